Source: an optimization exercise on an open RTL-to-GDS flow (aim: small area, a short achievable clock period and few clock cycles). Production flows keep margins and buffers that such runs may drop.
Where RTL was checked, it was by simulation tests only, not by an equivalence proof against the original.
Order is by start time. A run may have started before the one above it ended, and the first run may already hold edits.
Some runs may be left out. An edit can pass the tests and still lose a function that they never use.
Only the layout flow was run in runs 5, 6, 9, 10 and 13; the RTL was not checked for function there.
Power figures rest on the tool's default switching activity, not on a simulated workload.

**design/flow/design.v**
```verilog
`timescale 1ns / 1ps
package sexp_pkg;
   localparam logic [5:0] MAX_DEPTH = 6'd32;
   localparam logic [7:0] CH_TAB    = 8'h09;
   localparam logic [7:0] CH_LF     = 8'h0A;
   localparam logic [7:0] CH_CR     = 8'h0D;
   localparam logic [7:0] CH_SPACE  = 8'h20;
   localparam logic [7:0] CH_QUOTE  = 8'h22;
   localparam logic [7:0] CH_SEMI   = 8'h3B;
   localparam logic [7:0] CH_BSLASH = 8'h5C;
   localparam logic [7:0] CH_LPAREN = 8'h28;
   localparam logic [7:0] CH_RPAREN = 8'h29;
   localparam logic [7:0] CH_LBRACK = 8'h5B;
   localparam logic [7:0] CH_RBRACK = 8'h5D;
   localparam logic [7:0] CH_LBRACE = 8'h7B;
   localparam logic [7:0] CH_RBRACE = 8'h7D;
   localparam logic [7:0] CH_ZERO   = 8'h30;
   localparam logic [7:0] CH_LOWER_N = 8'h6E;
   localparam logic [7:0] CH_LOWER_R = 8'h72;
   localparam logic [7:0] CH_LOWER_T = 8'h74;
   localparam logic [3:0] RADIX     = 4'd10;
   localparam logic [1:0] ERR_STRAY  = 2'd0;
   localparam logic [1:0] ERR_ESCAPE = 2'd1;
   localparam logic [1:0] ERR_DEEP   = 2'd2;
   localparam logic [1:0] ERR_NONE   = 2'd0;
   typedef enum logic [2:0] {
      TK_LBEGIN = 3'd0,
      TK_LEND   = 3'd1,
      TK_ABYTE  = 3'd2,
      TK_AEND   = 3'd3,
      TK_IEND   = 3'd4,
      TK_SBYTE  = 3'd5,
      TK_SEND   = 3'd6,
      TK_ERROR  = 3'd7
   } token_type;
   typedef enum logic [2:0] {
      PH_START   = 3'd0,
      PH_LIST    = 3'd1,
      PH_ATOM    = 3'd2,
      PH_STRING  = 3'd3,
      PH_ESCAPE  = 3'd4,
      PH_COMMENT = 3'd5,
      PH_DONE    = 3'd6
   } phase_type;
   typedef struct packed {
      logic        s0_vld;
      token_type   s0_tok;
      logic [63:0] s0_val;
      logic [5:0]  s0_lvl;
      logic        s1_vld;
      token_type   s1_tok;
      logic [7:0]  s1_chr;
      logic [1:0]  s1_err;
      logic [5:0]  s1_lvl;
      logic [5:0]  unw;
   } bundle_type;
   function automatic logic is_ws(input logic [7:0] c);
      is_ws = (c == CH_TAB) || (c == CH_LF) || (c == CH_SPACE);
   endfunction
   function automatic logic is_digit(input logic [7:0] c);
      is_digit = (c >= 8'h30) && (c <= 8'h39);
   endfunction
   function automatic logic is_atom(input logic [7:0] c);
      logic r;
      r = is_digit(c) || ((c >= 8'h61) && (c <= 8'h7A)) || ((c >= 8'h41) && (c <= 8'h5A));
      unique case (c)
         8'h5F, 8'h24, 8'h23, 8'h3F, 8'h2E, 8'h40, 8'h2B, 8'h2D, 8'h21, 8'h7E,
         8'h2A, 8'h2F, 8'h25, 8'h3C, 8'h3E, 8'h26, 8'h5E, 8'h7C, 8'h3D: r = 1'b1;
         default: ;
      endcase
      is_atom = r;
   endfunction
   function automatic logic is_open(input logic [7:0] c);
      is_open = (c == CH_LPAREN) || (c == CH_LBRACK) || (c == CH_LBRACE);
   endfunction
   function automatic logic is_close(input logic [7:0] c);
      is_close = (c == CH_RPAREN) || (c == CH_RBRACK) || (c == CH_RBRACE);
   endfunction
endpackage
`timescale 1ns / 1ps
module sexp_fifo (
   input  logic       clock,
   input  logic       reset,
   input  logic       push,
   input  sexp_pkg::bundle_type wr_data,
   input  logic       pop,
   output logic       not_empty,
   output logic       full,
   output sexp_pkg::bundle_type rd_data
);
   sexp_pkg::bundle_type mem0_ff;
   sexp_pkg::bundle_type mem1_ff;
   logic       wr_ptr_ff, wr_ptr_in;
   logic       rd_ptr_ff, rd_ptr_in;
   logic [1:0] count_ff, count_in;
   logic       do_pop;
   assign not_empty = (count_ff != 2'd0);
   assign full      = (count_ff == 2'd2);
   assign rd_data   = rd_ptr_ff ? mem1_ff : mem0_ff;
   assign do_pop    = pop && not_empty;
   always_comb begin
      wr_ptr_in = push ? ~wr_ptr_ff : wr_ptr_ff;
      rd_ptr_in = do_pop ? ~rd_ptr_ff : rd_ptr_ff;
      count_in  = 2'(count_ff + {1'b0, push} - {1'b0, do_pop});
   end
   always_ff @(posedge clock) begin
      if (push && !wr_ptr_ff) mem0_ff <= wr_data;
      if (push && wr_ptr_ff) mem1_ff <= wr_data;
   end
   always_ff @(posedge clock) begin
      if (reset) begin
         wr_ptr_ff <= 1'b0;
         rd_ptr_ff <= 1'b0;
         count_ff  <= 2'd0;
      end else begin
         wr_ptr_ff <= wr_ptr_in;
         rd_ptr_ff <= rd_ptr_in;
         count_ff  <= count_in;
      end
   end
endmodule
`timescale 1ns / 1ps
module sexp_scan (
   input  logic       clock,
   input  logic       reset,
   input  logic       accept,
   input  logic       kind,
   input  logic [7:0] chr,
   output logic       push,
   output sexp_pkg::bundle_type bundle
);
   sexp_pkg::phase_type   phase_ff, phase_in;
   logic [5:0]  depth_ff, depth_in;
   logic        digits_ff, digits_in;
   logic [63:0] accum_ff, accum_in;
   logic        live;
   logic        start;
   sexp_pkg::phase_type   p;
   logic [5:0]  d0;
   logic        between_en;
   logic [3:0]  digit;
   logic [67:0] prod;
   logic [63:0] acc_next;
   logic [7:0]  esc_chr;
   logic        esc_ok;
   assign live  = accept && (phase_ff != sexp_pkg::PH_DONE);
   assign start = (phase_ff == sexp_pkg::PH_START);
   assign p     = start ? sexp_pkg::PH_LIST : phase_ff;
   assign d0    = start ? 6'd1 : depth_ff;
   assign digit = 4'(chr - sexp_pkg::CH_ZERO);
   assign prod     = ({4'd0, accum_ff} << 3) + ({4'd0, accum_ff} << 1) + {64'd0, digit};
   assign acc_next = (|prod[67:64]) ? {64{1'b1}} : prod[63:0];
   assign between_en = live && !kind &&
                       ((p == sexp_pkg::PH_LIST) || ((p == sexp_pkg::PH_ATOM) && !sexp_pkg::is_atom(chr)));
   always_comb begin
      esc_ok  = 1'b1;
      esc_chr = chr;
      unique case (chr)
         sexp_pkg::CH_BSLASH:  esc_chr = sexp_pkg::CH_BSLASH;
         sexp_pkg::CH_QUOTE:   esc_chr = sexp_pkg::CH_QUOTE;
         sexp_pkg::CH_LOWER_N: esc_chr = sexp_pkg::CH_LF;
         sexp_pkg::CH_LOWER_R: esc_chr = sexp_pkg::CH_CR;
         sexp_pkg::CH_LOWER_T: esc_chr = sexp_pkg::CH_TAB;
         default:    esc_ok  = 1'b0;
      endcase
   end
   always_comb begin
      phase_in  = phase_ff;
      depth_in  = depth_ff;
      digits_in = digits_ff;
      accum_in  = accum_ff;
      if (live) begin
         phase_in = p;
         depth_in = d0;
         if (kind) begin
            phase_in = sexp_pkg::PH_DONE;
            depth_in = 6'd0;
         end else begin
            unique case (p)
               sexp_pkg::PH_ATOM: begin
                  if (sexp_pkg::is_atom(chr)) begin
                     if (sexp_pkg::is_digit(chr)) accum_in = acc_next;
                     else digits_in = 1'b0;
                  end else begin
                     phase_in = sexp_pkg::PH_LIST;
                  end
               end
               sexp_pkg::PH_STRING: begin
                  if (chr == sexp_pkg::CH_QUOTE) phase_in = sexp_pkg::PH_LIST;
                  else if (chr == sexp_pkg::CH_BSLASH) phase_in = sexp_pkg::PH_ESCAPE;
               end
               sexp_pkg::PH_ESCAPE: phase_in = sexp_pkg::PH_STRING;
               sexp_pkg::PH_COMMENT: begin
                  if (chr == sexp_pkg::CH_LF) phase_in = sexp_pkg::PH_LIST;
               end
               default: ;
            endcase
            if (between_en) begin
               if (sexp_pkg::is_ws(chr)) begin
                  phase_in = sexp_pkg::PH_LIST;
               end else if (chr == sexp_pkg::CH_SEMI) begin
                  phase_in = sexp_pkg::PH_COMMENT;
               end else if (sexp_pkg::is_open(chr)) begin
                  if (d0 < sexp_pkg::MAX_DEPTH) depth_in = 6'(d0 + 6'd1);
               end else if (sexp_pkg::is_close(chr)) begin
                  depth_in = (d0 != 6'd0) ? 6'(d0 - 6'd1) : 6'd0;
                  if (d0 <= 6'd1) phase_in = sexp_pkg::PH_DONE;
               end else if (chr == sexp_pkg::CH_QUOTE) begin
                  phase_in = sexp_pkg::PH_STRING;
               end else if (sexp_pkg::is_atom(chr)) begin
                  phase_in  = sexp_pkg::PH_ATOM;
                  digits_in = sexp_pkg::is_digit(chr);
                  accum_in  = sexp_pkg::is_digit(chr) ? {60'd0, digit} : 64'd0;
               end
            end
         end
      end
   end
   always_comb begin
      bundle = '0;
      if (live) begin
         if (start) begin
            bundle.s0_vld = 1'b1;
            bundle.s0_tok = sexp_pkg::TK_LBEGIN;
            bundle.s0_lvl = 6'd1;
         end else if ((p == sexp_pkg::PH_ATOM) && (kind || !sexp_pkg::is_atom(chr))) begin
            bundle.s0_vld = 1'b1;
            bundle.s0_tok = digits_ff ? sexp_pkg::TK_IEND : sexp_pkg::TK_AEND;
            bundle.s0_val = digits_ff ? accum_ff : 64'd0;
            bundle.s0_lvl = d0;
         end else if (kind && ((p == sexp_pkg::PH_STRING) || (p == sexp_pkg::PH_ESCAPE))) begin
            bundle.s0_vld = 1'b1;
            bundle.s0_tok = sexp_pkg::TK_SEND;
            bundle.s0_lvl = d0;
         end
         if (kind) begin
            bundle.unw = d0;
         end else begin
            bundle.s1_lvl = d0;
            unique case (p)
               sexp_pkg::PH_ATOM: begin
                  if (sexp_pkg::is_atom(chr)) begin
                     bundle.s1_vld = 1'b1;
                     bundle.s1_tok = sexp_pkg::TK_ABYTE;
                     bundle.s1_chr = chr;
                  end
               end
               sexp_pkg::PH_STRING: begin
                  if (chr == sexp_pkg::CH_QUOTE) begin
                     bundle.s1_vld = 1'b1;
                     bundle.s1_tok = sexp_pkg::TK_SEND;
                  end else if (chr != sexp_pkg::CH_BSLASH) begin
                     bundle.s1_vld = 1'b1;
                     bundle.s1_tok = sexp_pkg::TK_SBYTE;
                     bundle.s1_chr = chr;
                  end
               end
               sexp_pkg::PH_ESCAPE: begin
                  bundle.s1_vld = 1'b1;
                  bundle.s1_tok = esc_ok ? sexp_pkg::TK_SBYTE : sexp_pkg::TK_ERROR;
                  bundle.s1_chr = esc_chr;
                  bundle.s1_err = esc_ok ? sexp_pkg::ERR_NONE : sexp_pkg::ERR_ESCAPE;
               end
               default: ;
            endcase
            if (between_en) begin
               if (sexp_pkg::is_ws(chr) || (chr == sexp_pkg::CH_SEMI) || (chr == sexp_pkg::CH_QUOTE)) begin
                  bundle.s1_vld = 1'b0;
               end else if (sexp_pkg::is_open(chr)) begin
                  bundle.s1_vld = 1'b1;
                  if (d0 >= sexp_pkg::MAX_DEPTH) begin
                     bundle.s1_tok = sexp_pkg::TK_ERROR;
                     bundle.s1_chr = chr;
                     bundle.s1_err = sexp_pkg::ERR_DEEP;
                  end else begin
                     bundle.s1_tok = sexp_pkg::TK_LBEGIN;
                     bundle.s1_lvl = 6'(d0 + 6'd1);
                  end
               end else if (sexp_pkg::is_close(chr)) begin
                  bundle.s1_vld = 1'b1;
                  bundle.s1_tok = sexp_pkg::TK_LEND;
                  bundle.s1_lvl = (d0 != 6'd0) ? 6'(d0 - 6'd1) : 6'd0;
               end else if (sexp_pkg::is_atom(chr)) begin
                  bundle.s1_vld = 1'b1;
                  bundle.s1_tok = sexp_pkg::TK_ABYTE;
                  bundle.s1_chr = chr;
               end else begin
                  bundle.s1_vld = 1'b1;
                  bundle.s1_tok = sexp_pkg::TK_ERROR;
                  bundle.s1_chr = chr;
                  bundle.s1_err = sexp_pkg::ERR_STRAY;
               end
            end
         end
      end
   end
   assign push = bundle.s0_vld || bundle.s1_vld || (bundle.unw != 6'd0);
   always_ff @(posedge clock) begin
      if (reset) begin
         phase_ff  <= sexp_pkg::PH_START;
         depth_ff  <= 6'd0;
         digits_ff <= 1'b1;
         accum_ff  <= 64'd0;
      end else begin
         phase_ff  <= phase_in;
         depth_ff  <= depth_in;
         digits_ff <= digits_in;
         accum_ff  <= accum_in;
      end
   end
endmodule
`timescale 1ns / 1ps
module sexp_emit (
   input  logic        clock,
   input  logic        reset,
   input  logic        q_not_empty,
   input  sexp_pkg::bundle_type  q_data,
   output logic        q_pop,
   output logic        rsp_valid,
   input  logic        rsp_ready,
   output logic [2:0]  rsp_token,
   output logic [7:0]  rsp_char_out,
   output logic [63:0] rsp_int_value,
   output logic [1:0]  rsp_error_code,
   output logic [5:0]  rsp_level,
   output logic        rsp_last
);
   sexp_pkg::bundle_type  work_ff, work_in;
   logic        work_vld_ff, work_vld_in;
   logic        valid_ff, valid_in;
   sexp_pkg::token_type   tok_ff, tok_in;
   logic [7:0]  chr_ff, chr_in;
   logic [63:0] val_ff, val_in;
   logic [1:0]  err_ff, err_in;
   logic [5:0]  lvl_ff, lvl_in;
   logic        last_ff, last_in;
   logic        out_free;
   logic        fire;
   sexp_pkg::bundle_type  rest;
   logic        more;
   assign out_free = !valid_ff || rsp_ready;
   assign fire     = out_free && work_vld_ff;
   always_comb begin
      rest   = work_ff;
      tok_in = tok_ff;
      chr_in = chr_ff;
      val_in = val_ff;
      err_in = err_ff;
      lvl_in = lvl_ff;
      priority if (work_ff.s0_vld) begin
         rest.s0_vld = 1'b0;
         tok_in = work_ff.s0_tok;
         chr_in = 8'd0;
         val_in = work_ff.s0_val;
         err_in = sexp_pkg::ERR_NONE;
         lvl_in = work_ff.s0_lvl;
      end else if (work_ff.s1_vld) begin
         rest.s1_vld = 1'b0;
         tok_in = work_ff.s1_tok;
         chr_in = work_ff.s1_chr;
         val_in = 64'd0;
         err_in = work_ff.s1_err;
         lvl_in = work_ff.s1_lvl;
      end else begin
         rest.unw = 6'(work_ff.unw - 6'd1);
         tok_in = sexp_pkg::TK_LEND;
         chr_in = 8'd0;
         val_in = 64'd0;
         err_in = sexp_pkg::ERR_NONE;
         lvl_in = 6'(work_ff.unw - 6'd1);
      end
      more    = rest.s0_vld || rest.s1_vld || (rest.unw != 6'd0);
      last_in = !more;
   end
   always_comb begin
      work_in     = work_ff;
      work_vld_in = work_vld_ff;
      q_pop       = 1'b0;
      if (fire && more) begin
         work_in = rest;
      end else if (fire || !work_vld_ff) begin
         q_pop       = q_not_empty;
         work_vld_in = q_not_empty;
         work_in     = q_data;
      end
      valid_in = out_free ? work_vld_ff : valid_ff;
   end
   always_ff @(posedge clock) begin
      if (reset) begin
         work_vld_ff <= 1'b0;
         valid_ff    <= 1'b0;
      end else begin
         work_vld_ff <= work_vld_in;
         valid_ff    <= valid_in;
      end
   end
   always_ff @(posedge clock) begin
      work_ff <= work_in;
      if (fire) begin
         tok_ff  <= tok_in;
         chr_ff  <= chr_in;
         val_ff  <= val_in;
         err_ff  <= err_in;
         lvl_ff  <= lvl_in;
         last_ff <= last_in;
      end
   end
   assign rsp_valid      = valid_ff;
   assign rsp_token      = 3'(tok_ff);
   assign rsp_char_out   = chr_ff;
   assign rsp_int_value  = val_ff;
   assign rsp_error_code = err_ff;
   assign rsp_level      = lvl_ff;
   assign rsp_last       = last_ff;
endmodule
`timescale 1ns / 1ps
module s_expression_tokenizer (
   input  logic        clock,
   input  logic        reset,
   input  logic        req_valid,
   output logic        req_ready,
   input  logic        req_kind,
   input  logic [7:0]  req_byte_req,
   output logic        rsp_valid,
   input  logic        rsp_ready,
   output logic [2:0]  rsp_token,
   output logic [7:0]  rsp_char_out,
   output logic [63:0] rsp_int_value,
   output logic [1:0]  rsp_error_code,
   output logic [5:0]  rsp_level,
   output logic        rsp_last
);
   logic       accept;
   logic       push;
   sexp_pkg::bundle_type bundle;
   logic       q_full;
   logic       q_not_empty;
   logic       q_pop;
   sexp_pkg::bundle_type q_data;
   assign req_ready = !q_full;
   assign accept    = req_valid && req_ready;
   sexp_scan u_scan (
      .clock  (clock),
      .reset  (reset),
      .accept (accept),
      .kind   (req_kind),
      .chr    (req_byte_req),
      .push   (push),
      .bundle (bundle)
   );
   sexp_fifo u_fifo (
      .clock     (clock),
      .reset     (reset),
      .push      (push),
      .wr_data   (bundle),
      .pop       (q_pop),
      .not_empty (q_not_empty),
      .full      (q_full),
      .rd_data   (q_data)
   );
   sexp_emit u_emit (
      .clock          (clock),
      .reset          (reset),
      .q_not_empty    (q_not_empty),
      .q_data         (q_data),
      .q_pop          (q_pop),
      .rsp_valid      (rsp_valid),
      .rsp_ready      (rsp_ready),
      .rsp_token      (rsp_token),
      .rsp_char_out   (rsp_char_out),
      .rsp_int_value  (rsp_int_value),
      .rsp_error_code (rsp_error_code),
      .rsp_level      (rsp_level),
      .rsp_last       (rsp_last)
   );
endmodule
```
**design/flow/run.sh**
```bash
#!/bin/bash
# synth_recipe.tcl (not shown) runs the flow's synth.tcl, then flattens the netlist and writes it again
# the make line also repeats each setting of config.mk as NAME=value (left out here)
make -C /OpenROAD-flow-scripts/flow DESIGN_CONFIG=/design/flow/config.mk WORK_HOME=/design/flow/orfs CLKGATE_MAP_FILE= SYNTH_SCRIPT=/design/flow/synth_recipe.tcl finish
```
**design/flow/config.mk**
```make
export PLATFORM = sky130hd
export DESIGN_NAME = s_expression_tokenizer
export DESIGN_NICKNAME = s_expression_tokenizer
export VERILOG_FILES = /design/flow/design.v
export SDC_FILE = /design/flow/constraint.sdc
export NUM_CORES = 4
export LEC_CHECK = 0
export CAP_MARGIN = 20
export CORE_MARGIN = 2
export CORE_UTILIZATION = 40
export SLEW_MARGIN = 20
```
**design/flow/constraint.sdc**
```tcl
create_clock -name core_clock -period 5.0 [get_ports {clock}]
set_input_delay 1.0000 -clock core_clock [delete_from_list [all_inputs] [get_ports {clock}]]
set_output_delay 1.0000 -clock core_clock [all_outputs]
set_load 0.01 [all_outputs]
```
==> results.json, run 1 <==
{
  "setup_viol": 0,
  "cap_violations": 0,
  "p_int_mw": 8.86,
  "timing.critical_path.cells": "clkdlybuf4s50_1 -> fa_1 -> inv_1 -> fa_1 -> nand2b_1 -> a21oi_1 -> o211ai_1 -> a31oi_1 -> o2111ai_1 -> a21boi_0 -> o2111ai_1 -> buf_4 -> nor2_4 -> buf_4 -> a21oi_1 -> o22a_1",
  "grt-ovfl-total": 0,
  "path_clk_slew_ps": 60,
  "place.gp.congestion": 0.913,
  "initial_core_util": 0.405,
  "p_switching_mw": 3.33,
  "yosysUniqueCellTypes": 90,
  "antennaDiodeCount": 0,
  "skew_ps": 17.9,
  "clk_latency_ps": 590,
  "rsz0062_at_grt": "no",
  "dieArea_um2": 61700,
  "fmax_mhz": 213,
  "path_class": "in2reg",
  "ant_nets": 0,
  "drt_pass1_iterations": 5,
  "avgSynthCellArea_um2": 11.6,
  "cts-root-buf": "clkbuf_16",
  "swShare": 0.273,
  "end_kind": "register",
  "finalHoldViolCount": 0,
  "drv_slew": 0,
  "fillers": 5338,
  "tightest_slew_ps": 1030,
  "pwr-share-seq": 0.490,
  "async_reset_ff_frac": 0,
  "slowest_delay_ps": 610,
  "post-route-util": 0.469,
  "final_cell_area_um2": 27700,
  "final_net_count": 2331,
  "clock_power_share": 0.285,
  "crit_path_start_kind": "primary input",
  "cts_resized": 0,
  "crit_required_ps": 5460,
  "synth_area_um2": 23900,
  "drc": 0,
  "layout-drive-gt1-share": 0.128,
  "finalCriticalPeriod_ps": 4690,
  "cp_slowest_cell": "fa_1",
  "viasPerCell": 5.49,
  "syn2layout_area_growth_pct": 15.8,
  "dp_slack_ps": -241,
  "comb_power_share": 0.225,
  "synth_flop_cell": "edfxtp_1",
  "clockBufferDepth": 3,
  "yosysWarnings": 3,
  "rows": 89,
  "synth_nets": 2210,
  "hold_buffers": 0,
  "setup_ws_ps": 309,
  "synth_edf_count": 383,
  "clock_sinks": 464,
  "path_max_fanout": 14,
  "ys_seq_area_frac": 0.549,
  "initialDrtViolationCount": 1100,
  "io_buffers": 98,
  "wl_per_cell_um": 19.1,
  "coreArea_um2": 59000,
  "antenna_found_initial": 0,
  "post_cts_buffers": 0,
  "cp_data_arrival_time_ps": 5150,
  "ir_drop_mv": 0.399,
  "numCtsBuffers": 49,
  "die_h_um": 248,
  "outcome": "finished clean",
  "yosys_register_bits": 464,
  "grt.total_usage": 0.187,
  "final_common_cell": "edfxtp_1",
  "grt_pass1_vias": 16441,
  "die_w_um": 248,
  "cts_tree": "built",
  "h-tree-depth": 2,
  "grt_pass1_wl_um": 90500,
  "power.density_nw_per_um2": 441,
  "fin_total_pwr_mw": 12.2,
  "synthCells": 2059,
  "finalSetupTns_ps": 0,
  "hp-class": "reg2reg",
  "fin_crit_sh": 0.938,
  "vias": 16422,
  "final_cell_mix": "edfxtp_1, a21oi_1, and2_1",
  "grt_max_degree": 82,
  "post-dp-hpwl_um": 40900,
  "routed_wl_um": 57200,
  "max-slew-margin-rel": 0.316,
  "placedInstanceArea_um2": 26100,
  "cellLeakagePower_nw": 10.7,
  "io_pins": 99
}
[flip-flops by register name (all words and copies together), names as in the netlist, 2 cells and up]
register / cells
u_emit.lvl_ff: 6
u_emit.val_ff: 64
u_emit.chr_ff: 8
u_emit.tok_ff: 3
u_scan.phase_ff: 3
u_fifo.count_ff: 2
u_scan.accum_ff: 64
u_fifo.mem0_ff: 100
u_fifo.mem1_ff: 100
u_emit.err_ff: 2
u_scan.depth_ff: 6
u_emit.work_ff: 100
[synth_stat cells, types with 22 or more instances]
library cell,instances,area (um2)
a21o_1,35,263
a21oi_1,162,811
a31oi_1,42,263
and2_1,149,932
buf_2,23,115
clkbuf_1,70,263
dfxtp_1,81,1620
edfxtp_1,383,11500
ha_1,136,1700
inv_1,47,176
mux2_2,93,1050
nand2_1,135,507
nand3_1,32,160
nand4_1,29,181
nor2_1,106,398
o21ai_0,119,596
o22a_1,22,193
xnor2_1,47,412
xor2_1,24,210
[cell type report]
class | count | area (um2) | share of cell area
Clock buffer | 62 | 1320 | 0.0476
Inverter | 48 | 183 | 0.00661
Clock inverter | 27 | 216 | 0.00783
Tap cell | 773 | 967 | 0.0350
Timing Repair Buffer | 185 | 1760 | 0.0636
Sequential cell | 464 | 13100 | 0.475
Multi-Input combinational cell | 1432 | 10100 | 0.365
[power by group through the flow]
stage / logic, mW / clock network [mW] / registers, mW
global placement: 2.75 / 0 / 6.03
finish: 2.74 / 3.48 / 5.97
CTS: 2.79 / 3.58 / 5.99
detailed placement: 2.77 / 0 / 6.07
global route: 3.02 / 3.73 / 6.08
floorplan: 1.62 / 0 / 6.02
[stage by stage]
stage | hold WS (ps) | instances
detailed placement | 510 | 2901
global route | 532 | 2991
finish | 519 | 2991
CTS | 523 | 2990
floorplan | 464 | 2059
global placement | 505 | 2901
[critical path: cells and delay by family]
kind	cells	cell delay, ps
buffers and inverters	4	1030
AND/OR/NAND/NOR	2	430
AO/OA/AOI/OAI	8	1620
adder cells (fa/ha/maj)	2	1060
[metal layers]
layer,track usage,routed length [um],vias up
li1,-,-,7986
met1,0.253,26200,8000
met2,0.311,27200,358
met3,0.0303,2480,78
met4,0.0504,1250,0
met5,0,0,-
[cells by family (layout without fill, tap and decap cells)]
group,after synthesis,in the layout,synth area share
DFF,464,464,0.549
buffers and inverters,163,322,0.0301
xor gates and xnor gates,71,71,0.0260
and+or+nand+nor,577,577,0.126
muxes,102,102,0.0476
adders and majority gates,138,138,0.0729
AOI/OAI and AO/OA,544,544,0.148
[path summary, 6_finish.rpt]
path                            start                  end  slack [ps]  cells after the start
setup / recovery      req_byte_req[3]  u_scan.accum_ff[10]         310                     16
hold / removal     u_emit.work_ff[31]     u_emit.lvl_ff[5]         520                      2
hold reg to reg    u_emit.work_ff[31]     u_emit.lvl_ff[5]         520                      2
setup reg to reg  u_scan.accum_ff[44]  u_scan.accum_ff[10]         910                     14
Testbench counts, summed over its fixed seeds: cycles 20,586.
==> run 2, diff against run 1 <==
==> design/flow/design.v (replaced) <==
`timescale 1ns / 1ps
package sexp_pkg;
   localparam logic [5:0] MAX_DEPTH = 6'd32;
   localparam logic [7:0] CH_TAB    = 8'h09;
   localparam logic [7:0] CH_LF     = 8'h0A;
   localparam logic [7:0] CH_CR     = 8'h0D;
   localparam logic [7:0] CH_SPACE  = 8'h20;
   localparam logic [7:0] CH_QUOTE  = 8'h22;
   localparam logic [7:0] CH_SEMI   = 8'h3B;
   localparam logic [7:0] CH_BSLASH = 8'h5C;
   localparam logic [7:0] CH_LPAREN = 8'h28;
   localparam logic [7:0] CH_RPAREN = 8'h29;
   localparam logic [7:0] CH_LBRACK = 8'h5B;
   localparam logic [7:0] CH_RBRACK = 8'h5D;
   localparam logic [7:0] CH_LBRACE = 8'h7B;
   localparam logic [7:0] CH_RBRACE = 8'h7D;
   localparam logic [7:0] CH_ZERO   = 8'h30;
   localparam logic [7:0] CH_LOWER_N = 8'h6E;
   localparam logic [7:0] CH_LOWER_R = 8'h72;
   localparam logic [7:0] CH_LOWER_T = 8'h74;
   localparam logic [3:0] RADIX     = 4'd10;
   localparam logic [1:0] ERR_STRAY  = 2'd0;
   localparam logic [1:0] ERR_ESCAPE = 2'd1;
   localparam logic [1:0] ERR_DEEP   = 2'd2;
   localparam logic [1:0] ERR_NONE   = 2'd0;
   typedef enum logic [2:0] {
      TK_LBEGIN = 3'd0,
      TK_LEND   = 3'd1,
      TK_ABYTE  = 3'd2,
      TK_AEND   = 3'd3,
      TK_IEND   = 3'd4,
      TK_SBYTE  = 3'd5,
      TK_SEND   = 3'd6,
      TK_ERROR  = 3'd7
   } token_type;
   typedef enum logic [2:0] {
      PH_START   = 3'd0,
      PH_LIST    = 3'd1,
      PH_ATOM    = 3'd2,
      PH_STRING  = 3'd3,
      PH_ESCAPE  = 3'd4,
      PH_COMMENT = 3'd5,
      PH_DONE    = 3'd6
   } phase_type;
   typedef struct packed {
      logic        s0_vld;
      token_type   s0_tok;
      logic [63:0] s0_val;
      logic [5:0]  s0_lvl;
      logic        s1_vld;
      token_type   s1_tok;
      logic [7:0]  s1_chr;
      logic [1:0]  s1_err;
      logic [5:0]  s1_lvl;
      logic [5:0]  unw;
   } bundle_type;
   function automatic logic is_ws(input logic [7:0] c);
      is_ws = (c == CH_TAB) || (c == CH_LF) || (c == CH_SPACE);
   endfunction
   function automatic logic is_digit(input logic [7:0] c);
      is_digit = (c >= 8'h30) && (c <= 8'h39);
   endfunction
   function automatic logic is_atom(input logic [7:0] c);
      logic r;
      r = is_digit(c) || ((c >= 8'h61) && (c <= 8'h7A)) || ((c >= 8'h41) && (c <= 8'h5A));
      unique case (c)
         8'h5F, 8'h24, 8'h23, 8'h3F, 8'h2E, 8'h40, 8'h2B, 8'h2D, 8'h21, 8'h7E,
         8'h2A, 8'h2F, 8'h25, 8'h3C, 8'h3E, 8'h26, 8'h5E, 8'h7C, 8'h3D: r = 1'b1;
         default: ;
      endcase
      is_atom = r;
   endfunction
   function automatic logic is_open(input logic [7:0] c);
      is_open = (c == CH_LPAREN) || (c == CH_LBRACK) || (c == CH_LBRACE);
   endfunction
   function automatic logic is_close(input logic [7:0] c);
      is_close = (c == CH_RPAREN) || (c == CH_RBRACK) || (c == CH_RBRACE);
   endfunction
endpackage
`timescale 1ns / 1ps
`timescale 1ns / 1ps
`timescale 1ns / 1ps
`timescale 1ns / 1ps
module s_expression_tokenizer (
   input  logic        clock,
   input  logic        reset,
   input  logic        req_valid,
   output logic        req_ready,
   input  logic        req_kind,
   input  logic [7:0]  req_byte_req,
   output logic        rsp_valid,
   input  logic        rsp_ready,
   output logic [2:0]  rsp_token,
   output logic [7:0]  rsp_char_out,
   output logic [63:0] rsp_int_value,
   output logic [1:0]  rsp_error_code,
   output logic [5:0]  rsp_level,
   output logic        rsp_last
);
   sexp_pkg::phase_type phase_ff, phase_in;
   logic [5:0]  depth_ff, depth_in;
   logic        digits_ff, digits_in;
   logic        sat_ff, sat_in;
   logic [63:0] accum_ff, accum_in;
   logic        in_vld_ff;
   logic        in_kind_ff;
   logic [7:0]  in_chr_ff;
   logic        valid_ff;
   sexp_pkg::token_type tok_ff, tok_in;
   logic [7:0]  chr_ff, chr_in;
   logic [1:0]  err_ff, err_in;
   logic        last_ff, last_in;
   logic        out_free;
   logic        step;
   logic        emit;
   logic        consume;
   logic        k;
   logic [7:0]  c;
   logic        quiet;
   sexp_pkg::phase_type quiet_ph;
   logic [7:0]  esc_chr;
   logic        esc_ok;
   logic [67:0] prod;
   logic        ovf;
   assign k        = in_kind_ff;
   assign c        = in_chr_ff;
   assign out_free = !valid_ff || rsp_ready;
   assign step     = in_vld_ff && out_free;
   assign quiet    = !k && (sexp_pkg::is_ws(c) || (c == sexp_pkg::CH_SEMI) ||
                            (c == sexp_pkg::CH_QUOTE));
   assign quiet_ph = sexp_pkg::is_ws(c) ? sexp_pkg::PH_LIST :
                     (c == sexp_pkg::CH_SEMI) ? sexp_pkg::PH_COMMENT : sexp_pkg::PH_STRING;
   always_comb begin
      esc_ok  = 1'b1;
      esc_chr = c;
      unique case (c)
         sexp_pkg::CH_BSLASH:  esc_chr = sexp_pkg::CH_BSLASH;
         sexp_pkg::CH_QUOTE:   esc_chr = sexp_pkg::CH_QUOTE;
         sexp_pkg::CH_LOWER_N: esc_chr = sexp_pkg::CH_LF;
         sexp_pkg::CH_LOWER_R: esc_chr = sexp_pkg::CH_CR;
         sexp_pkg::CH_LOWER_T: esc_chr = sexp_pkg::CH_TAB;
         default:              esc_ok  = 1'b0;
      endcase
   end
   assign prod = ({4'd0, accum_ff} << 3) + ({4'd0, accum_ff} << 1) + {64'd0, c[3:0]};
   assign ovf  = (accum_ff > 64'h1999_9999_9999_9999) ||
                 ((accum_ff == 64'h1999_9999_9999_9999) && (c[3:0] > 4'd5));
   always_comb begin
      phase_in = phase_ff;
      depth_in = depth_ff;
      emit     = 1'b0;
      consume  = 1'b1;
      tok_in   = sexp_pkg::TK_LEND;
      chr_in   = 8'd0;
      err_in   = sexp_pkg::ERR_NONE;
      last_in  = 1'b1;
      unique case (phase_ff)
         sexp_pkg::PH_START: begin
            emit     = 1'b1;
            tok_in   = sexp_pkg::TK_LBEGIN;
            depth_in = 6'd1;
            if (quiet) begin
               phase_in = quiet_ph;
            end else begin
               phase_in = sexp_pkg::PH_LIST;
               consume  = 1'b0;
               last_in  = 1'b0;
            end
         end
         sexp_pkg::PH_ATOM: begin
            if (!k && sexp_pkg::is_atom(c)) begin
               emit   = 1'b1;
               tok_in = sexp_pkg::TK_ABYTE;
               chr_in = c;
            end else begin
               emit   = 1'b1;
               tok_in = digits_ff ? sexp_pkg::TK_IEND : sexp_pkg::TK_AEND;
               if (quiet) begin
                  phase_in = quiet_ph;
               end else begin
                  phase_in = sexp_pkg::PH_LIST;
                  consume  = 1'b0;
                  last_in  = 1'b0;
               end
            end
         end
         sexp_pkg::PH_STRING, sexp_pkg::PH_ESCAPE: begin
            if (k) begin
               emit     = 1'b1;
               tok_in   = sexp_pkg::TK_SEND;
               phase_in = sexp_pkg::PH_LIST;
               consume  = 1'b0;
               last_in  = 1'b0;
            end else if (phase_ff == sexp_pkg::PH_ESCAPE) begin
               emit     = 1'b1;
               phase_in = sexp_pkg::PH_STRING;
               if (esc_ok) begin
                  tok_in = sexp_pkg::TK_SBYTE;
                  chr_in = esc_chr;
               end else begin
                  tok_in = sexp_pkg::TK_ERROR;
                  chr_in = c;
                  err_in = sexp_pkg::ERR_ESCAPE;
               end
            end else if (c == sexp_pkg::CH_QUOTE) begin
               emit     = 1'b1;
               tok_in   = sexp_pkg::TK_SEND;
               phase_in = sexp_pkg::PH_LIST;
            end else if (c == sexp_pkg::CH_BSLASH) begin
               phase_in = sexp_pkg::PH_ESCAPE;
            end else begin
               emit   = 1'b1;
               tok_in = sexp_pkg::TK_SBYTE;
               chr_in = c;
            end
         end
         sexp_pkg::PH_LIST, sexp_pkg::PH_COMMENT: begin
            if (k) begin
               emit     = 1'b1;
               tok_in   = sexp_pkg::TK_LEND;
               depth_in = 6'(depth_ff - 6'd1);
               phase_in = sexp_pkg::PH_LIST;
               if (depth_ff == 6'd1) begin
                  phase_in = sexp_pkg::PH_DONE;
               end else begin
                  consume = 1'b0;
                  last_in = 1'b0;
               end
            end else if (phase_ff == sexp_pkg::PH_COMMENT) begin
               if (c == sexp_pkg::CH_LF) phase_in = sexp_pkg::PH_LIST;
            end else if (quiet) begin
               phase_in = quiet_ph;
            end else if (sexp_pkg::is_open(c)) begin
               emit = 1'b1;
               if (depth_ff[5]) begin
                  tok_in = sexp_pkg::TK_ERROR;
                  chr_in = c;
                  err_in = sexp_pkg::ERR_DEEP;
               end else begin
                  tok_in   = sexp_pkg::TK_LBEGIN;
                  depth_in = 6'(depth_ff + 6'd1);
               end
            end else if (sexp_pkg::is_close(c)) begin
               emit     = 1'b1;
               tok_in   = sexp_pkg::TK_LEND;
               depth_in = 6'(depth_ff - 6'd1);
               if (depth_ff == 6'd1) phase_in = sexp_pkg::PH_DONE;
            end else if (sexp_pkg::is_atom(c)) begin
               emit     = 1'b1;
               tok_in   = sexp_pkg::TK_ABYTE;
               chr_in   = c;
               phase_in = sexp_pkg::PH_ATOM;
            end else begin
               emit   = 1'b1;
               tok_in = sexp_pkg::TK_ERROR;
               chr_in = c;
               err_in = sexp_pkg::ERR_STRAY;
            end
         end
         default: ;   
      endcase
   end
   always_comb begin
      accum_in  = accum_ff;
      sat_in    = sat_ff;
      digits_in = digits_ff;
      if (phase_ff != sexp_pkg::PH_ATOM) begin
         accum_in  = {60'd0, c[3:0]};
         sat_in    = 1'b0;
         digits_in = sexp_pkg::is_digit(c);
      end else if (!k && sexp_pkg::is_digit(c)) begin
         accum_in  = prod[63:0];
         sat_in    = sat_ff || ovf;
      end else begin
         digits_in = 1'b0;
      end
   end
   assign req_ready = !in_vld_ff || (out_free && consume);
   always_ff @(posedge clock) begin
      if (reset) begin
         phase_ff  <= sexp_pkg::PH_START;
         in_vld_ff <= 1'b0;
         valid_ff  <= 1'b0;
      end else begin
         if (step) phase_ff <= phase_in;
         if (req_ready) in_vld_ff <= req_valid;
         if (out_free) valid_ff <= step && emit;
      end
   end
   always_ff @(posedge clock) begin
      if (req_ready) begin
         in_kind_ff <= req_kind;
         in_chr_ff  <= req_byte_req;
      end
      if (step) begin
         depth_ff  <= depth_in;
         accum_ff  <= accum_in;
         sat_ff    <= sat_in;
         digits_ff <= digits_in;
         tok_ff    <= tok_in;
         chr_ff    <= chr_in;
         err_ff    <= err_in;
         last_ff   <= last_in;
      end
   end
   assign rsp_valid      = valid_ff;
   assign rsp_token      = 3'(tok_ff);
   assign rsp_char_out   = chr_ff;
   assign rsp_int_value  = (accum_ff | {64{sat_ff}}) & {64{tok_ff == sexp_pkg::TK_IEND}};
   assign rsp_error_code = err_ff;
   assign rsp_level      = depth_ff;
   assign rsp_last       = last_ff;
endmodule
==> run 2 against run 1 <==
Cell area decreased by 57%; maximum frequency grew 1.6%; register-to-register slack worse by 20 ps; die area decreased by 56%; global-route usage increased by 4.2 points; synthesized area is 57% lower; via count fell by 41%; worst setup slack better by 74 ps; highest routed layer unchanged; flip-flop and latch count fell by 364; critical path type is now reg2out.
==> results.json, run 2 <==
{
  "p_switching_mw": 1.18,
  "dp.cells": 1586,
  "hp-class": "reg2reg",
  "power.density_nw_per_um2": 253,
  "comb_power_share": 0.380,
  "synth_nets": 1361,
  "wl_per_cell_um": 19.0,
  "synth_area_um2": 10300,
  "synthTopCellsByArea": "edfxtp_1, ha_1, o21a_1, a21oi_1, nor2_1",
  "post-dp-hpwl_um": 22500,
  "synthSimpleGateAreaFrac": 0.207,
  "clockBufferDepth": 2,
  "yosys_register_bits": 100,
  "setup_viol": 0,
  "max-slew-margin-rel": 0.368,
  "vias": 9672,
  "synth_edf_count": 95,
  "hold_buffers": 0,
  "fin_total_pwr_mw": 2.99,
  "drv_slew": 0,
  "whs_ps": 544,
  "setup_ws_ps": 382,
  "antennaDiodeCount": 0,
  "async_reset_ff_frac": 0,
  "synthCells": 1221,
  "final_net_count": 1407,
  "grt.total_usage": 0.229,
  "p_int_mw": 1.81,
  "grt-ovfl-total": 0,
  "final_cell_area_um2": 11800,
  "io_pins": 99,
  "routed_wl_um": 30500,
  "coreArea_um2": 25300,
  "dp_slack_ps": 856,
  "viasPerCell": 6.04,
  "finalHoldViolCount": 0,
  "initialDrtViolationCount": 748,
  "clock_sinks": 100,
  "final_common_cell": "ha_1",
  "swShare": 0.396,
  "end_kind": "output pin",
  "drt_pass1_iterations": 5,
  "dieArea_um2": 27200,
  "crit_path_start_kind": "register",
  "cp_data_arrival_time_ps": 3620,
  "layout.cells.non_filler": 1602,
  "syn2layout_area_growth_pct": 14.2,
  "synth_top_area_cell": "edfxtp_1",
  "finalSetupTns_ps": 0,
  "cellLeakagePower_nw": 4.56,
  "outcome": "finished clean",
  "synth_top_area_share": 0.276,
  "synthXorXnorAreaFrac": 0.0322,
  "tightest_slew_ps": 949,
  "finalCriticalPeriod_ps": 4620,
  "drc": 0,
  "synth_flop_cell": "edfxtp_1",
  "yosysWarnings": 1,
  "grt_max_degree": 66,
  "numCtsBuffers": 9,
  "ys_seq_area_frac": 0.286,
  "ir_drop_mv": 0.156,
  "clk_latency_ps": 370,
  "rows": 58,
  "cts_tree": "built",
  "skew_ps": 17.1,
  "pwr-share-seq": 0.366,
  "io_buffers": 98,
  "cap_violations": 0,
  "final_cell_mix": "ha_1, nor2_1, nand2_1",
  "grt_pass1_vias": 9114,
  "antenna_found_initial": 0,
  "cts_resized": 0,
  "synth_comb_area_leader": "compound AO/OA/AOI/OAI gates",
  "fin_crit_sh": 0.924,
  "post_cts_buffers": 0,
  "placedInstanceArea_um2": 11500,
  "synth_fa_ha_area_frac": 0.155,
  "die_h_um": 165,
  "place.gp.congestion": 0.878,
  "fmax_mhz": 217,
  "path_class": "reg2out",
  "regMostFlops": "accum_ff",
  "ant_nets": 0,
  "muxShareOfSynthArea": 0.00605,
  "top_regs": "accum_ff (64), chr_ff (8), in_chr_ff (8)",
  "rsz0062_at_grt": "no",
  "yosysUniqueCellTypes": 85,
  "die_w_um": 165,
  "clock_power_share": 0.253,
  "post-route-util": 0.468,
  "synth-compound-area-share": 0.276,
  "initial_core_util": 0.409,
  "largest_reg_flops": 64,
  "layout-drive-gt1-share": 0.0401,
  "synth_common_cells": "ha_1, nor2_1, nand2_1",
  "crit_required_ps": 4000,
  "avgSynthCellArea_um2": 8.47,
  "h-tree-depth": 3,
  "cts-root-buf": "clkbuf_16",
  "grt_pass1_wl_um": 49300,
  "path_max_fanout": 16,
  "path_clk_slew_ps": 90,
  "post-synth-top-count-cell": "ha_1"
}
-- run 2: cell types whose count changed after synthesis, sizes merged, moves of 26 or more --
cell    change
a21oi      -64
a31oi      -33
and2      -139
buf        -26
dfxtp      -76
edfxtp    -288
mux2       -91
nand2      -36
nor3       +28
o21a       +67
o21ai      -47
xnor2      -28
-- run 2: power groups by stage --
stage	Sequential, mW	Clock (mW)	Combinational, mW
after floorplan	1.07	0	0.830
after global placement	1.11	0	1.12
after detailed placement	1.11	0	1.12
after CTS	1.09	0.771	1.13
after global routing	1.11	0.798	1.27
final	1.10	0.758	1.14
-- run 2: cell type report --
| cell class | count | area (um2) |
|---|---|---|
| fill | 2468 | 13400 |
| multi-input combinational | 1024 | 7010 |
| sequential | 100 | 2950 |
| timing repair buffer | 104 | 1030 |
| tap | 330 | 413 |
| clock buffer | 9 | 225 |
| inverter | 28 | 105 |
| clock inverter | 7 | 71.3 |
-- run 2: logic make-up (layout without fill, tap and decap cells) --
kind of cell / after synthesis / in the layout
AOI/OAI and AO/OA: 417 / 417
xor gates and xnor gates: 38 / 38
adders and majority gates: 127 / 127
buffers and inverters: 97 / 148
DFF: 100 / 100
muxes: 6 / 6
and+or+nand+nor: 436 / 436
-- run 2: per-layer routing --
metal	wire length, um	vias up	part of all wire	track usage
li1	-	4750	-	-
met1	14800	4575	0.49	0.327
met2	13300	312	0.44	0.356
met3	1620	35	0.053	0.0339
met4	721	0	0.024	0.0708
met5	0	-	0	0
-- run 2: worst max-delay path: stages, from the launching register on --
cell	delay, ps
edfxtp_1	670
nor4b_1	530
and3_1	460
or3_1	240
a211oi_1	80
o21ai_0	340
a21bo_2	350
clkdlybuf4s50_1	590
-- run 2: path summary, 6_finish.rpt --
| path | to | slack [ps] | cells after the start | startpoint |
|---|---|---|---|---|
| min reg2reg | in_vld_ff | 540 | 2 | in_vld_ff |
| max | req_ready | 380 | 7 | in_chr_ff[5] |
| max reg2reg | accum_ff[63] | 890 | 10 | in_chr_ff[3] |
| min | in_vld_ff | 540 | 2 | in_vld_ff |
Testbench counts for the RTL of run 2, summed over its fixed seeds: cycles 20,739.
==> run 3, diff against run 2 <==
--- a/design/flow/config.mk
+++ b/design/flow/config.mk
@@ -10,2 +10,3 @@
 export CORE_UTILIZATION = 40
+export SETUP_SLACK_MARGIN = 1.5
 export SLEW_MARGIN = 20
==> run 3 against run 2 <==
Largest cell class unchanged; still clean; hold slack better by 9.9 ps; highest routed layer unchanged; non-clock buffer count is 54 higher; global-route usage is 1.0 points higher; synthesized cell count stayed put; clock power is 2% lower; utilization is 3.1 points higher.
==> results.json, run 3 <==
{
  "timing.rr.end": "accum_ff[51]",
  "fillers": 2422,
  "grt_pass1_wl_um": 51500,
  "post-dp-hpwl_um": 23000,
  "ant_nets": 0,
  "crit_required_ps": 4000,
  "rsz0062_at_grt": "yes",
  "io_pins": 99,
  "avgSynthCellArea_um2": 8.47,
  "yosysUniqueCellTypes": 85,
  "fmax_mhz": 290,
  "clockBufferDepth": 2,
  "grt_max_degree": 66,
  "fin_total_pwr_mw": 3.10,
  "ir_drop_mv": 0.145,
  "yosys_register_bits": 100,
  "grt_pass1_vias": 9748,
  "hp-class": "reg2reg",
  "power.density_nw_per_um2": 247,
  "drv_slew": 0,
  "synth_flop_cell": "edfxtp_1",
  "largest_reg_flops": 64,
  "worstHoldStart": "in_vld_ff",
  "slowest_delay_ps": 440,
  "finalHoldViolCount": 0,
  "cp_data_arrival_time_ps": 2440,
  "dp_slack_ps": 929,
  "setup_viol": 0,
  "grt.total_usage": 0.239,
  "place.gp.congestion": 0.880,
  "min_to": "valid_ff",
  "clk_latency_ps": 360,
  "regToRegSetupSlack_ps": 1580,
  "h-tree-depth": 3,
  "rr_worst_depth": 10,
  "final_net_count": 1461,
  "drt_pass1_iterations": 7,
  "drc": 0,
  "cp_slowest_cell": "edfxtp_1",
  "coreArea_um2": 25300,
  "path_clk_slew_ps": 90,
  "synthTopCellsByArea": "edfxtp_1, ha_1, o21a_1, a21oi_1, nor2_1",
  "grt-ovfl-total": 0,
  "cap_violations": 0,
  "synth_nets": 1361,
  "synth_area_um2": 10300,
  "timing.critical_path.cells": "buf_4 -> nor2b_2 -> nand4_1 -> o211ai_1 -> or3_4 -> a211oi_4 -> o21ai_2 -> a21bo_4 -> clkbuf_2",
  "synth_common_cells": "ha_1, nor2_1, nand2_1",
  "ys_seq_area_frac": 0.286,
  "path_class": "reg2out",
  "synth_top_area_share": 0.276,
  "end_kind": "output pin",
  "wl_per_cell_um": 19.3,
  "vias": 9924,
  "die_h_um": 165,
  "post-synth-top-count-cell": "ha_1",
  "syn2layout_area_growth_pct": 21.7,
  "path_max_fanout": 6,
  "antennaDiodeCount": 0,
  "holdPathStages": 2,
  "top_regs": "accum_ff (64), chr_ff (8), in_chr_ff (8)",
  "synth_edf_count": 95,
  "layout-drive-gt1-share": 0.117,
  "regMostFlops": "accum_ff",
  "setup_ws_ps": 1560,
  "clock_sinks": 100,
  "hold_buffers": 0,
  "reg2reg_from": "accum_ff[13]",
  "rows": 58,
  "tightest_slew_ps": 962,
  "cellLeakagePower_nw": 4.89,
  "final_cell_mix": "nor2_1, ha_1, nand2_1",
  "initial_core_util": 0.409,
  "finalSetupTns_ps": 0,
  "finalCriticalPeriod_ps": 3440,
  "synth_top_area_cell": "edfxtp_1",
  "dieArea_um2": 27200,
  "io_buffers": 98,
  "max-slew-margin-rel": 0.359,
  "numCtsBuffers": 9,
  "fin_crit_sh": 0.689,
  "yosysWarnings": 1,
  "final_common_cell": "nor2_1",
  "cp_num_buf_inv": 2,
  "outcome": "finished clean",
  "cts-root-buf": "clkbuf_16",
  "initialDrtViolationCount": 828,
  "routed_wl_um": 31900,
  "crit_path_start_kind": "register",
  "skew_ps": 10.4,
  "viasPerCell": 5.99,
  "cts_tree": "built",
  "antenna_found_initial": 0,
  "async_reset_ff_frac": 0,
  "die_w_um": 165,
  "critPathTopFamily": "simple AND/OR/NAND/NOR gates",
  "synthCells": 1221
}
[run 3: timing repair]
item                                    4_1_cts  5_1_grt
hold endpoints to repair                      0        0
gates resized for setup                      38       44
cloned                                        0        0
endpoints found under the setup margin       66       35
pin swaps                                    13       17
setup buffers                                29       23
[run 3: per-layer routing]
metal	wire length (um)	GRT usage	share of wire
met4	706	0.0727	0.022
met2	14200	0.373	0.44
met1	15400	0.337	0.48
met5	0	0	0
met3	1650	0.0414	0.052
[run 3: cell type report]
type / count / area [um2] / area share
clock buffer: 9 / 225 / 0.0179
clock inverter: 7 / 66.3 / 0.00527
inverter: 28 / 105 / 0.00835
multi-input combinational: 1024 / 7370 / 0.586
sequential: 100 / 2950 / 0.235
tap: 330 / 413 / 0.0328
timing repair buffer: 158 / 1450 / 0.115
[run 3: worst max-delay path by stage]
| stage | start | end | slack (ps) | depth (start not counted) |
|---|---|---|---|---|
| after floorplan | phase_ff[2] | accum_ff[0] | 1540 | 6 |
| after global placement | in_chr_ff[5] | req_ready | 1020 | 8 |
| after detailed placement | in_chr_ff[5] | req_ready | 930 | 8 |
| after CTS | in_chr_ff[5] | req_ready | 1440 | 9 |
| after global routing | in_chr_ff[3] | req_ready | 1410 | 10 |
| final | in_chr_ff[3] | req_ready | 1560 | 9 |
[run 3: logic make-up after synthesis]
group / share of synthesized area
AO/OA/AOI/OAI: 0.276
XOR/XNOR: 0.0322
adder cells (fa/ha/maj): 0.155
buffers and inverters: 0.0379
flip-flops: 0.286
multiplexers: 0.00605
AND/OR/NAND/NOR: 0.207
[run 3: power by group]
part	leakage (nW)	switching [mW]	internal [mW]	total, mW
registers	0.969	0.0904	0.992	1.08
clock network	0.145	0.391	0.354	0.745
logic	3.78	0.747	0.530	1.28
total	4.89	1.23	1.88	3.10
[run 3: metrics by stage]
stage / hold slack, ps / std cells / util / cell area, um2
after floorplan: 492 / 1221 / - / 10300
after detailed placement: 524 / 1588 / 0.456 / 11500
after CTS: 548 / 1633 / 0.484 / 12200
final: 554 / 1656 / 0.498 / 12600
after global routing: 590 / 1656 / 0.498 / 12600
after global placement: 528 / 1588 / 0.456 / 11500
[run 3: tightest hold or removal path, stage by stage (launching register included)]
cell and delay, ps:
dfxtp_1 340, a21oi_1 130, nor2_1 50
==> run 4, diff against run 3 <==
--- a/design/flow/config.mk
+++ b/design/flow/config.mk
@@ -7,2 +7,3 @@
 export LEC_CHECK = 0
+export ABC_CLOCK_PERIOD_IN_PS = 3000
 export CAP_MARGIN = 20
==> run 4 against run 3 <==
Still clean on timing, DRC and antenna; die area unchanged; sequential power about the same; register-to-register slack about the same; clock skew unchanged; clock-buffer cell count unchanged; critical path depth unchanged; maximum frequency unchanged; cell count unchanged; clock power about the same; non-clock buffer count unchanged; global-route usage unchanged; largest cell class unchanged; largest power group unchanged.
==> results.json, run 4 <==
{
  "cellLeakagePower_nw": 4.89,
  "drt_pass1_iterations": 7,
  "final_common_cell": "nor2_1",
  "ys_seq_area_frac": 0.286,
  "setup_viol": 0,
  "path_max_fanout": 6,
  "post-dp-hpwl_um": 23000,
  "fmax_mhz": 290,
  "avgSynthCellArea_um2": 8.47,
  "end_kind": "output pin",
  "drc": 0,
  "path_clk_slew_ps": 90,
  "grt-ovfl-total": 0,
  "die_w_um": 165,
  "cp_num_buf_inv": 2,
  "regToRegSetupSlack_ps": 1580,
  "dp.cells": 1588,
  "synthCells": 1221,
  "synth_flop_cell": "edfxtp_1",
  "crit_required_ps": 4000,
  "slowest_delay_ps": 440,
  "worstHoldStart": "in_vld_ff",
  "fin_crit_sh": 0.689,
  "wl_per_cell_um": 19.3,
  "antennaDiodeCount": 0,
  "io_buffers": 98,
  "layout.cells.non_filler": 1656,
  "regMostFlops": "accum_ff",
  "coreArea_um2": 25300,
  "synth_common_cells": "ha_1, nor2_1, nand2_1",
  "cts_tree": "built",
  "drv_slew": 0,
  "cap_violations": 0,
  "crit_path_start_kind": "register",
  "viasPerCell": 5.99,
  "synth_top_area_cell": "edfxtp_1",
  "async_reset_ff_frac": 0,
  "synth_nets": 1361,
  "ir_drop_mv": 0.145,
  "seqCellArea_um2": 2950,
  "skew_ps": 10.4,
  "antenna_found_initial": 0,
  "finalHoldViolCount": 0,
  "synth_area_um2": 10300,
  "cp_slowest_cell": "edfxtp_1",
  "initial_core_util": 0.409,
  "synth_edf_count": 95,
  "grt_max_degree": 66,
  "final_net_count": 1461,
  "outcome": "finished clean",
  "vias": 9924,
  "reg2reg_from": "accum_ff[13]",
  "grt_pass1_wl_um": 51500,
  "holdPathStages": 2,
  "top_regs": "accum_ff (64), chr_ff (8), in_chr_ff (8)",
  "grt_pass1_vias": 9748,
  "fillers": 2422,
  "routed_wl_um": 31900,
  "cp_data_arrival_time_ps": 2440,
  "clockBufferDepth": 2,
  "post-synth-top-count-cell": "ha_1",
  "io_pins": 99,
  "place.gp.congestion": 0.880,
  "synthTopCellsByArea": "edfxtp_1, ha_1, o21a_1, a21oi_1, nor2_1",
  "clk_latency_ps": 360,
  "dieArea_um2": 27200,
  "grt.total_usage": 0.239,
  "layout-drive-gt1-share": 0.117,
  "clock_sinks": 100,
  "initialDrtViolationCount": 828,
  "hold_buffers": 0,
  "numCtsBuffers": 9,
  "max-slew-margin-rel": 0.359,
  "rows": 58,
  "largest_reg_flops": 64,
  "hp-class": "reg2reg",
  "final_cell_mix": "nor2_1, ha_1, nand2_1",
  "cts-root-buf": "clkbuf_16",
  "fin_total_pwr_mw": 3.10,
  "timing.critical_path.cells": "buf_4 -> nor2b_2 -> nand4_1 -> o211ai_1 -> or3_4 -> a211oi_4 -> o21ai_2 -> a21bo_4 -> clkbuf_2",
  "power.density_nw_per_um2": 247,
  "min_to": "valid_ff",
  "syn2layout_area_growth_pct": 21.7,
  "path_class": "reg2out",
  "finalCriticalPeriod_ps": 3440,
  "tightest_slew_ps": 962,
  "yosysWarnings": 1,
  "critPathTopFamily": "simple AND/OR/NAND/NOR gates",
  "h-tree-depth": 3,
  "yosys_register_bits": 100,
  "timing.rr.end": "accum_ff[51]",
  "rsz0062_at_grt": "yes",
  "die_h_um": 165,
  "rr_worst_depth": 10,
  "yosysUniqueCellTypes": 85,
  "finalSetupTns_ps": 0,
  "multi_input_area_um2": 7370,
  "whs_ps": 554,
  "ant_nets": 0,
  "synth_top_area_share": 0.276
}
## run 4: area by class of cell
| type | instances | area share |
|---|---|---|
| timing repair buffer | 158 | 0.115 |
| sequential | 100 | 0.235 |
| clock inverter | 7 | 0.00527 |
| tap | 330 | 0.0328 |
| clock buffer | 9 | 0.0179 |
| multi-input combinational | 1024 | 0.586 |
| inverter | 28 | 0.00835 |
## run 4: logic make-up (layout without fill, tap and decap cells)
logic type	Yosys count	after routing	share of synthesized area
adders and majority gates	127	127	0.155
muxes	6	6	0.00605
DFF	100	100	0.286
buffers and inverters	97	202	0.0379
AOI/OAI and AO/OA	417	417	0.276
xor gates and xnor gates	38	38	0.0322
and+or+nand+nor	436	436	0.207
## run 4: repair_timing
item / 4_1_cts / 5_1_grt
resized for setup: 38 / 44
setup buffers: 29 / 23
setup endpoints to repair: 66 / 35
endpoints found under the hold margin: 0 / 0
pin swaps: 13 / 17
## run 4: worst max-delay path by stage
stage	from	end	slack [ps]	cells after the start
after CTS	in_chr_ff[5]	req_ready	1440	9
final	in_chr_ff[3]	req_ready	1560	9
after global routing	in_chr_ff[3]	req_ready	1410	10
after global placement	in_chr_ff[5]	req_ready	1020	8
after detailed placement	in_chr_ff[5]	req_ready	930	8
after floorplan	phase_ff[2]	accum_ff[0]	1540	6
## run 4: through the flow
stage | setup slack, ps | utilization | cell area [um2]
finish | 1560 | 0.498 | 12600
global placement | 1020 | 0.456 | 11500
CTS | 1440 | 0.484 | 12200
global route | 1410 | 0.498 | 12600
floorplan | 1540 | - | 10300
detailed placement | 929 | 0.456 | 11500
## run 4: power breakdown
part	leakage (nW)	total, mW	switching [mW]	internal [mW]
Combinational	3.78	1.28	0.747	0.530
Sequential	0.969	1.08	0.0904	0.992
Clock	0.145	0.745	0.391	0.354
## run 4: per-layer routing
| metal | GRT usage | vias up | routed length (um) |
|---|---|---|---|
| li1 | - | 4855 | - |
| met1 | 0.337 | 4735 | 15400 |
| met2 | 0.373 | 297 | 14200 |
| met3 | 0.0414 | 37 | 1650 |
| met4 | 0.0727 | 0 | 706 |
| met5 | 0 | - | 0 |
## run 4: worst register-to-register path: stages, from the launching register on
cell	delay [ps]
edfxtp_1	480
ha_1	370
ha_4	330
a21oi_1	130
o21a_1	250
a2111oi_4	310
a31oi_1	130
o311a_4	480
a2111oi_4	360
o21ai_0	160
nor3b_2	180
==> run 5, diff against run 4 <==
--- a/design/flow/design.v
+++ b/design/flow/design.v
@@ -81,2 +81,49 @@
 `timescale 1ns / 1ps
+module sexp_mul10 (
+   input  logic [63:0] a,
+   input  logic [3:0]  d,
+   output logic [63:0] sum,
+   output logic        ovf
+);
+   localparam int N = 61;   
+   logic [63:0] x, y;
+   logic [4:0]  lo;
+   logic [63:4] p0, g0;
+   logic [N-1:0] gg [0:11];
+   logic [N-1:0] pp [0:11];
+   assign x  = {a[62:0], 1'b0};
+   assign y  = {a[60:0], 3'b000};
+   assign lo = 5'(x[3:0] + y[3:0] + d);
+   assign p0 = x[63:4] ^ y[63:4];
+   assign g0 = x[63:4] & y[63:4];
+   assign gg[0] = {g0, lo[4]};
+   assign pp[0] = {p0, 1'b0};
+   genvar l, i;
+   generate
+      for (l = 0; l < 6; l = l + 1) begin : g_up
+         for (i = 0; i < N; i = i + 1) begin : g_bit
+            if (((i + 1) % (2 << l)) == 0) begin : g_node
+               assign gg[l+1][i] = gg[l][i] | (pp[l][i] & gg[l][i-(1<<l)]);
+               assign pp[l+1][i] = pp[l][i] & pp[l][i-(1<<l)];
+            end else begin : g_pass
+               assign gg[l+1][i] = gg[l][i];
+               assign pp[l+1][i] = pp[l][i];
+            end
+         end
+      end
+      for (l = 5; l >= 1; l = l - 1) begin : g_dn
+         for (i = 0; i < N; i = i + 1) begin : g_bit
+            if ((((i + 1) % (1 << l)) == (1 << (l - 1))) && (i >= (1 << l))) begin : g_node
+               assign gg[12-l][i] = gg[11-l][i] | (pp[11-l][i] & gg[11-l][i-(1<<(l-1))]);
+               assign pp[12-l][i] = pp[11-l][i] & pp[11-l][i-(1<<(l-1))];
+            end else begin : g_pass
+               assign gg[12-l][i] = gg[11-l][i];
+               assign pp[12-l][i] = pp[11-l][i];
+            end
+         end
+      end
+   endgenerate
+   assign sum = {p0 ^ gg[11][N-2:0], lo[3:0]};
+   assign ovf = a[63] | a[62] | a[61] | gg[11][N-1];
+endmodule
 `timescale 1ns / 1ps
@@ -122,3 +169,3 @@
    logic        esc_ok;
-   logic [67:0] prod;
+   logic [63:0] prod;
    logic        ovf;
@@ -144,5 +191,8 @@
    end
-   assign prod = ({4'd0, accum_ff} << 3) + ({4'd0, accum_ff} << 1) + {64'd0, c[3:0]};
-   assign ovf  = (accum_ff > 64'h1999_9999_9999_9999) ||
-                 ((accum_ff == 64'h1999_9999_9999_9999) && (c[3:0] > 4'd5));
+   sexp_mul10 u_mul10 (
+      .a   (accum_ff),
+      .d   (c[3:0]),
+      .sum (prod),
+      .ovf (ovf)
+   );
    always_comb begin
--- a/design/flow/config.mk
+++ b/design/flow/config.mk
@@ -7,3 +7,2 @@
 export LEC_CHECK = 0
-export ABC_CLOCK_PERIOD_IN_PS = 3000
 export CAP_MARGIN = 20
@@ -11,3 +10,3 @@
 export CORE_UTILIZATION = 40
-export SETUP_SLACK_MARGIN = 1.5
+export SETUP_SLACK_MARGIN = 2.0
 export SLEW_MARGIN = 20
==> run 5 against run 4 <==
Critical path type is now reg2reg; power down 14%; largest power group is now sequential cells; register-to-register slack worse by 970 ps; wire length decreased by 31%; non-clock buffer count decreased by 6.
==> results.json, run 5 <==
{
  "yosysWarnings": 4,
  "synthCells": 789,
  "die_h_um": 145,
  "yosys_register_bits": 100,
  "layout-drive-gt1-share": 0.165,
  "hold_buffers": 0,
  "ant_nets": 0,
  "ir_drop_mv": 0.161,
  "pwr-share-seq": 0.409,
  "path_class": "reg2reg",
  "slowest_delay_ps": 510,
  "finalHoldViolCount": 0,
  "rsz0062_at_grt": "yes",
  "grt.total_usage": 0.206,
  "wl_per_cell_um": 18.8,
  "reg2reg_from": "accum_ff[2]",
  "outcome": "finished clean",
  "synth_top_area_cell": "edfxtp_1",
  "synth_top_area_share": 0.357,
  "final_cell_mix": "edfxtp_1, nor2_1, o21a_1",
  "critPathTopFamily": "adder cells",
  "fin_total_pwr_mw": 2.67,
  "dp_slack_ps": 374,
  "yosysUniqueCellTypes": 67,
  "drt_pass1_iterations": 5,
  "fmax_mhz": 228,
  "crit_required_ps": 5120,
  "routed_wl_um": 22100,
  "synthTopCellsByArea": "edfxtp_1, ha_1, fa_1, o21a_1, xnor2_1",
  "p_int_mw": 1.77,
  "grt-ovfl-total": 0,
  "final_cell_area_um2": 10200,
  "crit_start": "accum_ff[2]",
  "viasPerCell": 5.72,
  "cts-root-buf": "clkbuf_16",
  "crit_path_start_kind": "register",
  "comb_power_share": 0.330,
  "vias": 6741,
  "path_clk_slew_ps": 80,
  "power.density_nw_per_um2": 262,
  "coreArea_um2": 19500,
  "worstHoldStart": "in_vld_ff",
  "top_regs": "accum_ff (64), chr_ff (8), in_chr_ff (8)",
  "synth_area_um2": 7990,
  "cp_slowest_cell": "fa_1",
  "clock_power_share": 0.261,
  "dieArea_um2": 21100,
  "multi_input_area_um2": 5120,
  "fillers": 1799,
  "setup_viol": 0,
  "final_net_count": 1018,
  "synth_edf_count": 95,
  "grt_pass1_vias": 6711,
  "clock_sinks": 100,
  "grt_max_degree": 66,
  "async_reset_ff_frac": 0,
  "final_common_cell": "edfxtp_1",
  "antennaDiodeCount": 0,
  "place.gp.congestion": 0.917,
  "largest_reg_flops": 64,
  "tightest_slew_ps": 895,
  "timing.critical_path.cells": "fa_1 -> fa_2 -> xor2_1 -> fa_2 -> a211oi_2 -> o211ai_1 -> nor3b_2 -> o311a_1 -> a21o_4 -> nor4b_4 -> o41ai_2 -> fa_2 -> and3_1",
  "initial_core_util": 0.409,
  "post-dp-hpwl_um": 14600,
  "antenna_found_initial": 0,
  "numCtsBuffers": 9,
  "post-synth-top-count-cell": "edfxtp_1",
  "synth_flop_cell": "edfxtp_1",
  "max-slew-margin-rel": 0.403,
  "p_switching_mw": 0.901,
  "avgSynthCellArea_um2": 10.1,
  "post-route-util": 0.523,
  "end_kind": "register",
  "grt_pass1_wl_um": 35300,
  "drv_slew": 0,
  "path_max_fanout": 4,
  "clk_latency_ps": 350,
  "skew_ps": 16.1,
  "clockBufferDepth": 2,
  "synth_nets": 899,
  "setup_ws_ps": 614,
  "ys_seq_area_frac": 0.370,
  "cp_data_arrival_time_ps": 4500,
  "cp_num_buf_inv": 0,
  "cap_violations": 0,
  "regMostFlops": "accum_ff",
  "syn2layout_area_growth_pct": 27.9,
  "cpMostUsedCell": "fa_2",
  "placedInstanceArea_um2": 9320,
  "die_w_um": 145,
  "seqCellArea_um2": 2950,
  "io_pins": 99,
  "hp-class": "reg2reg",
  "drc": 0,
  "swShare": 0.337,
  "finalSetupTns_ps": 0,
  "synth_common_cells": "edfxtp_1, nor2_1, o21a_1",
  "initialDrtViolationCount": 392,
  "io_buffers": 98,
  "finalCriticalPeriod_ps": 4390,
  "fin_crit_sh": 0.877,
  "rows": 51,
  "cts_tree": "built",
  "h-tree-depth": 3,
  "cellLeakagePower_nw": 4.33
}
run 5: kinds of logic after synthesis:
kind of cell | share of synthesized area
and+or+nand+nor | 0.171
AOI/OAI and AO/OA | 0.200
DFF | 0.370
adders and majority gates | 0.183
buffers and inverters | 0.0327
xor gates and xnor gates | 0.0384
muxes | 0.00501
run 5: routing by layer:
layer,GRT usage,share of wire,vias to the layer above
met2,0.344,0.48,251
li1,-,-,3170
met4,0.0681,0.026,0
met5,0,0,-
met3,0.0302,0.055,47
met1,0.276,0.43,3273
run 5: final cells by class:
| type | instances | share of cell area |
|---|---|---|
| tap | 265 | 0.0324 |
| inverter | 19 | 0.00734 |
| timing repair buffer | 152 | 0.143 |
| clock buffer | 10 | 0.0224 |
| sequential | 100 | 0.289 |
| multi-input combinational | 626 | 0.501 |
| clock inverter | 6 | 0.00539 |
run 5: stage by stage:
| step | instances | hold WS (ps) |
|---|---|---|
| after floorplan | 789 | 466 |
| after global placement | 1119 | 541 |
| after detailed placement | 1119 | 542 |
| after CTS | 1163 | 566 |
| after global routing | 1178 | 619 |
| final | 1178 | 551 |
run 5: power by group through the flow:
stage | Sequential (mW) | Combinational, mW | Clock, mW
floorplan | 1.08 | 0.540 | 0
global placement | 1.12 | 0.737 | 0
detailed placement | 1.12 | 0.762 | 0
CTS | 1.09 | 0.835 | 0.715
global route | 1.11 | 0.974 | 0.742
finish | 1.09 | 0.882 | 0.698
run 5: path summary, 6_finish.rpt:
kind                                      to  slack (ps)  cells after the start
worst max-delay path            accum_ff[41]         610                     13
worst min-delay path                valid_ff         550                      2
worst max register to register  accum_ff[41]         610                     13
worst min register to register      valid_ff         550                      2
run 5: worst register-to-register path, delay by kind of cell (launching register included):
kind	cells	cell delay (ps)
fa+ha+maj	4	1690
compound gates	5	1160
simple gates	3	640
flops	1	480
xor+xnor	1	190
run 5: repair_timing:
item                       4_1_cts  5_1_grt
pin swaps                       21        9
setup endpoints to repair      139       87
resized for setup               88       30
gates cloned                     3        0
setup buffers                   25       15
==> run 6, diff against run 5 <==
--- a/design/flow/config.mk
+++ b/design/flow/config.mk
@@ -10,3 +10,3 @@
 export CORE_UTILIZATION = 40
-export SETUP_SLACK_MARGIN = 2.0
+export SETUP_SLACK_MARGIN = 2.5
 export SLEW_MARGIN = 20
==> run 6 against run 5 <==
Still clean; synthesized cell count stayed put; synthesized area unchanged; die area unchanged; clock power is 14% higher; hold slack better by 11 ps; non-clock buffer count grew 59; critical path type unchanged; highest routed layer unchanged.
==> results.json, run 6 <==
{
  "outcome": "finished clean",
  "fin_crit_sh": 0.865,
  "syn2layout_area_growth_pct": 37.6,
  "synth_edf_count": 95,
  "cellLeakagePower_nw": 4.52,
  "final_cell_mix": "edfxtp_1, o21a_1, nor2_1",
  "post-dp-hpwl_um": 14500,
  "yosysUniqueCellTypes": 67,
  "drc": 0,
  "cts-root-buf": "clkbuf_16",
  "routed_wl_um": 24000,
  "path_clk_slew_ps": 70,
  "fmax_mhz": 231,
  "slowest_delay_ps": 420,
  "final_common_cell": "edfxtp_1",
  "viasPerCell": 5.74,
  "place.gp.congestion": 0.938,
  "rows": 51,
  "cp_data_arrival_time_ps": 4430,
  "tightest_slew_ps": 745,
  "cp_slowest_cell": "fa_2",
  "skew_ps": 13.0,
  "synthCells": 789,
  "layout-drive-gt1-share": 0.306,
  "ant_nets": 0,
  "path_max_fanout": 3,
  "rsz0062_at_grt": "yes",
  "hold_buffers": 0,
  "async_reset_ff_frac": 0,
  "synth_top_area_share": 0.357,
  "initial_core_util": 0.409,
  "seqCellArea_um2": 2950,
  "crit_path_start_kind": "register",
  "finalHoldViolCount": 0,
  "reg2reg_from": "in_chr_ff[1]",
  "io_buffers": 98,
  "rr_worst_depth": 16,
  "timing.critical_path.cells": "buf_4 -> ha_1 -> ha_2 -> fa_2 -> xor2_1 -> fa_2 -> a211oi_2 -> o211ai_1 -> buf_4 -> nor4b_1 -> or3_1 -> a21o_1 -> a31oi_4 -> inv_1 -> fa_2 -> and3_1",
  "worstSetupEndpoint": "accum_ff[23]",
  "final_net_count": 1077,
  "grt_max_degree": 52,
  "regMostFlops": "accum_ff",
  "finalCriticalPeriod_ps": 4320,
  "coreArea_um2": 19500,
  "finalSetupTns_ps": 0,
  "power.density_nw_per_um2": 266,
  "dieArea_um2": 21100,
  "ys_seq_area_frac": 0.370,
  "path_class": "reg2reg",
  "die_w_um": 145,
  "crit_start": "in_chr_ff[1]",
  "grt-ovfl-total": 0,
  "clock_sinks": 100,
  "die_h_um": 145,
  "yosys_register_bits": 100,
  "numCtsBuffers": 9,
  "initialDrtViolationCount": 597,
  "top_regs": "accum_ff (64), chr_ff (8), in_chr_ff (8)",
  "ir_drop_mv": 0.207,
  "h-tree-depth": 3,
  "largest_reg_flops": 64,
  "cap_violations": 0,
  "grt.total_usage": 0.220,
  "avgSynthCellArea_um2": 10.1,
  "end_kind": "register",
  "crit_required_ps": 5110,
  "wl_per_cell_um": 19.4,
  "regToRegSetupSlack_ps": 680,
  "synthTopCellsByArea": "edfxtp_1, ha_1, fa_1, o21a_1, xnor2_1",
  "synth_common_cells": "edfxtp_1, nor2_1, o21a_1",
  "multi_input_area_um2": 5300,
  "antennaDiodeCount": 0,
  "synth_nets": 899,
  "vias": 7100,
  "clockBufferDepth": 2,
  "clk_latency_ps": 360,
  "grt_pass1_wl_um": 37500,
  "drv_slew": 0,
  "fillers": 1703,
  "synth_flop_cell": "edfxtp_1",
  "drt_pass1_iterations": 6,
  "grt_pass1_vias": 6960,
  "whs_ps": 562,
  "setup_viol": 0,
  "cts_tree": "built",
  "io_pins": 99,
  "synth_top_area_cell": "edfxtp_1",
  "max-slew-margin-rel": 0.498,
  "hp-class": "reg2reg",
  "yosysWarnings": 4,
  "antenna_found_initial": 0,
  "synth_area_um2": 7990,
  "post-synth-top-count-cell": "edfxtp_1",
  "timing.rr.end": "accum_ff[23]",
  "cpMostUsedCell": "fa_2"
}
-- run 6: timing repair --
item,in CTS,in global routing
setup buffers,48,48
pin swaps,28,31
cloned,7,0
endpoints found under the setup margin,214,163
gates resized for setup,307,95
-- run 6: critical path, delay by kind of cell, from the launching register on --
kind | cells | cell delay (ps)
compound gates | 4 | 850
xor+xnor | 1 | 190
fa+ha+maj | 5 | 1570
buf+inv | 3 | 400
flops | 1 | 390
simple gates | 3 | 660
-- run 6: final cells by class --
| cell class | count | area share |
|---|---|---|
| clock inverters | 5 | 0.00774 |
| repair buffers | 211 | 0.182 |
| flip-flops and latches | 100 | 0.269 |
| inverters | 19 | 0.00683 |
| multi-input cells | 626 | 0.483 |
| clock buffers | 11 | 0.0221 |
| well taps | 265 | 0.0302 |
-- run 6: how the worst min path moves through the flow --
stage,startpoint,endpoint,slack [ps],cells past startpoint
3_5_place_dp,valid_ff,valid_ff,560,2
3_3_place_gp,valid_ff,valid_ff,540,2
5_1_grt,valid_ff,valid_ff,600,2
2_1_floorplan,in_chr_ff[0],accum_ff[0],470,0
4_1_cts,valid_ff,valid_ff,570,2
6_report,valid_ff,valid_ff,560,2
-- run 6: cells by family after synthesis --
logic type      after synthesis  synth area share
simple gates                261             0.171
compound gates              229             0.200
flops                       100             0.370
fa+ha+maj                    97             0.183
buf+inv                      63            0.0327
xor+xnor                     35            0.0384
mux                           4           0.00501
-- run 6: routing by layer --
| layer | global-route usage | vias to the layer above | wire length (um) |
|---|---|---|---|
| met5 | 0 | - | 0 |
| met4 | 0.0794 | 0 | 490 |
| met3 | 0.0358 | 35 | 1200 |
| met2 | 0.368 | 261 | 12000 |
| met1 | 0.289 | 3508 | 10300 |
| li1 | - | 3296 | - |
-- run 6: power by group --
| group | total [mW] | switching, mW | internal [mW] |
|---|---|---|---|
| Combinational | 1.03 | 0.518 | 0.517 |
| Clock | 0.796 | 0.339 | 0.456 |
| Sequential | 1.09 | 0.0897 | 1.00 |
-- run 6: stage by stage --
step,instances,setup WS [ps],area (um2),total power [mW],utilization
after CTS,1189,568,10200,2.78,0.520
final,1237,677,11000,2.92,0.563
after detailed placement,1118,464,9340,1.88,0.478
after global placement,1118,558,9340,1.86,0.478
after global routing,1237,467,11000,3.07,0.563
after floorplan,789,778,8130,1.63,-
==> run 7, diff against run 6 <==
--- a/design/flow/design.v
+++ b/design/flow/design.v
@@ -81,49 +81,2 @@
 `timescale 1ns / 1ps
-module sexp_mul10 (
-   input  logic [63:0] a,
-   input  logic [3:0]  d,
-   output logic [63:0] sum,
-   output logic        ovf
-);
-   localparam int N = 61;   
-   logic [63:0] x, y;
-   logic [4:0]  lo;
-   logic [63:4] p0, g0;
-   logic [N-1:0] gg [0:11];
-   logic [N-1:0] pp [0:11];
-   assign x  = {a[62:0], 1'b0};
-   assign y  = {a[60:0], 3'b000};
-   assign lo = 5'(x[3:0] + y[3:0] + d);
-   assign p0 = x[63:4] ^ y[63:4];
-   assign g0 = x[63:4] & y[63:4];
-   assign gg[0] = {g0, lo[4]};
-   assign pp[0] = {p0, 1'b0};
-   genvar l, i;
-   generate
-      for (l = 0; l < 6; l = l + 1) begin : g_up
-         for (i = 0; i < N; i = i + 1) begin : g_bit
-            if (((i + 1) % (2 << l)) == 0) begin : g_node
-               assign gg[l+1][i] = gg[l][i] | (pp[l][i] & gg[l][i-(1<<l)]);
-               assign pp[l+1][i] = pp[l][i] & pp[l][i-(1<<l)];
-            end else begin : g_pass
-               assign gg[l+1][i] = gg[l][i];
-               assign pp[l+1][i] = pp[l][i];
-            end
-         end
-      end
-      for (l = 5; l >= 1; l = l - 1) begin : g_dn
-         for (i = 0; i < N; i = i + 1) begin : g_bit
-            if ((((i + 1) % (1 << l)) == (1 << (l - 1))) && (i >= (1 << l))) begin : g_node
-               assign gg[12-l][i] = gg[11-l][i] | (pp[11-l][i] & gg[11-l][i-(1<<(l-1))]);
-               assign pp[12-l][i] = pp[11-l][i] & pp[11-l][i-(1<<(l-1))];
-            end else begin : g_pass
-               assign gg[12-l][i] = gg[11-l][i];
-               assign pp[12-l][i] = pp[11-l][i];
-            end
-         end
-      end
-   endgenerate
-   assign sum = {p0 ^ gg[11][N-2:0], lo[3:0]};
-   assign ovf = a[63] | a[62] | a[61] | gg[11][N-1];
-endmodule
 `timescale 1ns / 1ps
@@ -169,3 +122,3 @@
    logic        esc_ok;
-   logic [63:0] prod;
+   logic [67:0] prod;
    logic        ovf;
@@ -191,8 +144,5 @@
    end
-   sexp_mul10 u_mul10 (
-      .a   (accum_ff),
-      .d   (c[3:0]),
-      .sum (prod),
-      .ovf (ovf)
-   );
+   assign prod = ({4'd0, accum_ff} << 3) + ({4'd0, accum_ff} << 1) + {64'd0, c[3:0]};
+   assign ovf  = (accum_ff > 64'h1999_9999_9999_9999) ||
+                 ((accum_ff == 64'h1999_9999_9999_9999) && (c[3:0] > 4'd5));
    always_comb begin
--- a/design/flow/config.mk
+++ b/design/flow/config.mk
@@ -10,3 +10,3 @@
 export CORE_UTILIZATION = 40
-export SETUP_SLACK_MARGIN = 2.5
+export SETUP_SLACK_MARGIN = 2.0
 export SLEW_MARGIN = 20
==> run 7 against run 6 <==
Sequential share of layout area is 5.3 points lower; cell count up 39%; power rose by 13%; combinational power is 44% higher; die area increased by 29%; utilization down 2.0 points; wire length rose by 43%; sequential power is essentially flat; flip-flop and latch count unchanged; via count is 45% higher; clock skew down 1.5 ps.
==> results.json, run 7 <==
{
  "outcome": "finished clean",
  "path_class": "reg2reg",
  "max-slew-margin-rel": 0.392,
  "rows": 58,
  "post-dp-hpwl_um": 22700,
  "antenna_found_initial": 0,
  "ir_drop_mv": 0.164,
  "async_reset_ff_frac": 0,
  "yosysWarnings": 1,
  "swShare": 0.392,
  "synth_top_area_cell": "edfxtp_1",
  "synth_common_cells": "ha_1, nor2_1, nand2_1",
  "drv_slew": 0,
  "initialDrtViolationCount": 868,
  "grt-ovfl-total": 0,
  "synth_flop_cell": "edfxtp_1",
  "ys_seq_area_frac": 0.286,
  "io_buffers": 98,
  "final_common_cell": "ha_1",
  "antennaDiodeCount": 0,
  "p_switching_mw": 1.30,
  "largest_reg_flops": 64,
  "cts_tree": "built",
  "met3_length_um": 1740,
  "regToRegSetupSlack_ps": 1360,
  "numCtsBuffers": 9,
  "grt_pass1_wl_um": 53300,
  "rr_worst_depth": 14,
  "timing.rr.end": "accum_ff[56]",
  "fmax_mhz": 275,
  "syn2layout_area_growth_pct": 32.5,
  "synth_edf_count": 95,
  "wl_per_cell_um": 20.0,
  "drt-met1-wl_um": 16000,
  "yosys_register_bits": 100,
  "final_cell_mix": "ha_1, nor2_1, nand2_1",
  "skew_ps": 11.5,
  "synthCells": 1221,
  "regMostFlops": "accum_ff",
  "synth_area_um2": 10300,
  "p_int_mw": 2.01,
  "vias": 10321,
  "coreArea_um2": 25300,
  "cellLeakagePower_nw": 5.60,
  "avgSynthCellArea_um2": 8.47,
  "drc": 0,
  "clock_power_share": 0.224,
  "synth_top_area_share": 0.276,
  "post-synth-top-count-cell": "ha_1",
  "fin_crit_sh": 0.727,
  "initial_core_util": 0.409,
  "routed_wl_um": 34400,
  "yosysUniqueCellTypes": 85,
  "synth_nets": 1361,
  "clock_sinks": 100,
  "end_kind": "register",
  "top_regs": "accum_ff (64), chr_ff (8), in_chr_ff (8)",
  "comb_power_share": 0.449,
  "viasPerCell": 6.01,
  "finalSetupTns_ps": 0,
  "power.density_nw_per_um2": 241,
  "ant_nets": 0,
  "crit_required_ps": 5120,
  "layout-drive-gt1-share": 0.216,
  "clk_latency_ps": 370,
  "cts-root-buf": "clkbuf_16",
  "grt.total_usage": 0.250,
  "final_net_count": 1521,
  "place.gp.congestion": 0.882,
  "path_clk_slew_ps": 80,
  "path_max_fanout": 3,
  "crit_start": "in_chr_ff[3]",
  "die_w_um": 165,
  "tightest_slew_ps": 912,
  "cap_violations": 0,
  "rsz0062_at_grt": "yes",
  "hp-class": "reg2reg",
  "synthTopCellsByArea": "edfxtp_1, ha_1, o21a_1, a21oi_1, nor2_1",
  "io_pins": 99,
  "crit_path_start_kind": "register",
  "grt_pass1_vias": 9809,
  "reg2reg_from": "in_chr_ff[3]",
  "grt_max_degree": 66,
  "die_h_um": 165,
  "fillers": 2342,
  "finalHoldViolCount": 0,
  "clockBufferDepth": 2,
  "setup_viol": 0,
  "worstSetupEndpoint": "accum_ff[56]",
  "finalCriticalPeriod_ps": 3640,
  "cp_data_arrival_time_ps": 3750,
  "maxUsedRoutingLayer": "met4",
  "fin_total_pwr_mw": 3.30,
  "wl_met2_um": 16000,
  "pwr-share-seq": 0.327,
  "dieArea_um2": 27200,
  "h-tree-depth": 3,
  "drt_pass1_iterations": 5
}
-- run 7: cell types whose count changed in the layout (fill, tap and decap cells not counted), moves of 24 or more --
cell           change
a21oi_1           +44
buf_2             -57
dlygate4sd2_1     +51
fa_2              -24
ha_1              +54
nand2_1           +53
nand4_1           +26
nor2_1            +49
nor3_1            +25
o21ai_0           +28
-- run 7: worst min path at each step --
stage,depth (start not counted),startpoint,slack (ps),endpoint
2_1_floorplan,2,in_vld_ff,490,valid_ff
3_3_place_gp,2,in_vld_ff,520,in_vld_ff
3_5_place_dp,2,in_vld_ff,520,in_vld_ff
4_1_cts,2,in_vld_ff,540,in_vld_ff
5_1_grt,2,in_vld_ff,580,in_vld_ff
6_report,2,in_vld_ff,540,in_vld_ff
-- run 7: final cells by class --
type / count / area, um2 / share of cell area
clock buffers: 11 / 254 / 0.0185
clock inverters: 5 / 42.5 / 0.00310
inverters: 28 / 113 / 0.00822
multi-input cells: 1024 / 7870 / 0.575
flip-flops and latches: 100 / 2960 / 0.216
well taps: 330 / 413 / 0.0301
repair buffers: 218 / 2050 / 0.150
-- run 7: per-stage QoR --
step	utilization	instances	hold WS (ps)	instance area [um2]	setup slack (ps)
CTS	0.515	1680	543	13000	1390
floorplan	-	1221	492	10400	1950
detailed placement	0.459	1586	524	11600	885
global placement	0.459	1586	523	11600	961
global route	0.543	1716	577	13700	1260
finish	0.543	1716	541	13700	1360
-- run 7: cell families (layout without fill, tap and decap cells) --
| kind of cell | Yosys count | in the layout | share of synthesized area |
|---|---|---|---|
| flops | 100 | 100 | 0.286 |
| compound gates | 417 | 417 | 0.276 |
| mux | 6 | 6 | 0.00605 |
| buf+inv | 97 | 262 | 0.0379 |
| simple gates | 436 | 436 | 0.207 |
| fa+ha+maj | 127 | 127 | 0.155 |
| xor+xnor | 38 | 38 | 0.0322 |
-- run 7: routing by layer --
layer,global-route usage,up-vias
li1,-,4975
met1,0.350,4940
met2,0.416,350
met3,0.0244,56
met4,0.0628,0
met5,0,-
-- run 7: power by group through the flow --
stage                     registers [mW]  logic [mW]  clock network (mW)
after detailed placement            1.11        1.14                   0
after CTS                           1.08        1.32               0.745
after global placement              1.11        1.14                   0
after floorplan                     1.06       0.850                   0
final                               1.08        1.48               0.740
after global routing                1.09        1.61               0.777
-- run 7: critical path, cell delays in order, from the launching register on --
cell	delay (ps)
edfxtp_1	430
buf_6	150
buf_6	110
buf_6	110
fa_2	470
buf_6	140
fa_2	350
a211oi_2	280
o21ba_4	190
a211oi_4	70
o21ai_4	280
o221ai_4	170
nand3_2	160
a2111oi_2	70
or3_1	410
-- run 7: timing repair --
action                     CTS  global route
gates resized for setup    171           134
hold buffers                 0             0
gates cloned                 5             0
setup endpoints to repair  114            86
setup buffers               73            36
pin swaps                   53            70
Testbench counts for the RTL of run 7, summed over its fixed seeds: cycles 20,739.
==> run 8, diff against run 7 <==
--- a/design/flow/config.mk
+++ b/design/flow/config.mk
@@ -10,3 +10,3 @@
 export CORE_UTILIZATION = 40
-export SETUP_SLACK_MARGIN = 2.0
+export SETUP_SLACK_MARGIN = 2.5
 export SLEW_MARGIN = 20
==> run 8 against run 7 <==
Still clean; non-clock buffer count is 94 higher; clock skew hardly changed; sequential power hardly changed; global-route usage is 1.3 points higher; critical endpoint is now req_ready; largest power group unchanged; highest routed layer unchanged.
==> results.json, run 8 <==
{
  "outcome": "finished clean",
  "fmax_mhz": 290,
  "antenna_found_initial": 0,
  "timing.critical_path.cells": "buf_6 -> buf_6 -> nor2b_4 -> nand4_1 -> o211ai_1 -> or3_4 -> a211oi_2 -> o21ai_2 -> a21bo_4 -> buf_2",
  "final_net_count": 1616,
  "h-tree-depth": 3,
  "fin_crit_sh": 0.690,
  "crit_path_start_kind": "register",
  "end_kind": "output pin",
  "synth_nets": 1361,
  "slowest_delay_ps": 460,
  "multi_input_area_um2": 8400,
  "cp_slowest_cell": "edfxtp_1",
  "hp-class": "reg2reg",
  "reg2reg_from": "accum_ff[16]",
  "place.gp.congestion": 0.906,
  "layout-drive-gt1-share": 0.348,
  "post-synth-top-count-cell": "ha_1",
  "drv_slew": 0,
  "clockBufferDepth": 2,
  "synth_top_area_cell": "edfxtp_1",
  "skew_ps": 11.5,
  "rr_worst_depth": 9,
  "synthCells": 1221,
  "cap_violations": 0,
  "regToRegSetupSlack_ps": 1570,
  "grt_max_degree": 66,
  "rsz0062_at_grt": "yes",
  "ir_drop_mv": 0.174,
  "finalHoldViolCount": 0,
  "synth_flop_cell": "edfxtp_1",
  "top_regs": "accum_ff (64), chr_ff (8), in_chr_ff (8)",
  "fin_total_pwr_mw": 3.52,
  "synth_area_um2": 10300,
  "antennaDiodeCount": 0,
  "initialDrtViolationCount": 907,
  "path_clk_slew_ps": 80,
  "crit_start": "in_chr_ff[2]",
  "async_reset_ff_frac": 0,
  "path_class": "reg2out",
  "yosys_register_bits": 100,
  "timing.rr.end": "accum_ff[56]",
  "worstHoldStart": "in_vld_ff",
  "drc": 0,
  "synth_edf_count": 95,
  "grt_pass1_vias": 10237,
  "finalSetupTns_ps": 0,
  "fillers": 2135,
  "grt.total_usage": 0.263,
  "seqCellArea_um2": 2960,
  "initial_core_util": 0.409,
  "synthTopCellsByArea": "edfxtp_1, ha_1, o21a_1, a21oi_1, nor2_1",
  "min_to": "in_vld_ff",
  "post-route-util": 0.599,
  "holdPathStages": 2,
  "synth_common_cells": "ha_1, nor2_1, nand2_1",
  "clk_latency_ps": 370,
  "cts-root-buf": "clkbuf_16",
  "dieArea_um2": 27200,
  "cp_data_arrival_time_ps": 2450,
  "drt_pass1_iterations": 6,
  "vias": 11098,
  "io_buffers": 98,
  "viasPerCell": 6.13,
  "coreArea_um2": 25300,
  "post-dp-hpwl_um": 23000,
  "setup_viol": 0,
  "syn2layout_area_growth_pct": 46.2,
  "placedInstanceArea_um2": 11700,
  "cts_tree": "built",
  "path_max_fanout": 6,
  "max-slew-margin-rel": 0.417,
  "numCtsBuffers": 9,
  "crit_required_ps": 4000,
  "routed_wl_um": 37800,
  "final_cell_mix": "nor2_1, buf_4, ha_1",
  "clock_sinks": 100,
  "avgSynthCellArea_um2": 8.47,
  "tightest_slew_ps": 875,
  "finalCriticalPeriod_ps": 3450,
  "final_cell_area_um2": 15100,
  "yosysWarnings": 1,
  "die_h_um": 165,
  "synth_top_area_share": 0.276,
  "largest_reg_flops": 64,
  "grt_pass1_wl_um": 55700,
  "ys_seq_area_frac": 0.286,
  "yosysUniqueCellTypes": 85,
  "die_w_um": 165,
  "power.density_nw_per_um2": 232,
  "grt-ovfl-total": 0,
  "wl_per_cell_um": 20.8,
  "cpMostUsedCell": "buf_6",
  "ant_nets": 0,
  "regMostFlops": "accum_ff",
  "rows": 58,
  "io_pins": 99,
  "final_common_cell": "nor2_1",
  "cellLeakagePower_nw": 6.17
}
## run 8: cell type report
class / count / share of cell area
clock buffers: 9 / 0.0149
clock inverters: 7 / 0.00389
inverters: 28 / 0.00728
multi-input cells: 1025 / 0.556
flip-flops and latches: 100 / 0.196
well taps: 330 / 0.0273
repair buffers: 312 / 0.195
## run 8: worst max-delay path by stage
stage | cells past startpoint | slack (ps) | to
2_1_floorplan | 12 | 1960 | accum_ff[51]
3_3_place_gp | 8 | 1200 | req_ready
3_5_place_dp | 7 | 1130 | req_ready
4_1_cts | 10 | 1590 | accum_ff[49]
5_1_grt | 9 | 1460 | req_ready
6_report | 10 | 1550 | req_ready
## run 8: layer usage
metal | vias to the layer above | global-route usage | routed length (um)
li1 | 5173 | - | -
met1 | 5408 | 0.355 | 16600
met2 | 436 | 0.429 | 17700
met3 | 81 | 0.0377 | 2280
met4 | 0 | 0.0984 | 1170
met5 | - | 0 | 0
## run 8: kinds of logic after synthesis
family / count (synthesis) / share of synthesized area
flip-flops: 100 / 0.286
multiplexers: 6 / 0.00605
XOR/XNOR: 38 / 0.0322
buffers and inverters: 97 / 0.0379
AND/OR/NAND/NOR: 436 / 0.207
adder cells (fa/ha/maj): 127 / 0.155
AO/OA/AOI/OAI: 417 / 0.276
## run 8: critical path, delay by kind of cell, from the launching register on
family          cells  cell delay (ps)
simple gates        3              530
compound gates      4              720
flops               1              460
buf+inv             3              360
## run 8: through the flow
stage,setup slack (ps),instances,hold slack [ps]
after floorplan,1960,1221,492
after global placement,1200,1587,525
after detailed placement,1130,1587,522
after CTS,1590,1742,553
after global routing,1460,1811,568
final,1550,1811,553
## run 8: power by group
group          leakage (nW)  total (mW)  internal, mW  switching [mW]
Sequential            0.970        1.08         0.991          0.0852
Clock                 0.133       0.727         0.346           0.380
Combinational          5.07        1.71         0.776           0.936
## run 8: timing repair
action | CTS | global route
endpoints found under the setup margin | 221 | 191
setup buffers | 131 | 69
pin swaps | 63 | 75
hold buffers | 0 | 0
gates cloned | 8 | 0
resized for setup | 442 | 177
==> run 9, diff against run 8 <==
--- a/design/flow/design.v
+++ b/design/flow/design.v
@@ -107,2 +107,5 @@
    logic [7:0]  in_chr_ff;
+   logic        in_quiet_ff;   
+   logic        in_atom_ff;    
+   logic        in_digit_ff;   
    logic        valid_ff;
@@ -122,3 +125,6 @@
    logic        esc_ok;
-   logic [67:0] prod;
+   logic [1:0]  e_lo;
+   logic        e_ci;
+   logic [63:0] sum5;
+   logic [63:0] prod;
    logic        ovf;
@@ -128,4 +134,3 @@
    assign step     = in_vld_ff && out_free;
-   assign quiet    = !k && (sexp_pkg::is_ws(c) || (c == sexp_pkg::CH_SEMI) ||
-                            (c == sexp_pkg::CH_QUOTE));
+   assign quiet    = in_quiet_ff;
    assign quiet_ph = sexp_pkg::is_ws(c) ? sexp_pkg::PH_LIST :
@@ -144,5 +149,7 @@
    end
-   assign prod = ({4'd0, accum_ff} << 3) + ({4'd0, accum_ff} << 1) + {64'd0, c[3:0]};
-   assign ovf  = (accum_ff > 64'h1999_9999_9999_9999) ||
-                 ((accum_ff == 64'h1999_9999_9999_9999) && (c[3:0] > 4'd5));
+   assign e_lo = {c[2] | c[3], c[1] | c[3]};
+   assign e_ci = c[3];
+   assign sum5 = 64'({1'b0, accum_ff[60:0], e_lo} + {1'b0, accum_ff[62:0]} + {63'd0, e_ci});
+   assign prod = {sum5[62:0], c[0]};
+   assign ovf  = accum_ff[63] | accum_ff[62] | accum_ff[61] | sum5[63];
    always_comb begin
@@ -170,3 +177,3 @@
          sexp_pkg::PH_ATOM: begin
-            if (!k && sexp_pkg::is_atom(c)) begin
+            if (in_atom_ff) begin
                emit   = 1'b1;
@@ -247,3 +254,3 @@
                if (depth_ff == 6'd1) phase_in = sexp_pkg::PH_DONE;
-            end else if (sexp_pkg::is_atom(c)) begin
+            end else if (in_atom_ff) begin
                emit     = 1'b1;
@@ -269,4 +276,4 @@
          sat_in    = 1'b0;
-         digits_in = sexp_pkg::is_digit(c);
-      end else if (!k && sexp_pkg::is_digit(c)) begin
+         digits_in = in_digit_ff;
+      end else if (in_digit_ff) begin
          accum_in  = prod[63:0];
@@ -293,2 +300,7 @@
          in_chr_ff  <= req_byte_req;
+         in_quiet_ff <= !req_kind && (sexp_pkg::is_ws(req_byte_req) ||
+                                      (req_byte_req == sexp_pkg::CH_SEMI) ||
+                                      (req_byte_req == sexp_pkg::CH_QUOTE));
+         in_atom_ff  <= !req_kind && sexp_pkg::is_atom(req_byte_req);
+         in_digit_ff <= !req_kind && sexp_pkg::is_digit(req_byte_req);
       end
--- a/design/flow/config.mk
+++ b/design/flow/config.mk
@@ -10,3 +10,3 @@
 export CORE_UTILIZATION = 40
-export SETUP_SLACK_MARGIN = 2.5
+export SETUP_SLACK_MARGIN = 2.0
 export SLEW_MARGIN = 20
==> run 9 against run 8 <==
Global-route usage decreased by 4.3 points; combinational power decreased by 5%; worst setup slack better by 340 ps; sequential share of layout area rose by 5.4 points; clock power grew 2%; clock skew up 3.4 ps; register-to-register slack better by 320 ps; sequential power increased by 8%; critical path depth is 9 higher; hold slack improved by 12 ps; critical endpoint is now last_ff; largest cell class unchanged.
==> results.json, run 9 <==
{
  "h-tree-depth": 3,
  "synth_flop_cell": "edfxtp_1",
  "post-synth-top-count-cell": "nor2_1",
  "holdPathStages": 2,
  "finalHoldViolCount": 0,
  "multi_input_area_um2": 6460,
  "cpMostUsedCell": "buf_4",
  "synthTopCellsByArea": "edfxtp_1, ha_1, a21oi_1, o21a_1, nor2_1",
  "pwr-share-seq": 0.331,
  "met3_usage": 0.0321,
  "post-dp-hpwl_um": 19200,
  "final_net_count": 1331,
  "grtUsageMet2": 0.377,
  "placedInstanceArea_um2": 10500,
  "place.gp.congestion": 0.903,
  "vias": 8968,
  "initial_core_util": 0.410,
  "seqCellArea_um2": 3040,
  "yosysWarnings": 1,
  "final_cell_mix": "nor2_1, a21oi_1, edfxtp_1",
  "dieArea_um2": 24600,
  "crit_required_ps": 5250,
  "finalSetupTns_ps": 0,
  "io_buffers": 98,
  "clock_power_share": 0.209,
  "synth_common_cells": "nor2_1, a21oi_1, edfxtp_1",
  "synth_top_area_cell": "edfxtp_1",
  "cp_num_buf_inv": 14,
  "initialDrtViolationCount": 626,
  "skew_ps": 14.8,
  "cellLeakagePower_nw": 5.46,
  "rr_worst_depth": 19,
  "ys_seq_area_frac": 0.326,
  "dp.cells": 1474,
  "synth_area_um2": 9330,
  "rsz0062_at_grt": "yes",
  "async_reset_ff_frac": 0,
  "p_switching_mw": 1.38,
  "met1_usage": 0.292,
  "final_cell_area_um2": 12200,
  "fin_crit_sh": 0.622,
  "die_h_um": 157,
  "layout.cells.non_filler": 1569,
  "p_int_mw": 2.15,
  "clock_sinks": 103,
  "post-route-util": 0.535,
  "cap_violations": 0,
  "syn2layout_area_growth_pct": 30.7,
  "timing.critical_path.cells": "or3_4 -> nor3b_4 -> nor2_2 -> nor3b_2 -> o21ai_2 -> buf_4 -> buf_4 -> buf_4 -> buf_4 -> buf_4 -> buf_4 -> buf_4 -> buf_6 -> buf_6 -> buf_4 -> buf_4 -> buf_4 -> buf_6 -> inv_4",
  "path_max_fanout": 2,
  "grt_pass1_vias": 8454,
  "hp-class": "reg2reg",
  "critPathTopFamily": "buffers and inverters",
  "top_usage_layer": "met2",
  "synth_edf_count": 98,
  "grt_pass1_wl_um": 43600,
  "viasPerCell": 5.72,
  "largest_reg_flops": 64,
  "rows": 55,
  "drv_slew": 0,
  "yosys_register_bits": 103,
  "routed_wl_um": 28500,
  "cp.depth": 19,
  "fillers": 2098,
  "wl_per_cell_um": 18.2,
  "path_clk_slew_ps": 80,
  "crit_path_start_kind": "register",
  "synth_nets": 1210,
  "antenna_found_initial": 0,
  "numCtsBuffers": 9,
  "layout-drive-gt1-share": 0.160,
  "io_pins": 99,
  "coreArea_um2": 22800,
  "slowest_delay_ps": 420,
  "cts-root-buf": "clkbuf_16",
  "swShare": 0.391,
  "finalCriticalPeriod_ps": 3110,
  "cp_slowest_cell": "or3_4",
  "ant_nets": 0,
  "fmax_mhz": 322,
  "power.density_nw_per_um2": 290,
  "path_class": "reg2reg",
  "cts_tree": "built",
  "setup_viol": 0,
  "top_regs": "accum_ff (64), chr_ff (8), in_chr_ff (8)",
  "drc": 0,
  "final_common_cell": "nor2_1",
  "grt_max_degree": 39,
  "ir_drop_mv": 0.185,
  "regMostFlops": "accum_ff",
  "synthCells": 1130,
  "antennaDiodeCount": 0,
  "die_w_um": 157,
  "comb_power_share": 0.461,
  "cp_data_arrival_time_ps": 3360,
  "clk_latency_ps": 370,
  "synth_top_area_share": 0.315,
  "end_kind": "register",
  "outcome": "finished clean",
  "tightest_slew_ps": 935,
  "grt.total_usage": 0.220,
  "drt_pass1_iterations": 6,
  "avgSynthCellArea_um2": 8.26,
  "grt-ovfl-total": 0,
  "max-slew-margin-rel": 0.376,
  "yosysUniqueCellTypes": 71,
  "clockBufferDepth": 2
}
[run 9: cell count changes after synthesis, sizes merged, moves of 6 or more]
| cell | delta |
|---|---|
| a211oi | -14 |
| nand2 | -7 |
| a21o | -13 |
| xnor2 | +8 |
| a21oi | +16 |
| ha | -59 |
| a31oi | +7 |
| nand2b | +10 |
| clkbuf | +10 |
| o311ai | -6 |
| nor3 | -21 |
| buf | -6 |
[run 9: worst reg2reg max path: stages (launching register included)]
cell and delay [ps]:
edfxtp_1 390, or3_4 420, nor3b_4 210, nor2_2 70, nor3b_2 230, o21ai_2 100
buf_4 140, buf_4 120, buf_4 120, buf_4 120, buf_4 120, buf_4 120
buf_4 120, buf_6 100, buf_6 100, buf_4 120, buf_4 120, buf_4 120
buf_6 110, inv_4 40
[run 9: logic make-up (layout without fill, tap and decap cells)]
| logic type | Yosys count | after routing | share of synthesized area |
|---|---|---|---|
| AND/OR/NAND/NOR | 409 | 410 | 0.215 |
| AO/OA/AOI/OAI | 390 | 390 | 0.271 |
| buffers and inverters | 104 | 229 | 0.0424 |
| flip-flops | 103 | 103 | 0.326 |
| adder cells (fa/ha/maj) | 67 | 67 | 0.0906 |
| XOR/XNOR | 51 | 51 | 0.0479 |
| multiplexers | 6 | 6 | 0.00644 |
[run 9: power by group through the flow]
stage / registers, mW / logic [mW] / clock network [mW]
after floorplan: 1.14 / 0.980 / 0
after global placement: 1.19 / 1.32 / 0
after detailed placement: 1.19 / 1.32 / 0
after CTS: 1.16 / 1.47 / 0.756
after global routing: 1.18 / 1.78 / 0.777
final: 1.17 / 1.63 / 0.738
[run 9: metrics by stage]
step	hold slack (ps)	total power, mW	worst slack [ps]
2_1_floorplan	473	2.12	1860
3_3_place_gp	512	2.51	1410
3_5_place_dp	517	2.51	1350
4_1_cts	561	3.39	1880
5_1_grt	589	3.74	1770
6_report	564	3.54	1890
[run 9: what timing repair did]
action | in CTS | in global routing
setup endpoints to repair | 115 | 141
resized for setup | 47 | 151
setup buffers | 44 | 30
pin swaps | 21 | 31
hold buffers | 0 | 0
gates cloned | 1 | 4
[run 9: final timing paths]
path | slack (ps) | start | to
min | 560 | in_vld_ff | valid_ff
max reg2reg | 1890 | depth_ff[2] | last_ff
max | 1890 | depth_ff[2] | last_ff
min reg2reg | 560 | in_vld_ff | valid_ff
[run 9: cell type report]
class | instances | area share
Timing Repair Buffer | 182 | 0.153
Clock buffer | 10 | 0.0196
Clock inverter | 6 | 0.00523
Sequential cell | 103 | 0.250
Multi-Input combinational cell | 924 | 0.530
Inverter | 31 | 0.00975
Tap cell | 313 | 0.0321
[run 9: layer usage]
metal | vias to the layer above | wire, um | part of all wire
met3 | 27 | 1220 | 0.043
met5 | - | 0 | 0
li1 | 4436 | - | -
met1 | 4271 | 13100 | 0.46
met4 | 0 | 416 | 0.015
met2 | 234 | 13800 | 0.48
==> run 10, diff against run 9 <==
--- a/design/flow/config.mk
+++ b/design/flow/config.mk
@@ -10,3 +10,3 @@
 export CORE_UTILIZATION = 40
-export SETUP_SLACK_MARGIN = 2.0
+export SETUP_SLACK_MARGIN = 2.5
 export SLEW_MARGIN = 20
==> run 10 against run 9 <==
Register-to-register slack worse by 20 ps; cell count is 4.3% higher; clock-buffer cell count is 1 lower; synthesized cell count stayed put; sequential power hardly changed; die area stayed put; flip-flop and latch count stayed put; non-clock buffer count is 68 higher; via count is 6.5% higher; highest routed layer unchanged.
==> results.json, run 10 <==
{
  "outcome": "finished clean",
  "grt-ovfl-total": 0,
  "synth_edf_count": 98,
  "top_usage_layer": "met2",
  "routed_wl_um": 31100,
  "numCtsBuffers": 9,
  "slowest_delay_ps": 440,
  "finalSetupTns_ps": 0,
  "crit_start": "in_chr_ff[3]",
  "post-synth-top-count-cell": "nor2_1",
  "rsz0062_at_grt": "yes",
  "place.gp.congestion": 0.896,
  "finalCriticalPeriod_ps": 3130,
  "cap_violations": 0,
  "viasPerCell": 5.83,
  "clk_latency_ps": 370,
  "synth_area_um2": 9330,
  "cp_slowest_cell": "edfxtp_1",
  "initialDrtViolationCount": 729,
  "yosys_register_bits": 103,
  "timing.critical_path.cells": "or2_4 -> ha_4 -> buf_6 -> o211a_4 -> buf_6 -> o21ai_4 -> o211ai_1 -> o211ai_1 -> buf_4 -> nand4_1 -> a311oi_2 -> xor2_1 -> nor2_1",
  "multi_input_area_um2": 7160,
  "finalHoldViolCount": 0,
  "top_regs": "accum_ff (64), chr_ff (8), in_chr_ff (8)",
  "wl_per_cell_um": 19.0,
  "met1_usage": 0.311,
  "final_net_count": 1399,
  "yosysUniqueCellTypes": 71,
  "post-route-util": 0.585,
  "largest_reg_flops": 64,
  "h-tree-depth": 3,
  "clock_sinks": 103,
  "cts-root-buf": "clkbuf_16",
  "ir_drop_mv": 0.185,
  "grt_pass1_vias": 8960,
  "drc": 0,
  "max-slew-margin-rel": 0.490,
  "seqCellArea_um2": 3050,
  "synth_nets": 1210,
  "setup_viol": 0,
  "vias": 9551,
  "rr_worst_depth": 13,
  "cellLeakagePower_nw": 5.21,
  "cp_num_buf_inv": 3,
  "yosysWarnings": 1,
  "fillers": 1987,
  "path_clk_slew_ps": 80,
  "drt_pass1_iterations": 6,
  "initial_core_util": 0.410,
  "fin_crit_sh": 0.626,
  "coreArea_um2": 22800,
  "cp_data_arrival_time_ps": 3240,
  "skew_ps": 8.96,
  "final_common_cell": "nor2_1",
  "ys_seq_area_frac": 0.326,
  "whs_ps": 629,
  "antennaDiodeCount": 0,
  "syn2layout_area_growth_pct": 42.7,
  "worstSetupEndpoint": "accum_ff[60]",
  "regToRegSetupSlack_ps": 1870,
  "timing.rr.end": "accum_ff[60]",
  "synth_common_cells": "nor2_1, a21oi_1, edfxtp_1",
  "synth_flop_cell": "edfxtp_1",
  "final_cell_mix": "nor2_1, edfxtp_1, a21oi_1",
  "power.density_nw_per_um2": 288,
  "end_kind": "register",
  "p_switching_mw": 1.53,
  "synthCells": 1130,
  "critPathTopFamily": "compound AO/OA/AOI/OAI gates",
  "drv_slew": 0,
  "tightest_slew_ps": 764,
  "p_int_mw": 2.31,
  "antenna_found_initial": 0,
  "pwr-share-seq": 0.306,
  "met3_usage": 0.0382,
  "dieArea_um2": 24600,
  "path_max_fanout": 3,
  "fmax_mhz": 319,
  "ant_nets": 0,
  "cp.depth": 13,
  "io_buffers": 98,
  "clock_power_share": 0.187,
  "io_pins": 99,
  "layout-drive-gt1-share": 0.316,
  "worstHoldStart": "valid_ff",
  "grtUsageMet2": 0.421,
  "synth_top_area_share": 0.315,
  "swShare": 0.398,
  "grt.total_usage": 0.248,
  "post-dp-hpwl_um": 19400,
  "rows": 55,
  "hp-class": "reg2reg",
  "path_class": "reg2reg",
  "grt_pass1_wl_um": 48000,
  "async_reset_ff_frac": 0,
  "crit_path_start_kind": "register",
  "synthTopCellsByArea": "edfxtp_1, ha_1, a21oi_1, o21a_1, nor2_1",
  "grt_max_degree": 45,
  "cts_tree": "built",
  "fin_total_pwr_mw": 3.84,
  "die_h_um": 157,
  "avgSynthCellArea_um2": 8.26,
  "reg2reg_from": "in_chr_ff[3]",
  "comb_power_share": 0.507,
  "die_w_um": 157,
  "regMostFlops": "accum_ff",
  "synth_top_area_cell": "edfxtp_1",
  "clockBufferDepth": 2,
  "crit_required_ps": 5110
}
-- run 10: cell types whose count changed in the layout (fill, tap and decap cells not counted), sizes merged --
cell	before	now
buf	83	217
clkbuf	12	9
clkdlybuf4s50	33	28
dlygate4sd2	4	0
dlymetal6s2s	60	5
inv	34	35
-- run 10: cells by family after synthesis --
family | share of synthesized area
compound gates | 0.271
xor+xnor | 0.0479
fa+ha+maj | 0.0906
buf+inv | 0.0424
flops | 0.326
mux | 0.00644
simple gates | 0.215
-- run 10: final cells by class --
| class | instances | share of cell area |
|---|---|---|
| Sequential cell | 103 | 0.229 |
| Tap cell | 313 | 0.0294 |
| Timing Repair Buffer | 250 | 0.174 |
| Clock inverter | 7 | 0.00460 |
| Multi-Input combinational cell | 924 | 0.538 |
| Clock buffer | 9 | 0.0169 |
| Inverter | 31 | 0.00874 |
-- run 10: repair_timing --
action | CTS | global route
cloned | 7 | 0
gates resized for setup | 468 | 106
setup endpoints to repair | 191 | 226
setup buffers | 108 | 33
hold buffers | 0 | 0
endpoints found under the hold margin | 0 | 0
pin swaps | 62 | 55
-- run 10: power by group through the flow --
stage,combinational [mW],clock [mW],sequential [mW]
after global routing,2.10,0.761,1.19
final,1.95,0.718,1.17
after CTS,1.75,0.735,1.17
after floorplan,0.997,0,1.14
after detailed placement,1.33,0,1.20
after global placement,1.33,0,1.20
-- run 10: worst min path at each step --
stage                        endpoint  slack [ps]  depth (start not counted)
final                        valid_ff         630                          2
after global routing         valid_ff         680                          2
after CTS                    valid_ff         620                          2
after detailed placement     valid_ff         590                          2
after global placement       valid_ff         580                          2
after floorplan           accum_ff[0]         490                          0
-- run 10: per-layer routing --
layer | vias to the layer above | share of wire | wire [um]
met4 | 0 | 0.039 | 1220
met2 | 315 | 0.49 | 15200
met1 | 4589 | 0.43 | 13200
met5 | - | 0 | 0
li1 | 4573 | - | -
met3 | 74 | 0.046 | 1430
-- run 10: worst min-delay path, stage by stage (launching register included) --
cell	delay [ps]
dfxtp_1	310
nand2b_1	170
a21oi_1	100
-- run 10: through the flow --
| stage | cell area (um2) | setup WS, ps | instances |
|---|---|---|---|
| floorplan | 9490 | 1870 | 1130 |
| global route | 13300 | 1720 | 1637 |
| global placement | 10600 | 1290 | 1473 |
| CTS | 12600 | 1910 | 1604 |
| finish | 13300 | 1870 | 1637 |
| detailed placement | 10600 | 1290 | 1473 |
==> run 11, diff against run 10 <==
--- a/design/flow/design.v
+++ b/design/flow/design.v
@@ -81,2 +81,785 @@
 `timescale 1ns / 1ps
+module sexp_add63 (
+   input  logic [62:0] x,
+   input  logic [62:0] y,
+   input  logic        ci,
+   output logic [62:0] s,
+   output logic        co
+);
+   logic [62:0] p;
+   logic [63:0] g0, p0;
+   assign p  = x ^ y;
+   assign g0 = {x & y, ci};
+   assign p0 = {p, 1'b0};
+   logic g1_1;
+   assign g1_1 = g0[1] | (p0[1] & g0[0]);
+   logic g1_3;
+   assign g1_3 = g0[3] | (p0[3] & g0[2]);
+   logic g1_5;
+   assign g1_5 = g0[5] | (p0[5] & g0[4]);
+   logic g1_7;
+   assign g1_7 = g0[7] | (p0[7] & g0[6]);
+   logic g1_9;
+   assign g1_9 = g0[9] | (p0[9] & g0[8]);
+   logic g1_11;
+   assign g1_11 = g0[11] | (p0[11] & g0[10]);
+   logic g1_13;
+   assign g1_13 = g0[13] | (p0[13] & g0[12]);
+   logic g1_15;
+   assign g1_15 = g0[15] | (p0[15] & g0[14]);
+   logic g1_17;
+   assign g1_17 = g0[17] | (p0[17] & g0[16]);
+   logic g1_19;
+   assign g1_19 = g0[19] | (p0[19] & g0[18]);
+   logic g1_21;
+   assign g1_21 = g0[21] | (p0[21] & g0[20]);
+   logic g1_23;
+   assign g1_23 = g0[23] | (p0[23] & g0[22]);
+   logic g1_25;
+   assign g1_25 = g0[25] | (p0[25] & g0[24]);
+   logic g1_27;
+   assign g1_27 = g0[27] | (p0[27] & g0[26]);
+   logic g1_29;
+   assign g1_29 = g0[29] | (p0[29] & g0[28]);
+   logic g1_31;
+   assign g1_31 = g0[31] | (p0[31] & g0[30]);
+   logic g1_33;
+   assign g1_33 = g0[33] | (p0[33] & g0[32]);
+   logic g1_35;
+   assign g1_35 = g0[35] | (p0[35] & g0[34]);
+   logic g1_37;
+   assign g1_37 = g0[37] | (p0[37] & g0[36]);
+   logic g1_39;
+   assign g1_39 = g0[39] | (p0[39] & g0[38]);
+   logic g1_41;
+   assign g1_41 = g0[41] | (p0[41] & g0[40]);
+   logic g1_43;
+   assign g1_43 = g0[43] | (p0[43] & g0[42]);
+   logic g1_45;
+   assign g1_45 = g0[45] | (p0[45] & g0[44]);
+   logic g1_47;
+   assign g1_47 = g0[47] | (p0[47] & g0[46]);
+   logic g1_49;
+   assign g1_49 = g0[49] | (p0[49] & g0[48]);
+   logic g1_51;
+   assign g1_51 = g0[51] | (p0[51] & g0[50]);
+   logic g1_53;
+   assign g1_53 = g0[53] | (p0[53] & g0[52]);
+   logic g1_55;
+   assign g1_55 = g0[55] | (p0[55] & g0[54]);
+   logic g1_57;
+   assign g1_57 = g0[57] | (p0[57] & g0[56]);
+   logic g1_59;
+   assign g1_59 = g0[59] | (p0[59] & g0[58]);
+   logic g1_61;
+   assign g1_61 = g0[61] | (p0[61] & g0[60]);
+   logic g1_63;
+   assign g1_63 = g0[63] | (p0[63] & g0[62]);
+   logic p1_1;
+   assign p1_1 = p0[1] & p0[0];
+   logic p1_3;
+   assign p1_3 = p0[3] & p0[2];
+   logic p1_5;
+   assign p1_5 = p0[5] & p0[4];
+   logic p1_7;
+   assign p1_7 = p0[7] & p0[6];
+   logic p1_9;
+   assign p1_9 = p0[9] & p0[8];
+   logic p1_11;
+   assign p1_11 = p0[11] & p0[10];
+   logic p1_13;
+   assign p1_13 = p0[13] & p0[12];
+   logic p1_15;
+   assign p1_15 = p0[15] & p0[14];
+   logic p1_17;
+   assign p1_17 = p0[17] & p0[16];
+   logic p1_19;
+   assign p1_19 = p0[19] & p0[18];
+   logic p1_21;
+   assign p1_21 = p0[21] & p0[20];
+   logic p1_23;
+   assign p1_23 = p0[23] & p0[22];
+   logic p1_25;
+   assign p1_25 = p0[25] & p0[24];
+   logic p1_27;
+   assign p1_27 = p0[27] & p0[26];
+   logic p1_29;
+   assign p1_29 = p0[29] & p0[28];
+   logic p1_31;
+   assign p1_31 = p0[31] & p0[30];
+   logic p1_33;
+   assign p1_33 = p0[33] & p0[32];
+   logic p1_35;
+   assign p1_35 = p0[35] & p0[34];
+   logic p1_37;
+   assign p1_37 = p0[37] & p0[36];
+   logic p1_39;
+   assign p1_39 = p0[39] & p0[38];
+   logic p1_41;
+   assign p1_41 = p0[41] & p0[40];
+   logic p1_43;
+   assign p1_43 = p0[43] & p0[42];
+   logic p1_45;
+   assign p1_45 = p0[45] & p0[44];
+   logic p1_47;
+   assign p1_47 = p0[47] & p0[46];
+   logic p1_49;
+   assign p1_49 = p0[49] & p0[48];
+   logic p1_51;
+   assign p1_51 = p0[51] & p0[50];
+   logic p1_53;
+   assign p1_53 = p0[53] & p0[52];
+   logic p1_55;
+   assign p1_55 = p0[55] & p0[54];
+   logic p1_57;
+   assign p1_57 = p0[57] & p0[56];
+   logic p1_59;
+   assign p1_59 = p0[59] & p0[58];
+   logic p1_61;
+   assign p1_61 = p0[61] & p0[60];
+   logic p1_63;
+   assign p1_63 = p0[63] & p0[62];
+   logic g2_2;
+   assign g2_2 = g0[2] | (p0[2] & g1_1);
+   logic g2_3;
+   assign g2_3 = g1_3 | (p1_3 & g1_1);
+   logic g2_6;
+   assign g2_6 = g0[6] | (p0[6] & g1_5);
+   logic g2_7;
+   assign g2_7 = g1_7 | (p1_7 & g1_5);
+   logic g2_10;
+   assign g2_10 = g0[10] | (p0[10] & g1_9);
+   logic g2_11;
+   assign g2_11 = g1_11 | (p1_11 & g1_9);
+   logic g2_14;
+   assign g2_14 = g0[14] | (p0[14] & g1_13);
+   logic g2_15;
+   assign g2_15 = g1_15 | (p1_15 & g1_13);
+   logic g2_18;
+   assign g2_18 = g0[18] | (p0[18] & g1_17);
+   logic g2_19;
+   assign g2_19 = g1_19 | (p1_19 & g1_17);
+   logic g2_22;
+   assign g2_22 = g0[22] | (p0[22] & g1_21);
+   logic g2_23;
+   assign g2_23 = g1_23 | (p1_23 & g1_21);
+   logic g2_26;
+   assign g2_26 = g0[26] | (p0[26] & g1_25);
+   logic g2_27;
+   assign g2_27 = g1_27 | (p1_27 & g1_25);
+   logic g2_30;
+   assign g2_30 = g0[30] | (p0[30] & g1_29);
+   logic g2_31;
+   assign g2_31 = g1_31 | (p1_31 & g1_29);
+   logic g2_34;
+   assign g2_34 = g0[34] | (p0[34] & g1_33);
+   logic g2_35;
+   assign g2_35 = g1_35 | (p1_35 & g1_33);
+   logic g2_38;
+   assign g2_38 = g0[38] | (p0[38] & g1_37);
+   logic g2_39;
+   assign g2_39 = g1_39 | (p1_39 & g1_37);
+   logic g2_42;
+   assign g2_42 = g0[42] | (p0[42] & g1_41);
+   logic g2_43;
+   assign g2_43 = g1_43 | (p1_43 & g1_41);
+   logic g2_46;
+   assign g2_46 = g0[46] | (p0[46] & g1_45);
+   logic g2_47;
+   assign g2_47 = g1_47 | (p1_47 & g1_45);
+   logic g2_50;
+   assign g2_50 = g0[50] | (p0[50] & g1_49);
+   logic g2_51;
+   assign g2_51 = g1_51 | (p1_51 & g1_49);
+   logic g2_54;
+   assign g2_54 = g0[54] | (p0[54] & g1_53);
+   logic g2_55;
+   assign g2_55 = g1_55 | (p1_55 & g1_53);
+   logic g2_58;
+   assign g2_58 = g0[58] | (p0[58] & g1_57);
+   logic g2_59;
+   assign g2_59 = g1_59 | (p1_59 & g1_57);
+   logic g2_62;
+   assign g2_62 = g0[62] | (p0[62] & g1_61);
+   logic g2_63;
+   assign g2_63 = g1_63 | (p1_63 & g1_61);
+   logic p2_2;
+   assign p2_2 = p0[2] & p1_1;
+   logic p2_3;
+   assign p2_3 = p1_3 & p1_1;
+   logic p2_6;
+   assign p2_6 = p0[6] & p1_5;
+   logic p2_7;
+   assign p2_7 = p1_7 & p1_5;
+   logic p2_10;
+   assign p2_10 = p0[10] & p1_9;
+   logic p2_11;
+   assign p2_11 = p1_11 & p1_9;
+   logic p2_14;
+   assign p2_14 = p0[14] & p1_13;
+   logic p2_15;
+   assign p2_15 = p1_15 & p1_13;
+   logic p2_18;
+   assign p2_18 = p0[18] & p1_17;
+   logic p2_19;
+   assign p2_19 = p1_19 & p1_17;
+   logic p2_22;
+   assign p2_22 = p0[22] & p1_21;
+   logic p2_23;
+   assign p2_23 = p1_23 & p1_21;
+   logic p2_26;
+   assign p2_26 = p0[26] & p1_25;
+   logic p2_27;
+   assign p2_27 = p1_27 & p1_25;
+   logic p2_30;
+   assign p2_30 = p0[30] & p1_29;
+   logic p2_31;
+   assign p2_31 = p1_31 & p1_29;
+   logic p2_34;
+   assign p2_34 = p0[34] & p1_33;
+   logic p2_35;
+   assign p2_35 = p1_35 & p1_33;
+   logic p2_38;
+   assign p2_38 = p0[38] & p1_37;
+   logic p2_39;
+   assign p2_39 = p1_39 & p1_37;
+   logic p2_42;
+   assign p2_42 = p0[42] & p1_41;
+   logic p2_43;
+   assign p2_43 = p1_43 & p1_41;
+   logic p2_46;
+   assign p2_46 = p0[46] & p1_45;
+   logic p2_47;
+   assign p2_47 = p1_47 & p1_45;
+   logic p2_50;
+   assign p2_50 = p0[50] & p1_49;
+   logic p2_51;
+   assign p2_51 = p1_51 & p1_49;
+   logic p2_54;
+   assign p2_54 = p0[54] & p1_53;
+   logic p2_55;
+   assign p2_55 = p1_55 & p1_53;
+   logic p2_58;
+   assign p2_58 = p0[58] & p1_57;
+   logic p2_59;
+   assign p2_59 = p1_59 & p1_57;
+   logic p2_62;
+   assign p2_62 = p0[62] & p1_61;
+   logic p2_63;
+   assign p2_63 = p1_63 & p1_61;
+   logic g3_4;
+   assign g3_4 = g0[4] | (p0[4] & g2_3);
+   logic g3_5;
+   assign g3_5 = g1_5 | (p1_5 & g2_3);
+   logic g3_6;
+   assign g3_6 = g2_6 | (p2_6 & g2_3);
+   logic g3_7;
+   assign g3_7 = g2_7 | (p2_7 & g2_3);
+   logic g3_12;
+   assign g3_12 = g0[12] | (p0[12] & g2_11);
+   logic g3_13;
+   assign g3_13 = g1_13 | (p1_13 & g2_11);
+   logic g3_14;
+   assign g3_14 = g2_14 | (p2_14 & g2_11);
+   logic g3_15;
+   assign g3_15 = g2_15 | (p2_15 & g2_11);
+   logic g3_20;
+   assign g3_20 = g0[20] | (p0[20] & g2_19);
+   logic g3_21;
+   assign g3_21 = g1_21 | (p1_21 & g2_19);
+   logic g3_22;
+   assign g3_22 = g2_22 | (p2_22 & g2_19);
+   logic g3_23;
+   assign g3_23 = g2_23 | (p2_23 & g2_19);
+   logic g3_28;
+   assign g3_28 = g0[28] | (p0[28] & g2_27);
+   logic g3_29;
+   assign g3_29 = g1_29 | (p1_29 & g2_27);
+   logic g3_30;
+   assign g3_30 = g2_30 | (p2_30 & g2_27);
+   logic g3_31;
+   assign g3_31 = g2_31 | (p2_31 & g2_27);
+   logic g3_36;
+   assign g3_36 = g0[36] | (p0[36] & g2_35);
+   logic g3_37;
+   assign g3_37 = g1_37 | (p1_37 & g2_35);
+   logic g3_38;
+   assign g3_38 = g2_38 | (p2_38 & g2_35);
+   logic g3_39;
+   assign g3_39 = g2_39 | (p2_39 & g2_35);
+   logic g3_44;
+   assign g3_44 = g0[44] | (p0[44] & g2_43);
+   logic g3_45;
+   assign g3_45 = g1_45 | (p1_45 & g2_43);
+   logic g3_46;
+   assign g3_46 = g2_46 | (p2_46 & g2_43);
+   logic g3_47;
+   assign g3_47 = g2_47 | (p2_47 & g2_43);
+   logic g3_52;
+   assign g3_52 = g0[52] | (p0[52] & g2_51);
+   logic g3_53;
+   assign g3_53 = g1_53 | (p1_53 & g2_51);
+   logic g3_54;
+   assign g3_54 = g2_54 | (p2_54 & g2_51);
+   logic g3_55;
+   assign g3_55 = g2_55 | (p2_55 & g2_51);
+   logic g3_60;
+   assign g3_60 = g0[60] | (p0[60] & g2_59);
+   logic g3_61;
+   assign g3_61 = g1_61 | (p1_61 & g2_59);
+   logic g3_62;
+   assign g3_62 = g2_62 | (p2_62 & g2_59);
+   logic g3_63;
+   assign g3_63 = g2_63 | (p2_63 & g2_59);
+   logic p3_4;
+   assign p3_4 = p0[4] & p2_3;
+   logic p3_5;
+   assign p3_5 = p1_5 & p2_3;
+   logic p3_6;
+   assign p3_6 = p2_6 & p2_3;
+   logic p3_7;
+   assign p3_7 = p2_7 & p2_3;
+   logic p3_12;
+   assign p3_12 = p0[12] & p2_11;
+   logic p3_13;
+   assign p3_13 = p1_13 & p2_11;
+   logic p3_14;
+   assign p3_14 = p2_14 & p2_11;
+   logic p3_15;
+   assign p3_15 = p2_15 & p2_11;
+   logic p3_20;
+   assign p3_20 = p0[20] & p2_19;
+   logic p3_21;
+   assign p3_21 = p1_21 & p2_19;
+   logic p3_22;
+   assign p3_22 = p2_22 & p2_19;
+   logic p3_23;
+   assign p3_23 = p2_23 & p2_19;
+   logic p3_28;
+   assign p3_28 = p0[28] & p2_27;
+   logic p3_29;
+   assign p3_29 = p1_29 & p2_27;
+   logic p3_30;
+   assign p3_30 = p2_30 & p2_27;
+   logic p3_31;
+   assign p3_31 = p2_31 & p2_27;
+   logic p3_36;
+   assign p3_36 = p0[36] & p2_35;
+   logic p3_37;
+   assign p3_37 = p1_37 & p2_35;
+   logic p3_38;
+   assign p3_38 = p2_38 & p2_35;
+   logic p3_39;
+   assign p3_39 = p2_39 & p2_35;
+   logic p3_44;
+   assign p3_44 = p0[44] & p2_43;
+   logic p3_45;
+   assign p3_45 = p1_45 & p2_43;
+   logic p3_46;
+   assign p3_46 = p2_46 & p2_43;
+   logic p3_47;
+   assign p3_47 = p2_47 & p2_43;
+   logic p3_52;
+   assign p3_52 = p0[52] & p2_51;
+   logic p3_53;
+   assign p3_53 = p1_53 & p2_51;
+   logic p3_54;
+   assign p3_54 = p2_54 & p2_51;
+   logic p3_55;
+   assign p3_55 = p2_55 & p2_51;
+   logic p3_60;
+   assign p3_60 = p0[60] & p2_59;
+   logic p3_61;
+   assign p3_61 = p1_61 & p2_59;
+   logic p3_62;
+   assign p3_62 = p2_62 & p2_59;
+   logic p3_63;
+   assign p3_63 = p2_63 & p2_59;
+   logic g4_8;
+   assign g4_8 = g0[8] | (p0[8] & g3_7);
+   logic g4_9;
+   assign g4_9 = g1_9 | (p1_9 & g3_7);
+   logic g4_10;
+   assign g4_10 = g2_10 | (p2_10 & g3_7);
+   logic g4_11;
+   assign g4_11 = g2_11 | (p2_11 & g3_7);
+   logic g4_12;
+   assign g4_12 = g3_12 | (p3_12 & g3_7);
+   logic g4_13;
+   assign g4_13 = g3_13 | (p3_13 & g3_7);
+   logic g4_14;
+   assign g4_14 = g3_14 | (p3_14 & g3_7);
+   logic g4_15;
+   assign g4_15 = g3_15 | (p3_15 & g3_7);
+   logic g4_24;
+   assign g4_24 = g0[24] | (p0[24] & g3_23);
+   logic g4_25;
+   assign g4_25 = g1_25 | (p1_25 & g3_23);
+   logic g4_26;
+   assign g4_26 = g2_26 | (p2_26 & g3_23);
+   logic g4_27;
+   assign g4_27 = g2_27 | (p2_27 & g3_23);
+   logic g4_28;
+   assign g4_28 = g3_28 | (p3_28 & g3_23);
+   logic g4_29;
+   assign g4_29 = g3_29 | (p3_29 & g3_23);
+   logic g4_30;
+   assign g4_30 = g3_30 | (p3_30 & g3_23);
+   logic g4_31;
+   assign g4_31 = g3_31 | (p3_31 & g3_23);
+   logic g4_40;
+   assign g4_40 = g0[40] | (p0[40] & g3_39);
+   logic g4_41;
+   assign g4_41 = g1_41 | (p1_41 & g3_39);
+   logic g4_42;
+   assign g4_42 = g2_42 | (p2_42 & g3_39);
+   logic g4_43;
+   assign g4_43 = g2_43 | (p2_43 & g3_39);
+   logic g4_44;
+   assign g4_44 = g3_44 | (p3_44 & g3_39);
+   logic g4_45;
+   assign g4_45 = g3_45 | (p3_45 & g3_39);
+   logic g4_46;
+   assign g4_46 = g3_46 | (p3_46 & g3_39);
+   logic g4_47;
+   assign g4_47 = g3_47 | (p3_47 & g3_39);
+   logic g4_56;
+   assign g4_56 = g0[56] | (p0[56] & g3_55);
+   logic g4_57;
+   assign g4_57 = g1_57 | (p1_57 & g3_55);
+   logic g4_58;
+   assign g4_58 = g2_58 | (p2_58 & g3_55);
+   logic g4_59;
+   assign g4_59 = g2_59 | (p2_59 & g3_55);
+   logic g4_60;
+   assign g4_60 = g3_60 | (p3_60 & g3_55);
+   logic g4_61;
+   assign g4_61 = g3_61 | (p3_61 & g3_55);
+   logic g4_62;
+   assign g4_62 = g3_62 | (p3_62 & g3_55);
+   logic g4_63;
+   assign g4_63 = g3_63 | (p3_63 & g3_55);
+   logic p4_8;
+   assign p4_8 = p0[8] & p3_7;
+   logic p4_9;
+   assign p4_9 = p1_9 & p3_7;
+   logic p4_10;
+   assign p4_10 = p2_10 & p3_7;
+   logic p4_11;
+   assign p4_11 = p2_11 & p3_7;
+   logic p4_12;
+   assign p4_12 = p3_12 & p3_7;
+   logic p4_13;
+   assign p4_13 = p3_13 & p3_7;
+   logic p4_14;
+   assign p4_14 = p3_14 & p3_7;
+   logic p4_15;
+   assign p4_15 = p3_15 & p3_7;
+   logic p4_24;
+   assign p4_24 = p0[24] & p3_23;
+   logic p4_25;
+   assign p4_25 = p1_25 & p3_23;
+   logic p4_26;
+   assign p4_26 = p2_26 & p3_23;
+   logic p4_27;
+   assign p4_27 = p2_27 & p3_23;
+   logic p4_28;
+   assign p4_28 = p3_28 & p3_23;
+   logic p4_29;
+   assign p4_29 = p3_29 & p3_23;
+   logic p4_30;
+   assign p4_30 = p3_30 & p3_23;
+   logic p4_31;
+   assign p4_31 = p3_31 & p3_23;
+   logic p4_40;
+   assign p4_40 = p0[40] & p3_39;
+   logic p4_41;
+   assign p4_41 = p1_41 & p3_39;
+   logic p4_42;
+   assign p4_42 = p2_42 & p3_39;
+   logic p4_43;
+   assign p4_43 = p2_43 & p3_39;
+   logic p4_44;
+   assign p4_44 = p3_44 & p3_39;
+   logic p4_45;
+   assign p4_45 = p3_45 & p3_39;
+   logic p4_46;
+   assign p4_46 = p3_46 & p3_39;
+   logic p4_47;
+   assign p4_47 = p3_47 & p3_39;
+   logic p4_56;
+   assign p4_56 = p0[56] & p3_55;
+   logic p4_57;
+   assign p4_57 = p1_57 & p3_55;
+   logic p4_58;
+   assign p4_58 = p2_58 & p3_55;
+   logic p4_59;
+   assign p4_59 = p2_59 & p3_55;
+   logic p4_60;
+   assign p4_60 = p3_60 & p3_55;
+   logic p4_61;
+   assign p4_61 = p3_61 & p3_55;
+   logic p4_62;
+   assign p4_62 = p3_62 & p3_55;
+   logic p4_63;
+   assign p4_63 = p3_63 & p3_55;
+   logic g5_16;
+   assign g5_16 = g0[16] | (p0[16] & g4_15);
+   logic g5_17;
+   assign g5_17 = g1_17 | (p1_17 & g4_15);
+   logic g5_18;
+   assign g5_18 = g2_18 | (p2_18 & g4_15);
+   logic g5_19;
+   assign g5_19 = g2_19 | (p2_19 & g4_15);
+   logic g5_20;
+   assign g5_20 = g3_20 | (p3_20 & g4_15);
+   logic g5_21;
+   assign g5_21 = g3_21 | (p3_21 & g4_15);
+   logic g5_22;
+   assign g5_22 = g3_22 | (p3_22 & g4_15);
+   logic g5_23;
+   assign g5_23 = g3_23 | (p3_23 & g4_15);
+   logic g5_24;
+   assign g5_24 = g4_24 | (p4_24 & g4_15);
+   logic g5_25;
+   assign g5_25 = g4_25 | (p4_25 & g4_15);
+   logic g5_26;
+   assign g5_26 = g4_26 | (p4_26 & g4_15);
+   logic g5_27;
+   assign g5_27 = g4_27 | (p4_27 & g4_15);
+   logic g5_28;
+   assign g5_28 = g4_28 | (p4_28 & g4_15);
+   logic g5_29;
+   assign g5_29 = g4_29 | (p4_29 & g4_15);
+   logic g5_30;
+   assign g5_30 = g4_30 | (p4_30 & g4_15);
+   logic g5_31;
+   assign g5_31 = g4_31 | (p4_31 & g4_15);
+   logic g5_48;
+   assign g5_48 = g0[48] | (p0[48] & g4_47);
+   logic g5_49;
+   assign g5_49 = g1_49 | (p1_49 & g4_47);
+   logic g5_50;
+   assign g5_50 = g2_50 | (p2_50 & g4_47);
+   logic g5_51;
+   assign g5_51 = g2_51 | (p2_51 & g4_47);
+   logic g5_52;
+   assign g5_52 = g3_52 | (p3_52 & g4_47);
+   logic g5_53;
+   assign g5_53 = g3_53 | (p3_53 & g4_47);
+   logic g5_54;
+   assign g5_54 = g3_54 | (p3_54 & g4_47);
+   logic g5_55;
+   assign g5_55 = g3_55 | (p3_55 & g4_47);
+   logic g5_56;
+   assign g5_56 = g4_56 | (p4_56 & g4_47);
+   logic g5_57;
+   assign g5_57 = g4_57 | (p4_57 & g4_47);
+   logic g5_58;
+   assign g5_58 = g4_58 | (p4_58 & g4_47);
+   logic g5_59;
+   assign g5_59 = g4_59 | (p4_59 & g4_47);
+   logic g5_60;
+   assign g5_60 = g4_60 | (p4_60 & g4_47);
+   logic g5_61;
+   assign g5_61 = g4_61 | (p4_61 & g4_47);
+   logic g5_62;
+   assign g5_62 = g4_62 | (p4_62 & g4_47);
+   logic g5_63;
+   assign g5_63 = g4_63 | (p4_63 & g4_47);
+   logic p5_16;
+   assign p5_16 = p0[16] & p4_15;
+   logic p5_17;
+   assign p5_17 = p1_17 & p4_15;
+   logic p5_18;
+   assign p5_18 = p2_18 & p4_15;
+   logic p5_19;
+   assign p5_19 = p2_19 & p4_15;
+   logic p5_20;
+   assign p5_20 = p3_20 & p4_15;
+   logic p5_21;
+   assign p5_21 = p3_21 & p4_15;
+   logic p5_22;
+   assign p5_22 = p3_22 & p4_15;
+   logic p5_23;
+   assign p5_23 = p3_23 & p4_15;
+   logic p5_24;
+   assign p5_24 = p4_24 & p4_15;
+   logic p5_25;
+   assign p5_25 = p4_25 & p4_15;
+   logic p5_26;
+   assign p5_26 = p4_26 & p4_15;
+   logic p5_27;
+   assign p5_27 = p4_27 & p4_15;
+   logic p5_28;
+   assign p5_28 = p4_28 & p4_15;
+   logic p5_29;
+   assign p5_29 = p4_29 & p4_15;
+   logic p5_30;
+   assign p5_30 = p4_30 & p4_15;
+   logic p5_31;
+   assign p5_31 = p4_31 & p4_15;
+   logic p5_48;
+   assign p5_48 = p0[48] & p4_47;
+   logic p5_49;
+   assign p5_49 = p1_49 & p4_47;
+   logic p5_50;
+   assign p5_50 = p2_50 & p4_47;
+   logic p5_51;
+   assign p5_51 = p2_51 & p4_47;
+   logic p5_52;
+   assign p5_52 = p3_52 & p4_47;
+   logic p5_53;
+   assign p5_53 = p3_53 & p4_47;
+   logic p5_54;
+   assign p5_54 = p3_54 & p4_47;
+   logic p5_55;
+   assign p5_55 = p3_55 & p4_47;
+   logic p5_56;
+   assign p5_56 = p4_56 & p4_47;
+   logic p5_57;
+   assign p5_57 = p4_57 & p4_47;
+   logic p5_58;
+   assign p5_58 = p4_58 & p4_47;
+   logic p5_59;
+   assign p5_59 = p4_59 & p4_47;
+   logic p5_60;
+   assign p5_60 = p4_60 & p4_47;
+   logic p5_61;
+   assign p5_61 = p4_61 & p4_47;
+   logic p5_62;
+   assign p5_62 = p4_62 & p4_47;
+   logic p5_63;
+   assign p5_63 = p4_63 & p4_47;
+   logic g6_32;
+   assign g6_32 = g0[32] | (p0[32] & g5_31);
+   logic g6_33;
+   assign g6_33 = g1_33 | (p1_33 & g5_31);
+   logic g6_34;
+   assign g6_34 = g2_34 | (p2_34 & g5_31);
+   logic g6_35;
+   assign g6_35 = g2_35 | (p2_35 & g5_31);
+   logic g6_36;
+   assign g6_36 = g3_36 | (p3_36 & g5_31);
+   logic g6_37;
+   assign g6_37 = g3_37 | (p3_37 & g5_31);
+   logic g6_38;
+   assign g6_38 = g3_38 | (p3_38 & g5_31);
+   logic g6_39;
+   assign g6_39 = g3_39 | (p3_39 & g5_31);
+   logic g6_40;
+   assign g6_40 = g4_40 | (p4_40 & g5_31);
+   logic g6_41;
+   assign g6_41 = g4_41 | (p4_41 & g5_31);
+   logic g6_42;
+   assign g6_42 = g4_42 | (p4_42 & g5_31);
+   logic g6_43;
+   assign g6_43 = g4_43 | (p4_43 & g5_31);
+   logic g6_44;
+   assign g6_44 = g4_44 | (p4_44 & g5_31);
+   logic g6_45;
+   assign g6_45 = g4_45 | (p4_45 & g5_31);
+   logic g6_46;
+   assign g6_46 = g4_46 | (p4_46 & g5_31);
+   logic g6_47;
+   assign g6_47 = g4_47 | (p4_47 & g5_31);
+   logic g6_48;
+   assign g6_48 = g5_48 | (p5_48 & g5_31);
+   logic g6_49;
+   assign g6_49 = g5_49 | (p5_49 & g5_31);
+   logic g6_50;
+   assign g6_50 = g5_50 | (p5_50 & g5_31);
+   logic g6_51;
+   assign g6_51 = g5_51 | (p5_51 & g5_31);
+   logic g6_52;
+   assign g6_52 = g5_52 | (p5_52 & g5_31);
+   logic g6_53;
+   assign g6_53 = g5_53 | (p5_53 & g5_31);
+   logic g6_54;
+   assign g6_54 = g5_54 | (p5_54 & g5_31);
+   logic g6_55;
+   assign g6_55 = g5_55 | (p5_55 & g5_31);
+   logic g6_56;
+   assign g6_56 = g5_56 | (p5_56 & g5_31);
+   logic g6_57;
+   assign g6_57 = g5_57 | (p5_57 & g5_31);
+   logic g6_58;
+   assign g6_58 = g5_58 | (p5_58 & g5_31);
+   logic g6_59;
+   assign g6_59 = g5_59 | (p5_59 & g5_31);
+   logic g6_60;
+   assign g6_60 = g5_60 | (p5_60 & g5_31);
+   logic g6_61;
+   assign g6_61 = g5_61 | (p5_61 & g5_31);
+   logic g6_62;
+   assign g6_62 = g5_62 | (p5_62 & g5_31);
+   logic g6_63;
+   assign g6_63 = g5_63 | (p5_63 & g5_31);
+   logic p6_32;
+   assign p6_32 = p0[32] & p5_31;
+   logic p6_33;
+   assign p6_33 = p1_33 & p5_31;
+   logic p6_34;
+   assign p6_34 = p2_34 & p5_31;
+   logic p6_35;
+   assign p6_35 = p2_35 & p5_31;
+   logic p6_36;
+   assign p6_36 = p3_36 & p5_31;
+   logic p6_37;
+   assign p6_37 = p3_37 & p5_31;
+   logic p6_38;
+   assign p6_38 = p3_38 & p5_31;
+   logic p6_39;
+   assign p6_39 = p3_39 & p5_31;
+   logic p6_40;
+   assign p6_40 = p4_40 & p5_31;
+   logic p6_41;
+   assign p6_41 = p4_41 & p5_31;
+   logic p6_42;
+   assign p6_42 = p4_42 & p5_31;
+   logic p6_43;
+   assign p6_43 = p4_43 & p5_31;
+   logic p6_44;
+   assign p6_44 = p4_44 & p5_31;
+   logic p6_45;
+   assign p6_45 = p4_45 & p5_31;
+   logic p6_46;
+   assign p6_46 = p4_46 & p5_31;
+   logic p6_47;
+   assign p6_47 = p4_47 & p5_31;
+   logic p6_48;
+   assign p6_48 = p5_48 & p5_31;
+   logic p6_49;
+   assign p6_49 = p5_49 & p5_31;
+   logic p6_50;
+   assign p6_50 = p5_50 & p5_31;
+   logic p6_51;
+   assign p6_51 = p5_51 & p5_31;
+   logic p6_52;
+   assign p6_52 = p5_52 & p5_31;
+   logic p6_53;
+   assign p6_53 = p5_53 & p5_31;
+   logic p6_54;
+   assign p6_54 = p5_54 & p5_31;
+   logic p6_55;
+   assign p6_55 = p5_55 & p5_31;
+   logic p6_56;
+   assign p6_56 = p5_56 & p5_31;
+   logic p6_57;
+   assign p6_57 = p5_57 & p5_31;
+   logic p6_58;
+   assign p6_58 = p5_58 & p5_31;
+   logic p6_59;
+   assign p6_59 = p5_59 & p5_31;
+   logic p6_60;
+   assign p6_60 = p5_60 & p5_31;
+   logic p6_61;
+   assign p6_61 = p5_61 & p5_31;
+   logic p6_62;
+   assign p6_62 = p5_62 & p5_31;
+   logic p6_63;
+   assign p6_63 = p5_63 & p5_31;
+   assign s  = p ^ {g6_62, g6_61, g6_60, g6_59, g6_58, g6_57, g6_56, g6_55, g6_54, g6_53, g6_52, g6_51, g6_50, g6_49, g6_48, g6_47, g6_46, g6_45, g6_44, g6_43, g6_42, g6_41, g6_40, g6_39, g6_38, g6_37, g6_36, g6_35, g6_34, g6_33, g6_32, g5_31, g5_30, g5_29, g5_28, g5_27, g5_26, g5_25, g5_24, g5_23, g5_22, g5_21, g5_20, g5_19, g5_18, g5_17, g5_16, g4_15, g4_14, g4_13, g4_12, g4_11, g4_10, g4_9, g4_8, g3_7, g3_6, g3_5, g3_4, g2_3, g2_2, g1_1, g0[0]};
+   assign co = g6_63;
+endmodule
 `timescale 1ns / 1ps
@@ -151,3 +934,9 @@
    assign e_ci = c[3];
-   assign sum5 = 64'({1'b0, accum_ff[60:0], e_lo} + {1'b0, accum_ff[62:0]} + {63'd0, e_ci});
+   sexp_add63 u_add (
+      .x  ({accum_ff[60:0], e_lo}),
+      .y  (accum_ff[62:0]),
+      .ci (e_ci),
+      .s  (sum5[62:0]),
+      .co (sum5[63])
+   );
    assign prod = {sum5[62:0], c[0]};
--- a/design/flow/config.mk
+++ b/design/flow/config.mk
@@ -10,3 +10,3 @@
 export CORE_UTILIZATION = 40
-export SETUP_SLACK_MARGIN = 2.5
+export SETUP_SLACK_MARGIN = 2.0
 export SLEW_MARGIN = 20
==> run 11 against run 10 <==
Clock skew is 5.4 ps higher; cell count is 21% lower; critical endpoint is now rsp_int_value[2]; still clean on timing, DRC and antenna; critical path type is now reg2out; non-clock buffer count is 98 lower.
==> results.json, run 11 <==
{
  "fmax_mhz": 324,
  "avgSynthCellArea_um2": 9.11,
  "finalSetupTns_ps": 0,
  "largest_reg_flops": 64,
  "setup_ws_ps": 1910,
  "die_h_um": 148,
  "drt_pass1_iterations": 7,
  "drv_slew": 0,
  "ir_drop_mv": 0.202,
  "synth_flop_cell": "edfxtp_1",
  "antennaDiodeCount": 0,
  "grt_max_degree": 60,
  "outcome": "finished clean",
  "cp_data_arrival_time_ps": 2090,
  "max-slew-margin-rel": 0.506,
  "rows": 52,
  "placedInstanceArea_um2": 9500,
  "hold_buffers": 0,
  "yosys_register_bits": 103,
  "holdPathStages": 2,
  "final_cell_area_um2": 10700,
  "io_pins": 99,
  "numCtsBuffers": 9,
  "rr_worst_depth": 11,
  "ant_nets": 0,
  "antenna_found_initial": 0,
  "layout.cells.non_filler": 1299,
  "cap_violations": 0,
  "finalCriticalPeriod_ps": 3090,
  "viasPerCell": 5.67,
  "rsz0062_at_grt": "yes",
  "cts_tree": "built",
  "synth_nets": 990,
  "finalHoldViolCount": 0,
  "crit_path_start_kind": "register",
  "tightest_slew_ps": 741,
  "fin_crit_sh": 0.617,
  "drc": 0,
  "clock_sinks": 103,
  "synthCells": 906,
  "clk_latency_ps": 350,
  "synth_common_cells": "edfxtp_1, o21a_1, nor2_1",
  "routed_wl_um": 22600,
  "clockBufferDepth": 2,
  "regToRegSetupSlack_ps": 1990,
  "initialDrtViolationCount": 627,
  "path_class": "reg2out",
  "dieArea_um2": 21800,
  "end_kind": "output pin",
  "dp_slack_ps": 1160,
  "min_to": "valid_ff",
  "top_regs": "accum_ff (64), chr_ff (8), in_chr_ff (8)",
  "synth_edf_count": 98,
  "path_max_fanout": 16,
  "post-synth-top-count-cell": "edfxtp_1",
  "final_cell_mix": "edfxtp_1, o21a_1, clkdlybuf4s50_1",
  "ys_seq_area_frac": 0.369,
  "synth_top_area_share": 0.356,
  "skew_ps": 14.4,
  "synth_area_um2": 8260,
  "dp.cells": 1234,
  "yosysUniqueCellTypes": 67,
  "place.gp.congestion": 0.879,
  "grt_pass1_vias": 6786,
  "timing.rr.end": "accum_ff[32]",
  "async_reset_ff_frac": 0,
  "synth_top_area_cell": "edfxtp_1",
  "coreArea_um2": 20200,
  "final_net_count": 1108,
  "initial_core_util": 0.408,
  "cts-root-buf": "clkbuf_16",
  "grt_pass1_wl_um": 35100,
  "path_clk_slew_ps": 80,
  "vias": 7367,
  "syn2layout_area_growth_pct": 29.5,
  "final_common_cell": "edfxtp_1",
  "wl_per_cell_um": 17.4,
  "setup_viol": 0,
  "io_buffers": 98,
  "die_w_um": 148,
  "yosysWarnings": 1,
  "reg2reg_from": "in_chr_ff[3]",
  "crit_required_ps": 4000,
  "cellLeakagePower_nw": 4.41,
  "grt-ovfl-total": 0,
  "hp-class": "reg2reg",
  "post-dp-hpwl_um": 14600,
  "grt.total_usage": 0.198,
  "power.density_nw_per_um2": 276,
  "regMostFlops": "accum_ff",
  "h-tree-depth": 3,
  "layout-drive-gt1-share": 0.136,
  "synthTopCellsByArea": "edfxtp_1, ha_1, o21a_1, nor3_1, a21oi_1",
  "worstHoldStart": "in_vld_ff",
  "whs_ps": 602
}
==> run 11: cell types whose count changed in the layout (fill, tap and decap cells not counted), sizes merged, moves of 17 or more <==
cell / previous run / this run
nor3b: 8 / 25
buf: 217 / 53
dlymetal6s2s: 5 / 31
nor2: 121 / 66
a21oi: 115 / 59
nand2: 93 / 56
nor3: 32 / 61
xor2: 24 / 4
o21ai: 81 / 52
clkdlybuf4s50: 28 / 66
==> run 11: worst max path at each step <==
| stage | start | to | depth (start not counted) |
|---|---|---|---|
| after floorplan | in_chr_ff[2] | accum_ff[56] | 12 |
| after global placement | depth_ff[1] | req_ready | 9 |
| after detailed placement | depth_ff[2] | req_ready | 8 |
| after CTS | tok_ff[0] | rsp_int_value[61] | 5 |
| after global routing | depth_ff[1] | req_ready | 9 |
| final | tok_ff[0] | rsp_int_value[2] | 5 |
==> run 11: repair_timing <==
action,in CTS,in global routing
setup buffers,32,14
endpoints found under the setup margin,107,107
pin swaps,12,16
gates resized for setup,42,75
cloned,1,2
==> run 11: final cells by class <==
type,count,area (um2)
Clock buffer,10,229
Clock inverter,6,37.5
Fill cell,1805,9540
Inverter,37,143
Multi-Input combinational cell,721,5340
Sequential cell,103,3050
Tap cell,270,338
Timing Repair Buffer,152,1560
==> run 11: cells by family after synthesis <==
| group | Yosys count | share of synthesized area |
|---|---|---|
| multiplexers | 6 | 0.00728 |
| adder cells (fa/ha/maj) | 71 | 0.113 |
| XOR/XNOR | 16 | 0.0170 |
| AO/OA/AOI/OAI | 300 | 0.251 |
| flip-flops | 103 | 0.369 |
| buffers and inverters | 82 | 0.0386 |
| AND/OR/NAND/NOR | 328 | 0.205 |
==> run 11: power by group <==
group	internal [mW]	switching, mW	leakage (nW)
sequential	1.06	0.103	1.00
combinational	0.515	0.604	3.29
clock	0.337	0.340	0.126
==> run 11: through the flow <==
stage                     power [mW]  utilization
after floorplan                 1.84            -
after global placement          2.13        0.470
after detailed placement        2.13        0.470
after CTS                       2.89        0.505
after global routing            3.13        0.528
final                           2.95        0.528
==> run 11: critical path, cell delays in order (launching register included) <==
cell and delay [ps]:
edfxtp_1 430, nor3b_4 240, buf_6 170, buf_12 160, o21a_1 180, clkdlybuf4s50_1 540
==> run 11: routing by layer <==
metal	part of all wire	vias up	global-route usage	wire length, um
li1	-	3681	-	-
met1	0.48	3471	0.288	10800
met2	0.46	186	0.309	10400
met3	0.044	29	0.0253	993
met4	0.019	0	0.0543	437
met5	0	-	0	0
Testbench counts for the RTL of run 11, summed over its fixed seeds: cycles 20,739.
==> run 12, diff against run 11 <==
==> design/flow/flow/run.sh (new file) <==
#!/bin/bash
# The standard layout, with the ports buffered by the smallest plain buffer
# (buf_1) instead of the delay buffer that buffer_ports picks by default.
# Every input and output port still gets its own buffer.
set -euo pipefail
export BUFFER_PORTS_ARGS="-buffer_cell sky130_fd_sc_hd__buf_1"
bash standard.sh > flow_make.log 2>&1
==> design/flow/standard.sh (new file) <==
#!/bin/bash
# synth_recipe.tcl (not shown) runs the flow's synth.tcl, then flattens the netlist and writes it again
# the make line also repeats each setting of config.mk as NAME=value (left out here)
make -C /OpenROAD-flow-scripts/flow DESIGN_CONFIG=/design/flow/config.mk WORK_HOME=/design/flow/orfs CLKGATE_MAP_FILE= SYNTH_SCRIPT=/design/flow/synth_recipe.tcl "${@:-finish}"
removed: design/flow/run.sh
==> run 12 against run 11 <==
Cell count shrank 0.38%; first-iteration DRC count decreased by 24%; hold slack got worse by 17 ps; power shrank 1.8%; utilization decreased by 4.5 points; critical path depth is 3 higher; maximum frequency increased by 0.48%; sequential share of layout area increased by 2.6 points.
==> results.json, run 12 <==
{
  "synth_common_cells": "edfxtp_1, o21a_1, nor2_1",
  "die_w_um": 148,
  "clock_sinks": 103,
  "largest_reg_flops": 64,
  "synth_top_area_cell": "edfxtp_1",
  "io_buffers": 98,
  "synth_nets": 990,
  "rsz0062_at_grt": "yes",
  "io_pins": 99,
  "synthTopCellsByArea": "edfxtp_1, ha_1, o21a_1, nor3_1, a21oi_1",
  "drv_slew": 0,
  "fmax_mhz": 326,
  "grt_max_degree": 65,
  "routed_wl_um": 22200,
  "dieArea_um2": 21800,
  "viasPerCell": 5.71,
  "ant_nets": 0,
  "antennaDiodeCount": 0,
  "power.density_nw_per_um2": 296,
  "synth_edf_count": 98,
  "avgSynthCellArea_um2": 9.11,
  "path_max_fanout": 2,
  "h-tree-depth": 3,
  "max-slew-margin-rel": 0.525,
  "slowest_delay_ps": 430,
  "cap_violations": 0,
  "finalHoldViolCount": 0,
  "final_net_count": 1103,
  "synth_area_um2": 8260,
  "post-dp-hpwl_um": 15000,
  "layout-drive-gt1-share": 0.115,
  "regMostFlops": "accum_ff",
  "antenna_found_initial": 0,
  "ys_seq_area_frac": 0.369,
  "final_common_cell": "edfxtp_1",
  "dp.cells": 1235,
  "yosys_register_bits": 103,
  "initialDrtViolationCount": 475,
  "cp_data_arrival_time_ps": 2070,
  "crit_required_ps": 4000,
  "post-synth-top-count-cell": "edfxtp_1",
  "synthCells": 906,
  "grt-ovfl-total": 0,
  "die_h_um": 148,
  "skew_ps": 8.20,
  "setup_viol": 0,
  "rows": 52,
  "coreArea_um2": 20200,
  "finalCriticalPeriod_ps": 3070,
  "met1_usage": 0.291,
  "grt_pass1_wl_um": 35500,
  "layout.cells.non_filler": 1294,
  "synth_flop_cell": "edfxtp_1",
  "grt_pass1_vias": 6948,
  "top_usage_layer": "met2",
  "drc": 0,
  "drt_pass1_iterations": 5,
  "yosysWarnings": 1,
  "fin_crit_sh": 0.614,
  "met3_usage": 0.0269,
  "crit_path_start_kind": "register",
  "async_reset_ff_frac": 0,
  "clockBufferDepth": 2,
  "cp_num_buf_inv": 1,
  "wl_per_cell_um": 17.1,
  "cellLeakagePower_nw": 3.60,
  "final_cell_mix": "edfxtp_1, buf_1, o21a_1",
  "place.gp.congestion": 0.819,
  "yosysUniqueCellTypes": 67,
  "hp-class": "reg2reg",
  "cts-root-buf": "clkbuf_16",
  "synth_top_area_share": 0.356,
  "fillers": 1977,
  "cp_slowest_cell": "edfxtp_1",
  "timing.critical_path.cells": "nor2_2 -> nor4bb_4 -> nand2_1 -> nand3_1 -> o31ai_1 -> a21o_1 -> o21ai_4 -> buf_2",
  "path_class": "reg2out",
  "tightest_slew_ps": 712,
  "top_regs": "accum_ff (64), chr_ff (8), in_chr_ff (8)",
  "syn2layout_area_growth_pct": 18.5,
  "critPathTopFamily": "simple AND/OR/NAND/NOR gates",
  "cts_tree": "built",
  "numCtsBuffers": 9,
  "initial_core_util": 0.408,
  "grtUsageMet2": 0.315,
  "path_clk_slew_ps": 70,
  "ir_drop_mv": 0.167,
  "outcome": "finished clean",
  "end_kind": "output pin",
  "clk_latency_ps": 350,
  "finalSetupTns_ps": 0,
  "grt.total_usage": 0.200,
  "vias": 7384
}
## run 12: routing by layer
metal / vias up / share of wire
li1: 3664 / -
met1: 3505 / 0.48
met2: 197 / 0.46
met3: 18 / 0.041
met4: 0 / 0.010
met5: - / 0
## run 12: final timing paths
check / from / cells past startpoint / endpoint / slack [ps]
worst max-delay path: depth_ff[2] / 8 / req_ready / 1930
worst min-delay path: in_digit_ff / 1 / digits_ff / 580
worst max register to register: in_chr_ff[3] / 11 / sat_ff / 1950
worst min register to register: in_digit_ff / 1 / digits_ff / 580
## run 12: worst reg2reg max path: stages, from the launching register on
cell and delay (ps):
edfxtp_1 480, or2_4 290, ha_4 280, nand2b_4 60, a21oi_4 170, o21ai_4 90
a211o_4 410, a2111o_1 480, a21oi_4 220, buf_4 160, a2111oi_4 70, nor3_1 180
## run 12: metrics by stage
stage	total power [mW]	setup WS, ps	util	hold slack, ps	instance area, um2
final	2.90	1930	0.483	585	9780
after global routing	3.08	1830	0.483	634	9780
after floorplan	1.84	1990	-	535	8330
after detailed placement	2.07	1570	0.439	571	8880
after global placement	2.06	1630	0.439	574	8880
after CTS	2.85	1920	0.468	589	9460
## run 12: cell families (layout without fill, tap and decap cells)
kind of cell,Yosys count,count (layout),synth area share
flops,103,103,0.369
compound gates,300,300,0.251
simple gates,328,328,0.205
fa+ha+maj,71,71,0.113
xor+xnor,16,16,0.0170
mux,6,6,0.00728
buf+inv,82,200,0.0386
## run 12: cell type report
cell class,count,area [um2],share of cell area
Multi-Input combinational cell,721,5220,0.534
Sequential cell,103,3050,0.311
Timing Repair Buffer,147,751,0.0767
Tap cell,270,338,0.0345
Clock buffer,11,233,0.0238
Inverter,37,139,0.0142
Clock inverter,5,56.3,0.00576
## run 12: power by group
part / internal, mW / switching, mW
clock network: 0.390 / 0.335
logic: 0.422 / 0.595
registers: 1.06 / 0.102
## run 12: what timing repair did
item	CTS	global route
resized for setup	23	35
endpoints found under the setup margin	75	40
hold endpoints to repair	0	0
pin swaps	5	23
setup buffers	24	19
hold buffers	0	0
==> run 13, diff against run 12 <==
--- a/design/flow/design.v
+++ b/design/flow/design.v
@@ -36,8 +36,8 @@
    typedef enum logic [2:0] {
-      PH_START   = 3'd0,
-      PH_LIST    = 3'd1,
-      PH_ATOM    = 3'd2,
-      PH_STRING  = 3'd3,
-      PH_ESCAPE  = 3'd4,
-      PH_COMMENT = 3'd5,
+      PH_LIST    = 3'd0,
+      PH_COMMENT = 3'd1,
+      PH_STRING  = 3'd2,
+      PH_ESCAPE  = 3'd3,
+      PH_ATOM    = 3'd4,
+      PH_START   = 3'd5,
       PH_DONE    = 3'd6
@@ -81,6 +81,5 @@
 `timescale 1ns / 1ps
-module sexp_add63 (
-   input  logic [62:0] x,
-   input  logic [62:0] y,
-   input  logic        ci,
+module sexp_carry63 (
+   input  logic [62:0] g,
+   input  logic [62:0] p,
    output logic [62:0] s,
@@ -88,137 +87,128 @@
 );
-   logic [62:0] p;
-   logic [63:0] g0, p0;
-   assign p  = x ^ y;
-   assign g0 = {x & y, ci};
-   assign p0 = {p, 1'b0};
    logic g1_1;
-   assign g1_1 = g0[1] | (p0[1] & g0[0]);
+   assign g1_1 = g[1] | (p[1] & g[0]);
    logic g1_3;
-   assign g1_3 = g0[3] | (p0[3] & g0[2]);
+   assign g1_3 = g[3] | (p[3] & g[2]);
    logic g1_5;
-   assign g1_5 = g0[5] | (p0[5] & g0[4]);
+   assign g1_5 = g[5] | (p[5] & g[4]);
    logic g1_7;
-   assign g1_7 = g0[7] | (p0[7] & g0[6]);
+   assign g1_7 = g[7] | (p[7] & g[6]);
    logic g1_9;
-   assign g1_9 = g0[9] | (p0[9] & g0[8]);
+   assign g1_9 = g[9] | (p[9] & g[8]);
    logic g1_11;
-   assign g1_11 = g0[11] | (p0[11] & g0[10]);
+   assign g1_11 = g[11] | (p[11] & g[10]);
    logic g1_13;
-   assign g1_13 = g0[13] | (p0[13] & g0[12]);
+   assign g1_13 = g[13] | (p[13] & g[12]);
    logic g1_15;
-   assign g1_15 = g0[15] | (p0[15] & g0[14]);
+   assign g1_15 = g[15] | (p[15] & g[14]);
    logic g1_17;
-   assign g1_17 = g0[17] | (p0[17] & g0[16]);
+   assign g1_17 = g[17] | (p[17] & g[16]);
    logic g1_19;
-   assign g1_19 = g0[19] | (p0[19] & g0[18]);
+   assign g1_19 = g[19] | (p[19] & g[18]);
    logic g1_21;
-   assign g1_21 = g0[21] | (p0[21] & g0[20]);
+   assign g1_21 = g[21] | (p[21] & g[20]);
    logic g1_23;
-   assign g1_23 = g0[23] | (p0[23] & g0[22]);
+   assign g1_23 = g[23] | (p[23] & g[22]);
    logic g1_25;
-   assign g1_25 = g0[25] | (p0[25] & g0[24]);
+   assign g1_25 = g[25] | (p[25] & g[24]);
    logic g1_27;
-   assign g1_27 = g0[27] | (p0[27] & g0[26]);
+   assign g1_27 = g[27] | (p[27] & g[26]);
    logic g1_29;
-   assign g1_29 = g0[29] | (p0[29] & g0[28]);
+   assign g1_29 = g[29] | (p[29] & g[28]);
    logic g1_31;
-   assign g1_31 = g0[31] | (p0[31] & g0[30]);
+   assign g1_31 = g[31] | (p[31] & g[30]);
    logic g1_33;
-   assign g1_33 = g0[33] | (p0[33] & g0[32]);
+   assign g1_33 = g[33] | (p[33] & g[32]);
    logic g1_35;
-   assign g1_35 = g0[35] | (p0[35] & g0[34]);
+   assign g1_35 = g[35] | (p[35] & g[34]);
    logic g1_37;
-   assign g1_37 = g0[37] | (p0[37] & g0[36]);
+   assign g1_37 = g[37] | (p[37] & g[36]);
    logic g1_39;
-   assign g1_39 = g0[39] | (p0[39] & g0[38]);
+   assign g1_39 = g[39] | (p[39] & g[38]);
    logic g1_41;
-   assign g1_41 = g0[41] | (p0[41] & g0[40]);
+   assign g1_41 = g[41] | (p[41] & g[40]);
    logic g1_43;
-   assign g1_43 = g0[43] | (p0[43] & g0[42]);
+   assign g1_43 = g[43] | (p[43] & g[42]);
    logic g1_45;
-   assign g1_45 = g0[45] | (p0[45] & g0[44]);
+   assign g1_45 = g[45] | (p[45] & g[44]);
    logic g1_47;
-   assign g1_47 = g0[47] | (p0[47] & g0[46]);
+   assign g1_47 = g[47] | (p[47] & g[46]);
    logic g1_49;
-   assign g1_49 = g0[49] | (p0[49] & g0[48]);
+   assign g1_49 = g[49] | (p[49] & g[48]);
    logic g1_51;
-   assign g1_51 = g0[51] | (p0[51] & g0[50]);
+   assign g1_51 = g[51] | (p[51] & g[50]);
    logic g1_53;
-   assign g1_53 = g0[53] | (p0[53] & g0[52]);
+   assign g1_53 = g[53] | (p[53] & g[52]);
    logic g1_55;
-   assign g1_55 = g0[55] | (p0[55] & g0[54]);
+   assign g1_55 = g[55] | (p[55] & g[54]);
    logic g1_57;
-   assign g1_57 = g0[57] | (p0[57] & g0[56]);
+   assign g1_57 = g[57] | (p[57] & g[56]);
    logic g1_59;
-   assign g1_59 = g0[59] | (p0[59] & g0[58]);
+   assign g1_59 = g[59] | (p[59] & g[58]);
    logic g1_61;
-   assign g1_61 = g0[61] | (p0[61] & g0[60]);
-   logic g1_63;
-   assign g1_63 = g0[63] | (p0[63] & g0[62]);
+   assign g1_61 = g[61] | (p[61] & g[60]);
    logic p1_1;
-   assign p1_1 = p0[1] & p0[0];
+   assign p1_1 = p[1] & p[0];
    logic p1_3;
-   assign p1_3 = p0[3] & p0[2];
+   assign p1_3 = p[3] & p[2];
    logic p1_5;
-   assign p1_5 = p0[5] & p0[4];
+   assign p1_5 = p[5] & p[4];
    logic p1_7;
-   assign p1_7 = p0[7] & p0[6];
+   assign p1_7 = p[7] & p[6];
    logic p1_9;
-   assign p1_9 = p0[9] & p0[8];
+   assign p1_9 = p[9] & p[8];
    logic p1_11;
-   assign p1_11 = p0[11] & p0[10];
+   assign p1_11 = p[11] & p[10];
    logic p1_13;
-   assign p1_13 = p0[13] & p0[12];
+   assign p1_13 = p[13] & p[12];
    logic p1_15;
-   assign p1_15 = p0[15] & p0[14];
+   assign p1_15 = p[15] & p[14];
    logic p1_17;
-   assign p1_17 = p0[17] & p0[16];
+   assign p1_17 = p[17] & p[16];
    logic p1_19;
-   assign p1_19 = p0[19] & p0[18];
+   assign p1_19 = p[19] & p[18];
    logic p1_21;
-   assign p1_21 = p0[21] & p0[20];
+   assign p1_21 = p[21] & p[20];
    logic p1_23;
-   assign p1_23 = p0[23] & p0[22];
+   assign p1_23 = p[23] & p[22];
    logic p1_25;
-   assign p1_25 = p0[25] & p0[24];
+   assign p1_25 = p[25] & p[24];
    logic p1_27;
-   assign p1_27 = p0[27] & p0[26];
+   assign p1_27 = p[27] & p[26];
    logic p1_29;
-   assign p1_29 = p0[29] & p0[28];
+   assign p1_29 = p[29] & p[28];
    logic p1_31;
-   assign p1_31 = p0[31] & p0[30];
+   assign p1_31 = p[31] & p[30];
    logic p1_33;
-   assign p1_33 = p0[33] & p0[32];
+   assign p1_33 = p[33] & p[32];
    logic p1_35;
-   assign p1_35 = p0[35] & p0[34];
+   assign p1_35 = p[35] & p[34];
    logic p1_37;
-   assign p1_37 = p0[37] & p0[36];
+   assign p1_37 = p[37] & p[36];
    logic p1_39;
-   assign p1_39 = p0[39] & p0[38];
+   assign p1_39 = p[39] & p[38];
    logic p1_41;
-   assign p1_41 = p0[41] & p0[40];
+   assign p1_41 = p[41] & p[40];
    logic p1_43;
-   assign p1_43 = p0[43] & p0[42];
+   assign p1_43 = p[43] & p[42];
    logic p1_45;
-   assign p1_45 = p0[45] & p0[44];
+   assign p1_45 = p[45] & p[44];
    logic p1_47;
-   assign p1_47 = p0[47] & p0[46];
+   assign p1_47 = p[47] & p[46];
    logic p1_49;
-   assign p1_49 = p0[49] & p0[48];
+   assign p1_49 = p[49] & p[48];
    logic p1_51;
-   assign p1_51 = p0[51] & p0[50];
+   assign p1_51 = p[51] & p[50];
    logic p1_53;
-   assign p1_53 = p0[53] & p0[52];
+   assign p1_53 = p[53] & p[52];
    logic p1_55;
-   assign p1_55 = p0[55] & p0[54];
+   assign p1_55 = p[55] & p[54];
    logic p1_57;
-   assign p1_57 = p0[57] & p0[56];
+   assign p1_57 = p[57] & p[56];
    logic p1_59;
-   assign p1_59 = p0[59] & p0[58];
+   assign p1_59 = p[59] & p[58];
    logic p1_61;
-   assign p1_61 = p0[61] & p0[60];
-   logic p1_63;
-   assign p1_63 = p0[63] & p0[62];
+   assign p1_61 = p[61] & p[60];
    logic g2_2;
-   assign g2_2 = g0[2] | (p0[2] & g1_1);
+   assign g2_2 = g[2] | (p[2] & g1_1);
    logic g2_3;
@@ -226,3 +216,3 @@
    logic g2_6;
-   assign g2_6 = g0[6] | (p0[6] & g1_5);
+   assign g2_6 = g[6] | (p[6] & g1_5);
    logic g2_7;
@@ -230,3 +220,3 @@
    logic g2_10;
-   assign g2_10 = g0[10] | (p0[10] & g1_9);
+   assign g2_10 = g[10] | (p[10] & g1_9);
    logic g2_11;
@@ -234,3 +224,3 @@
    logic g2_14;
-   assign g2_14 = g0[14] | (p0[14] & g1_13);
+   assign g2_14 = g[14] | (p[14] & g1_13);
    logic g2_15;
@@ -238,3 +228,3 @@
    logic g2_18;
-   assign g2_18 = g0[18] | (p0[18] & g1_17);
+   assign g2_18 = g[18] | (p[18] & g1_17);
    logic g2_19;
@@ -242,3 +232,3 @@
    logic g2_22;
-   assign g2_22 = g0[22] | (p0[22] & g1_21);
+   assign g2_22 = g[22] | (p[22] & g1_21);
    logic g2_23;
@@ -246,3 +236,3 @@
    logic g2_26;
-   assign g2_26 = g0[26] | (p0[26] & g1_25);
+   assign g2_26 = g[26] | (p[26] & g1_25);
    logic g2_27;
@@ -250,3 +240,3 @@
    logic g2_30;
-   assign g2_30 = g0[30] | (p0[30] & g1_29);
+   assign g2_30 = g[30] | (p[30] & g1_29);
    logic g2_31;
@@ -254,3 +244,3 @@
    logic g2_34;
-   assign g2_34 = g0[34] | (p0[34] & g1_33);
+   assign g2_34 = g[34] | (p[34] & g1_33);
    logic g2_35;
@@ -258,3 +248,3 @@
    logic g2_38;
-   assign g2_38 = g0[38] | (p0[38] & g1_37);
+   assign g2_38 = g[38] | (p[38] & g1_37);
    logic g2_39;
@@ -262,3 +252,3 @@
    logic g2_42;
-   assign g2_42 = g0[42] | (p0[42] & g1_41);
+   assign g2_42 = g[42] | (p[42] & g1_41);
    logic g2_43;
@@ -266,3 +256,3 @@
    logic g2_46;
-   assign g2_46 = g0[46] | (p0[46] & g1_45);
+   assign g2_46 = g[46] | (p[46] & g1_45);
    logic g2_47;
@@ -270,3 +260,3 @@
    logic g2_50;
-   assign g2_50 = g0[50] | (p0[50] & g1_49);
+   assign g2_50 = g[50] | (p[50] & g1_49);
    logic g2_51;
@@ -274,3 +264,3 @@
    logic g2_54;
-   assign g2_54 = g0[54] | (p0[54] & g1_53);
+   assign g2_54 = g[54] | (p[54] & g1_53);
    logic g2_55;
@@ -278,3 +268,3 @@
    logic g2_58;
-   assign g2_58 = g0[58] | (p0[58] & g1_57);
+   assign g2_58 = g[58] | (p[58] & g1_57);
    logic g2_59;
@@ -282,7 +272,5 @@
    logic g2_62;
-   assign g2_62 = g0[62] | (p0[62] & g1_61);
-   logic g2_63;
-   assign g2_63 = g1_63 | (p1_63 & g1_61);
+   assign g2_62 = g[62] | (p[62] & g1_61);
    logic p2_2;
-   assign p2_2 = p0[2] & p1_1;
+   assign p2_2 = p[2] & p1_1;
    logic p2_3;
@@ -290,3 +278,3 @@
    logic p2_6;
-   assign p2_6 = p0[6] & p1_5;
+   assign p2_6 = p[6] & p1_5;
    logic p2_7;
@@ -294,3 +282,3 @@
    logic p2_10;
-   assign p2_10 = p0[10] & p1_9;
+   assign p2_10 = p[10] & p1_9;
    logic p2_11;
@@ -298,3 +286,3 @@
    logic p2_14;
-   assign p2_14 = p0[14] & p1_13;
+   assign p2_14 = p[14] & p1_13;
    logic p2_15;
@@ -302,3 +290,3 @@
    logic p2_18;
-   assign p2_18 = p0[18] & p1_17;
+   assign p2_18 = p[18] & p1_17;
    logic p2_19;
@@ -306,3 +294,3 @@
    logic p2_22;
-   assign p2_22 = p0[22] & p1_21;
+   assign p2_22 = p[22] & p1_21;
    logic p2_23;
@@ -310,3 +298,3 @@
    logic p2_26;
-   assign p2_26 = p0[26] & p1_25;
+   assign p2_26 = p[26] & p1_25;
    logic p2_27;
@@ -314,3 +302,3 @@
    logic p2_30;
-   assign p2_30 = p0[30] & p1_29;
+   assign p2_30 = p[30] & p1_29;
    logic p2_31;
@@ -318,3 +306,3 @@
    logic p2_34;
-   assign p2_34 = p0[34] & p1_33;
+   assign p2_34 = p[34] & p1_33;
    logic p2_35;
@@ -322,3 +310,3 @@
    logic p2_38;
-   assign p2_38 = p0[38] & p1_37;
+   assign p2_38 = p[38] & p1_37;
    logic p2_39;
@@ -326,3 +314,3 @@
    logic p2_42;
-   assign p2_42 = p0[42] & p1_41;
+   assign p2_42 = p[42] & p1_41;
    logic p2_43;
@@ -330,3 +318,3 @@
    logic p2_46;
-   assign p2_46 = p0[46] & p1_45;
+   assign p2_46 = p[46] & p1_45;
    logic p2_47;
@@ -334,3 +322,3 @@
    logic p2_50;
-   assign p2_50 = p0[50] & p1_49;
+   assign p2_50 = p[50] & p1_49;
    logic p2_51;
@@ -338,3 +326,3 @@
    logic p2_54;
-   assign p2_54 = p0[54] & p1_53;
+   assign p2_54 = p[54] & p1_53;
    logic p2_55;
@@ -342,3 +330,3 @@
    logic p2_58;
-   assign p2_58 = p0[58] & p1_57;
+   assign p2_58 = p[58] & p1_57;
    logic p2_59;
@@ -346,7 +334,5 @@
    logic p2_62;
-   assign p2_62 = p0[62] & p1_61;
-   logic p2_63;
-   assign p2_63 = p1_63 & p1_61;
+   assign p2_62 = p[62] & p1_61;
    logic g3_4;
-   assign g3_4 = g0[4] | (p0[4] & g2_3);
+   assign g3_4 = g[4] | (p[4] & g2_3);
    logic g3_5;
@@ -358,3 +344,3 @@
    logic g3_12;
-   assign g3_12 = g0[12] | (p0[12] & g2_11);
+   assign g3_12 = g[12] | (p[12] & g2_11);
    logic g3_13;
@@ -366,3 +352,3 @@
    logic g3_20;
-   assign g3_20 = g0[20] | (p0[20] & g2_19);
+   assign g3_20 = g[20] | (p[20] & g2_19);
    logic g3_21;
@@ -374,3 +360,3 @@
    logic g3_28;
-   assign g3_28 = g0[28] | (p0[28] & g2_27);
+   assign g3_28 = g[28] | (p[28] & g2_27);
    logic g3_29;
@@ -382,3 +368,3 @@
    logic g3_36;
-   assign g3_36 = g0[36] | (p0[36] & g2_35);
+   assign g3_36 = g[36] | (p[36] & g2_35);
    logic g3_37;
@@ -390,3 +376,3 @@
    logic g3_44;
-   assign g3_44 = g0[44] | (p0[44] & g2_43);
+   assign g3_44 = g[44] | (p[44] & g2_43);
    logic g3_45;
@@ -398,3 +384,3 @@
    logic g3_52;
-   assign g3_52 = g0[52] | (p0[52] & g2_51);
+   assign g3_52 = g[52] | (p[52] & g2_51);
    logic g3_53;
@@ -406,3 +392,3 @@
    logic g3_60;
-   assign g3_60 = g0[60] | (p0[60] & g2_59);
+   assign g3_60 = g[60] | (p[60] & g2_59);
    logic g3_61;
@@ -411,6 +397,4 @@
    assign g3_62 = g2_62 | (p2_62 & g2_59);
-   logic g3_63;
-   assign g3_63 = g2_63 | (p2_63 & g2_59);
    logic p3_4;
-   assign p3_4 = p0[4] & p2_3;
+   assign p3_4 = p[4] & p2_3;
    logic p3_5;
@@ -422,3 +406,3 @@
    logic p3_12;
-   assign p3_12 = p0[12] & p2_11;
+   assign p3_12 = p[12] & p2_11;
    logic p3_13;
@@ -430,3 +414,3 @@
    logic p3_20;
-   assign p3_20 = p0[20] & p2_19;
+   assign p3_20 = p[20] & p2_19;
    logic p3_21;
@@ -438,3 +422,3 @@
    logic p3_28;
-   assign p3_28 = p0[28] & p2_27;
+   assign p3_28 = p[28] & p2_27;
    logic p3_29;
@@ -446,3 +430,3 @@
    logic p3_36;
-   assign p3_36 = p0[36] & p2_35;
+   assign p3_36 = p[36] & p2_35;
    logic p3_37;
@@ -454,3 +438,3 @@
    logic p3_44;
-   assign p3_44 = p0[44] & p2_43;
+   assign p3_44 = p[44] & p2_43;
    logic p3_45;
@@ -462,3 +446,3 @@
    logic p3_52;
-   assign p3_52 = p0[52] & p2_51;
+   assign p3_52 = p[52] & p2_51;
    logic p3_53;
@@ -470,3 +454,3 @@
    logic p3_60;
-   assign p3_60 = p0[60] & p2_59;
+   assign p3_60 = p[60] & p2_59;
    logic p3_61;
@@ -475,6 +459,4 @@
    assign p3_62 = p2_62 & p2_59;
-   logic p3_63;
-   assign p3_63 = p2_63 & p2_59;
    logic g4_8;
-   assign g4_8 = g0[8] | (p0[8] & g3_7);
+   assign g4_8 = g[8] | (p[8] & g3_7);
    logic g4_9;
@@ -494,3 +476,3 @@
    logic g4_24;
-   assign g4_24 = g0[24] | (p0[24] & g3_23);
+   assign g4_24 = g[24] | (p[24] & g3_23);
    logic g4_25;
@@ -510,3 +492,3 @@
    logic g4_40;
-   assign g4_40 = g0[40] | (p0[40] & g3_39);
+   assign g4_40 = g[40] | (p[40] & g3_39);
    logic g4_41;
@@ -526,3 +508,3 @@
    logic g4_56;
-   assign g4_56 = g0[56] | (p0[56] & g3_55);
+   assign g4_56 = g[56] | (p[56] & g3_55);
    logic g4_57;
@@ -539,6 +521,4 @@
    assign g4_62 = g3_62 | (p3_62 & g3_55);
-   logic g4_63;
-   assign g4_63 = g3_63 | (p3_63 & g3_55);
    logic p4_8;
-   assign p4_8 = p0[8] & p3_7;
+   assign p4_8 = p[8] & p3_7;
    logic p4_9;
@@ -558,3 +538,3 @@
    logic p4_24;
-   assign p4_24 = p0[24] & p3_23;
+   assign p4_24 = p[24] & p3_23;
    logic p4_25;
@@ -574,3 +554,3 @@
    logic p4_40;
-   assign p4_40 = p0[40] & p3_39;
+   assign p4_40 = p[40] & p3_39;
    logic p4_41;
@@ -590,3 +570,3 @@
    logic p4_56;
-   assign p4_56 = p0[56] & p3_55;
+   assign p4_56 = p[56] & p3_55;
    logic p4_57;
@@ -603,6 +583,4 @@
    assign p4_62 = p3_62 & p3_55;
-   logic p4_63;
-   assign p4_63 = p3_63 & p3_55;
    logic g5_16;
-   assign g5_16 = g0[16] | (p0[16] & g4_15);
+   assign g5_16 = g[16] | (p[16] & g4_15);
    logic g5_17;
@@ -638,3 +616,3 @@
    logic g5_48;
-   assign g5_48 = g0[48] | (p0[48] & g4_47);
+   assign g5_48 = g[48] | (p[48] & g4_47);
    logic g5_49;
@@ -667,6 +645,4 @@
    assign g5_62 = g4_62 | (p4_62 & g4_47);
-   logic g5_63;
-   assign g5_63 = g4_63 | (p4_63 & g4_47);
    logic p5_16;
-   assign p5_16 = p0[16] & p4_15;
+   assign p5_16 = p[16] & p4_15;
    logic p5_17;
@@ -702,3 +678,3 @@
    logic p5_48;
-   assign p5_48 = p0[48] & p4_47;
+   assign p5_48 = p[48] & p4_47;
    logic p5_49;
@@ -731,6 +707,4 @@
    assign p5_62 = p4_62 & p4_47;
-   logic p5_63;
-   assign p5_63 = p4_63 & p4_47;
    logic g6_32;
-   assign g6_32 = g0[32] | (p0[32] & g5_31);
+   assign g6_32 = g[32] | (p[32] & g5_31);
    logic g6_33;
@@ -795,6 +769,4 @@
    assign g6_62 = g5_62 | (p5_62 & g5_31);
-   logic g6_63;
-   assign g6_63 = g5_63 | (p5_63 & g5_31);
    logic p6_32;
-   assign p6_32 = p0[32] & p5_31;
+   assign p6_32 = p[32] & p5_31;
    logic p6_33;
@@ -859,6 +831,4 @@
    assign p6_62 = p5_62 & p5_31;
-   logic p6_63;
-   assign p6_63 = p5_63 & p5_31;
-   assign s  = p ^ {g6_62, g6_61, g6_60, g6_59, g6_58, g6_57, g6_56, g6_55, g6_54, g6_53, g6_52, g6_51, g6_50, g6_49, g6_48, g6_47, g6_46, g6_45, g6_44, g6_43, g6_42, g6_41, g6_40, g6_39, g6_38, g6_37, g6_36, g6_35, g6_34, g6_33, g6_32, g5_31, g5_30, g5_29, g5_28, g5_27, g5_26, g5_25, g5_24, g5_23, g5_22, g5_21, g5_20, g5_19, g5_18, g5_17, g5_16, g4_15, g4_14, g4_13, g4_12, g4_11, g4_10, g4_9, g4_8, g3_7, g3_6, g3_5, g3_4, g2_3, g2_2, g1_1, g0[0]};
-   assign co = g6_63;
+   assign s  = p ^ {g6_61, g6_60, g6_59, g6_58, g6_57, g6_56, g6_55, g6_54, g6_53, g6_52, g6_51, g6_50, g6_49, g6_48, g6_47, g6_46, g6_45, g6_44, g6_43, g6_42, g6_41, g6_40, g6_39, g6_38, g6_37, g6_36, g6_35, g6_34, g6_33, g6_32, g5_31, g5_30, g5_29, g5_28, g5_27, g5_26, g5_25, g5_24, g5_23, g5_22, g5_21, g5_20, g5_19, g5_18, g5_17, g5_16, g4_15, g4_14, g4_13, g4_12, g4_11, g4_10, g4_9, g4_8, g3_7, g3_6, g3_5, g3_4, g2_3, g2_2, g1_1, g[0], 1'b0};
+   assign co = g6_62;
 endmodule
@@ -884,2 +854,3 @@
    logic [5:0]  depth_ff, depth_in;
+   logic        d1_ff;         
    logic        digits_ff, digits_in;
@@ -908,4 +879,4 @@
    logic        esc_ok;
-   logic [1:0]  e_lo;
-   logic        e_ci;
+   logic [62:0] add_g;
+   logic [62:0] add_p;
    logic [63:0] sum5;
@@ -932,8 +903,11 @@
    end
-   assign e_lo = {c[2] | c[3], c[1] | c[3]};
-   assign e_ci = c[3];
-   sexp_add63 u_add (
-      .x  ({accum_ff[60:0], e_lo}),
-      .y  (accum_ff[62:0]),
-      .ci (e_ci),
+   assign add_g = {accum_ff[60:0] & accum_ff[62:2],
+                   (c[2] | c[3]) & accum_ff[1],
+                   c[3] | (c[1] & accum_ff[0])};
+   assign add_p = {accum_ff[60:0] ^ accum_ff[62:2],
+                   (c[2] | c[3]) ^ accum_ff[1],
+                   accum_ff[0] ^ (c[1] & !c[3])};
+   sexp_carry63 u_add (
+      .g  (add_g),
+      .p  (add_p),
       .s  (sum5[62:0]),
@@ -1018,3 +992,3 @@
                phase_in = sexp_pkg::PH_LIST;
-               if (depth_ff == 6'd1) begin
+               if (d1_ff) begin
                   phase_in = sexp_pkg::PH_DONE;
@@ -1042,3 +1016,3 @@
                depth_in = 6'(depth_ff - 6'd1);
-               if (depth_ff == 6'd1) phase_in = sexp_pkg::PH_DONE;
+               if (d1_ff) phase_in = sexp_pkg::PH_DONE;
             end else if (in_atom_ff) begin
@@ -1097,2 +1071,3 @@
          depth_ff  <= depth_in;
+         d1_ff     <= (depth_in == 6'd1);
          accum_ff  <= accum_in;
==> run 13 against run 12 <==
Still clean; critical path depth rose by 2; non-clock buffer count rose by 4; hold slack got worse by 46 ps; clock-buffer cell count down 1; clock skew rose by 3.7 ps; die area is 1.9% lower; flip-flop and latch count rose by 1; highest routed layer unchanged.
==> results.json, run 13 <==
{
  "cp_data_arrival_time_ps": 3260,
  "async_reset_ff_frac": 0,
  "synth_flop_cell": "edfxtp_1",
  "regToRegSetupSlack_ps": 1860,
  "synthSimpleGateAreaFrac": 0.183,
  "ir_drop_mv": 0.198,
  "max-slew-margin-rel": 0.415,
  "fin_total_pwr_mw": 3.04,
  "synth_top_area_share": 0.367,
  "finalSetupTns_ps": 0,
  "post-synth-top-count-cell": "edfxtp_1",
  "syn2layout_area_growth_pct": 20.5,
  "synth-compound-area-share": 0.246,
  "initialDrtViolationCount": 414,
  "hold_buffers": 0,
  "numCtsBuffers": 9,
  "clock_power_share": 0.245,
  "drt_pass1_iterations": 5,
  "final_net_count": 1070,
  "cellLeakagePower_nw": 3.64,
  "yosysUniqueCellTypes": 71,
  "reg2reg_from": "accum_ff[13]",
  "cts-root-buf": "clkbuf_16",
  "synth_fa_ha_area_frac": 0.112,
  "cts_tree": "built",
  "synth_area_um2": 8090,
  "regMostFlops": "accum_ff",
  "vias": 7085,
  "grt_max_degree": 66,
  "timing.rr.end": "accum_ff[33]",
  "synth_top_area_cell": "edfxtp_1",
  "muxShareOfSynthArea": 0.00742,
  "skew_ps": 11.9,
  "p_int_mw": 1.95,
  "grt_pass1_vias": 6819,
  "holdPathStages": 2,
  "placedInstanceArea_um2": 8700,
  "swShare": 0.357,
  "h-tree-depth": 3,
  "synthCells": 871,
  "fin_crit_sh": 0.628,
  "place.gp.congestion": 0.861,
  "die_h_um": 146,
  "layout-drive-gt1-share": 0.140,
  "crit_path_start_kind": "register",
  "final_cell_mix": "edfxtp_1, buf_1, o21a_1",
  "grt.total_usage": 0.192,
  "avgSynthCellArea_um2": 9.29,
  "p_switching_mw": 1.09,
  "power.density_nw_per_um2": 312,
  "comb_power_share": 0.360,
  "wl_per_cell_um": 16.2,
  "synth_comb_area_leader": "compound AO/OA/AOI/OAI gates",
  "setup_viol": 0,
  "min_to": "valid_ff",
  "io_pins": 99,
  "path_class": "reg2reg",
  "antenna_found_initial": 0,
  "outcome": "finished clean",
  "path_max_fanout": 3,
  "pwr-share-seq": 0.394,
  "end_kind": "register",
  "clock_sinks": 104,
  "final_cell_area_um2": 9750,
  "synthXorXnorAreaFrac": 0.0357,
  "yosysWarnings": 1,
  "hp-class": "reg2reg",
  "viasPerCell": 5.61,
  "top_regs": "accum_ff (64), chr_ff (8), in_chr_ff (8)",
  "setup_ws_ps": 1860,
  "antennaDiodeCount": 0,
  "final_common_cell": "edfxtp_1",
  "grt-ovfl-total": 0,
  "drc": 0,
  "cap_violations": 0,
  "clk_latency_ps": 360,
  "synthTopCellsByArea": "edfxtp_1, ha_1, o21a_1, a21oi_1, nor2_1",
  "whs_ps": 539,
  "largest_reg_flops": 64,
  "grt_pass1_wl_um": 33700,
  "finalCriticalPeriod_ps": 3140,
  "tightest_slew_ps": 876,
  "io_buffers": 98,
  "ys_seq_area_frac": 0.380,
  "synth_common_cells": "edfxtp_1, o21a_1, nor2_1",
  "path_clk_slew_ps": 80,
  "finalHoldViolCount": 0,
  "rr_worst_depth": 10,
  "clockBufferDepth": 2,
  "synth_nets": 953,
  "coreArea_um2": 20000,
  "ant_nets": 0,
  "synth_edf_count": 99,
  "rows": 52,
  "fmax_mhz": 319,
  "crit_required_ps": 5120,
  "worstHoldStart": "valid_ff",
  "die_w_um": 146,
  "rsz0062_at_grt": "yes",
  "dp_slack_ps": 1460,
  "initial_core_util": 0.404,
  "routed_wl_um": 20500,
  "post-dp-hpwl_um": 14100,
  "yosys_register_bits": 104,
  "drv_slew": 0,
  "dieArea_um2": 21400
}
## run 13: cell types whose count changed in the layout (fill, tap and decap cells not counted), moves of 6 or more
cell and change:
a21boi_0 -6, nand3_1 -16, nor3_1 -21, nor2_1 +15
ha_4 +11, inv_1 -9, xor2_1 +14, a21oi_1 +6
ha_1 -12, nor3b_1 -18
## run 13: area by class of cell
class	count	area, um2
fill	1962	10300
multi-input combinational	694	5150
sequential	104	3080
timing repair buffer	151	786
tap	270	338
clock buffer	10	229
inverter	28	105
clock inverter	6	66.3
## run 13: cells by family (layout without fill, tap and decap cells)
kind of cell	Yosys count	in the layout
flip-flops	104	104
AO/OA/AOI/OAI	296	296
buffers and inverters	73	195
XOR/XNOR	33	33
adder cells (fa/ha/maj)	69	69
multiplexers	6	6
AND/OR/NAND/NOR	290	290
## run 13: power groups by stage
stage | Sequential [mW] | Combinational [mW] | Clock [mW]
finish | 1.20 | 1.10 | 0.746
global route | 1.21 | 1.23 | 0.786
CTS | 1.20 | 1.02 | 0.755
detailed placement | 1.22 | 0.935 | 0
global placement | 1.22 | 0.928 | 0
floorplan | 1.16 | 0.761 | 0
## run 13: per-layer routing
layer  share of wire  global-route usage
met1            0.46               0.257
met2            0.48               0.325
met5               0                   0
met4           0.017              0.0539
met3           0.040              0.0275
## run 13: how the worst max path moves through the flow
stage,startpoint,endpoint,slack (ps),depth (start not counted)
3_5_place_dp,in_chr_ff[1],accum_ff[55],1460,11
6_report,accum_ff[13],accum_ff[33],1860,10
5_1_grt,accum_ff[13],accum_ff[33],1790,10
4_1_cts,in_chr_ff[3],accum_ff[33],1890,11
2_1_floorplan,in_chr_ff[1],accum_ff[33],1790,13
3_3_place_gp,in_chr_ff[1],accum_ff[33],1520,11
## run 13: critical path, stage by stage (launching register included)
cell	delay, ps
edfxtp_1	500
ha_4	330
and4_4	230
nand4_1	120
a311o_1	430
a21o_1	210
a21o_1	190
a21oi_2	150
nand2b_4	150
fa_1	410
and3_1	190
## run 13: per-stage QoR
stage           util  std cells
6_report       0.487       1263
5_1_grt        0.487       1263
4_1_cts        0.470       1243
3_5_place_dp   0.434       1200
3_3_place_gp   0.434       1200
2_1_floorplan      -        871
## run 13: what timing repair did
item	CTS	global route
endpoints found under the setup margin	57	45
setup buffers	27	20
gates resized for setup	31	39
pin swaps	9	18
==> run 14, diff against run 13 <==
--- a/design/flow/design.v
+++ b/design/flow/design.v
@@ -858,2 +858,3 @@
    logic [63:0] accum_ff, accum_in;
+   logic        acc_ld_c, acc_ld_p, acc_hold;
    logic        in_vld_ff;
@@ -864,2 +865,4 @@
    logic        in_digit_ff;   
+   logic        in_e0_ff;      
+   logic        in_e1_ff;      
    logic        valid_ff;
@@ -904,7 +907,7 @@
    assign add_g = {accum_ff[60:0] & accum_ff[62:2],
-                   (c[2] | c[3]) & accum_ff[1],
-                   c[3] | (c[1] & accum_ff[0])};
+                   in_e1_ff & accum_ff[1],
+                   c[3] | (in_e0_ff & accum_ff[0])};
    assign add_p = {accum_ff[60:0] ^ accum_ff[62:2],
-                   (c[2] | c[3]) ^ accum_ff[1],
-                   accum_ff[0] ^ (c[1] & !c[3])};
+                   in_e1_ff ^ accum_ff[1],
+                   accum_ff[0] ^ in_e0_ff};
    sexp_carry63 u_add (
@@ -1032,14 +1035,13 @@
    end
+   assign acc_ld_c = step && (phase_ff != sexp_pkg::PH_ATOM);
+   assign acc_ld_p = step && (phase_ff == sexp_pkg::PH_ATOM) && in_digit_ff;
+   assign acc_hold = !(acc_ld_c || acc_ld_p);
+   assign accum_in = ({64{acc_ld_p}} & prod) | ({64{acc_ld_c}} & {60'd0, c[3:0]}) |
+                     ({64{acc_hold}} & accum_ff);
+   assign sat_in   = (acc_ld_p & ovf) | (!acc_ld_c & sat_ff);
    always_comb begin
-      accum_in  = accum_ff;
-      sat_in    = sat_ff;
       digits_in = digits_ff;
       if (phase_ff != sexp_pkg::PH_ATOM) begin
-         accum_in  = {60'd0, c[3:0]};
-         sat_in    = 1'b0;
          digits_in = in_digit_ff;
-      end else if (in_digit_ff) begin
-         accum_in  = prod[63:0];
-         sat_in    = sat_ff || ovf;
-      end else begin
+      end else if (!in_digit_ff) begin
          digits_in = 1'b0;
@@ -1049,2 +1051,6 @@
    always_ff @(posedge clock) begin
+      accum_ff <= accum_in;
+      sat_ff   <= sat_in;
+   end
+   always_ff @(posedge clock) begin
       if (reset) begin
@@ -1068,2 +1074,4 @@
          in_digit_ff <= !req_kind && sexp_pkg::is_digit(req_byte_req);
+         in_e0_ff    <= req_byte_req[1] && !req_byte_req[3];
+         in_e1_ff    <= req_byte_req[2] || req_byte_req[3];
       end
@@ -1072,4 +1080,2 @@
          d1_ff     <= (depth_in == 6'd1);
-         accum_ff  <= accum_in;
-         sat_ff    <= sat_in;
          digits_ff <= digits_in;
--- a/design/flow/config.mk
+++ b/design/flow/config.mk
@@ -9,3 +9,3 @@
 export CORE_MARGIN = 2
-export CORE_UTILIZATION = 40
+export CORE_UTILIZATION = 65
 export SETUP_SLACK_MARGIN = 2.0
==> run 14 against run 13 <==
Still clean; cell area down 9.5%; non-clock buffer count is 33 lower; sequential power decreased by 15%; critical path depth grew 1; critical path type unchanged.
==> results.json, run 14 <==
{
  "outcome": "finished clean",
  "synth_top_area_cell": "dfxtp_1",
  "rows": 39,
  "cap_violations": 0,
  "cts-root-buf": "clkbuf_16",
  "antenna_found_initial": 0,
  "swShare": 0.308,
  "hp-class": "reg2reg",
  "wl_per_cell_um": 18.2,
  "grt-ovfl-total": 0,
  "dp.cells": 1124,
  "drc": 0,
  "whs_ps": 502,
  "rsz0062_at_grt": "yes",
  "regToRegSetupSlack_ps": 1880,
  "antennaDiodeCount": 0,
  "io_pins": 99,
  "synthCells": 928,
  "syn2layout_area_growth_pct": 13.7,
  "multi_input_area_um2": 5220,
  "comb_power_share": 0.196,
  "p_switching_mw": 0.668,
  "crit_path_start_kind": "register",
  "ir_drop_mv": 0.183,
  "final_common_cell": "buf_1",
  "vias": 7490,
  "async_reset_ff_frac": 0,
  "dieArea_um2": 12800,
  "dp_slack_ps": 1600,
  "regMostFlops": "accum_ff",
  "ys_seq_area_frac": 0.320,
  "avgSynthCellArea_um2": 8.37,
  "synth_area_um2": 7770,
  "final_cell_area_um2": 8830,
  "post-route-util": 0.767,
  "pwr-share-seq": 0.471,
  "initial_core_util": 0.674,
  "max-slew-margin-rel": 0.541,
  "yosysUniqueCellTypes": 67,
  "layout-drive-gt1-share": 0.0938,
  "fin_total_pwr_mw": 2.17,
  "final_net_count": 1091,
  "crit_required_ps": 5260,
  "drt_pass1_iterations": 5,
  "fillers": 832,
  "placedInstanceArea_um2": 8200,
  "grt_pass1_wl_um": 33700,
  "power.density_nw_per_um2": 245,
  "largest_reg_flops": 64,
  "layout.cells.non_filler": 1156,
  "drv_slew": 0,
  "tightest_slew_ps": 689,
  "synth_nets": 1011,
  "cts_tree": "built",
  "finalCriticalPeriod_ps": 3120,
  "yosys_register_bits": 106,
  "finalHoldViolCount": 0,
  "grt.total_usage": 0.318,
  "post-dp-hpwl_um": 14100,
  "end_kind": "register",
  "ant_nets": 0,
  "setup_ws_ps": 1880,
  "post-synth-top-count-cell": "o21ai_0",
  "setup_viol": 0,
  "final_cell_mix": "buf_1, o21ai_0, nand2_1",
  "synth_flop_cell": "dfxtp_1",
  "clock_sinks": 106,
  "io_buffers": 98,
  "hold_buffers": 0,
  "finalSetupTns_ps": 0,
  "seqCellArea_um2": 2500,
  "top_regs": "accum_ff (64), chr_ff (8), in_chr_ff (8)",
  "fin_crit_sh": 0.625,
  "coreArea_um2": 11500,
  "synth_top_area_share": 0.180,
  "fmax_mhz": 320,
  "path_max_fanout": 5,
  "place.gp.congestion": 0.948,
  "clock_power_share": 0.333,
  "numCtsBuffers": 9,
  "path_clk_slew_ps": 70,
  "cellLeakagePower_nw": 3.44,
  "die_h_um": 113,
  "synth_edf_count": 36,
  "path_class": "reg2reg",
  "h-tree-depth": 3,
  "viasPerCell": 6.48,
  "yosysWarnings": 1,
  "die_w_um": 113,
  "clockBufferDepth": 2,
  "grt_pass1_vias": 7052,
  "synthTopCellsByArea": "dfxtp_1, edfxtp_1, ha_1, o21a_1, o21ai_0",
  "cp_data_arrival_time_ps": 3380,
  "routed_wl_um": 21100,
  "clk_latency_ps": 360,
  "skew_ps": 7.69,
  "grt_max_degree": 103,
  "synth_common_cells": "o21ai_0, nand2_1, dfxtp_1",
  "p_int_mw": 1.50,
  "initialDrtViolationCount": 663
}
-- run 14: cell count changes in the layout (fill, tap and decap cells not counted), sizes merged, moves of 7 or more --
| cell | change |
|---|---|
| and2 | -10 |
| and3 | -9 |
| buf | -33 |
| dfxtp | +65 |
| edfxtp | -63 |
| nand2 | +24 |
| nand2b | -7 |
| nand3 | +49 |
| nor2 | -28 |
| nor3 | -21 |
| o211ai | +7 |
| o21a | -15 |
| o21ai | +45 |
| xnor2 | +17 |
-- run 14: routing by layer --
layer,part of all wire,vias to the layer above,routed length (um),global-route usage
met5,0,-,0,0
met2,0.47,308,9920,0.521
li1,-,3619,-,-
met1,0.43,3507,9160,0.426
met3,0.068,56,1440,0.0503
met4,0.027,0,561,0.123
-- run 14: critical path: stages (launching register included) --
cell	delay (ps)
dfxtp_1	350
ha_1	370
a21oi_2	210
o21ai_2	130
a221oi_2	360
a21oi_1	120
a211o_1	350
a41oi_4	240
o31ai_4	100
o211a_1	230
or3_1	310
a32o_1	240
-- run 14: path summary, 6_finish.rpt --
check / startpoint / to / depth (start not counted)
worst max-delay path: accum_ff[35] / accum_ff[56] / 11
worst min-delay path: accum_ff[33] / accum_ff[33] / 2
worst max register to register: accum_ff[35] / accum_ff[56] / 11
worst min register to register: accum_ff[33] / accum_ff[33] / 2
-- run 14: cell families (layout without fill, tap and decap cells) --
kind of cell	Yosys count	after routing	share of synthesized area
compound gates	334	334	0.281
xor+xnor	56	56	0.0631
fa+ha+maj	70	70	0.119
buf+inv	77	162	0.0374
flops	106	106	0.320
mux	5	5	0.00660
simple gates	280	280	0.173
-- run 14: power by group through the flow --
| stage | clock (mW) | sequential (mW) | combinational, mW |
|---|---|---|---|
| 3_5_place_dp | 0 | 1.04 | 0.347 |
| 5_1_grt | 0.757 | 1.03 | 0.470 |
| 3_3_place_gp | 0 | 1.04 | 0.338 |
| 6_report | 0.721 | 1.02 | 0.425 |
| 4_1_cts | 0.727 | 1.01 | 0.370 |
| 2_1_floorplan | 0 | 1.01 | 0.277 |
-- run 14: area by class of cell --
class / instances / share of cell area
clock buffers: 9 / 0.0255
repair buffers: 118 / 0.0595
multi-input cells: 745 / 0.591
well taps: 143 / 0.0203
inverters: 27 / 0.0119
repair inverters: 1 / 0.000567
clock inverters: 7 / 0.00794
flip-flops and latches: 106 / 0.284
-- run 14: timing repair --
item                       4_1_cts  5_1_grt
gates cloned                     0        1
gates resized for setup         17       42
pin swaps                        8       17
setup buffers                    6        9
setup endpoints to repair       26       80
Testbench counts for the RTL of run 14, summed over its fixed seeds: cycles 20,739.
==> run 15, diff against run 14 <==
--- a/design/flow/config.mk
+++ b/design/flow/config.mk
@@ -10,3 +10,3 @@
 export CORE_UTILIZATION = 65
-export SETUP_SLACK_MARGIN = 2.0
+export SETUP_SLACK_MARGIN = 2.3
 export SLEW_MARGIN = 20
==> run 15 against run 14 <==
Clock power increased by 5.3%; largest cell class unchanged; synthesized cell count unchanged; maximum frequency increased by 1.9%; hold slack improved by 3.7 ps; combinational power increased by 26%; critical path type unchanged; cell area increased by 11%.
==> results.json, run 15 <==
{
  "synthCells": 928,
  "coreArea_um2": 11500,
  "clock_power_share": 0.328,
  "ant_nets": 0,
  "initialDrtViolationCount": 1041,
  "synthTopCellsByArea": "dfxtp_1, edfxtp_1, ha_1, o21a_1, o21ai_0",
  "ys_seq_area_frac": 0.320,
  "cpMostUsedCell": "a21oi_4",
  "end_kind": "register",
  "rsz0062_at_grt": "yes",
  "cts_tree": "built",
  "final_common_cell": "nand2_1",
  "grt_pass1_vias": 7118,
  "numCtsBuffers": 9,
  "ir_drop_mv": 0.187,
  "final_net_count": 1133,
  "clock_sinks": 106,
  "initial_core_util": 0.674,
  "p_int_mw": 1.61,
  "cp_slowest_cell": "edfxtp_1",
  "synth_area_um2": 7770,
  "layout.cells.non_filler": 1198,
  "power.density_nw_per_um2": 237,
  "path_max_fanout": 4,
  "vias": 8050,
  "grt_pass1_wl_um": 34100,
  "yosysWarnings": 1,
  "p_switching_mw": 0.706,
  "yosysUniqueCellTypes": 67,
  "cap_violations": 0,
  "outcome": "finished clean",
  "finalHoldViolCount": 0,
  "comb_power_share": 0.231,
  "crit_start": "in_e0_ff",
  "io_pins": 99,
  "synth_top_area_share": 0.180,
  "post-dp-hpwl_um": 14400,
  "worstSetupEndpoint": "accum_ff[46]",
  "synth_top_area_cell": "dfxtp_1",
  "avgSynthCellArea_um2": 8.37,
  "final_cell_mix": "nand2_1, o21ai_0, o21a_1",
  "placedInstanceArea_um2": 8310,
  "synth_edf_count": 36,
  "fmax_mhz": 326,
  "path_class": "reg2reg",
  "place.gp.congestion": 0.967,
  "cts-root-buf": "clkbuf_16",
  "grt_max_degree": 66,
  "rr_worst_depth": 17,
  "drt_pass1_iterations": 6,
  "yosys_register_bits": 106,
  "syn2layout_area_growth_pct": 25.9,
  "io_buffers": 98,
  "layout-drive-gt1-share": 0.238,
  "synth_flop_cell": "dfxtp_1",
  "die_w_um": 113,
  "final_cell_area_um2": 9780,
  "wl_per_cell_um": 20.0,
  "finalSetupTns_ps": 0,
  "regMostFlops": "accum_ff",
  "hp-class": "reg2reg",
  "drc": 0,
  "antennaDiodeCount": 0,
  "hold_buffers": 0,
  "whs_ps": 506,
  "fillers": 702,
  "grt-ovfl-total": 0,
  "seqCellArea_um2": 2530,
  "setup_viol": 0,
  "setup_ws_ps": 1940,
  "cellLeakagePower_nw": 3.97,
  "grt.total_usage": 0.325,
  "die_h_um": 113,
  "multi_input_area_um2": 5590,
  "top_regs": "accum_ff (64), chr_ff (8), in_chr_ff (8)",
  "async_reset_ff_frac": 0,
  "timing.critical_path.cells": "ha_4 -> nor2_4 -> fa_2 -> nand2b_4 -> a21oi_4 -> o21ai_2 -> o21a_2 -> buf_6 -> inv_6 -> a21oi_4 -> inv_4 -> buf_4 -> a21oi_4 -> o21bai_4 -> a21o_1 -> xnor2_1 -> o21ai_0",
  "swShare": 0.305,
  "path_clk_slew_ps": 70,
  "largest_reg_flops": 64,
  "post-synth-top-count-cell": "o21ai_0",
  "timing.rr.end": "accum_ff[46]",
  "viasPerCell": 6.72,
  "dp_slack_ps": 1570,
  "pwr-share-seq": 0.441,
  "clk_latency_ps": 360,
  "synth_common_cells": "o21ai_0, nand2_1, dfxtp_1",
  "clockBufferDepth": 2,
  "cp_data_arrival_time_ps": 3280,
  "crit_required_ps": 5210,
  "crit_path_start_kind": "register",
  "h-tree-depth": 3,
  "fin_crit_sh": 0.613,
  "routed_wl_um": 24000,
  "dp.cells": 1123,
  "dieArea_um2": 12800,
  "reg2reg_from": "in_e0_ff",
  "slowest_delay_ps": 420,
  "tightest_slew_ps": 709,
  "regToRegSetupSlack_ps": 1940,
  "drv_slew": 0,
  "antenna_found_initial": 0,
  "rows": 39,
  "synth_nets": 1011,
  "max-slew-margin-rel": 0.527,
  "skew_ps": 9.72,
  "finalCriticalPeriod_ps": 3060
}
## run 15: cell count changes in the layout (fill, tap and decap cells not counted), moves of 5 or more
cell	delta
ha_1	-8
o21ai_0	-11
dfxtp_2	+9
dfxtp_1	-12
a21oi_2	+5
buf_2	+27
a21oi_1	-6
o21ai_1	+9
buf_1	-57
buf_4	+29
ha_4	+7
clkbuf_2	+30
## run 15: kinds of logic after synthesis
kind of cell,count (synthesis),share of synthesized area
fa+ha+maj,70,0.119
buf+inv,77,0.0374
simple gates,280,0.173
xor+xnor,56,0.0631
compound gates,334,0.281
flops,106,0.320
mux,5,0.00660
## run 15: area by class of cell
| class | instances | share of cell area |
|---|---|---|
| clock buffers | 12 | 0.0274 |
| repair buffers | 159 | 0.107 |
| flip-flops and latches | 106 | 0.258 |
| clock inverters | 4 | 0.00486 |
| repair inverters | 1 | 0.000512 |
| well taps | 143 | 0.0183 |
| inverters | 27 | 0.0115 |
| multi-input cells | 746 | 0.572 |
## run 15: power by group through the flow
stage               combinational (mW)  clock, mW  sequential [mW]
finish                           0.535      0.759             1.02
global route                     0.576      0.790             1.03
CTS                              0.425      0.757             1.01
detailed placement               0.360          0             1.04
global placement                 0.349          0             1.04
floorplan                        0.291          0             1.01
## run 15: critical path, delay by kind of cell (launching register included)
| family | cells | cell delay [ps] |
|---|---|---|
| adder cells (fa/ha/maj) | 2 | 410 |
| buffers and inverters | 4 | 390 |
| AO/OA/AOI/OAI | 8 | 1310 |
| XOR/XNOR | 1 | 160 |
| flip-flops | 1 | 420 |
| AND/OR/NAND/NOR | 2 | 220 |
## run 15: metrics by stage
stage          total power [mW]   util
3_5_place_dp               1.40  0.721
2_1_floorplan              1.30      -
5_1_grt                    2.39  0.849
3_3_place_gp               1.39  0.721
6_report                   2.31  0.849
4_1_cts                    2.19  0.779
## run 15: timing repair
| action | CTS | global route |
|---|---|---|
| setup buffers | 18 | 33 |
| cloned | 3 | 5 |
| resized for setup | 47 | 173 |
| setup endpoints to repair | 142 | 103 |
| pin swaps | 13 | 44 |
## run 15: worst min path at each step
stage | start | to | slack (ps) | depth (start not counted)
floorplan | accum_ff[45] | accum_ff[45] | 460 | 2
global placement | accum_ff[63] | accum_ff[63] | 480 | 2
detailed placement | accum_ff[63] | accum_ff[63] | 490 | 2
CTS | accum_ff[63] | accum_ff[63] | 500 | 2
global route | accum_ff[63] | accum_ff[63] | 530 | 2
finish | accum_ff[63] | accum_ff[63] | 510 | 2
## run 15: routing by layer
layer  wire (um)  share of wire  global-route usage  vias up
met1       10100           0.42               0.442     3789
li1            -              -                   -     3696
met4         799          0.033               0.116        0
met5           0              0                   0        -
met2       11200           0.47               0.531      474
met3        1960          0.081              0.0461       91
==> run 16, diff against run 15 <==
--- a/design/flow/config.mk
+++ b/design/flow/config.mk
@@ -10,3 +10,5 @@
 export CORE_UTILIZATION = 65
-export SETUP_SLACK_MARGIN = 2.3
+export CTS_BUF_LIST = sky130_fd_sc_hd__clkbuf_4 sky130_fd_sc_hd__clkbuf_8
+export GPL_TIMING_DRIVEN = 1
+export SETUP_SLACK_MARGIN = 2.0
 export SLEW_MARGIN = 20
==> run 16 against run 15 <==
Maximum frequency is 1.8% higher; worst setup slack gained 54 ps; sequential share of layout area is 2.9 points higher; largest power group unchanged; cell area shrank 11%; register-to-register slack gained 60 ps; combinational power shrank 21%; wire length shrank 14%; synthesized area stayed put; clock skew about the same.
==> results.json, run 16 <==
{
  "outcome": "finished clean",
  "async_reset_ff_frac": 0,
  "cp_num_buf_inv": 1,
  "hp-class": "reg2reg",
  "multi_input_area_um2": 5230,
  "path_clk_slew_ps": 100,
  "cp_data_arrival_time_ps": 2010,
  "holdPathStages": 2,
  "die_h_um": 113,
  "io_buffers": 98,
  "grt_pass1_wl_um": 33400,
  "dp_slack_ps": 1600,
  "ir_drop_mv": 0.194,
  "grt-ovfl-total": 0,
  "clockBufferDepth": 2,
  "crit_path_start_kind": "register",
  "largest_reg_flops": 64,
  "regMostFlops": "accum_ff",
  "clk_latency_ps": 390,
  "layout-drive-gt1-share": 0.0959,
  "final_net_count": 1089,
  "yosysUniqueCellTypes": 67,
  "dieArea_um2": 12800,
  "wl_per_cell_um": 17.8,
  "critPathTopFamily": "simple AND/OR/NAND/NOR gates",
  "synthTopCellsByArea": "dfxtp_1, edfxtp_1, ha_1, o21a_1, o21ai_0",
  "coreArea_um2": 11500,
  "synth_edf_count": 36,
  "fillers": 853,
  "timing.critical_path.cells": "nand2b_1 -> nor2_1 -> nand2_1 -> nand2_1 -> nand2_1 -> nand2_4 -> buf_1",
  "fin_total_pwr_mw": 1.98,
  "hold_buffers": 0,
  "drc": 0,
  "initial_core_util": 0.674,
  "routed_wl_um": 20500,
  "setup_ws_ps": 1990,
  "grt_pass1_vias": 6997,
  "antennaDiodeCount": 0,
  "post-route-util": 0.758,
  "crit_required_ps": 4000,
  "whs_ps": 515,
  "fin_crit_sh": 0.602,
  "viasPerCell": 6.47,
  "initialDrtViolationCount": 625,
  "h-tree-depth": 3,
  "cts-root-buf": "clkbuf_8",
  "synth_top_area_share": 0.180,
  "clock_sinks": 106,
  "avgSynthCellArea_um2": 8.37,
  "wl_met2_um": 9530,
  "power.density_nw_per_um2": 227,
  "synth_flop_cell": "dfxtp_1",
  "max-slew-margin-rel": 0.491,
  "final_common_cell": "buf_1",
  "antenna_found_initial": 0,
  "rsz0062_at_grt": "yes",
  "end_kind": "output pin",
  "cellLeakagePower_nw": 3.39,
  "io_pins": 99,
  "tightest_slew_ps": 761,
  "numCtsBuffers": 9,
  "synthCells": 928,
  "dp.cells": 1124,
  "cp.depth": 7,
  "finalHoldViolCount": 0,
  "place.gp.congestion": 0.948,
  "synth_top_area_cell": "dfxtp_1",
  "rows": 39,
  "rr_worst_depth": 12,
  "grt.total_usage": 0.314,
  "cpMostUsedCell": "nand2_1",
  "drt-met1-wl_um": 9250,
  "synth_area_um2": 7770,
  "met3_length_um": 1270,
  "vias": 7465,
  "die_w_um": 113,
  "synth_nets": 1011,
  "maxUsedRoutingLayer": "met4",
  "path_class": "reg2out",
  "drt_pass1_iterations": 5,
  "drv_slew": 0,
  "placedInstanceArea_um2": 8200,
  "ys_seq_area_frac": 0.320,
  "finalCriticalPeriod_ps": 3010,
  "cp_slowest_cell": "dfxtp_2",
  "final_cell_area_um2": 8730,
  "setup_viol": 0,
  "yosys_register_bits": 106,
  "final_cell_mix": "buf_1, o21ai_0, nand2_1",
  "cap_violations": 0,
  "fmax_mhz": 332,
  "cts_tree": "built",
  "seqCellArea_um2": 2510,
  "skew_ps": 9.38,
  "post-synth-top-count-cell": "o21ai_0",
  "finalSetupTns_ps": 0,
  "ant_nets": 0,
  "layout.cells.non_filler": 1154,
  "post-dp-hpwl_um": 14100,
  "synth_common_cells": "o21ai_0, nand2_1, dfxtp_1",
  "syn2layout_area_growth_pct": 12.4,
  "slowest_delay_ps": 550,
  "top_regs": "accum_ff (64), chr_ff (8), in_chr_ff (8)",
  "yosysWarnings": 1,
  "path_max_fanout": 17,
  "grt_max_degree": 103
}
run 16: changes by cell type in the layout (fill, tap and decap cells not counted), sizes merged:
cell      delta
clkbuf      -36
clkinvlp     +3
nand3        -1
inv          -2
clkinv       +2
buf         -10
run 16: timing repair:
| action | in CTS | in global routing |
|---|---|---|
| endpoints found under the setup margin | 27 | 102 |
| setup buffers | 7 | 6 |
| gates resized for setup | 22 | 41 |
| pin swaps | 9 | 15 |
| cloned | 0 | 1 |
run 16: logic make-up after synthesis:
family,count (synthesis),share of synthesized area
simple gates,280,0.173
flops,106,0.320
xor+xnor,56,0.0631
mux,5,0.00660
compound gates,334,0.281
buf+inv,77,0.0374
fa+ha+maj,70,0.119
run 16: power breakdown:
part           internal (mW)  switching (mW)
clock                  0.230           0.315
combinational          0.158           0.262
sequential             0.951          0.0655
run 16: worst paths after layout:
check                               endpoint          from  slack [ps]
worst max-delay path               req_ready   phase_ff[2]        1990
worst min-delay path            accum_ff[63]  accum_ff[63]         510
worst max register to register  accum_ff[56]   accum_ff[1]        2000
worst min register to register  accum_ff[63]  accum_ff[63]         510
run 16: tightest hold or removal path: cells and delay by family, from the launching register on:
family	cells	cell delay, ps
flops	1	350
simple gates	1	70
compound gates	1	60
run 16: layer usage:
metal  track usage  vias up
met4         0.118        0
li1              -     3595
met2         0.511      295
met5             0        -
met3        0.0471       48
met1         0.425     3527
run 16: cell type report:
type / instances / area share
Tap cell: 143 / 0.0205
Timing Repair Buffer: 116 / 0.0585
Clock buffer: 9 / 0.0142
Timing Repair inverter: 1 / 0.000573
Inverter: 27 / 0.0120
Clock inverter: 7 / 0.00803
Multi-Input combinational cell: 745 / 0.599
Sequential cell: 106 / 0.287
==> run 17, diff against run 16 <==
--- a/design/flow/config.mk
+++ b/design/flow/config.mk
@@ -9,3 +9,3 @@
 export CORE_MARGIN = 2
-export CORE_UTILIZATION = 65
+export CORE_UTILIZATION = 75
 export CTS_BUF_LIST = sky130_fd_sc_hd__clkbuf_4 sky130_fd_sc_hd__clkbuf_8
==> run 17 against run 16 <==
Maximum frequency down 7.5%; sequential power barely moved; cell area rose by 2.0%; clock power rose by 2%; die area decreased by 13%; register-to-register slack got worse by 250 ps; largest cell class unchanged; largest power group unchanged; non-clock buffer count rose by 9; flip-flop and latch count unchanged; clock-buffer cell count increased by 2; utilization increased by 12 points; critical path depth grew 4.
==> results.json, run 17 <==
{
  "outcome": "finished clean",
  "synth_top_area_cell": "dfxtp_1",
  "synth_flop_cell": "dfxtp_1",
  "final_common_cell": "buf_1",
  "routed_wl_um": 25400,
  "path_max_fanout": 4,
  "clock_sinks": 106,
  "synth_top_area_share": 0.180,
  "synth_edf_count": 36,
  "ant_nets": 0,
  "finalHoldViolCount": 0,
  "avgSynthCellArea_um2": 8.37,
  "drc": 0,
  "rr_worst_depth": 11,
  "synth_common_cells": "o21ai_0, nand2_1, dfxtp_1",
  "swShare": 0.325,
  "top_regs": "accum_ff (64), chr_ff (8), in_chr_ff (8)",
  "power.density_nw_per_um2": 225,
  "yosysWarnings": 1,
  "viasPerCell": 7.21,
  "cts_tree": "built",
  "clk_latency_ps": 400,
  "placedInstanceArea_um2": 8200,
  "numCtsBuffers": 9,
  "tightest_slew_ps": 915,
  "cp_data_arrival_time_ps": 3540,
  "skew_ps": 20.2,
  "io_buffers": 98,
  "wl_per_cell_um": 21.9,
  "place.gp.congestion": 0.955,
  "slowest_delay_ps": 430,
  "clock_power_share": 0.279,
  "met3_length_um": 2640,
  "initial_core_util": 0.763,
  "yosys_register_bits": 106,
  "h-tree-depth": 3,
  "crit_required_ps": 5280,
  "crit_path_start_kind": "register",
  "synthTopCellsByArea": "dfxtp_1, edfxtp_1, ha_1, o21a_1, o21ai_0",
  "coreArea_um2": 10200,
  "path_class": "reg2reg",
  "cp_num_buf_inv": 0,
  "rsz0062_at_grt": "yes",
  "critPathTopFamily": "compound AO/OA/AOI/OAI gates",
  "drv_slew": 0,
  "layout.cells.non_filler": 1156,
  "end_kind": "register",
  "p_switching_mw": 0.651,
  "cts-root-buf": "clkbuf_8",
  "io_pins": 99,
  "path_clk_slew_ps": 110,
  "comb_power_share": 0.211,
  "hp-class": "reg2reg",
  "grt.total_usage": 0.381,
  "fin_crit_sh": 0.651,
  "synth_area_um2": 7770,
  "vias": 8331,
  "antenna_found_initial": 1,
  "pwr-share-seq": 0.511,
  "async_reset_ff_frac": 0,
  "post-dp-hpwl_um": 14400,
  "maxUsedRoutingLayer": "met4",
  "max-slew-margin-rel": 0.385,
  "dieArea_um2": 11200,
  "die_h_um": 106,
  "grt_max_degree": 66,
  "finalCriticalPeriod_ps": 3250,
  "timing.critical_path.cells": "ha_4 -> a21oi_1 -> o21ai_2 -> a221oi_4 -> a21oi_2 -> a211o_1 -> a41oi_4 -> o31ai_4 -> o211a_1 -> or3_1 -> a32o_1",
  "grt-ovfl-total": 0,
  "final_net_count": 1097,
  "regMostFlops": "accum_ff",
  "synthCells": 928,
  "ys_seq_area_frac": 0.320,
  "synth_nets": 1011,
  "clockBufferDepth": 2,
  "finalSetupTns_ps": 0,
  "die_w_um": 106,
  "cp_slowest_cell": "dfxtp_2",
  "final_cell_mix": "buf_1, o21ai_0, nand2_1",
  "wl_met2_um": 11700,
  "layout-drive-gt1-share": 0.122,
  "post-synth-top-count-cell": "o21ai_0",
  "largest_reg_flops": 64,
  "final_cell_area_um2": 8910,
  "cellLeakagePower_nw": 3.44,
  "fmax_mhz": 307,
  "holdPathStages": 2,
  "cap_violations": 0,
  "cp.depth": 11,
  "grt_pass1_vias": 7184,
  "initialDrtViolationCount": 1128,
  "ir_drop_mv": 0.190,
  "drt_pass1_iterations": 7,
  "yosysUniqueCellTypes": 67,
  "drt-met1-wl_um": 9520,
  "dp.cells": 1119,
  "rows": 37,
  "p_int_mw": 1.35,
  "syn2layout_area_growth_pct": 14.7,
  "grt_pass1_wl_um": 34900,
  "setup_viol": 0
}
[run 17: cell families (layout without fill, tap and decap cells)]
family	count (synthesis)	in the layout	share of synthesized area
and+or+nand+nor	280	280	0.173
DFF	106	106	0.320
muxes	5	5	0.00660
adders and majority gates	70	70	0.119
xor gates and xnor gates	56	56	0.0631
other	0	1	0
buffers and inverters	77	168	0.0374
AOI/OAI and AO/OA	334	334	0.281
[run 17: final cells by class]
class                           instances  area, um2
Antenna cell                            1       2.50
Clock buffer                           11        139
Clock inverter                          5       56.3
Fill cell                             547       1280
Inverter                               27        101
Multi-Input combinational cell        745       5320
Sequential cell                       106       2530
Tap cell                              136        170
Timing Repair Buffer                  125        587
[run 17: power groups by stage]
stage	Clock [mW]	Combinational, mW	Sequential, mW
floorplan	0	0.277	1.01
global placement	0	0.334	1.04
detailed placement	0	0.349	1.04
CTS	0.541	0.376	1.02
global route	0.576	0.454	1.03
finish	0.558	0.422	1.02
[run 17: metal layers]
metal	GRT usage	vias to the layer above
met3	0.0668	180
met5	0	-
li1	-	3603
met2	0.614	710
met1	0.505	3838
met4	0.164	0
[run 17: through the flow]
| step | utilization | worst slack, ps | hold WS (ps) | total power, mW |
|---|---|---|---|---|
| 6_report | 0.874 | 1750 | 519 | 2.00 |
| 3_3_place_gp | 0.805 | 1800 | 482 | 1.37 |
| 5_1_grt | 0.874 | 1460 | 542 | 2.06 |
| 2_1_floorplan | - | 2030 | 463 | 1.28 |
| 3_5_place_dp | 0.805 | 1710 | 496 | 1.39 |
| 4_1_cts | 0.838 | 1960 | 518 | 1.94 |
[run 17: worst paths after layout]
kind	slack (ps)	endpoint	startpoint
max	1750	accum_ff[56]	accum_ff[31]
max reg2reg	1750	accum_ff[56]	accum_ff[31]
min	520	accum_ff[23]	accum_ff[23]
min reg2reg	520	accum_ff[23]	accum_ff[23]
[run 17: worst min-delay path: cells and delay by family, from the launching register on]
family | cells | cell delay, ps
DFF | 1 | 350
AOI/OAI and AO/OA | 1 | 70
and+or+nand+nor | 1 | 60
[run 17: timing repair]
| item | CTS | global route |
|---|---|---|
| hold buffers | 0 | 0 |
| hold endpoints to repair | 0 | 0 |
| pin swaps | 8 | 23 |
| endpoints found under the setup margin | 29 | 95 |
| setup buffers | 5 | 15 |
| resized for setup | 25 | 71 |
==> run 18, diff against run 17 <==
--- a/design/flow/config.mk
+++ b/design/flow/config.mk
@@ -9,6 +9,6 @@
 export CORE_MARGIN = 2
-export CORE_UTILIZATION = 75
+export CORE_UTILIZATION = 65
 export CTS_BUF_LIST = sky130_fd_sc_hd__clkbuf_4 sky130_fd_sc_hd__clkbuf_8
 export GPL_TIMING_DRIVEN = 1
-export SETUP_SLACK_MARGIN = 2.0
+export SETUP_SLACK_MARGIN = 2.2
 export SLEW_MARGIN = 20
==> run 18 against run 17 <==
Sequential power is essentially flat; first-iteration DRC count shrank 24%; sequential share of layout area shrank 1.5 points; clock-buffer cell count grew 2; cell area grew 5.4%; clock skew shrank 4.2 ps; critical path depth is the same; synthesized area is the same; worst setup slack gained 140 ps; power grew 1.0%; critical path type unchanged.
==> results.json, run 18 <==
{
  "initialDrtViolationCount": 856,
  "yosysUniqueCellTypes": 67,
  "outcome": "finished clean",
  "synth_common_cells": "o21ai_0, nand2_1, dfxtp_1",
  "io_pins": 99,
  "path_class": "reg2reg",
  "fin_total_pwr_mw": 2.02,
  "cts_tree": "built",
  "ir_drop_mv": 0.196,
  "top_regs": "accum_ff (64), chr_ff (8), in_chr_ff (8)",
  "finalHoldViolCount": 0,
  "ys_seq_area_frac": 0.320,
  "hp-class": "reg2reg",
  "crit_path_start_kind": "register",
  "grt_pass1_vias": 7175,
  "largest_reg_flops": 64,
  "drt_pass1_iterations": 6,
  "io_buffers": 98,
  "whs_ps": 517,
  "cellLeakagePower_nw": 3.64,
  "synth_edf_count": 36,
  "grt_max_degree": 66,
  "dieArea_um2": 12800,
  "synth_flop_cell": "dfxtp_1",
  "finalSetupTns_ps": 0,
  "final_common_cell": "buf_1",
  "post-synth-top-count-cell": "o21ai_0",
  "h-tree-depth": 3,
  "vias": 8082,
  "synth_top_area_cell": "dfxtp_1",
  "fin_crit_sh": 0.622,
  "viasPerCell": 6.77,
  "grt_pass1_wl_um": 34500,
  "final_net_count": 1128,
  "synth_nets": 1011,
  "grt.total_usage": 0.326,
  "avgSynthCellArea_um2": 8.37,
  "clk_latency_ps": 390,
  "cp_data_arrival_time_ps": 3410,
  "clockBufferDepth": 2,
  "final_cell_mix": "buf_1, nand2_1, o21ai_0",
  "die_h_um": 113,
  "power.density_nw_per_um2": 215,
  "rsz0062_at_grt": "yes",
  "routed_wl_um": 23900,
  "tightest_slew_ps": 692,
  "coreArea_um2": 11500,
  "clock_sinks": 106,
  "antenna_found_initial": 0,
  "initial_core_util": 0.674,
  "post-dp-hpwl_um": 14400,
  "synth_area_um2": 7770,
  "finalCriticalPeriod_ps": 3110,
  "end_kind": "register",
  "regMostFlops": "accum_ff",
  "cap_violations": 0,
  "yosysWarnings": 1,
  "rows": 39,
  "drv_slew": 0,
  "synth_top_area_share": 0.180,
  "cts-root-buf": "clkbuf_8",
  "max-slew-margin-rel": 0.539,
  "fmax_mhz": 321,
  "path_clk_slew_ps": 110,
  "wl_per_cell_um": 20.1,
  "ant_nets": 0,
  "async_reset_ff_frac": 0,
  "crit_required_ps": 5300,
  "place.gp.congestion": 0.951,
  "synthCells": 928,
  "antennaDiodeCount": 0,
  "hold_buffers": 0,
  "path_max_fanout": 5,
  "grt-ovfl-total": 0,
  "die_w_um": 113,
  "layout-drive-gt1-share": 0.180,
  "synthTopCellsByArea": "dfxtp_1, edfxtp_1, ha_1, o21a_1, o21ai_0",
  "setup_viol": 0,
  "drc": 0,
  "yosys_register_bits": 106,
  "skew_ps": 16.0,
  "numCtsBuffers": 9,
  "syn2layout_area_growth_pct": 20.9
}
-- run 18: cell types whose count changed in the layout (fill, tap and decap cells not counted), sizes merged --
cell      delta
buf         +22
clkbuf       +9
bufinv       -1
clkinv       -1
clkinvlp     +1
diode        -1
nand3        +1
-- run 18: what timing repair did --
action	4_1_cts	5_1_grt
hold endpoints to repair	0	0
setup buffers	13	36
gates resized for setup	69	83
cloned	1	2
pin swaps	16	37
setup endpoints to repair	138	77
-- run 18: critical path, stage by stage (launching register included) --
cell and delay [ps]:
dfxtp_4 380, ha_4 270, a21o_1 190, a21oi_2 190, o21ai_1 140, o31a_1 310
a211o_1 360, a41oi_4 250, o31ai_4 120, o211a_1 240, or3_1 300, a32o_1 260
-- run 18: worst paths after layout --
| kind | slack, ps | end | depth (start not counted) | from |
|---|---|---|---|---|
| min reg2reg | 520 | accum_ff[41] | 2 | accum_ff[41] |
| max | 1890 | accum_ff[56] | 11 | accum_ff[39] |
| min | 520 | accum_ff[41] | 2 | accum_ff[41] |
| max reg2reg | 1890 | accum_ff[56] | 11 | accum_ff[39] |
-- run 18: power by group --
| part | total (mW) | switching [mW] | internal [mW] |
|---|---|---|---|
| logic | 0.478 | 0.289 | 0.189 |
| registers | 1.02 | 0.0665 | 0.949 |
| clock network | 0.529 | 0.304 | 0.225 |
| total | 2.02 | 0.659 | 1.36 |
-- run 18: per-layer routing --
layer | global-route usage | vias up | part of all wire
met3 | 0.0386 | 109 | 0.085
met4 | 0.124 | 0 | 0.036
met5 | 0 | - | 0
met2 | 0.531 | 494 | 0.47
met1 | 0.448 | 3798 | 0.41
li1 | - | 3681 | -
-- run 18: cell type report --
cell class                 instances  area (um2)
clock buffer                      13         173
clock inverter                     3        13.8
fill                             699        2130
inverter                          27         113
multi-input combinational        746        5530
sequential                       106        2530
tap                              143         179
timing repair buffer             154         848
timing repair inverter             1        5.00
-- run 18: cell families (layout without fill, tap and decap cells) --
family / count (synthesis) / in the layout / share of synthesized area
flip-flops: 106 / 106 / 0.320
AO/OA/AOI/OAI: 334 / 334 / 0.281
AND/OR/NAND/NOR: 280 / 281 / 0.173
adder cells (fa/ha/maj): 70 / 70 / 0.119
buffers and inverters: 77 / 198 / 0.0374
multiplexers: 5 / 5 / 0.00660
XOR/XNOR: 56 / 56 / 0.0631
-- run 18: stage by stage --
| stage | worst slack (ps) | area [um2] | std cells | util |
|---|---|---|---|---|
| floorplan | 2180 | 7810 | 928 | - |
| finish | 1890 | 9390 | 1193 | 0.815 |
| CTS | 2060 | 8790 | 1155 | 0.764 |
| global placement | 1590 | 8230 | 1125 | 0.714 |
| detailed placement | 1490 | 8230 | 1125 | 0.714 |
| global route | 1840 | 9390 | 1193 | 0.815 |
==> run 19, diff against run 18 <==
--- a/design/flow/config.mk
+++ b/design/flow/config.mk
@@ -9,6 +9,6 @@
 export CORE_MARGIN = 2
-export CORE_UTILIZATION = 65
+export CORE_UTILIZATION = 55
 export CTS_BUF_LIST = sky130_fd_sc_hd__clkbuf_4 sky130_fd_sc_hd__clkbuf_8
 export GPL_TIMING_DRIVEN = 1
-export SETUP_SLACK_MARGIN = 2.2
+export SETUP_SLACK_MARGIN = 2.0
 export SLEW_MARGIN = 20
==> run 19 against run 18 <==
Still clean on timing, DRC and antenna; flip-flop and latch count unchanged; clock skew down 3.1 ps; wire length down 15%; clock power up 7.2%; highest routed layer unchanged; non-clock buffer count down 27; cell count up 0.67%; power down 0.44%; cell area down 4.5%; hold slack better by 0.73 ps; synthesized area unchanged.
==> results.json, run 19 <==
{
  "ir_drop_mv": 0.179,
  "crit_path_start_kind": "register",
  "post-synth-top-count-cell": "o21ai_0",
  "clockBufferDepth": 2,
  "drc": 0,
  "multi_input_area_um2": 5320,
  "place.gp.congestion": 0.977,
  "yosys_register_bits": 106,
  "routed_wl_um": 20300,
  "fin_total_pwr_mw": 2.01,
  "cap_violations": 0,
  "finalCriticalPeriod_ps": 2930,
  "final_net_count": 1099,
  "path_clk_slew_ps": 100,
  "fillers": 1200,
  "antenna_found_initial": 0,
  "grt_pass1_vias": 6574,
  "fmax_mhz": 342,
  "top_regs": "accum_ff (64), chr_ff (8), in_chr_ff (8)",
  "antennaDiodeCount": 0,
  "path_class": "reg2reg",
  "crit_required_ps": 5330,
  "skew_ps": 12.9,
  "slowest_delay_ps": 390,
  "final_cell_area_um2": 8970,
  "synthCells": 928,
  "max-slew-margin-rel": 0.418,
  "drv_slew": 0,
  "dp.cells": 1161,
  "end_kind": "register",
  "drt_pass1_iterations": 5,
  "vias": 7320,
  "grt_max_degree": 103,
  "hp-class": "reg2reg",
  "synth_nets": 1011,
  "largest_reg_flops": 64,
  "synth_area_um2": 7770,
  "dieArea_um2": 15100,
  "viasPerCell": 6.09,
  "io_pins": 99,
  "rows": 43,
  "layout.cells.non_filler": 1201,
  "power.density_nw_per_um2": 225,
  "cellLeakagePower_nw": 3.43,
  "seqCellArea_um2": 2530,
  "avgSynthCellArea_um2": 8.37,
  "io_buffers": 98,
  "initialDrtViolationCount": 588,
  "cp_data_arrival_time_ps": 3250,
  "hold_buffers": 0,
  "synth_top_area_cell": "dfxtp_1",
  "placedInstanceArea_um2": 8250,
  "synth_flop_cell": "dfxtp_1",
  "post-dp-hpwl_um": 14100,
  "tightest_slew_ps": 873,
  "clk_latency_ps": 410,
  "die_w_um": 123,
  "path_max_fanout": 5,
  "coreArea_um2": 13800,
  "synth_common_cells": "o21ai_0, nand2_1, dfxtp_1",
  "final_common_cell": "buf_1",
  "rsz0062_at_grt": "yes",
  "grt_pass1_wl_um": 32300,
  "final_cell_mix": "buf_1, o21ai_0, nand2_1",
  "synth_top_area_share": 0.180,
  "cts_tree": "built",
  "timing.critical_path.cells": "ha_4 -> nor2_1 -> fa_2 -> nand2b_4 -> a21oi_4 -> o21ai_2 -> o21a_2 -> o31ai_4 -> a41oi_4 -> o31ai_4 -> buf_4 -> o22ai_1 -> xor2_1 -> o21ai_0",
  "die_h_um": 123,
  "critPathTopFamily": "compound AO/OA/AOI/OAI gates",
  "clock_sinks": 106,
  "syn2layout_area_growth_pct": 15.5,
  "setup_viol": 0,
  "grt-ovfl-total": 0,
  "cp_slowest_cell": "dfxtp_4",
  "yosysWarnings": 1,
  "h-tree-depth": 3,
  "regMostFlops": "accum_ff",
  "numCtsBuffers": 9,
  "post-route-util": 0.649,
  "cp_num_buf_inv": 1,
  "initial_core_util": 0.562,
  "outcome": "finished clean",
  "async_reset_ff_frac": 0,
  "synthTopCellsByArea": "dfxtp_1, edfxtp_1, ha_1, o21a_1, o21ai_0",
  "wl_per_cell_um": 16.9,
  "cpMostUsedCell": "o31ai_4",
  "synth_edf_count": 36,
  "cts-root-buf": "clkbuf_8",
  "ant_nets": 0,
  "finalHoldViolCount": 0,
  "fin_crit_sh": 0.585,
  "yosysUniqueCellTypes": 67,
  "ys_seq_area_frac": 0.320,
  "finalSetupTns_ps": 0,
  "grt.total_usage": 0.268,
  "layout-drive-gt1-share": 0.122
}
[run 19: cell counts after synthesis]
Identical to the previous run, type by type.
[run 19: report_power, final]
| group | internal, mW | switching [mW] | total, mW | leakage, nW |
|---|---|---|---|---|
| logic | 0.170 | 0.254 | 0.425 | 2.39 |
| clock network | 0.250 | 0.317 | 0.567 | 0.101 |
| registers | 0.949 | 0.0731 | 1.02 | 0.937 |
[run 19: final cells by class]
| class | count | share of cell area |
|---|---|---|
| clock buffers | 12 | 0.0163 |
| clock inverters | 4 | 0.00586 |
| inverters | 27 | 0.0113 |
| multi-input cells | 745 | 0.594 |
| flip-flops and latches | 106 | 0.282 |
| well taps | 180 | 0.0251 |
| repair buffers | 127 | 0.0657 |
[run 19: metal layers]
layer	wire length [um]	share of wire	global-route usage	vias to the layer above
met1	9800	0.48	0.388	3472
met5	0	0	0	-
li1	-	-	-	3616
met2	9180	0.45	0.411	210
met4	231	0.011	0.0625	0
met3	1110	0.054	0.0511	22
[run 19: through the flow]
stage	hold slack [ps]	setup slack (ps)
6_report	518	2070
5_1_grt	545	1910
4_1_cts	516	1930
3_5_place_dp	500	1570
3_3_place_gp	487	1660
2_1_floorplan	463	2030
[run 19: logic make-up after synthesis]
family / count (synthesis) / synth area share
buf+inv: 77 / 0.0374
mux: 5 / 0.00660
simple gates: 280 / 0.173
compound gates: 334 / 0.281
flops: 106 / 0.320
fa+ha+maj: 70 / 0.119
xor+xnor: 56 / 0.0631
[run 19: worst min-delay path: stages, from the launching register on]
cell,delay (ps)
dfxtp_1,350
nand3_1,70
nand2_1,50
[run 19: path summary, 6_finish.rpt]
kind	from	endpoint	slack, ps	depth (start not counted)
worst max-delay path	accum_ff[0]	accum_ff[54]	2070	14
worst min-delay path	accum_ff[17]	accum_ff[17]	520	2
worst max register to register	accum_ff[0]	accum_ff[54]	2070	14
worst min register to register	accum_ff[17]	accum_ff[17]	520	2
[run 19: repair_timing]
action / CTS / global route
resized for setup: 35 / 50
endpoints found under the setup margin: 28 / 34
endpoints found under the hold margin: 0 / 0
pin swaps: 5 / 19
setup buffers: 3 / 21

## static timing again, ports no longer ideal
In the flow no input, the clock included, has a driving cell. The finished layouts below were timed again as built, in two steps.
Step 1 sets driving cells, clkbuf_16 on the clock port and buf_2 on the other inputs (assumed; they add their load-dependent delay and slew).
Step 2 moves the port delays by t, midway between the first and last clock arrival at a register: inputs arrive t later, outputs are due t later. That takes back most of the time a late clock gives input paths.
Slacks: no drivers / after step 1 / after step 2; pairs: no drivers / after step 1.
run | t, ns | setup slack, ns | cell pins on the clock port's net
run 1 | 0.632 | 0.309 / 0.343 / -0.289 | 1
run 2 | 0.413 | 0.382 / 0.334 / 0.747 | 1
run 3 | 0.407 | 1.556 / 1.508 / 1.579 | 1
run 4 | 0.407 | 1.556 / 1.508 / 1.579 | 1
run 5 | 0.389 | 0.614 / 0.614 / 0.614 | 1
run 6 | 0.395 | 0.677 / 0.677 / 0.677 | 1
run 7 | 0.415 | 1.365 / 1.353 / 1.365 | 1
run 8 | 0.417 | 1.549 / 1.498 / 1.567 | 1
run 9 | 0.411 | 1.892 / 1.851 / 1.780 | 1
run 10 | 0.411 | 1.868 / 1.868 / 1.868 | 1
run 11 | 0.393 | 1.915 / 1.870 / 1.857 | 1
run 12 | 0.397 | 1.930 / 1.883 / 1.954 | 1
run 13 | 0.396 | 1.862 / 1.862 / 1.862 | 1
run 14 | 0.400 | 1.877 / 1.877 / 1.877 | 1
run 15 | 0.395 | 1.937 / 1.937 / 1.937 | 1
run 16 | 0.427 | 1.991 / 1.953 / 1.868 | 1
run 17 | 0.425 | 1.746 / 1.746 / 1.725 | 1
run 18 | 0.425 | 1.888 / 1.888 / 1.888 | 1
run 19 | 0.444 | 2.073 / 2.065 / 1.849 | 1
With both steps, setup timing fails in run 1, where it was met with ideal ports. For run 1, which loses most, drivers alone change the setup slack by +0.034 ns; drivers and shift together by -0.598 ns.
